This design comes from an exercise in tuning for small area on the open sky130 flow, not from production work.
The RTL was checked by simulation tests, not by an equivalence proof against the original design.
Runs are listed by start time; runs that overlapped did not see each other's results, and the first one shown may already differ from the original design.
The series may have gaps, and a smaller design here may also do less where the tests do not look.
Power is estimated from default activity; no workload was simulated.

### constraint.sdc
create_clock -name core_clock -period 10.0 [get_ports {CLK}]
set_input_delay 2.0000 -clock core_clock [delete_from_list [all_inputs] [get_ports {CLK}]]
set_output_delay 2.0000 -clock core_clock [all_outputs]
set_load 0.01 [all_outputs]
### run.sh
#!/bin/bash
# synth_recipe.tcl (not shown) runs the flow's synth.tcl, then flattens the netlist and writes it again
# the make line also repeats each setting of config.mk as NAME=value (left out here)
make -C /OpenROAD-flow-scripts/flow DESIGN_CONFIG=/design/flow/config.mk WORK_HOME=/design/flow/orfs CLKGATE_MAP_FILE= SYNTH_SCRIPT=/design/flow/synth_recipe.tcl finish
### design.v
package sccb_pkg;
  localparam logic       SCCB_ACK    = 1'b0;
  localparam logic       SCCB_NACK   = 1'b1;
  localparam logic [7:0] SCCB_DEF_ID = 8'h42;
  localparam int BIT_CNT_W = 4;
  localparam logic [BIT_CNT_W-1:0] BYTE_BITS = 4'd8;
  typedef logic [3:0] sccb_state_t;
  localparam sccb_state_t ST_IDLE      = 4'd0;
  localparam sccb_state_t ST_ID        = 4'd1;
  localparam sccb_state_t ST_ID_ACK    = 4'd2;
  localparam sccb_state_t ST_SUB       = 4'd3;
  localparam sccb_state_t ST_SUB_ACK   = 4'd4;
  localparam sccb_state_t ST_WDATA     = 4'd5;
  localparam sccb_state_t ST_WDATA_ACK = 4'd6;
  localparam sccb_state_t ST_RDATA     = 4'd7;
  localparam sccb_state_t ST_RDATA_ACK = 4'd8;
  localparam sccb_state_t ST_IGNORE    = 4'd9;
endpackage
module sccb_line_filter #(
  parameter int FILT_LEN = 3
) (
  input  logic clk,
  input  logic rst,
  input  logic din,
  output logic level,
  output logic rise,
  output logic fall
);
  localparam logic [3:0] LIM = 4'(FILT_LEN - 1);
  logic       s0;
  logic       s1;
  logic [3:0] cnt;
  always_ff @(posedge clk) begin
    s0 <= din;
    s1 <= s0;
  end
  always_ff @(posedge clk) begin
    if (rst) begin
      level <= s1;
      cnt   <= '0;
      rise  <= 1'b0;
      fall  <= 1'b0;
    end else begin
      rise <= 1'b0;
      fall <= 1'b0;
      if (s1 == level) begin
        cnt <= '0;
      end else if (cnt == LIM) begin
        level <= s1;
        cnt   <= '0;
        rise  <= s1;
        fall  <= ~s1;
      end else begin
        cnt <= cnt + 4'd1;
      end
    end
  end
endmodule
module sccb_responder #(
  parameter logic [7:0] DEV_ID   = sccb_pkg::SCCB_DEF_ID,
  parameter int         FILT_LEN = 3
) (
  input  logic       CLK,
  input  logic       RST,
  input  logic       scl_i,
  input  logic       sda_i,
  input  logic [7:0] rd_addr,
  output logic       sda_oe,
  output logic       busy,
  output logic       wr_valid,
  output logic [7:0] wr_addr,
  output logic [7:0] wr_data,
  output logic [7:0] rd_data
);
  logic scl_lvl, scl_rise, scl_fall;
  logic sda_lvl, sda_rise, sda_fall;
  sccb_line_filter #(.FILT_LEN(FILT_LEN)) u_scl (
    .clk(CLK), .rst(RST), .din(scl_i),
    .level(scl_lvl), .rise(scl_rise), .fall(scl_fall)
  );
  sccb_line_filter #(.FILT_LEN(FILT_LEN)) u_sda (
    .clk(CLK), .rst(RST), .din(sda_i),
    .level(sda_lvl), .rise(sda_rise), .fall(sda_fall)
  );
  logic scl_edge, start, stop;
  assign scl_edge = scl_rise | scl_fall;
  assign start = sda_fall & scl_lvl & ~scl_edge;
  assign stop  = sda_rise & scl_lvl & ~scl_edge;
  sccb_pkg::sccb_state_t          state;
  logic [sccb_pkg::BIT_CNT_W-1:0] bitcnt;
  logic [7:0]           shreg;
  logic [7:0]           ptr;
  logic                 sda_oe_q;
  logic                 busy_q;
  logic                 wr_valid_q;
  logic [7:0]           wr_addr_q;
  logic [7:0]           wr_data_q;
  logic [7:0]           rd_data_q;
  logic                 rd_mode;
  logic                 mack;
  logic [7:0]           rf_rd;
  logic [7:0] regfile [256];
  logic       sweeping;
  logic [7:0] clr_cnt;
  logic [7:0] byte_in;
  logic       commit;
  logic       rf_we;
  logic [7:0] rf_wa;
  logic [7:0] rf_wd;
  assign byte_in = {shreg[6:0], sda_lvl};
  assign commit  = ~RST & ~sweeping & scl_rise
                 & (state == sccb_pkg::ST_WDATA) & (bitcnt == 4'd7);
  assign rf_we   = sweeping | commit;
  assign rf_wa   = sweeping ? clr_cnt : ptr;
  assign rf_wd   = sweeping ? 8'h00 : byte_in;
  assign rf_rd   = sweeping ? 8'h00 : regfile[ptr];
  always_ff @(posedge CLK) begin
    if (rf_we) regfile[rf_wa] <= rf_wd;
  end
  always_ff @(posedge CLK) begin
    if (RST) begin
      sweeping <= 1'b1;
      clr_cnt  <= '0;
    end else if (sweeping) begin
      clr_cnt <= clr_cnt + 8'd1;
      if (clr_cnt == 8'hFF) sweeping <= 1'b0;
    end
  end
  always_ff @(posedge CLK) begin
    if (RST || sweeping)
      rd_data_q <= '0;
    else if (commit && rd_addr == ptr)
      rd_data_q <= byte_in;
    else
      rd_data_q <= regfile[rd_addr];
  end
  always_ff @(posedge CLK) begin
    wr_valid_q <= 1'b0;
    if (RST) begin
      state     <= sccb_pkg::ST_IDLE;
      bitcnt    <= '0;
      shreg     <= '0;
      ptr       <= '0;
      sda_oe_q  <= 1'b0;
      busy_q    <= 1'b0;
      wr_addr_q <= '0;
      wr_data_q <= '0;
      rd_mode   <= 1'b0;
      mack      <= sccb_pkg::SCCB_NACK;
    end else if (start) begin
      state    <= sccb_pkg::ST_ID;
      bitcnt   <= '0;
      sda_oe_q <= 1'b0;
      busy_q   <= 1'b1;
    end else if (stop) begin
      state    <= sccb_pkg::ST_IDLE;
      sda_oe_q <= 1'b0;
      busy_q   <= 1'b0;
    end else begin
      case (state)
        sccb_pkg::ST_ID, sccb_pkg::ST_SUB, sccb_pkg::ST_WDATA: begin
          if (scl_rise) begin
            shreg  <= byte_in;
            bitcnt <= bitcnt + 4'd1;
          end
          if (commit) begin
            wr_valid_q <= 1'b1;
            wr_addr_q  <= ptr;
            wr_data_q  <= byte_in;
            ptr        <= ptr + 8'd1;
          end
          if (scl_fall && bitcnt == sccb_pkg::BYTE_BITS) begin
            bitcnt   <= '0;
            sda_oe_q <= ~sccb_pkg::SCCB_ACK;
            if (state == sccb_pkg::ST_SUB) begin
              ptr   <= shreg;
              state <= sccb_pkg::ST_SUB_ACK;
            end else if (state == sccb_pkg::ST_WDATA) begin
              state <= sccb_pkg::ST_WDATA_ACK;
            end else if (shreg == DEV_ID) begin
              state <= sccb_pkg::ST_ID_ACK;
              rd_mode <= 1'b0;
            end else if (shreg == (DEV_ID | 8'h01)) begin
              state   <= sccb_pkg::ST_ID_ACK;
              rd_mode <= 1'b1;
            end else begin
              state    <= sccb_pkg::ST_IGNORE;
              sda_oe_q <= ~sccb_pkg::SCCB_NACK;
            end
          end
        end
        sccb_pkg::ST_ID_ACK: begin
          if (scl_fall) begin
            bitcnt   <= '0;
            sda_oe_q <= 1'b0;
            if (rd_mode) begin
              state    <= sccb_pkg::ST_RDATA;
              shreg    <= rf_rd;
              sda_oe_q <= ~rf_rd[7];
            end else begin
              state <= sccb_pkg::ST_SUB;
            end
          end
        end
        sccb_pkg::ST_SUB_ACK, sccb_pkg::ST_WDATA_ACK: begin
          if (scl_fall) begin
            bitcnt   <= '0;
            sda_oe_q <= 1'b0;
            state    <= sccb_pkg::ST_WDATA;
          end
        end
        sccb_pkg::ST_RDATA: begin
          if (scl_rise) bitcnt <= bitcnt + 4'd1;
          if (scl_fall) begin
            if (bitcnt == sccb_pkg::BYTE_BITS) begin
              bitcnt   <= '0;
              sda_oe_q <= 1'b0;
              ptr      <= ptr + 8'd1;
              state    <= sccb_pkg::ST_RDATA_ACK;
            end else begin
              sda_oe_q <= ~shreg[6];
              shreg    <= {shreg[6:0], 1'b0};
            end
          end
        end
        sccb_pkg::ST_RDATA_ACK: begin
          if (scl_rise) mack <= sda_lvl;
          if (scl_fall) begin
            if (mack == sccb_pkg::SCCB_ACK) begin
              state    <= sccb_pkg::ST_RDATA;
              bitcnt   <= '0;
              shreg    <= rf_rd;
              sda_oe_q <= ~rf_rd[7];
            end else begin
              state <= sccb_pkg::ST_IGNORE;
            end
          end
        end
        default: ;
      endcase
    end
  end
  assign sda_oe   = sda_oe_q & ~RST;
  assign busy     = busy_q;
  assign wr_valid = wr_valid_q;
  assign wr_addr  = wr_addr_q;
  assign wr_data  = wr_data_q;
  assign rd_data  = rd_data_q;
endmodule
### config.mk
export PLATFORM = sky130hd
export DESIGN_NAME = sccb_responder
export DESIGN_NICKNAME = sccb_responder
export VERILOG_FILES = /design/flow/design.v
export SDC_FILE = /design/flow/constraint.sdc
export NUM_CORES = 4
export LEC_CHECK = 0
export CAP_MARGIN = 40
export CORE_MARGIN = 2
export CORE_UTILIZATION = 45
export SLEW_MARGIN = 30
==> summary.txt, run 1 <==
# Max-Cap Violations=0; worst-skew pair later-pin latency=roughly 900 ps; combinational share of power=under 10%; Seq cells post-synth=approximately 2,100; Avg Synthesized Cell Area=between 15 and 20 sq um; Clk pwr share=between 40% and 50%; Clk pin slew, worst setup/hold paths=approximately 60 ps; Worst Path Max Fanout=54; Worst Setup SP=RST; PostCTS Resize Cnt=0; Die Area=225,000 sq um; PortBufs=38; post-synthesis sequential area ratio=63.5%; # DRC=0; Iter 0 DRT Violations=between 10,000 and 15,000; vias per inst=7.02; routed via count=~60,000; area grow syn2layout=13.0%; CTS Sinks=around 2,100; total wire length=between 300 and 400 mm; H-tree depth=4; slowest CP cell=buf_4; CTS tree=done; R2R cell count=8; initial antenna violation count=13; Adder-Cell Fraction of Synth Area=less than 1%; die height=around 470 microns; # setup viols final=0; largest net degree at the start of global routing=101; post-synthesis instance area=99,600 sq um; yosys warns=2; Core ar.=around 220,000 sq um; root cell of the clock tree=clkbuf_16; Overall Global Routing Usage=a little under a third; largest family of logic cells by synthesized area=multiplexers; fin. max-slew vios=0; Hold Fails Final Rpt=0; fillcell total=17,400; actual slew at the worst max-slew pin=963 ps; Synth Flop Type=edfxtp_1; compound-cell area share of the yosys netlist=under 10%; Die Wd=474 microns; Sequential Power Share=between 50% and 60%; hold-critical path depth=0; ranking of synthesized cells by area=edfxtp_1 62%, mux4_2 25%, dfxtp_1 1.7%; Peak VDD IR=~0.00015 V; CP max stage delay=around 510 ps; routability cong.=around 0.96; Slew HR=35.3%; HPWL after DPL=~220 mm; fraction of registers with async set/reset=0%; fmax=approximately 190 MHz; post-synth cell types=73; status=timing/DRC/antenna clean; Worst Clk Skew=between 50 and 60 ps; synthesized instance count=around 5,200; multi-input logic area=roughly 35,000 sq um; CTS Buf Count=about 220; post-CTS setup buffers=0; global-route wire length before repair=about 470 mm; share of layout cells above drive strength 1=about a third; final worst path period share=about 53%; area fraction of the dominant cell type after synthesis=61.8%; crit end category=output port; r2r endpoint=shreg[5]$_SDFFE_PP0P_; TritonRoute pass-1 iters=7; Pwr per Cell Area=165 nW/um^2; Post-synth top cells=2,050 x edfxtp_1, 1,088 x mux4_2, 344 x nor2_1; CP Cell Sequence=buf_2, buf_4, nor2_1, clkdlybuf4s50_1; switching power total=0.00397 W; # hold bufs at CTS=0; # IOs=39; DP Worst Slack=a little under 4000 ps; Initial Util=45.3%; Setup CP Type=input pin to output port; number of flops mapped to enable cells by yosys=about 2,000; most common cell in the netlist=edfxtp_1; unrepaired setup endpoints after global routing=no; Worst EP arrival=3250 ps; switch share=a little over a fifth; hold crit path type=flop to flop; Lkg Pwr=approximately 36 nW; Rows=172; xor-xnor portion of the synthesized cell area=less than 1%; Reg area=approximately 63,000 sq um; simple-gate share of the synthesized area=roughly 3.7%; nets=roughly 5,400; PnR worst setup slack=4750 ps; fin crit period=5250 ps; Routed WL per cell=about 40 microns; grt ovf=0; internal power=about 0.015 W; CP Launch Type=input pin; Synth area leader=edfxtp_1; Max Root-Sink Buffers=3; Hold Startpoint=u_scl.s0$_DFF_P_; TNS Setup=0 ps; Antenna Nets Post-Route=0; mux contribution to synthesized area=between 20% and 30%; Min-Delay Endpoint=u_scl.s1$_DFF_P_; vias in the first global route=approximately 57,000; CP required=around 8000 ps; reg-to-reg slack, setup=between 5000 and 6000 ps
## layout make-up
| type | count | share of cell area, % |
|---|---|---|
| Sequential cell | 2136 | 56.2 |
| Timing Repair Buffer | 358 | 3.12 |
| Antenna cell | 11 | 0.0245 |
| Inverter | 13 | 0.0445 |
| Clock buffer | 274 | 5.27 |
| Multi-Input combinational cell | 2639 | 30.8 |
| Tap cell | 2958 | 3.29 |
| Clock inverter | 136 | 1.17 |
## flip-flops by register name, indices dropped and copies added (netlist names), 8 cells and up, named ones only
name and cells:
shreg 8, wr_data_q 8, ptr 8, clr_cnt 8, wr_addr_q 8, regfile 2048
rd_data_q 8
## metrics by stage
stage | hold WS (ps) | instance area, sq um | utilization [%] | power, W | instances
4_1_cts | 337 | 112000 | 51.0 | 0.0186 | 8492
2_1_floorplan | 310 | 99600 | - | 0.0102 | 5207
3_5_place_dp | 316 | 105000 | 47.7 | 0.0104 | 8082
3_3_place_gp | 319 | 103000 | 47.0 | 0.0104 | 7979
5_1_grt | 343 | 113000 | 51.2 | 0.0189 | 8515
6_report | 331 | 113000 | 51.2 | 0.0185 | 8525
## logic make-up after synthesis
group           count (synthesis)
compound gates                565
xor+xnor                       24
fa+ha+maj                       8
buf+inv                       432
flops                        2136
mux                          1250
simple gates                  792
## critical path, delay by kind of cell
family	cells	cell delay, ps
buffers and inverters	3	1110
AND/OR/NAND/NOR	1	140
## metal layers
layer  up-vias  global-route usage, %  part of all wire [%]
met5         -                      0                 0.026
met4        12                   14.2                   5.3
met1     31800                   41.6                    37
li1      22700                      -                     -
met2      4512                   44.5                    45
met3       778                   8.72                    13
## placed cells by master (no fill, tap or decap), types with 31 or more instances in the layout
cell / synthesis / final
a21oi_1: 86 / 86
buf_12: 0 / 36
clkbuf_1: 178 / 39
nor2b_1: 52 / 31
a22o_1: 42 / 42
mux2i_1: 151 / 151
o21ai_0: 47 / 46
clkinv_1: 0 / 59
clkinv_2: 0 / 40
o22ai_1: 38 / 38
dfxtp_1: 86 / 79
nor2_1: 344 / 198
edfxtp_1: 2050 / 2050
nand2_1: 176 / 176
mux4_2: 1088 / 1088
nor2_2: 0 / 143
a221oi_1: 44 / 43
buf_4: 66 / 233
nand3_1: 70 / 69
clkdlybuf4s50_1: 0 / 33
a22oi_1: 161 / 161
clkbuf_16: 0 / 227
## power by group through the flow
stage | clock network, W | logic [W] | registers, W
floorplan | 0 | 0.000320 | 0.00986
global placement | 0 | 0.000513 | 0.00986
detailed placement | 0 | 0.000520 | 0.00986
CTS | 0.00839 | 0.000522 | 0.00967
global route | 0.00872 | 0.000544 | 0.00967
finish | 0.00833 | 0.000535 | 0.00967
## how the worst max path moves through the flow
stage / endpoint / slack (ps)
final: sda_oe / 4750
after floorplan: regfile[0][0]$_DFFE_PP_ / 1300
after global routing: rd_data_q[2]$_SDFF_PP0_ / 4650
after CTS: sda_oe / 4760
after detailed placement: rd_data_q[6]$_SDFF_PP0_ / 3930
after global placement: rd_data_q[5]$_SDFF_PP0_ / 3790
==> run 2, diff against run 1 <==
--- a/design.v
+++ b/design.v
@@ -100,31 +100,51 @@
   logic                 mack;
   logic [7:0]           rf_rd;
-  logic [7:0] regfile [256];
+  localparam int NPORT = 8;
+  localparam int PSTEP = 256 / NPORT;
+  logic [2047:0] ring;
+  logic [7:0] off;
   logic       sweeping;
-  logic [7:0] clr_cnt;
   logic [7:0] byte_in;
   logic       commit;
-  logic       rf_we;
-  logic [7:0] rf_wa;
-  logic [7:0] rf_wd;
+  logic [7:0] wpos;
+  logic [7:0] wval;
+  logic       wany;
+  logic [7:0] fa;
+  logic [7:0] fpos;
+  logic [7:0] shadow;
+  logic [7:0] hpos;
+  logic [7:0] hraw;
   assign byte_in = {shreg[6:0], sda_lvl};
   assign commit  = ~RST & ~sweeping & scl_rise
                  & (state == sccb_pkg::ST_WDATA) & (bitcnt == 4'd7);
-  assign rf_we   = sweeping | commit;
-  assign rf_wa   = sweeping ? clr_cnt : ptr;
-  assign rf_wd   = sweeping ? 8'h00 : byte_in;
-  assign rf_rd   = sweeping ? 8'h00 : regfile[ptr];
-  always_ff @(posedge CLK) begin
-    if (rf_we) regfile[rf_wa] <= rf_wd;
+  assign wpos = wr_addr_q + off + 8'd1;
+  assign wany = sweeping | (wpos[4:0] == 5'd0);
+  assign wval = sweeping ? 8'h00 : wr_data_q;
+  always_ff @(posedge CLK) begin
+    ring <= {ring[2039:0], ring[2047:2040]};
+    for (int k = 0; k < NPORT; k++)
+      if (wany && (sweeping || wpos[7:5] == 3'(k)))
+        ring[k*PSTEP*8 +: 8] <= wval;
   end
   always_ff @(posedge CLK) begin
     if (RST) begin
       sweeping <= 1'b1;
-      clr_cnt  <= '0;
-    end else if (sweeping) begin
-      clr_cnt <= clr_cnt + 8'd1;
-      if (clr_cnt == 8'hFF) sweeping <= 1'b0;
+      off      <= '0;
+    end else begin
+      off <= off + 8'd1;
+      if (off == 8'hFF) sweeping <= 1'b0;
     end
   end
+  assign fa   = (state == sccb_pkg::ST_RDATA) ? ptr + 8'd1 : ptr;
+  assign fpos = fa + off;
+  always_ff @(posedge CLK) begin
+    if (RST || sweeping)
+      shadow <= '0;
+    else if (fpos[4:0] == 5'd0)
+      shadow <= ring[{fpos[7:5], 5'd0, 3'd0} +: 8];
+  end
+  assign rf_rd = (ptr == wr_addr_q) ? wr_data_q : shadow;
+  assign hpos = rd_addr + off;
+  assign hraw = ring[{hpos, 3'd0} +: 8];
   always_ff @(posedge CLK) begin
     if (RST || sweeping)
@@ -132,6 +152,8 @@
     else if (commit && rd_addr == ptr)
       rd_data_q <= byte_in;
+    else if (rd_addr == wr_addr_q)
+      rd_data_q <= wr_data_q;
     else
-      rd_data_q <= regfile[rd_addr];
+      rd_data_q <= hraw;
   end
   always_ff @(posedge CLK) begin
==> run 2 against run 1 <==
Against the previous run:
- fmax is 10% lower
- synthesized cell count down 23%
- total power shrank 6.9%
- global-route usage is 12 points lower
- synthesized area shrank 35%
- setup slack got worse by 600 ps
- count of clock-buffer cells in the layout rose by 15
- routed wire length down 61%
- die area down 35%
- sequential cell count is the same
- combinational power grew about 80%
- first-iteration DRC count down 81%
- critical path type is now input pin to flop
==> summary.txt, run 2 <==
Synth Flop Type=dfxtp_1; vias per inst=roughly 5.3; max reg flops=between 2,000 and 2,500; CTS Sinks=roughly 2,100; final worst path period share=58.5%; largest net degree at the start of global routing=roughly 110; CTS tree=done; Slew HR=about a third; # Max-Cap Violations=0; area fraction of the dominant cell type after synthesis=between 60% and 70%; # IOs=39; TNS Setup=0 ps; most flop-heavy register=ring; fraction of registers with async set/reset=0%; Rows=138; most common cell in the netlist=dfxtp_1; # hold bufs at CTS=0; synthesized instance count=3,986; post-route cell area=approximately 74,000 sq um; Overall Global Routing Usage=18.4%; die height=about 380 microns; PostCTS Resize Cnt=0; routability cong.=0.755; fmax=approximately 170 MHz; Core ar.=142,000 sq um; yosys warns=2; routed via count=32,300; fin crit period=~5900 ps; post-CTS setup buffers=0; Worst Path Max Fanout=between 80 and 90; H-tree depth=4; HPWL after DPL=between 70 and 80 mm; PortBufs=38; crit end category=flop; Max Root-Sink Buffers=3; Peak VDD IR=just over 0.0002 V; Placed Instance Area=approximately 67,000 sq um; global-route wire length before repair=205 mm; hold crit path type=flop to flop; Die Wd=383 microns; # DRC=0; post-synthesis sequential area ratio=between 60 and 70%; fin. max-slew vios=0; worst-skew pair later-pin latency=~810 ps; grt ovf=0; number of flops mapped to enable cells by yosys=2; Synth area leader=dfxtp_1; Worst Clk Skew=between 30 and 40 ps; Hold Fails Final Rpt=0; initial antenna violation count=6; Initial Util=between 40% and 50%; vias in the first global route=33,500; nets=approximately 4,100; CTS Buf Count=approximately 200; Lkg Pwr=roughly 28 nW; ranking of synthesized cells by area=dfxtp_1 66%, mux4_2 22%, mux2i_1 2.4%; Setup CP Type=input pin to flop; Iter 0 DRT Violations=~2,000; share of layout cells above drive strength 1=25.2%; post-synth cell types=85; most frequent cells in the layout=2,133 x dfxtp_1, 623 x mux4_2, 209 x clkbuf_16; Clk pin slew, worst setup/hold paths=about 60 ps; Routed WL per cell=~22 microns; status=timing/DRC/antenna clean; Post-synth top cells=2,134 x dfxtp_1, 623 x mux4_2, 183 x nand2_1; # setup viols final=0; area grow syn2layout=14.7%; CP Launch Type=input pin; post-synthesis instance area=between 60,000 and 70,000 sq um; Antenna Nets Post-Route=0; commonest non-fill, non-tap cell in the layout=dfxtp_1; Seq cells post-synth=about 2,100; TritonRoute pass-1 iters=5; Avg Synthesized Cell Area=16.2 sq um; actual slew at the worst max-slew pin=978 ps; Die Area=between 100,000 and 150,000 sq um; final hold slack=around 330 ps; CP required=~11,000 ps; root cell of the clock tree=clkbuf_16; Worst EP arrival=approximately 6500 ps; unrepaired setup endpoints after global routing=no; Pwr per Cell Area=around 230 nW/um^2; total wire length=133 mm
-- run 2: cell types whose count changed in the layout (fill, tap and decap cells not counted), sizes merged, moves of 25 or more --
| cell | before | now |
|---|---|---|
| a22oi | 161 | 1 |
| mux4 | 1088 | 625 |
| edfxtp | 2050 | 2 |
| buf | 315 | 66 |
| nor2 | 344 | 159 |
| a22o | 42 | 2 |
| nor2b | 52 | 10 |
| a221oi | 46 | 1 |
| nand3 | 70 | 24 |
| clkinv | 107 | 44 |
| xnor2 | 15 | 40 |
| dfxtp | 86 | 2134 |
-- run 2: cell families (layout without fill, tap and decap cells) --
kind of cell	Yosys count	in the layout	synth area share (%)
compound gates	235	235	2.43
buf+inv	236	486	1.83
flops	2136	2136	66.3
mux	790	790	24.4
simple gates	490	490	3.49
fa+ha+maj	32	32	0.643
xor+xnor	67	67	0.950
other cells	0	3	0
-- run 2: area by class of cell --
| type | count | area [sq um] |
|---|---|---|
| Antenna cell | 3 | 7.51 |
| Clock buffer | 289 | 5980 |
| Clock inverter | 74 | 902 |
| Fill cell | 11700 | 67900 |
| Inverter | 19 | 71.3 |
| Multi-Input combinational cell | 1614 | 20800 |
| Sequential cell | 2136 | 42800 |
| Tap cell | 1890 | 2360 |
| Timing Repair Buffer | 104 | 1160 |
-- run 2: stage by stage --
step | worst slack (ps) | power (W) | utilization (%) | instances
final | 4150 | 0.0173 | 52.2 | 6129
after global routing | 3800 | 0.0178 | 52.2 | 6126
after CTS | 4160 | 0.0175 | 52.1 | 6123
after detailed placement | 3260 | 0.00970 | 47.3 | 5760
after global placement | 3100 | 0.00969 | 47.1 | 5747
after floorplan | 4960 | 0.00942 | - | 3986
-- run 2: worst paths after layout --
kind / startpoint / end / slack, ps / cells past startpoint
min reg2reg: ring[2001]$_DFF_P_ / ring[2009]$_DFF_P_ / 330 / 0
max: rd_addr[0] / rd_data_q[5]$_SDFF_PP0_ / 4150 / 12
min: ring[2001]$_DFF_P_ / ring[2009]$_DFF_P_ / 330 / 0
max reg2reg: state[0]$_SDFFE_PP0P_ / shadow[2]$_SDFFE_PP0N_ / 4330 / 16
-- run 2: critical path: stages --
cell and delay [ps]:
clkdlybuf4s50_1 590, ha_4 180, inv_1 50, fa_4 1040, buf_12 290, buf_12 410
mux4_2 570, mux4_2 480, mux2i_1 240, o32ai_1 130, nor4_1 280, a21oi_1 110
-- run 2: metal layers --
metal  share of wire, %  vias up  track usage (%)
met5                  0        -                0
met4                2.4        0             5.80
met3                5.2      212             3.92
met2                 45      664             28.0
met1                 47    16600             26.5
li1                   -    14900                -
-- run 2: power by group --
part	internal, W	switching [W]	leakage [nW]	total, W
registers	0.00851	0.00000564	17.2	0.00852
logic	0.000379	0.000583	7.32	0.000962
clock network	0.00457	0.00321	3.41	0.00778
total	0.0135	0.00379	27.9	0.0173
==> run 3, diff against run 2 <==
--- a/config.mk
+++ b/config.mk
@@ -8,4 +8,8 @@
 export CAP_MARGIN = 40
 export CORE_MARGIN = 2
-export CORE_UTILIZATION = 45
+export CORE_UTILIZATION = 65
+export CTS_BUF_LIST = sky130_fd_sc_hd__clkbuf_8
+export CTS_CLUSTER_DIAMETER = 50
+export CTS_CLUSTER_SIZE = 20
+export PLACE_DENSITY = 0.75
 export SLEW_MARGIN = 30
==> run 3 against run 2 <==
Against the previous run:
- fmax fell by 0.19%
- die area decreased by 30%
- still clean on timing, DRC and antenna
- critical endpoint unchanged
- clock power is 43% lower
- first-iteration DRC count grew 19%
- highest routed layer unchanged
- core utilization increased by 18 points
- routed wire length shrank 7.1%
- critical path type unchanged
- synthesized cell count did not move
- global-route usage rose by 6.4 points
- largest cell class unchanged
- synthesized area did not move
==> summary.txt, run 3 <==
final worst path period share=between 50% and 60%; max reg flops=2,048; Avg Synthesized Cell Area=approximately 16 sq um; crit end category=flop; Critical Path Sink=rd_data_q[5]$_SDFF_PP0_; Slew HR=a little under a third; PostCTS Resize Cnt=0; Final Power=roughly 0.014 W; vias in the first global route=32,500; global-route wire length before repair=slightly below 200 mm; largest net degree at the start of global routing=roughly 120; hold crit path type=flop to flop; unrepaired setup endpoints after global routing=no; Hold Fails Final Rpt=0; number of flops mapped to enable cells by yosys=2; fmax=~170 MHz; CTS Sinks=~2,100; synthesized instance count=3,986; Die Area=roughly 100,000 sq um; Post-synth top cells=2,134 x dfxtp_1, 623 x mux4_2, 183 x nand2_1; post-synth cell types=85; PortBufs=38; area fraction of the dominant cell type after synthesis=around 66%; # setup viols final=0; grt ovf=0; most common cell in the netlist=dfxtp_1; # IOs=39; Worst Path Max Fanout=46; post-synthesis sequential area ratio=about 66%; fin. max-slew vios=0; most frequent cells in the layout=2,133 x dfxtp_1, 623 x mux4_2, 181 x nand2_1; ranking of synthesized cells by area=dfxtp_1 66%, mux4_2 22%, mux2i_1 2.4%; Worst EP arrival=between 6000 and 7000 ps; total wire length=about 120 mm; Rows=between 100 and 150; CTS tree=done; HPWL after DPL=roughly 77 mm; fraction of registers with async set/reset=0%; actual slew at the worst max-slew pin=1020 ps; Max Root-Sink Buffers=3; Iter 0 DRT Violations=between 2,000 and 2,500; CP Launch Type=input pin; Lkg Pwr=approximately 26 nW; Worst Setup SP=rd_addr[0]; post-CTS setup buffers=0; die height=319 microns; TritonRoute pass-1 iters=5; Synth area leader=dfxtp_1; Seq cells post-synth=between 2,000 and 2,500; r2r endpoint=shadow[2]$_SDFFE_PP0N_; commonest non-fill, non-tap cell in the layout=dfxtp_1; fin crit period=about 5900 ps; Worst Clk Skew=between 30 and 40 ps; fillcell total=6,472; H-tree depth=4; root cell of the clock tree=clkbuf_8; Initial Util=between 60 and 70%; # Max-Cap Violations=0; reg-to-reg slack, setup=about 4600 ps; R2R cell count=16; Setup CP Type=input pin to flop; TNS Setup=0 ps; Die Wd=~320 microns; Routed WL per cell=~23 microns; area grow syn2layout=7.24%; vias per inst=~5.9; CP required=approximately 11,000 ps; Overall Global Routing Usage=24.8%; worst r2r src=state[0]$_SDFFE_PP0P_; Antenna Nets Post-Route=0; Core ar.=98,400 sq um; Peak VDD IR=0.000171 V; Clk pin slew, worst setup/hold paths=around 110 ps; share of layout cells above drive strength 1=between 20% and 30%; Pwr per Cell Area=approximately 200 nW/um^2; worst-skew pair later-pin latency=between 800 and 900 ps; Synth Flop Type=dfxtp_1; post-synthesis instance area=between 60,000 and 70,000 sq um; routability cong.=0.837; nets=slightly above 4,000; # DRC=0; # hold bufs at CTS=0; most flop-heavy register=ring; CTS Buf Count=roughly 140; yosys warns=2; initial antenna violation count=1; routed via count=roughly 32,000; status=timing/DRC/antenna clean
[run 3: cells by family after synthesis]
family / after synthesis / share of synthesized area (%)
muxes: 790 / 24.4
and+or+nand+nor: 490 / 3.49
buffers and inverters: 236 / 1.83
xor gates and xnor gates: 67 / 0.950
adders and majority gates: 32 / 0.643
AOI/OAI and AO/OA: 235 / 2.43
DFF: 2136 / 66.3
[run 3: worst min path at each step]
stage / start / end / depth (start not counted) / slack, ps
finish: ring[2007]$_DFF_P_ / ring[2015]$_DFF_P_ / 0 / 330
global route: ring[1167]$_DFF_P_ / ring[1175]$_DFF_P_ / 0 / 330
CTS: ring[531]$_DFF_P_ / ring[539]$_DFF_P_ / 0 / 320
detailed placement: u_scl.s0$_DFF_P_ / u_scl.s1$_DFF_P_ / 0 / 310
global placement: u_scl.s0$_DFF_P_ / u_scl.s1$_DFF_P_ / 0 / 310
floorplan: u_scl.s0$_DFF_P_ / u_scl.s1$_DFF_P_ / 0 / 310
[run 3: through the flow]
step / hold slack [ps] / setup slack [ps] / cells / utilization [%] / instance area [sq um]
4_1_cts: 324 / 4200 / 5374 / 70.3 / 69200
2_1_floorplan: 310 / 4960 / 3986 / - / 64600
3_5_place_dp: 314 / 3210 / 5146 / 67.3 / 66200
3_3_place_gp: 312 / 3320 / 5129 / 67.0 / 65900
6_report: 327 / 4140 / 5383 / 70.3 / 69200
5_1_grt: 328 / 3980 / 5380 / 70.3 / 69200
[run 3: layout make-up]
type	instances	area, sq um	area share (%)
Inverter	19	71.3	0.103
Sequential cell	2136	42800	61.8
Clock inverter	64	664	0.960
Multi-Input combinational cell	1614	20800	30.0
Clock buffer	164	2260	3.26
Antenna cell	4	10.0	0.0145
Timing Repair Buffer	95	1080	1.56
Tap cell	1287	1610	2.33
[run 3: worst max-delay path, stage by stage]
cell             delay, ps
clkdlybuf4s50_1        600
ha_4                   200
inv_1                   50
fa_4                  1180
buf_4                  700
mux4_2                 590
mux4_2                 480
mux2i_1                180
o22ai_1                120
nor4_1                 320
a21oi_1                100
[run 3: power breakdown]
group	switching, W	internal, W	leakage, nW
sequential	0.00000542	0.00851	17.2
clock	0.00267	0.00175	1.51
combinational	0.000559	0.000367	7.30
[run 3: routing by layer]
| layer | global-route usage, % | part of all wire [%] | wire length [microns] | vias to the layer above |
|---|---|---|---|---|
| li1 | - | - | - | 14600 |
| met4 | 7.89 | 2.7 | 3290 | 0 |
| met3 | 5.42 | 6.2 | 7670 | 181 |
| met1 | 37.0 | 46 | 57500 | 16300 |
| met5 | 0 | 0 | 0 | - |
| met2 | 36.8 | 45 | 55600 | 741 |
==> run 4, diff against run 3 <==
--- a/config.mk
+++ b/config.mk
@@ -9,7 +9,7 @@
 export CORE_MARGIN = 2
 export CORE_UTILIZATION = 65
-export CTS_BUF_LIST = sky130_fd_sc_hd__clkbuf_8
-export CTS_CLUSTER_DIAMETER = 50
-export CTS_CLUSTER_SIZE = 20
+export CTS_BUF_LIST = sky130_fd_sc_hd__clkbuf_16
+export CTS_CLUSTER_DIAMETER = 60
+export CTS_CLUSTER_SIZE = 30
 export PLACE_DENSITY = 0.75
 export SLEW_MARGIN = 30
==> run 4 against run 3 <==
Against the previous run:
- combinational power about the same
- final cell count is 0.19% lower
- setup slack worse by 140 ps
- sequential share of layout area decreased by 1.2 points
- sequential power about the same
- largest power group unchanged
- sequential cell count stayed put
- critical path type unchanged
==> summary.txt, run 4 <==
Lkg Pwr=26.6 nW; grt ovf=0; TNS Setup=0 ps; # setup viols final=0; ranking of synthesized cells by area=dfxtp_1 66%, mux4_2 22%, mux2i_1 2.4%; Avg Synthesized Cell Area=16.2 sq um; die height=between 300 and 400 microns; area grow syn2layout=9.30%; TritonRoute pass-1 iters=7; final worst path period share=approximately three fifths; Pwr per Cell Area=between 200 and 250 nW/um^2; status=timing/DRC/antenna clean; CTS Sinks=around 2,100; PostCTS Resize Cnt=0; # IOs=39; Reg area=between 40,000 and 50,000 sq um; Routed WL per cell=23.2 microns; Peak VDD IR=around 0.0002 V; area fraction of the dominant cell type after synthesis=roughly two thirds; PnR worst setup slack=approximately 4000 ps; CTS tree=done; nets=4,028; Hold Fails Final Rpt=0; # Max-Cap Violations=0; antenna cells=0; Synth area leader=dfxtp_1; Worst EP arrival=~6600 ps; most frequent cells in the layout=2,133 x dfxtp_1, 623 x mux4_2, 181 x nand2_1; post-synth cell types=85; root cell of the clock tree=clkbuf_16; slowest CP cell=fa_4; Post-synth top cells=2,134 x dfxtp_1, 623 x mux4_2, 183 x nand2_1; initial antenna violation count=1; Top Usage Layer GRT=met2; vias per inst=approximately 5.9; PortBufs=38; CP Cell Sequence=clkdlybuf4s50_1, ha_4, inv_1, fa_4, buf_4, mux4_2, mux4_2, mux2i_1, o22ai_1, nor4_1, a21oi_1; routability cong.=0.837; Worst Clk Skew=about 36 ps; Worst Path Max Fanout=between 40 and 50; actual slew at the worst max-slew pin=between 1000 and 1500 ps; global-route wire length before repair=195 mm; multi-input logic area=20,800 sq um; H-tree depth=3; most flop-heavy register=ring; Synth Flop Type=dfxtp_1; post-synthesis instance area=64,600 sq um; Iter 0 DRT Violations=between 2,000 and 3,000; Initial Util=65.6%; CTS Buf Count=roughly 120; GR Util met3=5.14%; met2 track demand over resource=~38%; unrepaired setup endpoints after global routing=no; Worst path most repeated cell=mux4_2; CP max stage delay=1170 ps; HPWL after DPL=76.7 mm; Clk pin slew, worst setup/hold paths=100 ps; Setup CP Type=input pin to flop; most common cell in the netlist=dfxtp_1; Slew HR=between 30% and 40%; post-CTS setup buffers=0; fmax=167 MHz; Seq cells post-synth=approximately 2,100; worst-skew pair later-pin latency=approximately 740 ps; Core ar.=just under 100,000 sq um; total wire length=125 mm; share of layout cells above drive strength 1=23.0%; max reg flops=2,048; final hold slack=328 ps; # DRC=0; Overall Global Routing Usage=25.0%; # hold bufs at CTS=0; met1 Use GR=37.4%; Max Root-Sink Buffers=3; Antenna Nets Post-Route=0; vias in the first global route=32,600; CP Launch Type=input pin; fillcell total=~6,300; R2R cell count=16; largest net degree at the start of global routing=between 100 and 150; CP required=10,590 ps; commonest non-fill, non-tap cell in the layout=dfxtp_1; routed via count=~32,000; Rows=115; fin. max-slew vios=0; hold crit path type=flop to flop; DP Worst Slack=3210 ps; yosys warns=2; synthesized instance count=roughly 4,000; number of flops mapped to enable cells by yosys=2; hold-critical path depth=0; fraction of registers with async set/reset=0%; crit end category=flop; Die Area=approximately 100,000 sq um; Core Util, Final=between 70% and 80%; post-synthesis sequential area ratio=between 60% and 70%; Die Wd=roughly 320 microns; fin crit period=between 6000 and 7000 ps
## run 4: cell counts after synthesis
No cell type changed its count.
## run 4: cell type report
cell class              count  area share, %
well taps                1287           2.28
flip-flops and latches   2136           60.6
repair buffers             95           1.53
clock inverters           104           1.86
clock buffers             118           4.18
multi-input cells        1614           29.4
inverters                  19          0.101
## run 4: worst paths after layout
check                        startpoint                 endpoint  slack, ps
setup / recovery             rd_addr[0]  rd_data_q[5]$_SDFF_PP0_       4000
hold reg to reg       ring[264]$_DFF_P_        ring[272]$_DFF_P_        330
hold / removal        ring[264]$_DFF_P_        ring[272]$_DFF_P_        330
setup reg to reg  state[0]$_SDFFE_PP0P_   shadow[2]$_SDFFE_PP0N_       4600
## run 4: metal layers
| metal | wire length [microns] | part of all wire, % |
|---|---|---|
| met5 | 0 | 0 |
| met4 | 3210 | 2.6 |
| met3 | 7210 | 5.8 |
| met2 | 56400 | 45 |
| met1 | 58100 | 47 |
## run 4: cell families after synthesis
family	Yosys count	share of synthesized area (%)
xor+xnor	67	0.950
simple gates	490	3.49
fa+ha+maj	32	0.643
mux	790	24.4
compound gates	235	2.43
buf+inv	236	1.83
flops	2136	66.3
## run 4: critical path, delay by kind of cell
kind | cells | cell delay, ps
AOI/OAI and AO/OA | 2 | 220
muxes | 3 | 1250
buffers and inverters | 3 | 1360
adders and majority gates | 2 | 1370
and+or+nand+nor | 1 | 320
## run 4: power by group
group	total, W	internal [W]	leakage, nW	switching [W]
clock network	0.00558	0.00247	2.07	0.00312
registers	0.00851	0.00850	17.2	0.00000545
logic	0.000928	0.000367	7.30	0.000561
## run 4: metrics by stage
stage	cell area, sq um	std cells	total power (W)
floorplan	64600	3986	0.00942
global placement	65900	5129	0.00964
detailed placement	66200	5146	0.00965
CTS	70500	5368	0.0151
global route	70600	5373	0.0155
finish	70600	5373	0.0150
==> run 5, diff against run 4 <==
--- a/design.v
+++ b/design.v
@@ -17,43 +17,10 @@
   localparam sccb_state_t ST_IGNORE    = 4'd9;
 endpackage
-module sccb_line_filter #(
-  parameter int FILT_LEN = 3
-) (
-  input  logic clk,
-  input  logic rst,
-  input  logic din,
-  output logic level,
-  output logic rise,
-  output logic fall
+module sccb_aoi3 (
+  input  logic [2:0] d,
+  input  logic [2:0] s,
+  output logic       y_n
 );
-  localparam logic [3:0] LIM = 4'(FILT_LEN - 1);
-  logic       s0;
-  logic       s1;
-  logic [3:0] cnt;
-  always_ff @(posedge clk) begin
-    s0 <= din;
-    s1 <= s0;
-  end
-  always_ff @(posedge clk) begin
-    if (rst) begin
-      level <= s1;
-      cnt   <= '0;
-      rise  <= 1'b0;
-      fall  <= 1'b0;
-    end else begin
-      rise <= 1'b0;
-      fall <= 1'b0;
-      if (s1 == level) begin
-        cnt <= '0;
-      end else if (cnt == LIM) begin
-        level <= s1;
-        cnt   <= '0;
-        rise  <= s1;
-        fall  <= ~s1;
-      end else begin
-        cnt <= cnt + 4'd1;
-      end
-    end
-  end
+  assign y_n = ~|(d & s);
 endmodule
 module sccb_responder #(
@@ -75,12 +42,40 @@
   logic scl_lvl, scl_rise, scl_fall;
   logic sda_lvl, sda_rise, sda_fall;
-  sccb_line_filter #(.FILT_LEN(FILT_LEN)) u_scl (
-    .clk(CLK), .rst(RST), .din(scl_i),
-    .level(scl_lvl), .rise(scl_rise), .fall(scl_fall)
-  );
-  sccb_line_filter #(.FILT_LEN(FILT_LEN)) u_sda (
-    .clk(CLK), .rst(RST), .din(sda_i),
-    .level(sda_lvl), .rise(sda_rise), .fall(sda_fall)
-  );
+  logic [1:0] pad;
+  logic [1:0] f_s0, f_s1;
+  logic [1:0] f_hist [FILT_LEN-1];
+  logic [1:0] f_lvl, f_rise, f_fall;
+  logic [1:0] f_chg;
+  assign pad = {sda_i, scl_i};
+  always_comb begin
+    for (int i = 0; i < 2; i++) begin
+      f_chg[i] = (f_s1[i] != f_lvl[i]);
+      for (int k = 0; k < FILT_LEN - 1; k++)
+        if (f_hist[k][i] != f_s1[i]) f_chg[i] = 1'b0;
+    end
+  end
+  always_ff @(posedge CLK) begin
+    f_s0 <= pad;
+    f_s1 <= f_s0;
+    f_hist[0] <= f_s1;
+    for (int k = 1; k < FILT_LEN - 1; k++) f_hist[k] <= f_hist[k-1];
+  end
+  always_ff @(posedge CLK) begin
+    if (RST) begin
+      f_lvl  <= f_s1;
+      f_rise <= '0;
+      f_fall <= '0;
+    end else begin
+      f_lvl  <= f_lvl ^ f_chg;
+      f_rise <= f_chg & f_s1;
+      f_fall <= f_chg & ~f_s1;
+    end
+  end
+  assign scl_lvl  = f_lvl[0];
+  assign scl_rise = f_rise[0];
+  assign scl_fall = f_fall[0];
+  assign sda_lvl  = f_lvl[1];
+  assign sda_rise = f_rise[1];
+  assign sda_fall = f_fall[1];
   logic scl_edge, start, stop;
   assign scl_edge = scl_rise | scl_fall;
@@ -145,6 +140,28 @@
   end
   assign rf_rd = (ptr == wr_addr_q) ? wr_data_q : shadow;
+  localparam int NGRP = (256 + 2) / 3;
+  logic [15:0]     hsel_lo, hsel_hi;
+  logic [3*NGRP-1:0] hsel;
   assign hpos = rd_addr + off;
-  assign hraw = ring[{hpos, 3'd0} +: 8];
+  always_comb begin
+    for (int i = 0; i < 16; i++) begin
+      hsel_lo[i] = (hpos[3:0] == 4'(i));
+      hsel_hi[i] = (hpos[7:4] == 4'(i));
+    end
+    hsel = '0;
+    for (int i = 0; i < 256; i++) hsel[i] = hsel_hi[i / 16] & hsel_lo[i % 16];
+  end
+  for (genvar b = 0; b < 8; b++) begin : g_hbit
+    logic [3*NGRP-1:0] col;
+    logic [NGRP-1:0]   grp_n;
+    always_comb begin
+      col = '0;
+      for (int i = 0; i < 256; i++) col[i] = ring[i*8 + b];
+    end
+    for (genvar g = 0; g < NGRP; g++) begin : g_grp
+      sccb_aoi3 u_aoi (.d(col[3*g +: 3]), .s(hsel[3*g +: 3]), .y_n(grp_n[g]));
+    end
+    assign hraw[b] = ~&grp_n;
+  end
   always_ff @(posedge CLK) begin
     if (RST || sweeping)
--- a/config.mk
+++ b/config.mk
@@ -9,7 +9,9 @@
 export CORE_MARGIN = 2
 export CORE_UTILIZATION = 65
-export CTS_BUF_LIST = sky130_fd_sc_hd__clkbuf_16
-export CTS_CLUSTER_DIAMETER = 60
-export CTS_CLUSTER_SIZE = 30
+export CTS_BUF_LIST = sky130_fd_sc_hd__clkbuf_8
+export CTS_CLUSTER_DIAMETER = 50
+export CTS_CLUSTER_SIZE = 20
 export PLACE_DENSITY = 0.75
 export SLEW_MARGIN = 30
+export SYNTH_HIERARCHICAL = 1
+export SYNTH_MINIMUM_KEEP_SIZE = 0
==> run 5 against run 4 <==
Against the previous run:
- routed wire length is 55% higher
- core utilization is 0.37 points lower
- clock skew is 7.6 ps lower
- count of clock-buffer cells in the layout is 45 higher
- largest cell class unchanged
==> summary.txt, run 5 <==
post-route non-filler standard cell count=5,810; post-synth cell types=76; status=timing/DRC/antenna clean; vias in the first global route=38,100; R2R cell count=18; Worst Clk Skew=28.7 ps; reg-to-reg slack, setup=about 3300 ps; Seq cells post-synth=approximately 2,100; Pwr per Cell Area=~210 nW/um^2; post-CTS setup buffers=0; # hold bufs at CTS=0; fmax=127 MHz; CP required=approximately 11,000 ps; Clk pin slew, worst setup/hold paths=110 ps; PostCTS Resize Cnt=0; # placed instances=around 5,600; CP Launch Type=input pin; fillcell total=6,167; number of flops mapped to enable cells by yosys=0; nets=about 4,600; global-route wire length before repair=between 200 and 300 mm; TNS Setup=0 ps; # DRC=0; fin crit period=roughly 8000 ps; share of layout cells above drive strength 1=6.71%; commonest non-fill, non-tap cell in the layout=dfxtp_1; synthesized instance count=between 4,000 and 5,000; largest net degree at the start of global routing=65; unrepaired setup endpoints after global routing=no; initial antenna violation count=19; post-synthesis instance area=roughly 58,000 sq um; CTS Buf Count=about 140; Core ar.=88,500 sq um; Die Wd=roughly 300 microns; Routed WL per cell=around 33 microns; Slew HR=a little under 30%; die height=approximately 300 microns; worst-skew pair later-pin latency=880 ps; # IOs=39; Final Power=0.0131 W; grt ovf=0; most common cell in the netlist=dfxtp_1; most frequent cells in the layout=2,131 x dfxtp_1, 688 x a222oi_1, 377 x nor2_1; vias per inst=slightly above 7; Overall Global Routing Usage=41.3%; Hold Fails Final Rpt=0; final worst path period share=between 70% and 80%; routability cong.=1.06; Avg Synthesized Cell Area=approximately 13 sq um; area grow syn2layout=8.50%; Setup CP Type=input pin to flop; Initial Util=about 66%; Die Area=between 90,000 and 100,000 sq um; Antenna Nets Post-Route=0; routed via count=about 40,000; r2r endpoint=rd_data_q[5]$_SDFF_PP0_; # Max-Cap Violations=0; Worst Setup SP=rd_addr[0]; Post-synth top cells=2,132 x dfxtp_1, 688 x a222oi_1, 382 x nor2_1; actual slew at the worst max-slew pin=approximately 1100 ps; Max Root-Sink Buffers=3; yosys warns=8; root cell of the clock tree=clkbuf_8; crit end category=flop; Worst EP arrival=8640 ps; fraction of registers with async set/reset=0%; Worst Path Max Fanout=51; # setup viols final=0; TritonRoute pass-1 iters=14; PortBufs=38; total wire length=slightly below 200 mm; CTS tree=done; hold crit path type=flop to flop; fin. max-slew vios=0; ranking of synthesized cells by area=dfxtp_1 73%, a222oi_1 12%, nor2_1 2.5%; max reg flops=2,048; area fraction of the dominant cell type after synthesis=about 73%; CTS Sinks=roughly 2,100; worst r2r src=off[0]$_SDFF_PP0_; Critical Path Sink=rd_data_q[5]$_SDFF_PP0_; Iter 0 DRT Violations=approximately 9,900; HPWL after DPL=143 mm; most flop-heavy register=ring; Rows=109; Lkg Pwr=22.7 nW; Peak VDD IR=around 0.00014 V; post-synthesis sequential area ratio=approximately three quarters; H-tree depth=4; Synth Flop Type=dfxtp_1; Synth area leader=dfxtp_1
[run 5: changes by cell type after synthesis, moves of 76 or more]
cell,change
o21ai_0,+76
nor2_1,+223
mux2i_1,-123
a222oi_1,+688
nand4_1,+163
mux4_2,-623
nand3_1,+82
[run 5: metal layers]
metal,part of all wire [%],track usage [%]
met4,7.1,25.6
met2,42,58.6
met3,13,11.4
met5,0.046,0
met1,39,56.1
[run 5: worst min-delay path by stage]
stage	slack, ps	end	depth (start not counted)	from
3_5_place_dp	320	f_s1[0]$_DFF_P_	0	f_s0[0]$_DFF_P_
5_1_grt	340	f_s1[1]$_DFF_P_	0	f_s0[1]$_DFF_P_
4_1_cts	330	ring[909]$_DFF_P_	0	ring[901]$_DFF_P_
2_1_floorplan	310	f_s1[0]$_DFF_P_	0	f_s0[0]$_DFF_P_
3_3_place_gp	320	f_s1[1]$_DFF_P_	0	f_s0[1]$_DFF_P_
6_report	330	ring[909]$_DFF_P_	0	ring[901]$_DFF_P_
[run 5: modules after synthesis, one instance, submodules excluded]
module          times used  flops+latches  cells inside
sccb_responder           1           2132          3721
sccb_aoi3              688              0             1
[run 5: final cells by class]
| cell class | instances | area (sq um) | share of cell area (%) |
|---|---|---|---|
| diodes | 12 | 30.0 | 0.0476 |
| clock buffers | 163 | 2240 | 3.55 |
| clock inverters | 56 | 602 | 0.953 |
| inverters | 28 | 105 | 0.166 |
| multi-input cells | 2159 | 15200 | 24.0 |
| flip-flops and latches | 2132 | 42700 | 67.6 |
| well taps | 1165 | 1460 | 2.31 |
| repair buffers | 95 | 830 | 1.31 |
[run 5: per-stage QoR]
stage | hold WS [ps] | worst slack (ps) | area [sq um] | util [%]
detailed placement | 316 | 1510 | 60200 | 68.0
global route | 337 | 2080 | 63100 | 71.3
finish | 330 | 2110 | 63100 | 71.3
floorplan | 310 | 3960 | 58300 | -
global placement | 315 | 1490 | 60000 | 67.8
CTS | 334 | 2420 | 63100 | 71.2
[run 5: where the power goes]
part	total (W)	internal [W]	leakage, nW	switching [W]
clock	0.00438	0.00165	1.46	0.00273
sequential	0.00850	0.00849	17.2	0.00000676
combinational	0.000231	0.0000527	4.12	0.000178
[run 5: kinds of logic (layout without fill, tap and decap cells)]
kind of cell               after synthesis  in the layout  share of synthesized area, %
adders and majority gates               28             28                         0.628
AOI/OAI and AO/OA                     1017           1017                          15.3
other                                    1             44                       0.00645
xor gates and xnor gates                65             65                         0.978
buffers and inverters                  149            342                          1.01
and+or+nand+nor                        984            984                          8.16
muxes                                   33             33                         0.570
DFF                                   2132           2132                          73.4
[run 5: worst max-delay path, cell delays in order]
cell and delay (ps):
clkdlybuf4s50_1 480, ha_1 270, fa_1 450, a21o_1 190, a21oi_1 380, o21bai_1 150
a21oi_1 390, or3_1 170, o21a_2 260, buf_4 570, nor2_1 380, a222oi_1 500
nand4_1 300, nor4_1 780, nand2_1 350, nor4_1 510, and4_1 270, o31a_1 120
nor2_1 40
==> run 6, diff against run 5 <==
--- a/design.v
+++ b/design.v
@@ -140,7 +140,7 @@
   end
   assign rf_rd = (ptr == wr_addr_q) ? wr_data_q : shadow;
-  localparam int NGRP = (256 + 2) / 3;
-  logic [15:0]     hsel_lo, hsel_hi;
-  logic [3*NGRP-1:0] hsel;
+  localparam int NGRP = 255 / 3;
+  logic [15:0]  hsel_lo, hsel_hi;
+  logic [255:0] hsel;
   assign hpos = rd_addr + off;
   always_comb begin
@@ -149,17 +149,16 @@
       hsel_hi[i] = (hpos[7:4] == 4'(i));
     end
-    hsel = '0;
     for (int i = 0; i < 256; i++) hsel[i] = hsel_hi[i / 16] & hsel_lo[i % 16];
   end
   for (genvar b = 0; b < 8; b++) begin : g_hbit
-    logic [3*NGRP-1:0] col;
-    logic [NGRP-1:0]   grp_n;
-    always_comb begin
-      col = '0;
-      for (int i = 0; i < 256; i++) col[i] = ring[i*8 + b];
+    logic [255:0]  col;
+    logic [NGRP:0] grp_n;
+    for (genvar i = 0; i < 256; i++) begin : g_col
+      assign col[i] = ring[i*8 + b];
     end
     for (genvar g = 0; g < NGRP; g++) begin : g_grp
       sccb_aoi3 u_aoi (.d(col[3*g +: 3]), .s(hsel[3*g +: 3]), .y_n(grp_n[g]));
     end
+    assign grp_n[NGRP] = ~(col[255] & hsel[255]);
     assign hraw[b] = ~&grp_n;
   end
==> run 6 against run 5 <==
Against the previous run:
- largest power group unchanged
- fmax fell by 2.1%
- count of clock-buffer cells in the layout fell by 3
- final cell count fell by 3.6%
- critical path depth fell by 1
- still clean
==> summary.txt, run 6 <==
status=timing/DRC/antenna clean; Worst EP arrival=slightly below 9000 ps; # setup viols final=0; post-synth cell types=between 70 and 80; Die Wd=approximately 300 microns; area grow syn2layout=8.49%; Post-synth top cells=2,132 x dfxtp_1, 680 x a222oi_1, 339 x nor2_1; post-CTS setup buffers=0; reg-to-reg slack, setup=between 3000 and 4000 ps; commonest non-fill, non-tap cell in the layout=dfxtp_1; routed via count=a little under 40,000; number of flops mapped to enable cells by yosys=0; CTS tree=done; most flop-heavy register=ring; Setup CP Type=input pin to flop; total wire length=approximately 170 mm; r2r endpoint=rd_data_q[0]$_SDFF_PP0_; Slew HR=21.9%; # Max-Cap Violations=0; most common cell in the netlist=dfxtp_1; vias per inst=~7; # IOs=39; HPWL after DPL=122 mm; die height=302 microns; CP Launch Type=input pin; yosys warns=8; post-synthesis instance area=between 50,000 and 60,000 sq um; Core Util, Final=between 70% and 80%; post-route cell area=about 63,000 sq um; root cell of the clock tree=clkbuf_8; Synth Flop Type=dfxtp_1; unrepaired setup endpoints after global routing=no; Lkg Pwr=between 20 and 25 nW; hold-critical path depth=0; fmax=124 MHz; ranking of synthesized cells by area=dfxtp_1 74%, a222oi_1 12%, nor2_1 2.2%; Worst Clk Skew=roughly 51 ps; PortBufs=38; Pwr per Cell Area=roughly 210 nW/um^2; max reg flops=2,048; routability cong.=between 0.9 and 1; worst r2r src=off[0]$_SDFF_PP0_; fin. max-slew vios=0; vias in the first global route=around 36,000; Antenna Nets Post-Route=0; Placed Instance Area=around 60,000 sq um; CTS Buf Count=~140; Rows=about 110; fin crit period=8060 ps; Overall Global Routing Usage=between 30 and 40%; Die Area=91,400 sq um; largest net degree at the start of global routing=75; final worst path period share=about four fifths; # hold bufs at CTS=0; TNS Setup=0 ps; initial antenna violation count=5; synthesized instance count=4,224; final hold slack=roughly 330 ps; # DRC=0; Synth area leader=dfxtp_1; Hold Fails Final Rpt=0; actual slew at the worst max-slew pin=~1200 ps; Peak VDD IR=0.000177 V; PostCTS Resize Cnt=0; Core ar.=approximately 88,000 sq um; area fraction of the dominant cell type after synthesis=between 70% and 80%; share of layout cells above drive strength 1=7.24%; CP required=between 10,000 and 15,000 ps; fraction of registers with async set/reset=0%; CTS Sinks=between 2,000 and 2,500; Worst Path Max Fanout=16; nets=4,401; Seq cells post-synth=2,132; H-tree depth=4; Routed WL per cell=between 30 and 40 microns; worst-skew pair later-pin latency=~870 ps; most frequent cells in the layout=2,131 x dfxtp_1, 680 x a222oi_1, 339 x nor2_1; crit end category=flop; Iter 0 DRT Violations=slightly below 9,000; TritonRoute pass-1 iters=15; Clk pin slew, worst setup/hold paths=120 ps; grt ovf=0; hold crit path type=flop to flop; R2R cell count=17; post-synthesis sequential area ratio=73.7%; Initial Util=approximately 65%; Hold Startpoint=ring[719]$_DFF_P_; Max Root-Sink Buffers=3; Avg Synthesized Cell Area=13.7 sq um; global-route wire length before repair=about 240 mm; Min-Delay Endpoint=ring[727]$_DFF_P_
-- run 6: changes by cell type in the layout (fill, tap and decap cells not counted), moves of 59 or more --
cell	delta
a21oi_1	-72
mux2i_1	+76
nand2_1	-59
nand2b_1	+76
nand3_1	-67
o21ai_0	-59
-- run 6: power by group --
group	switching [W]	leakage (nW)	internal [W]
sequential	0.00000666	17.2	0.00849
combinational	0.000183	4.36	0.0000451
clock	0.00268	1.49	0.00178
-- run 6: layout make-up --
class / instances / area (sq um)
diodes: 3 / 7.51
clock buffers: 160 / 2200
clock inverters: 57 / 707
fillers: 6052 / 25600
inverters: 18 / 67.6
multi-input cells: 1973 / 14800
flip-flops and latches: 2132 / 42700
well taps: 1165 / 1460
repair buffers: 94 / 857
-- run 6: routing by layer --
layer | GRT usage (%) | wire (microns) | vias to the layer above
li1 | - | - | 16900
met1 | 52.2 | 70800 | 18900
met2 | 54.8 | 74400 | 2437
met3 | 6.76 | 17800 | 408
met4 | 17.3 | 8170 | 0
met5 | 0 | 0 | -
-- run 6: cells by family after synthesis --
group           share of synthesized area, %
compound gates                          14.2
mux                                     2.22
fa+ha+maj                              0.610
flops                                   73.7
buf+inv                                0.850
simple gates                            7.59
xor+xnor                               0.802
-- run 6: modules after synthesis (local to each module, per instance) --
module,times used,cells,flops+latches
sccb_aoi3,680,1,0
sccb_responder,1,3544,2132
-- run 6: how the worst max path moves through the flow --
stage,from,end,cells past startpoint
finish,rd_addr[0],rd_data_q[0]$_SDFF_PP0_,18
global route,rd_addr[0],rd_data_q[0]$_SDFF_PP0_,18
CTS,rd_addr[0],rd_data_q[0]$_SDFF_PP0_,18
detailed placement,rd_addr[0],rd_data_q[0]$_SDFF_PP0_,18
global placement,rd_addr[0],rd_data_q[0]$_SDFF_PP0_,18
floorplan,rd_addr[0],rd_data_q[0]$_SDFF_PP0_,17
-- run 6: worst max-delay path, cell delays in order --
cell and delay (ps):
clkdlybuf4s50_1 500, ha_1 290, fa_1 420, a21o_1 190, a21o_1 240, a2111oi_0 490
a311o_1 470, nor2_1 210, nand2_1 660, nor2_1 350, a222oi_1 700, nand4_1 270
nor4_2 720, nand4_1 330, buf_4 220, o31ai_1 390, o21ai_1 140, a22o_1 210
-- run 6: stage by stage --
| step | std cells | setup WS [ps] | total power, W |
|---|---|---|---|
| after floorplan | 4224 | 4310 | 0.00879 |
| after global placement | 5356 | 1150 | 0.00890 |
| after detailed placement | 5375 | 1270 | 0.00891 |
| after CTS | 5592 | 2220 | 0.0132 |
| after global routing | 5600 | 1950 | 0.0135 |
| final | 5602 | 1940 | 0.0132 |
==> run 7, diff against run 6 <==
==> flow/run.sh (new file) <==
#!/bin/bash
# The standard layout, with the port buffers made from the smallest buffer cell
# instead of the one buffer_ports picks by itself. Each tool's output goes to
# ORFS's own logs under orfs/logs; make's output goes to make_finish.log here.
set -euo pipefail
bash standard.sh finish "BUFFER_PORTS_ARGS=-buffer_cell sky130_fd_sc_hd__buf_1" > make_finish.log 2>&1
==> standard.sh (new file) <==
#!/bin/bash
# synth_recipe.tcl (not shown) runs the flow's synth.tcl, then flattens the netlist and writes it again
# the make line also repeats each setting of config.mk as NAME=value (left out here)
make -C /OpenROAD-flow-scripts/flow DESIGN_CONFIG=/design/flow/config.mk WORK_HOME=/design/flow/orfs CLKGATE_MAP_FILE= SYNTH_SCRIPT=/design/flow/synth_recipe.tcl "${@:-finish}"
removed: run.sh
==> run 7 against run 6 <==
Against the previous run:
- global-route usage fell by 0.22 points
- sequential power about the same
- non-clock buffer count is 6 higher
- clock skew fell by 12 ps
- largest cell class unchanged
- final cell count is essentially flat
- sequential share of layout area is 0.23 points higher
- via count is 0.26% higher
- synthesized cell count unchanged
==> summary.txt, run 7 <==
Rows=109; CTS Sinks=~2,100; most frequent cells in the layout=2,131 x dfxtp_1, 680 x a222oi_1, 339 x nor2_1; post-synthesis sequential area ratio=between 70% and 80%; Overall Global Routing Usage=36.5%; Iter 0 DRT Violations=a little over 8,000; Hold Fails Final Rpt=0; Initial Util=roughly two thirds; Core Util, Final=a little over two thirds; TNS Setup=0 ps; Worst EP arrival=a little over 8000 ps; Sequential Power Share=between 60% and 70%; switching power total=approximately 0.0029 W; # Max-Cap Violations=0; fillcell total=approximately 6,000; die height=just over 300 microns; post-synth cell types=72; Core ar.=a little under 90,000 sq um; commonest non-fill, non-tap cell in the layout=dfxtp_1; share of layout cells above drive strength 1=about 7.3%; Die Area=roughly 91,000 sq um; area grow syn2layout=8.12%; crit end category=flop; ranking of synthesized cells by area=dfxtp_1 74%, a222oi_1 12%, nor2_1 2.2%; max reg flops=roughly 2,000; actual slew at the worst max-slew pin=about 1100 ps; CP Cell Sequence=buf_1, ha_1, fa_1, a21o_1, a21o_1, a2111oi_0, a311o_1, buf_4, nor2_1, nand2_1, nor2_1, buf_4, a222oi_1, nand4_1, nor4_1, nand4_1, o31ai_1, o21ai_1, a22o_1; worst r2r src=off[0]$_SDFF_PP0_; CP max stage delay=around 900 ps; combinational share of power=1.8%; Peak VDD IR=around 0.00018 V; Hold Startpoint=ring[1930]$_DFF_P_; final hold slack=about 330 ps; R2R cell count=18; CTS Buf Count=143; Final Power=0.0132 W; # setup viols final=0; CTS tree=done; # hold bufs at CTS=0; CP Launch Type=input pin; largest net degree at the start of global routing=75; Pwr per Cell Area=210 nW/um^2; status=timing/DRC/antenna clean; area fraction of the dominant cell type after synthesis=73.7%; # IOs=39; family with the most delay on the worst path=simple AND/OR/NAND/NOR gates; post-synthesis instance area=57,900 sq um; Min-Delay Endpoint=ring[1938]$_DFF_P_; Clk pin slew, worst setup/hold paths=~100 ps; post-CTS setup buffers=0; PortBufs=38; PostCTS Resize Cnt=0; fin. max-slew vios=0; Routed WL per cell=roughly 30 microns; internal power=a little over 0.01 W; PnR worst setup slack=between 2000 and 3000 ps; Avg Synthesized Cell Area=about 14 sq um; fmax=between 100 and 150 MHz; switch share=between 20% and 30%; Max Root-Sink Buffers=3; DP Worst Slack=approximately 2100 ps; unrepaired setup endpoints after global routing=no; r2r endpoint=rd_data_q[3]$_SDFF_PP0_; global-route wire length before repair=about 240 mm; final worst path period share=74.2%; nets=approximately 4,400; fin crit period=~7400 ps; Setup CP Type=input pin to flop; Die Wd=302 microns; fraction of registers with async set/reset=0%; reg-to-reg slack, setup=about 3500 ps; worst-skew pair later-pin latency=~880 ps; Synth area leader=dfxtp_1; vias per inst=6.92; Slew HR=a little under a quarter; Worst Clk Skew=between 30 and 40 ps; synthesized instance count=4,224; worst path bufs/invs=3; Seq cells post-synth=~2,100; TritonRoute pass-1 iters=14; total wire length=about 170 mm; Worst Path Max Fanout=16; grt ovf=0; slowest CP cell=nor4_1; HPWL after DPL=about 120 mm; yosys warns=8; vias in the first global route=~36,000; # DRC=0; initial antenna violation count=8; Synth Flop Type=dfxtp_1; most common cell in the netlist=dfxtp_1; most flop-heavy register=ring; routed via count=between 30,000 and 40,000; routability cong.=slightly above 1; root cell of the clock tree=clkbuf_8; Antenna Nets Post-Route=0; CP required=10,780 ps; Post-synth top cells=2,132 x dfxtp_1, 680 x a222oi_1, 339 x nor2_1; Clk pwr share=around 34%; hold-critical path depth=0; number of flops mapped to enable cells by yosys=0; Lkg Pwr=around 23 nW; H-tree depth=4; hold crit path type=flop to flop
## run 7: per-module statistics from Yosys (local to each module, per instance)
module | flops+latches | copies in the design | cells | area (sq um)
sccb_responder | 2132 | 1 | 3544 | 51100
sccb_aoi3 | 0 | 680 | 1 | 10.0
## run 7: cells by family (layout without fill, tap and decap cells)
logic type / count (synthesis) / in the layout / share of synthesized area, %
other: 0 / 2 / 0
multiplexers: 122 / 122 / 2.22
adder cells (fa/ha/maj): 27 / 27 / 0.610
flip-flops: 2132 / 2132 / 73.7
buffers and inverters: 119 / 332 / 0.850
AND/OR/NAND/NOR: 882 / 882 / 7.59
XOR/XNOR: 53 / 53 / 0.802
AO/OA/AOI/OAI: 889 / 889 / 14.2
## run 7: cell type report
class,instances,area (sq um),area share (%)
Sequential cell,2132,42700,68.2
Multi-Input combinational cell,1973,14800,23.7
Clock buffer,158,2170,3.48
Tap cell,1165,1460,2.33
Clock inverter,56,696,1.11
Timing Repair Buffer,100,681,1.09
Inverter,18,67.6,0.108
Antenna cell,2,5.00,0.00800
## run 7: per-stage QoR
step	cell area, sq um	cells
finish	62600	5604
global route	62600	5603
detailed placement	59600	5376
CTS	62500	5590
floorplan	57900	4224
global placement	59300	5359
## run 7: per-layer routing
metal / part of all wire [%] / routed length (microns) / global-route usage [%]
met4: 5.1 / 8750 / 17.7
met2: 43 / 73000 / 53.8
met1: 41 / 69400 / 51.4
met3: 11 / 18900 / 7.97
met5: 0.024 / 41 / 0
## run 7: worst max path at each step
stage               startpoint                      end  slack [ps]  depth (start not counted)
global placement    rd_addr[0]  rd_data_q[3]$_SDFF_PP0_        1480                         18
CTS                 rd_addr[0]  rd_data_q[3]$_SDFF_PP0_        3030                         18
floorplan           rd_addr[0]  rd_data_q[0]$_SDFF_PP0_        4310                         17
detailed placement  rd_addr[0]  rd_data_q[3]$_SDFF_PP0_        2120                         18
global route        rd_addr[0]  rd_data_q[3]$_SDFF_PP0_        2510                         19
finish              rd_addr[0]  rd_data_q[3]$_SDFF_PP0_        2580                         19
## run 7: power groups by stage
stage | sequential (W) | combinational [W] | clock [W]
finish | 0.00850 | 0.000231 | 0.00444
floorplan | 0.00869 | 0.000101 | 0
CTS | 0.00850 | 0.000214 | 0.00448
global placement | 0.00869 | 0.000202 | 0
global route | 0.00850 | 0.000230 | 0.00477
detailed placement | 0.00869 | 0.000213 | 0
==> run 8, diff against run 7 <==
--- a/design.v
+++ b/design.v
@@ -102,5 +102,5 @@
   logic [7:0] byte_in;
   logic       commit;
-  logic [7:0] wpos;
+  logic       pend;
   logic [7:0] wval;
   logic       wany;
@@ -113,12 +113,21 @@
   assign commit  = ~RST & ~sweeping & scl_rise
                  & (state == sccb_pkg::ST_WDATA) & (bitcnt == 4'd7);
-  assign wpos = wr_addr_q + off + 8'd1;
-  assign wany = sweeping | (wpos[4:0] == 5'd0);
+  assign fa   = (state == sccb_pkg::ST_RDATA) ? ptr + 8'd1 : ptr;
+  assign fpos = fa + off;
+  assign wany = sweeping | (pend & (fpos[4:0] == 5'd0));
   assign wval = sweeping ? 8'h00 : wr_data_q;
   always_ff @(posedge CLK) begin
     ring <= {ring[2039:0], ring[2047:2040]};
     for (int k = 0; k < NPORT; k++)
-      if (wany && (sweeping || wpos[7:5] == 3'(k)))
+      if (wany && (sweeping || fpos[7:5] == 3'(k)))
         ring[k*PSTEP*8 +: 8] <= wval;
+  end
+  always_ff @(posedge CLK) begin
+    if (RST)
+      pend <= 1'b0;
+    else if (commit)
+      pend <= 1'b1;
+    else if (fpos[4:0] == 5'd0)
+      pend <= 1'b0;
   end
   always_ff @(posedge CLK) begin
@@ -131,6 +140,4 @@
     end
   end
-  assign fa   = (state == sccb_pkg::ST_RDATA) ? ptr + 8'd1 : ptr;
-  assign fpos = fa + off;
   always_ff @(posedge CLK) begin
     if (RST || sweeping)
==> flow/run.sh (replaced) <==
#!/bin/bash
# The standard layout with two changes: the port buffers are made from the
# smallest buffer cell instead of the one buffer_ports picks by itself, and
# clock tree synthesis inserts no dummy loads. Each tool's output goes to
# ORFS's own logs under orfs/logs; make's output goes to make_finish.log here.
set -euo pipefail
bash standard.sh finish \
  "BUFFER_PORTS_ARGS=-buffer_cell sky130_fd_sc_hd__buf_1" \
  "CTS_ARGS=-sink_clustering_enable -repair_clock_nets -sink_clustering_size 20 -sink_clustering_max_diameter 50 -buf_list sky130_fd_sc_hd__clkbuf_8 -dont_use_dummy_load" \
  > make_finish.log 2>&1
==> run 8 against run 7 <==
Against the previous run:
- still clean
- hold slack worse by 43 ps
- routed wire length increased by 4.1%
- register-to-register slack improved by 660 ps
- count of clock-buffer cells in the layout shrank 17
- sequential share of layout area increased by 1.1 points
- cell area down 1.6%
==> summary.txt, run 8 <==
crit end category=flop; Lkg Pwr=22.3 nW; reg-to-reg slack, setup=just over 4000 ps; global-route wire length before repair=roughly 250 mm; most flop-heavy register=ring; post-synthesis sequential area ratio=approximately 74%; initial antenna violation count=10; post-CTS setup buffers=0; fin. max-slew vios=0; R2R cell count=15; vias per inst=slightly above 7; fmax=approximately 150 MHz; # hold bufs at CTS=0; CTS tree=done; Max Root-Sink Buffers=3; post-route non-filler standard cell count=around 5,600; most frequent cells in the layout=2,132 x dfxtp_1, 680 x a222oi_1, 314 x nor2_1; ranking of synthesized cells by area=dfxtp_1 74%, a222oi_1 12%, nor2_1 2.0%; Die Area=a little over 90,000 sq um; Iter 0 DRT Violations=just over 9,000; HPWL after DPL=between 100 and 150 mm; # Max-Cap Violations=0; number of flops mapped to enable cells by yosys=0; most common cell in the netlist=dfxtp_1; status=timing/DRC/antenna clean; Setup CP Type=input pin to flop; fraction of registers with async set/reset=0%; Worst EP arrival=approximately 7500 ps; commonest non-fill, non-tap cell in the layout=dfxtp_1; Core ar.=88,200 sq um; max reg flops=a little over 2,000; Synth area leader=dfxtp_1; Synth Flop Type=dfxtp_1; TNS Setup=0 ps; CTS Sinks=roughly 2,100; share of layout cells above drive strength 1=about 5.5%; largest net degree at the start of global routing=between 70 and 80; Core Util, Final=a little over two thirds; post-synth cell types=67; # setup viols final=0; Min-Delay Endpoint=ring[1535]$_DFF_P_; Clk pwr share=between 20% and 30%; Overall Global Routing Usage=about two fifths; Slew HR=21.1%; switching power total=approximately 0.0026 W; # DRC=0; CP required=10,690 ps; Initial Util=between 60% and 70%; switch share=21.3%; PostCTS Resize Cnt=0; r2r endpoint=rd_data_q[6]$_SDFF_PP0_; H-tree depth=4; Pwr per Cell Area=a little over 200 nW/um^2; Die Wd=approximately 300 microns; Worst Path Max Fanout=16; hold crit path type=flop to flop; internal power=0.00981 W; # placed instances=5,387; TritonRoute pass-1 iters=14; yosys warns=8; routed via count=roughly 40,000; unrepaired setup endpoints after global routing=no; synthesized instance count=4,238; area grow syn2layout=6.54%; CP Launch Type=input pin; final worst path period share=67.9%; Routed WL per cell=between 30 and 40 microns; Antenna Nets Post-Route=0; root cell of the clock tree=clkbuf_8; CTS Buf Count=about 140; actual slew at the worst max-slew pin=1180 ps; worst r2r src=off[0]$_SDFF_PP0_; die height=a little over 300 microns; Sequential Power Share=about two thirds; Hold Fails Final Rpt=0; area fraction of the dominant cell type after synthesis=73.9%; post-synthesis instance area=roughly 58,000 sq um; worst-skew pair later-pin latency=about 900 ps; combinational share of power=around 1.9%; routability cong.=1.07; nets=between 4,000 and 5,000; Peak VDD IR=0.000170 V; vias in the first global route=~36,000; # IOs=39; Worst Clk Skew=98.9 ps; hold-critical path depth=0; Rows=~110; grt ovf=0; Hold Startpoint=ring[1527]$_DFF_P_; Avg Synthesized Cell Area=between 10 and 15 sq um; Seq cells post-synth=2,133; fin crit period=around 6800 ps; PortBufs=38; Clk pin slew, worst setup/hold paths=about 100 ps; Post-synth top cells=2,133 x dfxtp_1, 680 x a222oi_1, 314 x nor2_1; total wire length=between 150 and 200 mm
run 8: worst max path at each step:
stage / startpoint / endpoint / slack, ps / depth (start not counted)
2_1_floorplan: rd_addr[0] / rd_data_q[0]$_SDFF_PP0_ / 4380 / 17
4_1_cts: rd_addr[0] / rd_data_q[4]$_SDFF_PP0_ / 3660 / 16
3_3_place_gp: rd_addr[0] / rd_data_q[4]$_SDFF_PP0_ / 2090 / 16
6_report: rd_addr[0] / rd_data_q[6]$_SDFF_PP0_ / 3210 / 16
3_5_place_dp: rd_addr[0] / rd_data_q[4]$_SDFF_PP0_ / 2800 / 16
5_1_grt: rd_addr[0] / rd_data_q[6]$_SDFF_PP0_ / 3210 / 16
run 8: critical path, cell delays in order:
cell	delay [ps]
buf_1	130
ha_1	250
fa_1	410
a21o_1	170
a21oi_1	280
xnor2_1	190
and3_1	230
nand3_1	510
nor2_1	300
a222oi_1	1010
nand4_1	310
nor4_2	690
and4_1	490
a31oi_1	170
a22oi_1	200
o21ai_0	110
run 8: layer usage:
layer	track usage, %	vias up	share of wire [%]
met5	0	-	0.047
met4	18.4	10	5.3
met3	10.6	471	13
met2	52.4	2766	40
met1	55.7	19000	41
li1	-	16900	-
run 8: Yosys stat by module (local to each module, per instance):
module,cells inside,flip-flops and latches,times used,area [sq um]
sccb_aoi3,1,0,680,10.0
sccb_responder,3558,2133,1,51000
run 8: cell type report:
type	instances	area, sq um
inverter	29	109
fill	6212	26700
multi-input combinational	1966	14600
clock buffer	141	1940
timing repair buffer	109	727
tap	1165	1460
antenna	10	25.0
sequential	2133	42700
run 8: power groups by stage:
| stage | logic (W) | registers, W | clock network [W] |
|---|---|---|---|
| 2_1_floorplan | 0.0000964 | 0.00869 | 0 |
| 3_3_place_gp | 0.000209 | 0.00870 | 0 |
| 3_5_place_dp | 0.000216 | 0.00870 | 0 |
| 4_1_cts | 0.000217 | 0.00850 | 0.00374 |
| 5_1_grt | 0.000231 | 0.00850 | 0.00403 |
| 6_report | 0.000232 | 0.00850 | 0.00372 |
run 8: cell families after synthesis:
kind of cell | synth area share [%]
flops | 73.9
compound gates | 14.9
simple gates | 7.72
buf+inv | 0.933
mux | 1.30
xor+xnor | 0.773
fa+ha+maj | 0.459
run 8: through the flow:
stage	total power [W]	hold slack [ps]	worst slack [ps]	cell area (sq um)
2_1_floorplan	0.00879	310	4380	57800
3_3_place_gp	0.00890	313	2090	59300
3_5_place_dp	0.00891	315	2800	59500
4_1_cts	0.0125	283	3660	61500
5_1_grt	0.0128	288	3210	61600
6_report	0.0125	291	3210	61600
==> run 9, diff against run 8 <==
--- a/design.v
+++ b/design.v
@@ -95,6 +95,6 @@
   logic                 mack;
   logic [7:0]           rf_rd;
-  localparam int NPORT = 8;
-  localparam int PSTEP = 256 / NPORT;
+  localparam int NPORT = 5;
+  localparam int PSTEP = 52;
   logic [2047:0] ring;
   logic [7:0] off;
@@ -103,4 +103,7 @@
   logic       commit;
   logic       pend;
+  logic [NPORT-1:0] fhit;
+  logic       fany;
+  logic [7:0] ftap;
   logic [7:0] wval;
   logic       wany;
@@ -115,10 +118,13 @@
   assign fa   = (state == sccb_pkg::ST_RDATA) ? ptr + 8'd1 : ptr;
   assign fpos = fa + off;
-  assign wany = sweeping | (pend & (fpos[4:0] == 5'd0));
+  always_comb
+    for (int k = 0; k < NPORT; k++) fhit[k] = (fpos == 8'(k * PSTEP));
+  assign fany = |fhit;
+  assign wany = sweeping | (pend & fany);
   assign wval = sweeping ? 8'h00 : wr_data_q;
   always_ff @(posedge CLK) begin
     ring <= {ring[2039:0], ring[2047:2040]};
     for (int k = 0; k < NPORT; k++)
-      if (wany && (sweeping || fpos[7:5] == 3'(k)))
+      if (wany && (sweeping || fhit[k]))
         ring[k*PSTEP*8 +: 8] <= wval;
   end
@@ -128,5 +134,5 @@
     else if (commit)
       pend <= 1'b1;
-    else if (fpos[4:0] == 5'd0)
+    else if (fany)
       pend <= 1'b0;
   end
@@ -140,9 +146,14 @@
     end
   end
+  always_comb begin
+    ftap = '0;
+    for (int k = 0; k < NPORT; k++)
+      if (fhit[k]) ftap = ftap | ring[k*PSTEP*8 +: 8];
+  end
   always_ff @(posedge CLK) begin
     if (RST || sweeping)
       shadow <= '0;
-    else if (fpos[4:0] == 5'd0)
-      shadow <= ring[{fpos[7:5], 5'd0, 3'd0} +: 8];
+    else if (fany)
+      shadow <= ftap;
   end
   assign rf_rd = (ptr == wr_addr_q) ? wr_data_q : shadow;
==> run 9 against run 8 <==
Against the previous run:
- still clean on timing, DRC and antenna
- global-route usage is 1.1 points lower
- sequential share of layout area is 1.1 points higher
- via count is 1.6% lower
- die area is 1.7% lower
- count of clock-buffer cells in the layout is 1 lower
- setup slack worse by 1300 ps
- sequential cell count stayed put
- sequential power hardly changed
- synthesized cell count is 3.1% lower
- combinational power is 9.1% higher
- core utilization is 0.11 points higher
- hold slack worse by 43 ps
- critical endpoint is now rd_data_q[7]$_SDFF_PP0_
- highest routed layer unchanged
==> summary.txt, run 9 <==
Synth area leader=dfxtp_1; root cell of the clock tree=clkbuf_8; Overall Global Routing Usage=37.1%; Setup CP Type=input pin to flop; Rows=between 100 and 150; Clk pin slew, worst setup/hold paths=120 ps; ranking of synthesized cells by area=dfxtp_1 75%, a222oi_1 12%, nand4_1 1.9%; Die Area=~90,000 sq um; CTS Buf Count=140; nets=around 4,300; routed via count=between 30,000 and 40,000; # DRC=0; commonest non-fill, non-tap cell in the layout=dfxtp_1; fin. max-slew vios=0; number of flops mapped to enable cells by yosys=0; vias in the first global route=35,800; Pwr per Cell Area=approximately 210 nW/um^2; post-route cell area=slightly above 60,000 sq um; Hold Fails Final Rpt=0; most frequent cells in the layout=2,133 x dfxtp_1, 680 x a222oi_1, 284 x nor2_1; Initial Util=65.5%; Worst Clk Skew=91.5 ps; Reg area=between 40,000 and 50,000 sq um; grt ovf=0; # setup viols final=0; CP required=between 10,000 and 15,000 ps; Hold Startpoint=ring[37]$_DFF_P_; post-synthesis instance area=56,800 sq um; largest net degree at the start of global routing=between 40 and 50; most flop-heavy register=ring; # hold bufs at CTS=0; area grow syn2layout=6.73%; Peak VDD IR=about 0.00016 V; hold crit path type=flop to flop; fillcell total=just over 6,000; Lkg Pwr=between 20 and 25 nW; status=timing/DRC/antenna clean; R2R cell count=20; CTS Sinks=2,133; initial antenna violation count=6; fin crit period=a little over 8000 ps; multi-input logic area=13,700 sq um; crit end category=flop; Final Power=around 0.012 W; vias per inst=~7.1; CP Launch Type=input pin; Die Wd=300 microns; Max Root-Sink Buffers=3; Synth Flop Type=dfxtp_1; PostCTS Resize Cnt=0; Core ar.=about 87,000 sq um; Post-synth top cells=2,133 x dfxtp_1, 680 x a222oi_1, 284 x nor2_1; HPWL after DPL=121 mm; most common cell in the netlist=dfxtp_1; max reg flops=between 2,000 and 2,500; TritonRoute pass-1 iters=17; routability cong.=slightly above 1; Worst EP arrival=just under 9000 ps; synthesized instance count=roughly 4,100; fraction of registers with async set/reset=0%; unrepaired setup endpoints after global routing=no; post-synth cell types=75; TNS Setup=0 ps; actual slew at the worst max-slew pin=about 1200 ps; Placed Instance Area=slightly below 60,000 sq um; post-CTS setup buffers=0; Iter 0 DRT Violations=9,422; area fraction of the dominant cell type after synthesis=75.2%; hold-critical path depth=0; Slew HR=around a fifth; fmax=between 100 and 150 MHz; Worst Path Max Fanout=17; yosys warns=8; Antenna Nets Post-Route=0; # Max-Cap Violations=0; worst r2r src=off[0]$_SDFF_PP0_; global-route wire length before repair=243 mm; CTS tree=done; # IOs=39; post-synthesis sequential area ratio=between 70% and 80%; total wire length=roughly 170 mm; Worst Setup SP=rd_addr[0]; share of layout cells above drive strength 1=under 10%; Seq cells post-synth=about 2,100; H-tree depth=4; Avg Synthesized Cell Area=about 14 sq um; Routed WL per cell=approximately 31 microns; die height=300 microns; worst-skew pair later-pin latency=slightly below 900 ps; final worst path period share=about four fifths; PortBufs=38
## run 9: cell types whose count changed after synthesis, moves of 12 or more
cell      before  now
a211o_1       17    3
o211ai_1      13    0
inv_1         29   16
nor2_1       314  284
nor3_1        22   87
mux2i_1       73   53
nand2_1      125  139
buf_1         16    2
nor4_1        43   55
nand2b_1      79    4
## run 9: layout make-up
class | count | share of cell area [%]
Antenna cell | 3 | 0.0124
Clock buffer | 140 | 3.18
Inverter | 17 | 0.105
Multi-Input combinational cell | 1861 | 22.6
Sequential cell | 2133 | 70.4
Tap cell | 1155 | 2.38
Timing Repair Buffer | 137 | 1.26
## run 9: report_power, final
group          switching (W)  internal (W)  total, W
clock                0.00244       0.00126   0.00370
combinational       0.000211     0.0000429  0.000253
sequential        0.00000661       0.00849   0.00850
## run 9: final timing paths
kind	to	slack (ps)
worst min register to register	ring[45]$_DFF_P_	250
worst min-delay path	ring[45]$_DFF_P_	250
worst max register to register	rd_data_q[7]$_SDFF_PP0_	2830
worst max-delay path	rd_data_q[7]$_SDFF_PP0_	1880
## run 9: metal layers
layer  up-vias  global-route usage, %  wire (microns)
met1     18800                   52.2           68900
met3       515                   9.85           20800
met2      2736                   52.6           70300
li1      16500                      -               -
met4         4                   19.5           10200
met5         -                      0              26
## run 9: critical path: stages
cell      delay (ps)
buf_1            120
ha_1             240
fa_1             430
a21o_1           190
a21oi_2          250
o21bai_1         100
a21oi_1          750
xor2_1           210
clkbuf_4         260
nand2_1          590
buf_4            400
nor3_1           160
buf_2            200
a222oi_1         500
nand4_1          230
nor4_1           740
nand4_1          410
nor4_1           660
nor2_1            90
mux2i_1          190
o21ai_1           90
## run 9: cell families after synthesis
logic type | synth area share (%)
flops | 75.2
fa+ha+maj | 0.489
mux | 0.974
buf+inv | 0.800
simple gates | 7.34
xor+xnor | 0.910
compound gates | 14.3
## run 9: Yosys stat by module, one instance, submodules excluded
module	times used	cell area [sq um]	flops+latches
sccb_responder	1	50000	2133
sccb_aoi3	680	10.0	0
## run 9: metrics by stage
stage | instances | hold slack (ps) | setup slack (ps) | utilization [%]
floorplan | 4105 | 310 | 4120 | -
detailed placement | 5266 | 314 | 1350 | 67.4
global placement | 5242 | 312 | 1260 | 67.2
finish | 5446 | 248 | 1880 | 69.9
global route | 5444 | 267 | 1800 | 69.9
CTS | 5406 | 256 | 2240 | 69.6
==> run 10, diff against run 9 <==
--- a/config.mk
+++ b/config.mk
@@ -8,9 +8,9 @@
 export CAP_MARGIN = 40
 export CORE_MARGIN = 2
-export CORE_UTILIZATION = 65
+export CORE_UTILIZATION = 72
 export CTS_BUF_LIST = sky130_fd_sc_hd__clkbuf_8
 export CTS_CLUSTER_DIAMETER = 50
 export CTS_CLUSTER_SIZE = 20
-export PLACE_DENSITY = 0.75
+export PLACE_DENSITY = 0.8
 export SLEW_MARGIN = 30
 export SYNTH_HIERARCHICAL = 1
==> run 10 against run 9 <==
Against the previous run:
- still clean on timing, DRC and antenna
- via count up 0.46%
- clock power about the same
- cell area is 0.23% lower
- fmax is 4.5% higher
- register-to-register slack improved by 400 ps
- global-route usage is 4.3 points higher
- count of clock-buffer cells in the layout up 1
- largest cell class unchanged
==> summary.txt, run 10 <==
status=timing/DRC/antenna clean; Antenna Nets Post-Route=0; ranking of synthesized cells by area=dfxtp_1 75%, a222oi_1 12%, nand4_1 1.9%; hold crit path type=flop to flop; Die Area=approximately 81,000 sq um; CTS Buf Count=about 140; PostCTS Resize Cnt=0; area fraction of the dominant cell type after synthesis=75.2%; max reg flops=a little over 2,000; worst-skew pair later-pin latency=850 ps; vias per inst=a little over 7; # placed instances=between 5,000 and 6,000; switch share=around a fifth; Hold Startpoint=ring[1577]$_DFF_P_; R2R cell count=18; Seq cells post-synth=approximately 2,100; Overall Global Routing Usage=between 40% and 50%; post-route non-filler standard cell count=between 5,000 and 6,000; synthesized instance count=around 4,100; CTS tree=done; fin. max-slew vios=0; fin crit period=between 7000 and 8000 ps; Peak VDD IR=0.000181 V; CP required=roughly 11,000 ps; most frequent cells in the layout=2,133 x dfxtp_1, 680 x a222oi_1, 284 x nor2_1; Worst EP arrival=approximately 8400 ps; # DRC=0; Worst Path Max Fanout=20; Core ar.=slightly below 80,000 sq um; # Max-Cap Violations=0; root cell of the clock tree=clkbuf_8; worst r2r src=off[1]$_SDFF_PP0_; Iter 0 DRT Violations=9,224; # hold bufs at CTS=0; unrepaired setup endpoints after global routing=no; area grow syn2layout=6.48%; Avg Synthesized Cell Area=~14 sq um; actual slew at the worst max-slew pin=~1200 ps; # IOs=39; number of flops mapped to enable cells by yosys=0; total wire length=~170 mm; nets=4,310; Clk pin slew, worst setup/hold paths=approximately 110 ps; global-route wire length before repair=between 200 and 250 mm; grt ovf=0; post-CTS setup buffers=0; initial antenna violation count=8; post-synth cell types=75; Setup CP Type=input pin to flop; fmax=129 MHz; Worst Clk Skew=about 110 ps; Max Root-Sink Buffers=3; Die Wd=285 microns; Hold Fails Final Rpt=0; HPWL after DPL=between 100 and 150 mm; Synth area leader=dfxtp_1; crit end category=flop; CTS Sinks=roughly 2,100; Synth Flop Type=dfxtp_1; fraction of registers with async set/reset=0%; most common cell in the netlist=dfxtp_1; PortBufs=38; fillcell total=between 4,000 and 5,000; Post-synth top cells=2,133 x dfxtp_1, 680 x a222oi_1, 284 x nor2_1; TNS Setup=0 ps; Min-Delay Endpoint=ring[1585]$_DFF_P_; Sequential Power Share=roughly 68%; hold-critical path depth=0; Rows=approximately 100; TritonRoute pass-1 iters=17; Initial Util=between 70 and 80%; post-synthesis sequential area ratio=between 70% and 80%; die height=about 280 microns; # setup viols final=0; Clk pwr share=29.7%; post-synthesis instance area=between 50,000 and 60,000 sq um; share of layout cells above drive strength 1=between 6 and 7%; final worst path period share=roughly 78%; switching power total=about 0.0027 W; most flop-heavy register=ring; Slew HR=between 10% and 20%; Pwr per Cell Area=roughly 210 nW/um^2; reg-to-reg slack, setup=between 3000 and 4000 ps; routability cong.=about 1; r2r endpoint=rd_data_q[2]$_SDFF_PP0_; H-tree depth=4; CP Launch Type=input pin; routed via count=around 39,000; final hold slack=305 ps; largest net degree at the start of global routing=44; yosys warns=8; vias in the first global route=between 30,000 and 40,000; combinational share of power=2.1%; Lkg Pwr=roughly 22 nW; internal power=about 0.01 W; commonest non-fill, non-tap cell in the layout=dfxtp_1; Routed WL per cell=roughly 32 microns
==> run 10: cell counts after synthesis <==
No cell type changed its count.
==> run 10: cell families after synthesis <==
group           count (synthesis)  share of synthesized area, %
flops                        2133                          75.2
compound gates                881                          14.3
simple gates                  845                          7.34
buf+inv                       111                         0.800
xor+xnor                       59                         0.910
mux                            55                         0.974
fa+ha+maj                      21                         0.489
==> run 10: area by class of cell <==
type	count	area, sq um	area share, %
inverters	17	63.8	0.105
multi-input cells	1861	13700	22.7
repair buffers	123	719	1.19
flip-flops and latches	2133	42700	70.6
diodes	3	7.51	0.0124
well taps	1050	1310	2.17
clock buffers	141	1940	3.21
==> run 10: Yosys stat by module (local to each module, per instance) <==
module          cells inside  copies in the design  area (sq um)
sccb_aoi3                  1                   680          10.0
sccb_responder          3425                     1         50000
==> run 10: worst max-delay path by stage <==
| stage | slack, ps | start | cells past startpoint | to |
|---|---|---|---|---|
| 3_5_place_dp | 1810 | rd_addr[0] | 18 | rd_data_q[7]$_SDFF_PP0_ |
| 5_1_grt | 2370 | rd_addr[1] | 19 | rd_data_q[2]$_SDFF_PP0_ |
| 3_3_place_gp | 1520 | rd_addr[0] | 18 | rd_data_q[4]$_SDFF_PP0_ |
| 6_report | 2230 | rd_addr[1] | 19 | rd_data_q[2]$_SDFF_PP0_ |
| 2_1_floorplan | 4120 | rd_addr[0] | 19 | rd_data_q[0]$_SDFF_PP0_ |
| 4_1_cts | 2600 | rd_addr[0] | 18 | rd_data_q[7]$_SDFF_PP0_ |
==> run 10: through the flow <==
stage | worst slack, ps | utilization (%) | power [W] | cell area [sq um]
2_1_floorplan | 4120 | - | 0.00880 | 56800
3_3_place_gp | 1520 | 74.1 | 0.00893 | 58200
3_5_place_dp | 1810 | 74.3 | 0.00893 | 58300
4_1_cts | 2600 | 76.8 | 0.0124 | 60300
5_1_grt | 2370 | 77.1 | 0.0128 | 60500
6_report | 2230 | 77.1 | 0.0125 | 60500
==> run 10: worst max-delay path, stage by stage <==
cell      delay (ps)
buf_1            240
ha_1             280
a21o_1           180
a21oi_1          370
o21a_1           240
o21bai_1         100
a21oi_1          540
xnor2_1          290
clkbuf_2         220
nand2_2          540
nor3_1           300
a222oi_1         750
nand4_1          260
nor4_1           720
nand4_1          330
nor4_1           740
nor2_1            90
mux2i_1          140
o21ai_1           70
==> run 10: power by group through the flow <==
stage | Combinational (W) | Clock, W | Sequential, W
after floorplan | 0.000108 | 0 | 0.00869
after detailed placement | 0.000236 | 0 | 0.00870
after global routing | 0.000253 | 0.00400 | 0.00850
final | 0.000257 | 0.00370 | 0.00850
after CTS | 0.000237 | 0.00370 | 0.00850
after global placement | 0.000231 | 0 | 0.00870
==> run 10: metal layers <==
layer	track usage, %	vias to the layer above	share of wire (%)
met5	0	-	0.023
met4	21.4	6	6.1
met3	9.84	523	13
met2	61.0	3033	43
met1	57.5	18700	39
li1	-	16500	-
==> run 11, diff against run 10 <==
--- a/config.mk
+++ b/config.mk
@@ -6,12 +6,12 @@
 export NUM_CORES = 4
 export LEC_CHECK = 0
-export CAP_MARGIN = 40
+export CAP_MARGIN = 10
 export CORE_MARGIN = 2
-export CORE_UTILIZATION = 72
+export CORE_UTILIZATION = 65
 export CTS_BUF_LIST = sky130_fd_sc_hd__clkbuf_8
 export CTS_CLUSTER_DIAMETER = 50
 export CTS_CLUSTER_SIZE = 20
-export PLACE_DENSITY = 0.8
-export SLEW_MARGIN = 30
+export PLACE_DENSITY = 0.75
+export SLEW_MARGIN = 10
 export SYNTH_HIERARCHICAL = 1
 export SYNTH_MINIMUM_KEEP_SIZE = 0
==> run 11 against run 10 <==
Against the previous run:
- hold slack worse by 19 ps
- still clean on timing, DRC and antenna
- largest power group unchanged
- register-to-register slack worse by 650 ps
- critical endpoint is now rd_data_q[3]$_SDFF_PP0_
- fmax down 7.2%
- clock power about the same
- sequential power about the same
- via count down 1.4%
- critical path type unchanged
- die area up 11%
- total power about the same
- combinational power down 3%
- setup slack worse by 600 ps
==> summary.txt, run 11 <==
post-CTS setup buffers=0; R2R cell count=18; compound-cell area share of the yosys netlist=between 10 and 15%; PnR worst setup slack=1630 ps; Adder-Cell Fraction of Synth Area=less than 1%; hold crit path type=flop to flop; max reg flops=2,048; Worst Path Max Fanout=17; number of flops mapped to enable cells by yosys=0; fin. max-slew vios=0; Die Area=89,800 sq um; CTS Sinks=between 2,000 and 2,500; commonest non-fill, non-tap cell in the layout=dfxtp_1; Overall Global Routing Usage=approximately 37%; CP required=around 11,000 ps; post-synthesis instance area=~57,000 sq um; routability cong.=~1.0; Peak VDD IR=~0.00017 V; total wire length=around 170 mm; grt ovf=0; actual slew at the worst max-slew pin=1320 ps; Die Wd=300 microns; slowest CP cell=nor4_1; reg-to-reg slack, setup=about 2600 ps; CTS Buf Count=roughly 140; Lkg Pwr=between 20 and 25 nW; crit end category=flop; vias in the first global route=~36,000; simple-gate share of the synthesized area=~7.3%; ranking of synthesized cells by area=dfxtp_1 75%, a222oi_1 12%, nand4_1 1.9%; CP max stage delay=around 1200 ps; Hold Startpoint=f_s0[1]$_DFF_P_; most flop-heavy register=ring; area fraction of the dominant cell type after synthesis=75.2%; routed via count=approximately 38,000; Avg Synthesized Cell Area=approximately 14 sq um; TNS Setup=0 ps; PortBufs=38; most frequent cells in the layout=2,133 x dfxtp_1, 680 x a222oi_1, 284 x nor2_1; unrepaired setup endpoints after global routing=no; synthesized instance count=4,105; fraction of registers with async set/reset=0%; CTS tree=done; Max Root-Sink Buffers=3; die height=between 200 and 300 microns; mux contribution to synthesized area=less than 1%; r2r endpoint=rd_data_q[3]$_SDFF_PP0_; nets=between 4,000 and 5,000; Initial Util=65.5%; Min-Delay Endpoint=f_s1[1]$_DFF_P_; # hold bufs at CTS=0; vias per inst=7.09; fmax=~120 MHz; H-tree depth=4; share of layout cells above drive strength 1=4.99%; TritonRoute pass-1 iters=22; Worst EP arrival=~9000 ps; largest net degree at the start of global routing=44; Synth area leader=dfxtp_1; Slew HR=10.9%; root cell of the clock tree=clkbuf_8; worst-skew pair later-pin latency=approximately 870 ps; xor-xnor portion of the synthesized cell area=less than 1%; Pwr per Cell Area=about 210 nW/um^2; Clk pin slew, worst setup/hold paths=around 100 ps; CP Cell Sequence=buf_1, ha_1, fa_1, a21o_1, a21oi_2, o21bai_1, a21oi_1, xor2_1, nand2_1, buf_4, nor3_1, a222oi_1, nand4_1, nor4_1, nand4_1, nor4_1, nor2_1, mux2i_1, o21ai_1; status=timing/DRC/antenna clean; global-route wire length before repair=243 mm; post-synthesis sequential area ratio=75.2%; hold-critical path depth=0; # Max-Cap Violations=0; worst r2r src=off[0]$_SDFF_PP0_; Setup CP Type=input pin to flop; Antenna Nets Post-Route=0; HPWL after DPL=~120 mm; Iter 0 DRT Violations=about 9,300; Seq cells post-synth=roughly 2,100; Core ar.=between 80,000 and 90,000 sq um; post-route non-filler standard cell count=roughly 5,400; PostCTS Resize Cnt=0; Hold Fails Final Rpt=0; CP Launch Type=input pin; # DRC=0; final worst path period share=a little over four fifths; largest family of logic cells by synthesized area=compound AO/OA/AOI/OAI gates; Worst Clk Skew=88.9 ps; # IOs=39; yosys warns=8; Routed WL per cell=about 31 microns; Rows=108; most common cell in the netlist=dfxtp_1; post-synth cell types=75; fillcell total=just over 6,000; fin crit period=roughly 8400 ps; # setup viols final=0; # placed instances=between 5,000 and 6,000; area grow syn2layout=6.07%; DP Worst Slack=~1100 ps; Post-synth top cells=2,133 x dfxtp_1, 680 x a222oi_1, 284 x nor2_1; Synth Flop Type=dfxtp_1; initial antenna violation count=6
==> run 11: cell families after synthesis <==
| group | count (synthesis) |
|---|---|
| flops | 2133 |
| simple gates | 845 |
| mux | 55 |
| xor+xnor | 59 |
| buf+inv | 111 |
| compound gates | 881 |
| fa+ha+maj | 21 |
==> run 11: report_power, final <==
part / internal, W / leakage [nW] / switching [W]
clock network: 0.00127 / 1.01 / 0.00243
registers: 0.00849 / 17.2 / 0.00000658
logic: 0.0000399 / 3.60 / 0.000209
==> run 11: layout make-up <==
| cell class | instances | area, sq um | share of cell area [%] |
|---|---|---|---|
| multi-input combinational | 1861 | 13700 | 22.7 |
| clock buffer | 141 | 1940 | 3.22 |
| timing repair buffer | 76 | 429 | 0.712 |
| antenna | 6 | 15.0 | 0.0249 |
| sequential | 2133 | 42700 | 70.9 |
| tap | 1155 | 1450 | 2.40 |
| inverter | 17 | 63.8 | 0.106 |
==> run 11: per-module statistics from Yosys, one instance, submodules excluded <==
module          flops+latches  area, sq um  cells  copies in the design
sccb_aoi3                   0         10.0      1                   680
sccb_responder           2133        50000   3425                     1
==> run 11: per-stage QoR <==
step           cell area [sq um]  total power [W]  util [%]  hold slack, ps
2_1_floorplan              56800          0.00880         -             310
3_3_place_gp               58300          0.00893      67.2             312
3_5_place_dp               58300          0.00893      67.2             315
4_1_cts                    60200           0.0125      69.4             291
5_1_grt                    60300           0.0128      69.5             297
6_report                   60300           0.0125      69.5             286
==> run 11: critical path, delay by kind of cell <==
family | cells | cell delay (ps)
muxes | 1 | 140
AOI/OAI and AO/OA | 6 | 1770
buffers and inverters | 2 | 510
xor gates and xnor gates | 1 | 460
adders and majority gates | 2 | 670
and+or+nand+nor | 7 | 3500
==> run 11: metal layers <==
layer	GRT usage, %	vias up	part of all wire, %
met5	0	-	0.034
met2	52.9	2697	41
met4	19.7	6	6.0
li1	-	16400	-
met1	52.4	18500	40
met3	8.97	547	13
==> run 11: worst max-delay path by stage <==
stage | cells past startpoint | endpoint | from | slack, ps
after floorplan | 19 | rd_data_q[0]$_SDFF_PP0_ | rd_addr[0] | 4120
after global placement | 19 | rd_data_q[3]$_SDFF_PP0_ | rd_addr[0] | 1260
after detailed placement | 19 | rd_data_q[3]$_SDFF_PP0_ | rd_addr[0] | 1090
after CTS | 19 | rd_data_q[3]$_SDFF_PP0_ | rd_addr[0] | 1990
after global routing | 19 | rd_data_q[3]$_SDFF_PP0_ | rd_addr[0] | 1750
final | 19 | rd_data_q[3]$_SDFF_PP0_ | rd_addr[0] | 1630
==> run 12, diff against run 11 <==
--- a/design.v
+++ b/design.v
@@ -24,4 +24,26 @@
   assign y_n = ~|(d & s);
 endmodule
+module sccb_add8 (
+  input  logic [7:0] a,
+  input  logic [7:0] b,
+  input  logic       ci,
+  output logic [7:0] s
+);
+  logic [8:0] c;
+  always_comb begin
+    c[0] = ci;
+    for (int i = 0; i < 8; i++) begin
+      s[i]   = a[i] ^ b[i] ^ c[i];
+      c[i+1] = (a[i] & b[i]) | (c[i] & (a[i] ^ b[i]));
+    end
+  end
+endmodule
+module sccb_sel (
+  input  logic lo_n,
+  input  logic hi_n,
+  output logic sel
+);
+  assign sel = ~(lo_n | hi_n);
+endmodule
 module sccb_responder #(
   parameter logic [7:0] DEV_ID   = sccb_pkg::SCCB_DEF_ID,
@@ -108,5 +130,4 @@
   logic [7:0] wval;
   logic       wany;
-  logic [7:0] fa;
   logic [7:0] fpos;
   logic [7:0] shadow;
@@ -116,6 +137,7 @@
   assign commit  = ~RST & ~sweeping & scl_rise
                  & (state == sccb_pkg::ST_WDATA) & (bitcnt == 4'd7);
-  assign fa   = (state == sccb_pkg::ST_RDATA) ? ptr + 8'd1 : ptr;
-  assign fpos = fa + off;
+  logic fa_inc;
+  assign fa_inc = (state == sccb_pkg::ST_RDATA);
+  sccb_add8 u_fpos (.a(ptr), .b(off), .ci(fa_inc), .s(fpos));
   always_comb
     for (int k = 0; k < NPORT; k++) fhit[k] = (fpos == 8'(k * PSTEP));
@@ -159,13 +181,15 @@
   assign rf_rd = (ptr == wr_addr_q) ? wr_data_q : shadow;
   localparam int NGRP = 255 / 3;
-  logic [15:0]  hsel_lo, hsel_hi;
+  logic [15:0]  hsel_lo_n, hsel_hi_n;
   logic [255:0] hsel;
-  assign hpos = rd_addr + off;
+  sccb_add8 u_hpos (.a(rd_addr), .b(off), .ci(1'b0), .s(hpos));
   always_comb begin
     for (int i = 0; i < 16; i++) begin
-      hsel_lo[i] = (hpos[3:0] == 4'(i));
-      hsel_hi[i] = (hpos[7:4] == 4'(i));
+      hsel_lo_n[i] = (hpos[3:0] != 4'(i));
+      hsel_hi_n[i] = (hpos[7:4] != 4'(i));
     end
-    for (int i = 0; i < 256; i++) hsel[i] = hsel_hi[i / 16] & hsel_lo[i % 16];
+  end
+  for (genvar i = 0; i < 256; i++) begin : g_sel
+    sccb_sel u_sel (.lo_n(hsel_lo_n[i % 16]), .hi_n(hsel_hi_n[i / 16]), .sel(hsel[i]));
   end
   for (genvar b = 0; b < 8; b++) begin : g_hbit
--- a/config.mk
+++ b/config.mk
@@ -6,5 +6,5 @@
 export NUM_CORES = 4
 export LEC_CHECK = 0
-export CAP_MARGIN = 10
+export CAP_MARGIN = 40
 export CORE_MARGIN = 2
 export CORE_UTILIZATION = 65
@@ -13,5 +13,5 @@
 export CTS_CLUSTER_SIZE = 20
 export PLACE_DENSITY = 0.75
-export SLEW_MARGIN = 10
+export SLEW_MARGIN = 30
 export SYNTH_HIERARCHICAL = 1
 export SYNTH_MINIMUM_KEEP_SIZE = 0
==> run 12 against run 11 <==
Against the previous run:
- non-clock buffer count rose by 28
- still clean
- combinational power barely moved
- synthesized area fell by 1.1%
- sequential power barely moved
- sequential share of layout area rose by 0.31 points
- largest cell class unchanged
- setup slack improved by 220 ps
- die area fell by 1.1%
- routed wire length fell by 2.9%
- global-route usage fell by 0.85 points
- hold slack improved by 21 ps
- final cell count fell by 0.69%
==> summary.txt, run 12 <==
Post-synth top cells=2,133 x dfxtp_1, 681 x a222oi_1, 305 x nor2_1; status=timing/DRC/antenna clean; # DRC=0; Max Root-Sink Buffers=3; routed via count=approximately 38,000; post-synth cell types=a little over 70; Worst EP arrival=8830 ps; Worst Path Max Fanout=16; Iter 0 DRT Violations=8,236; CP required=between 10,000 and 15,000 ps; area fraction of the dominant cell type after synthesis=76.0%; area grow syn2layout=6.82%; Antenna Nets Post-Route=0; largest net degree at the start of global routing=43; Pwr per Cell Area=approximately 210 nW/um^2; global-route wire length before repair=236 mm; Seq cells post-synth=approximately 2,100; number of flops mapped to enable cells by yosys=0; grt ovf=0; # Max-Cap Violations=0; most flop-heavy register=ring; Hold Fails Final Rpt=0; max reg flops=slightly above 2,000; share of layout cells above drive strength 1=about 5.5%; unrepaired setup endpoints after global routing=no; Core Util, Final=about 70%; die height=approximately 300 microns; Die Area=slightly below 90,000 sq um; fin. max-slew vios=0; yosys warns=9; commonest non-fill, non-tap cell in the layout=dfxtp_1; CTS tree=done; CTS Sinks=between 2,000 and 2,500; Slew HR=between 20% and 30%; met1 Use GR=between 50% and 60%; Clk pin slew, worst setup/hold paths=approximately 100 ps; synthesized instance count=4,025; post-synthesis sequential area ratio=76.0%; actual slew at the worst max-slew pin=between 1000 and 1500 ps; fmax=around 120 MHz; most common cell in the netlist=dfxtp_1; worst-skew pair later-pin latency=~860 ps; Rows=107; PostCTS Resize Cnt=0; CTS Buf Count=142; total wire length=between 150 and 200 mm; Peak VDD IR=~0.00016 V; CP Launch Type=input pin; final worst path period share=between 80 and 90%; # IOs=39; Die Wd=around 300 microns; Initial Util=approximately 66%; Synth Flop Type=dfxtp_1; TritonRoute pass-1 iters=22; Synth area leader=dfxtp_1; # hold bufs at CTS=0; fin crit period=8150 ps; nets=4,239; Overall Global Routing Usage=a little over a third; HPWL after DPL=between 100 and 150 mm; root cell of the clock tree=clkbuf_8; fraction of registers with async set/reset=0%; GR Util met3=under 10%; Setup CP Type=input pin to flop; Top Usage Layer GRT=met2; Worst Clk Skew=around 60 ps; fillcell total=between 5,000 and 6,000; post-CTS setup buffers=0; hold crit path type=flop to flop; most frequent cells in the layout=2,133 x dfxtp_1, 681 x a222oi_1, 305 x nor2_1; PortBufs=38; Avg Synthesized Cell Area=around 14 sq um; met2 track demand over resource=a little over half; post-synthesis instance area=between 50,000 and 60,000 sq um; vias per inst=roughly 7.0; hold-critical path depth=0; H-tree depth=4; R2R cell count=20; TNS Setup=0 ps; # setup viols final=0; crit end category=flop; Lkg Pwr=between 20 and 25 nW; Routed WL per cell=approximately 31 microns; Core ar.=between 80,000 and 90,000 sq um; initial antenna violation count=3; ranking of synthesized cells by area=dfxtp_1 76%, a222oi_1 12%, nor2_1 2.0%; vias in the first global route=between 30,000 and 40,000; routability cong.=roughly 1
## run 12: changes by cell type after synthesis, sizes merged, moves of 15 or more
cell | previous run | this run
nor3 | 88 | 17
mux2i | 53 | 12
nand3 | 46 | 86
clkbuf | 81 | 54
nor2 | 284 | 305
a21oi | 64 | 84
o21ai | 48 | 31
xnor2 | 35 | 19
ha | 19 | 4
## run 12: path summary, 6_finish.rpt
kind	slack, ps	startpoint	end
max	1850	rd_addr[0]	rd_data_q[2]$_SDFF_PP0_
min	310	ring[2024]$_DFF_P_	ring[2032]$_DFF_P_
max reg2reg	2770	off[0]$_SDFF_PP0_	rd_data_q[2]$_SDFF_PP0_
min reg2reg	310	ring[2024]$_DFF_P_	ring[2032]$_DFF_P_
## run 12: power breakdown
part,internal (W),leakage [nW],switching (W),total [W]
clock,0.00128,1.02,0.00243,0.00371
sequential,0.00849,17.2,0.00000670,0.00850
combinational,0.0000429,3.08,0.000205,0.000248
total,0.00982,21.3,0.00264,0.0125
## run 12: metrics by stage
step                      power [W]  instance area, sq um  hold WS [ps]  worst slack, ps  instances
after floorplan             0.00880                 56200           310             3320       4025
final                        0.0125                 60000           307             1850       5352
after detailed placement    0.00893                 58000           315             1260       5205
after global placement      0.00892                 57900           316             1160       5199
after global routing         0.0128                 60000           301             1760       5352
after CTS                    0.0125                 59900           307             2120       5347
## run 12: modules after synthesis, one instance, submodules excluded
module / flops+latches / cells inside
sccb_responder: 2133 / 3063
sccb_add8: 0 / 13
sccb_aoi3: 0 / 1
sccb_sel: 0 / 1
## run 12: kinds of logic (layout without fill, tap and decap cells)
family                   after synthesis  after routing  share of synthesized area, %
flip-flops                          2133           2133                          76.0
AO/OA/AOI/OAI                        897            897                          14.6
AND/OR/NAND/NOR                      834            834                          7.26
buffers and inverters                 94            276                         0.677
XOR/XNOR                              36             36                         0.615
adder cells (fa/ha/maj)               18             18                         0.588
multiplexers                          12             12                         0.214
other                                  1              2                       0.00668
## run 12: per-layer routing
layer / vias to the layer above / wire length (microns)
li1: 16200 / -
met2: 2536 / 71300
met5: - / 26
met1: 18400 / 66500
met3: 378 / 19300
met4: 4 / 7450
## run 12: area by class of cell
class	count	area (sq um)	area share, %
Sequential cell	2133	42700	71.2
Clock buffer	142	1950	3.26
Antenna cell	1	2.50	0.00417
Inverter	30	113	0.188
Timing Repair Buffer	104	664	1.11
Multi-Input combinational cell	1798	13100	21.9
Tap cell	1144	1430	2.39
## run 12: critical path, stage by stage
cell and delay, ps:
buf_1 120, inv_1 100, fa_1 190, inv_1 70
fa_1 400, fa_1 400, fa_1 430, fa_1 410
fa_1 410, fa_1 380, xor3_1 260, buf_4 160
nor2b_1 70, nand2_1 680, nor2_1 340, a222oi_1 1030
nand4_1 240, nor4_1 640, nand4_1 170, o221ai_1 220
mux2i_1 100
==> run 13, diff against run 12 <==
--- a/config.mk
+++ b/config.mk
@@ -6,5 +6,5 @@
 export NUM_CORES = 4
 export LEC_CHECK = 0
-export CAP_MARGIN = 40
+export CAP_MARGIN = 10
 export CORE_MARGIN = 2
 export CORE_UTILIZATION = 65
@@ -13,5 +13,5 @@
 export CTS_CLUSTER_SIZE = 20
 export PLACE_DENSITY = 0.75
-export SLEW_MARGIN = 30
+export SLEW_MARGIN = 10
 export SYNTH_HIERARCHICAL = 1
 export SYNTH_MINIMUM_KEEP_SIZE = 0
==> run 13 against run 12 <==
Against the previous run:
- combinational power barely moved
- cell area down 0.20%
- sequential power barely moved
- the layout now fails its checks (capacitance limit, slew limit)
- first-iteration DRC count is 1.8% higher
- via count fell by 0.65%
- synthesized area is the same
- setup slack got worse by 240 ps
- global-route usage fell by 0.087 points
- critical path type unchanged
- hold slack got worse by 4.2 ps
- fmax down 2.9%
==> summary.txt, run 13 <==
H-tree depth=4; fraction of registers with async set/reset=0%; # DRC=0; SO Faults=capacitance limit, slew limit; Clk pin slew, worst setup/hold paths=around 100 ps; fin crit period=8390 ps; vias per inst=~7; vias in the first global route=between 30,000 and 40,000; # placed instances=just over 5,000; Antenna Nets Post-Route=0; CP Launch Type=input pin; hold crit path type=flop to flop; TritonRoute pass-1 iters=14; largest net degree at the start of global routing=between 40 and 50; PortBufs=38; Peak VDD IR=0.000183 V; Hold Fails Final Rpt=0; Max Root-Sink Buffers=3; Rows=107; unrepaired setup endpoints after global routing=no; # setup viols final=0; # Max-Cap Violations=1; nets=~4,200; die height=about 300 microns; fmax=roughly 120 MHz; TNS Setup=0 ps; Worst Clk Skew=69.7 ps; Post-synth top cells=2,133 x dfxtp_1, 681 x a222oi_1, 305 x nor2_1; # hold bufs at CTS=0; fin. max-slew vios=2; Initial Util=around 66%; area grow syn2layout=6.60%; commonest non-fill, non-tap cell in the layout=dfxtp_1; Worst Path Max Fanout=16; most frequent cells in the layout=2,133 x dfxtp_1, 681 x a222oi_1, 305 x nor2_1; fillcell total=just under 6,000; root cell of the clock tree=clkbuf_8; # IOs=39; worst-skew pair later-pin latency=approximately 870 ps; CTS Sinks=between 2,000 and 2,500; Die Area=between 80,000 and 90,000 sq um; PostCTS Resize Cnt=0; share of layout cells above drive strength 1=under 10%; Synth area leader=dfxtp_1; Overall Global Routing Usage=a little over a third; Synth Flop Type=dfxtp_1; CTS tree=done; post-synthesis instance area=~56,000 sq um; routed via count=approximately 37,000; Worst EP arrival=roughly 9100 ps; Iter 0 DRT Violations=around 8,400; Pwr per Cell Area=around 210 nW/um^2; ranking of synthesized cells by area=dfxtp_1 76%, a222oi_1 12%, nor2_1 2.0%; post-CTS setup buffers=0; most flop-heavy register=ring; Slew HR=-4.86%; final worst path period share=83.9%; routability cong.=0.996; area fraction of the dominant cell type after synthesis=between 70% and 80%; Seq cells post-synth=2,133; Setup CP Type=input pin to flop; grt ovf=0; total wire length=between 150 and 200 mm; max reg flops=between 2,000 and 2,500; Avg Synthesized Cell Area=14.0 sq um; crit end category=flop; Core ar.=approximately 85,000 sq um; Routed WL per cell=~31 microns; HPWL after DPL=approximately 120 mm; post-route non-filler standard cell count=roughly 5,300; CP required=between 10,000 and 15,000 ps; number of flops mapped to enable cells by yosys=0; synthesized instance count=4,025; actual slew at the worst max-slew pin=1560 ps; Lkg Pwr=around 21 nW; post-synthesis sequential area ratio=about three quarters; initial antenna violation count=3; global-route wire length before repair=about 240 mm; post-synth cell types=72; status=finished with violations; most common cell in the netlist=dfxtp_1; yosys warns=9; Die Wd=between 200 and 300 microns; CTS Buf Count=around 140
==> run 13: changes by cell type in the layout (fill, tap and decap cells not counted), sizes merged <==
| cell | change |
|---|---|
| buf | -6 |
| clkbuf | -1 |
| clkdlybuf4s18 | -1 |
| diode | +2 |
| clkdlybuf4s15 | -1 |
==> run 13: critical path: stages <==
cell      delay [ps]
buf_1            120
inv_1             90
fa_1             190
inv_1             60
fa_1             390
fa_1             400
fa_1             440
fa_1             430
fa_1             400
fa_1             380
xor3_1           250
buf_4            150
nor2b_1           70
nand2_1          660
nor2_1           360
a222oi_1         620
nand4_1          180
nor4_1          1290
o211ai_1         210
o221ai_1         240
mux2i_1           90
==> run 13: per-layer routing <==
metal | wire length, microns | global-route usage [%] | up-vias
met3 | 19400 | 7.99 | 377
met1 | 66400 | 51.3 | 18300
met4 | 7450 | 15.0 | 0
met2 | 70800 | 53.7 | 2474
li1 | - | - | 16200
met5 | 0 | 0 | -
==> run 13: worst paths after layout <==
| kind | startpoint | end | slack [ps] | cells past startpoint |
|---|---|---|---|---|
| setup / recovery | rd_addr[0] | rd_data_q[3]$_SDFF_PP0_ | 1610 | 21 |
| hold / removal | ring[2024]$_DFF_P_ | ring[2032]$_DFF_P_ | 300 | 0 |
| setup reg to reg | off[0]$_SDFF_PP0_ | rd_data_q[3]$_SDFF_PP0_ | 2500 | 20 |
| hold reg to reg | ring[2024]$_DFF_P_ | ring[2032]$_DFF_P_ | 300 | 0 |
==> run 13: per-stage QoR <==
| stage | power, W | utilization, % | hold slack, ps | setup slack [ps] | instance area [sq um] |
|---|---|---|---|---|---|
| after floorplan | 0.00880 | - | 310 | 3320 | 56200 |
| after global placement | 0.00892 | 67.8 | 316 | 1160 | 57900 |
| after detailed placement | 0.00892 | 67.8 | 315 | 1220 | 57900 |
| after CTS | 0.0125 | 70.1 | 303 | 2100 | 59900 |
| after global routing | 0.0128 | 70.1 | 295 | 1690 | 59900 |
| final | 0.0125 | 70.1 | 302 | 1610 | 59900 |
==> run 13: final cells by class <==
type,count,area [sq um],share of cell area (%)
Sequential cell,2133,42700,71.3
Multi-Input combinational cell,1798,13100,21.9
Clock buffer,143,1970,3.29
Tap cell,1144,1430,2.39
Timing Repair Buffer,94,564,0.943
Inverter,30,113,0.188
Antenna cell,3,7.51,0.0125
==> run 13: where the power goes <==
part           total, W  internal, W  switching [W]
clock           0.00371      0.00129        0.00242
sequential      0.00850      0.00849     0.00000662
combinational  0.000245    0.0000399       0.000205
==> run 13: cells by family after synthesis <==
group                    share of synthesized area, %
multiplexers                                    0.214
XOR/XNOR                                        0.615
flip-flops                                       76.0
AND/OR/NAND/NOR                                  7.26
other                                         0.00668
AO/OA/AOI/OAI                                    14.6
buffers and inverters                           0.677
adder cells (fa/ha/maj)                         0.588
==> run 13: per-module statistics from Yosys (local to each module, per instance) <==
module	area, sq um	flip-flops and latches
sccb_responder	48000	2133
sccb_sel	3.75	0
sccb_add8	183	0
sccb_aoi3	10.0	0
==> run 14, diff against run 13 <==
--- a/config.mk
+++ b/config.mk
@@ -6,5 +6,5 @@
 export NUM_CORES = 4
 export LEC_CHECK = 0
-export CAP_MARGIN = 10
+export CAP_MARGIN = 0
 export CORE_MARGIN = 2
 export CORE_UTILIZATION = 65
@@ -13,5 +13,5 @@
 export CTS_CLUSTER_SIZE = 20
 export PLACE_DENSITY = 0.75
-export SLEW_MARGIN = 10
+export SLEW_MARGIN = 0
 export SYNTH_HIERARCHICAL = 1
 export SYNTH_MINIMUM_KEEP_SIZE = 0
==> run 14 against run 13 <==
Against the previous run:
- still fails the layout checks on capacitance limit, slew limit
- cell area is essentially flat
- sequential share of layout area about the same
- sequential cell count did not move
- core utilization is essentially flat
- fmax grew 0.99%
- global-route usage about the same
- setup slack better by 82 ps
- non-clock buffer count is the same
- critical endpoint is now rd_data_q[4]$_SDFF_PP0_
- largest cell class unchanged
==> summary.txt, run 14 <==
Final Power=0.0124 W; # IOs=39; max reg flops=roughly 2,000; Worst Setup SP=rd_addr[0]; Max Root-Sink Buffers=3; Die Area=88,800 sq um; final hold slack=around 290 ps; total wire length=~160 mm; fmax=120 MHz; crit end category=flop; most flop-heavy register=ring; Core ar.=approximately 85,000 sq um; PortBufs=38; Seq cells post-synth=2,133; H-tree depth=4; Antenna Nets Post-Route=0; vias in the first global route=approximately 35,000; CTS Buf Count=141; Setup CP Type=input pin to flop; Post-synth top cells=2,133 x dfxtp_1, 681 x a222oi_1, 305 x nor2_1; global-route wire length before repair=between 200 and 250 mm; fraction of registers with async set/reset=0%; synthesized instance count=~4,000; vias per inst=7.00; # setup viols final=0; CP required=10,690 ps; # hold bufs at CTS=0; # DRC=0; CP Launch Type=input pin; Lkg Pwr=around 21 nW; Slew HR=-3.37%; actual slew at the worst max-slew pin=1550 ps; post-synth cell types=just over 70; hold crit path type=flop to flop; grt ovf=0; compound-cell area share of the yosys netlist=around 15%; TNS Setup=0 ps; final worst path period share=between 80% and 90%; Rows=107; yosys warns=9; Placed Instance Area=57,900 sq um; nets=about 4,200; die height=about 300 microns; PnR worst setup slack=1690 ps; Overall Global Routing Usage=between 30% and 40%; Avg Synthesized Cell Area=approximately 14 sq um; share of layout cells above drive strength 1=~5.1%; CTS Sinks=around 2,100; area grow syn2layout=6.55%; Synth Flop Type=dfxtp_1; SO Faults=capacitance limit, slew limit; post-route cell area=approximately 60,000 sq um; HPWL after DPL=roughly 120 mm; Hold Startpoint=ring[1768]$_DFF_P_; ranking of synthesized cells by area=dfxtp_1 76%, a222oi_1 12%, nor2_1 2.0%; post-synthesis instance area=around 56,000 sq um; worst-skew pair later-pin latency=880 ps; unrepaired setup endpoints after global routing=no; post-CTS setup buffers=0; Worst Clk Skew=73.0 ps; largest net degree at the start of global routing=43; post-synthesis sequential area ratio=approximately 76%; fin crit period=just over 8000 ps; root cell of the clock tree=clkbuf_8; fin. max-slew vios=11; TritonRoute pass-1 iters=17; routability cong.=between 0.9 and 1; Worst Path Max Fanout=16; Peak VDD IR=0.000180 V; DP Worst Slack=~1200 ps; Adder-Cell Fraction of Synth Area=less than 1%; area fraction of the dominant cell type after synthesis=between 70% and 80%; commonest non-fill, non-tap cell in the layout=dfxtp_1; Worst EP arrival=9000 ps; Synth area leader=dfxtp_1; simple-gate share of the synthesized area=about 7.3%; number of flops mapped to enable cells by yosys=0; PostCTS Resize Cnt=0; mux contribution to synthesized area=0.214%; most common cell in the netlist=dfxtp_1; Hold Fails Final Rpt=0; most frequent cells in the layout=2,133 x dfxtp_1, 681 x a222oi_1, 305 x nor2_1; Clk pin slew, worst setup/hold paths=approximately 110 ps; CTS tree=done; # Max-Cap Violations=1; largest family of logic cells by synthesized area=compound AO/OA/AOI/OAI gates; Die Wd=298 microns; worst r2r src=off[0]$_SDFF_PP0_; initial antenna violation count=5; xor-xnor portion of the synthesized cell area=0.615%; Initial Util=between 60 and 70%; Routed WL per cell=30.8 microns; status=finished with violations; Pwr per Cell Area=roughly 210 nW/um^2; routed via count=about 37,000; Iter 0 DRT Violations=8,596
## run 14: cell types whose count changed in the layout (fill, tap and decap cells not counted)
cell and delta:
clkbuf_8 -2, nand3_1 +1, nand3_2 -1
## run 14: worst paths after layout
path                             end  slack [ps]  depth (start not counted)
min reg2reg       ring[1776]$_DFF_P_         290                          0
max reg2reg  rd_data_q[4]$_SDFF_PP0_        2600                         20
max          rd_data_q[4]$_SDFF_PP0_        1690                         21
min               ring[1776]$_DFF_P_         290                          0
## run 14: layout make-up
type                    instances  area, sq um
well taps                    1144         1430
diodes                          3         7.51
clock buffers                 141         1940
inverters                      30          113
flip-flops and latches       2133        42700
fillers                      6015        25600
multi-input cells            1798        13100
repair buffers                 94          564
## run 14: through the flow
stage,utilization [%],instances
global placement,67.8,5199
floorplan,-,4025
global route,70.1,5342
finish,70.1,5343
detailed placement,67.8,5199
CTS,70.0,5340
## run 14: kinds of logic (layout without fill, tap and decap cells)
logic type,after synthesis,after routing
buffers and inverters,94,265
adders and majority gates,18,18
xor gates and xnor gates,36,36
and+or+nand+nor,834,834
DFF,2133,2133
other,1,4
muxes,12,12
AOI/OAI and AO/OA,897,897
## run 14: metal layers
| layer | up-vias | wire length [microns] | GRT usage [%] |
|---|---|---|---|
| met2 | 2522 | 71100 | 53.6 |
| met4 | 2 | 7480 | 15.5 |
| li1 | 16200 | - | - |
| met3 | 369 | 19800 | 7.78 |
| met5 | - | 9 | 0 |
| met1 | 18300 | 66400 | 51.3 |
## run 14: per-module statistics from Yosys, one instance, submodules excluded
module | cells | area (sq um) | times used
sccb_add8 | 13 | 183 | 2
sccb_responder | 3063 | 48000 | 1
sccb_aoi3 | 1 | 10.0 | 680
sccb_sel | 1 | 3.75 | 256
## run 14: report_power, final
group	leakage, nW	switching (W)	internal (W)
logic	3.01	0.000205	0.0000398
clock network	1.01	0.00242	0.00127
registers	17.2	0.00000671	0.00849
total	21.2	0.00264	0.00981
## run 14: worst max-delay path, stage by stage
cell      delay, ps
buf_1           120
inv_1           110
fa_1            190
inv_1            60
fa_1            390
fa_1            400
fa_1            430
fa_1            430
fa_1            400
fa_1            390
xor3_1          280
buf_4           160
nor2b_1          80
nand2_1         640
nor2_1          340
a222oi_1        740
nand4_1         250
nor4_1          930
o211ai_1        280
o221ai_1        260
mux2i_1         100
==> run 15, diff against run 14 <==
--- a/config.mk
+++ b/config.mk
@@ -6,5 +6,5 @@
 export NUM_CORES = 4
 export LEC_CHECK = 0
-export CAP_MARGIN = 0
+export CAP_MARGIN = 20
 export CORE_MARGIN = 2
 export CORE_UTILIZATION = 65
@@ -13,5 +13,5 @@
 export CTS_CLUSTER_SIZE = 20
 export PLACE_DENSITY = 0.75
-export SLEW_MARGIN = 0
+export SLEW_MARGIN = 20
 export SYNTH_HIERARCHICAL = 1
 export SYNTH_MINIMUM_KEEP_SIZE = 0
==> run 15 against run 14 <==
Against the previous run:
- now clean on timing, DRC and antenna
- final cell count is essentially flat
- combinational power about the same
- clock power about the same
- total power hardly changed
- critical path type unchanged
- largest cell class unchanged
- largest power group unchanged
- highest routed layer unchanged
==> summary.txt, run 15 <==
number of flops mapped to enable cells by yosys=0; fmax=approximately 120 MHz; Core ar.=between 80,000 and 90,000 sq um; area grow syn2layout=6.61%; Initial Util=about two thirds; total wire length=164 mm; simple-gate share of the synthesized area=between 7 and 8%; Rows=107; largest family of logic cells by synthesized area=compound AO/OA/AOI/OAI gates; Hold Startpoint=ring[1529]$_DFF_P_; Routed WL per cell=between 30 and 40 microns; grt ovf=0; # DRC=0; unrepaired setup endpoints after global routing=no; ranking of synthesized cells by area=dfxtp_1 76%, a222oi_1 12%, nor2_1 2.0%; # IOs=39; worst-skew pair later-pin latency=approximately 870 ps; CTS Buf Count=142; Pwr per Cell Area=roughly 210 nW/um^2; Max Root-Sink Buffers=3; Worst EP arrival=roughly 9000 ps; crit end category=flop; Peak VDD IR=approximately 0.00018 V; global-route wire length before repair=around 240 mm; mux contribution to synthesized area=0.214%; post-CTS setup buffers=0; largest net degree at the start of global routing=43; root cell of the clock tree=clkbuf_8; TritonRoute pass-1 iters=14; Iter 0 DRT Violations=between 7,000 and 8,000; vias in the first global route=about 35,000; H-tree depth=4; Min-Delay Endpoint=ring[1537]$_DFF_P_; final hold slack=around 300 ps; hold crit path type=flop to flop; Hold Fails Final Rpt=0; fraction of registers with async set/reset=0%; area fraction of the dominant cell type after synthesis=between 70% and 80%; most common cell in the netlist=dfxtp_1; Die Area=88,800 sq um; CP Launch Type=input pin; routability cong.=0.996; status=timing/DRC/antenna clean; fin. max-slew vios=0; HPWL after DPL=between 100 and 150 mm; routed via count=approximately 37,000; Synth Flop Type=dfxtp_1; initial antenna violation count=5; Seq cells post-synth=approximately 2,100; commonest non-fill, non-tap cell in the layout=dfxtp_1; # hold bufs at CTS=0; PortBufs=38; actual slew at the worst max-slew pin=1220 ps; die height=298 microns; vias per inst=between 7 and 8; fin crit period=8330 ps; xor-xnor portion of the synthesized cell area=0.615%; fillcell total=a little under 6,000; Clk pin slew, worst setup/hold paths=roughly 110 ps; CTS Sinks=around 2,100; r2r endpoint=rd_data_q[4]$_SDFF_PP0_; Post-synth top cells=2,133 x dfxtp_1, 681 x a222oi_1, 305 x nor2_1; Adder-Cell Fraction of Synth Area=less than 1%; yosys warns=9; synthesized instance count=about 4,000; most frequent cells in the layout=2,133 x dfxtp_1, 681 x a222oi_1, 305 x nor2_1; PostCTS Resize Cnt=0; CP required=around 11,000 ps; # Max-Cap Violations=0; compound-cell area share of the yosys netlist=14.6%; Avg Synthesized Cell Area=approximately 14 sq um; Lkg Pwr=~21 nW; Die Wd=just under 300 microns; worst r2r src=off[0]$_SDFF_PP0_; CTS tree=done; Worst Path Max Fanout=16; Setup CP Type=input pin to flop; share of layout cells above drive strength 1=5.17%; R2R cell count=20; hold-critical path depth=0; nets=about 4,200; post-synthesis instance area=between 50,000 and 60,000 sq um; post-synthesis sequential area ratio=around 76%; max reg flops=2,048; Synth area leader=dfxtp_1; Worst Clk Skew=between 70 and 80 ps; Slew HR=a little under a fifth; reg-to-reg slack, setup=roughly 2600 ps; final worst path period share=around 83%; post-synth cell types=slightly above 70; TNS Setup=0 ps; Overall Global Routing Usage=between 30 and 40%; most flop-heavy register=ring; Antenna Nets Post-Route=0; # setup viols final=0
[run 15: cell counts after synthesis]
Identical to the previous run, type by type.
[run 15: worst max-delay path by stage]
| stage | start | endpoint | cells past startpoint |
|---|---|---|---|
| after global routing | rd_addr[0] | rd_data_q[4]$_SDFF_PP0_ | 21 |
| after global placement | rd_addr[0] | rd_data_q[2]$_SDFF_PP0_ | 19 |
| final | rd_addr[0] | rd_data_q[4]$_SDFF_PP0_ | 21 |
| after floorplan | rd_addr[0] | rd_data_q[0]$_SDFF_PP0_ | 19 |
| after detailed placement | rd_addr[0] | rd_data_q[4]$_SDFF_PP0_ | 21 |
| after CTS | rd_addr[0] | rd_data_q[4]$_SDFF_PP0_ | 21 |
[run 15: cell families (layout without fill, tap and decap cells)]
family,Yosys count,in the layout
flops,2133,2133
compound gates,897,897
simple gates,834,834
buf+inv,94,266
xor+xnor,36,36
fa+ha+maj,18,18
mux,12,12
other cells,1,6
[run 15: critical path: stages]
cell and delay, ps:
buf_1 120, inv_1 90, fa_1 180, inv_1 60, fa_1 390, fa_1 400
fa_1 420, fa_1 430, fa_1 420, fa_1 380, xor3_1 250, buf_4 150
nor2b_1 70, nand2_1 650, nor2_1 340, a222oi_1 720, nand4_1 250, nor4_1 950
o211ai_1 310, o221ai_1 270, mux2i_1 100
[run 15: cell type report]
cell class	instances	area [sq um]	area share, %
multi-input combinational	1798	13100	21.9
tap	1144	1430	2.39
timing repair buffer	94	564	0.942
sequential	2133	42700	71.3
clock buffer	142	1950	3.26
antenna	5	12.5	0.0209
inverter	30	113	0.188
[run 15: per-module statistics from Yosys (local to each module, per instance)]
module | flops+latches | cell area, sq um | cells inside | times used
sccb_aoi3 | 0 | 10.0 | 1 | 680
sccb_responder | 2133 | 48000 | 3063 | 1
sccb_add8 | 0 | 183 | 13 | 2
sccb_sel | 0 | 3.75 | 1 | 256
[run 15: report_power, final]
group	total, W	switching, W	leakage, nW	internal, W
combinational	0.000244	0.000204	3.02	0.0000398
clock	0.00370	0.00242	1.02	0.00128
sequential	0.00850	0.00000664	17.2	0.00849
[run 15: layer usage]
layer	up-vias	track usage (%)	wire [microns]
met4	4	15.0	7430
met3	398	7.80	19600
met5	-	0	18
li1	16200	-	-
met2	2515	53.8	70900
met1	18300	51.3	66200
[run 15: stage by stage]
step	power [W]	utilization, %	instances	setup WS, ps	area [sq um]
after floorplan	0.00880	-	4025	3320	56200
after global placement	0.00892	67.8	5199	1160	57900
after detailed placement	0.00892	67.8	5199	1280	57900
after global routing	0.0128	70.1	5343	1610	59900
after CTS	0.0125	70.1	5341	2130	59900
final	0.0124	70.1	5346	1670	59900
==> run 16, diff against run 15 <==
--- a/config.mk
+++ b/config.mk
@@ -6,5 +6,5 @@
 export NUM_CORES = 4
 export LEC_CHECK = 0
-export CAP_MARGIN = 20
+export CAP_MARGIN = 15
 export CORE_MARGIN = 2
 export CORE_UTILIZATION = 65
@@ -13,5 +13,5 @@
 export CTS_CLUSTER_SIZE = 20
 export PLACE_DENSITY = 0.75
-export SLEW_MARGIN = 20
+export SLEW_MARGIN = 15
 export SYNTH_HIERARCHICAL = 1
 export SYNTH_MINIMUM_KEEP_SIZE = 0
==> run 16 against run 15 <==
Against the previous run:
- highest routed layer is now met4
- sequential share of layout area about the same
- the layout now fails its checks (capacitance limit, slew limit)
- critical path depth unchanged
- hold slack lost 2.2 ps
- fmax shrank 0.77%
==> summary.txt, run 16 <==
yosys warns=9; # hold bufs at CTS=0; actual slew at the worst max-slew pin=1560 ps; # Max-Cap Violations=1; largest net degree at the start of global routing=43; Post-synth top cells=2,133 x dfxtp_1, 681 x a222oi_1, 305 x nor2_1; post-CTS setup buffers=0; # setup viols final=0; commonest non-fill, non-tap cell in the layout=dfxtp_1; status=finished with violations; H-tree depth=4; Peak VDD IR=between 0.00015 and 0.0002 V; final worst path period share=a little over four fifths; Sequential Power Share=68.3%; fin. max-slew vios=2; Worst EP arrival=9060 ps; Die Area=between 80,000 and 90,000 sq um; Synth area leader=dfxtp_1; routability cong.=between 0.9 and 1; post-synth cell types=72; hold crit path type=flop to flop; synthesized instance count=4,025; CTS Buf Count=roughly 140; max reg flops=approximately 2,000; fraction of registers with async set/reset=0%; root cell of the clock tree=clkbuf_8; Worst Path Max Fanout=16; area fraction of the dominant cell type after synthesis=between 70% and 80%; Avg Synthesized Cell Area=about 14 sq um; most common cell in the netlist=dfxtp_1; switch share=between 20% and 30%; Pwr per Cell Area=about 210 nW/um^2; routed via count=between 30,000 and 40,000; area grow syn2layout=6.60%; CP required=between 10,000 and 15,000 ps; Die Wd=298 microns; internal power=0.00982 W; most flop-heavy register=ring; Overall Global Routing Usage=36.1%; # IOs=39; Core ar.=about 85,000 sq um; Lkg Pwr=~21 nW; fmax=between 100 and 150 MHz; Clk pin slew, worst setup/hold paths=100 ps; CP Launch Type=input pin; Clk pwr share=slightly below 30%; number of flops mapped to enable cells by yosys=0; HPWL after DPL=between 100 and 150 mm; initial antenna violation count=3; die height=slightly below 300 microns; Core Util, Final=70.1%; Worst Clk Skew=approximately 70 ps; Max Root-Sink Buffers=3; crit end category=flop; Setup CP Type=input pin to flop; TNS Setup=0 ps; nets=between 4,000 and 5,000; Slew HR=-4.86%; PortBufs=38; Rows=around 110; global-route wire length before repair=roughly 240 mm; SO Faults=capacitance limit, slew limit; vias per inst=~7; combinational share of power=2.0%; total wire length=between 150 and 200 mm; Seq cells post-synth=approximately 2,100; switching power total=roughly 0.0026 W; Iter 0 DRT Violations=around 8,400; PostCTS Resize Cnt=0; post-synthesis instance area=~56,000 sq um; ranking of synthesized cells by area=dfxtp_1 76%, a222oi_1 12%, nor2_1 2.0%; share of layout cells above drive strength 1=5.15%; most frequent cells in the layout=2,133 x dfxtp_1, 681 x a222oi_1, 305 x nor2_1; grt ovf=0; TritonRoute pass-1 iters=14; fin crit period=approximately 8400 ps; Routed WL per cell=between 30 and 40 microns; reg-to-reg slack, setup=approximately 2500 ps; vias in the first global route=~35,000; post-synthesis sequential area ratio=76.0%; worst-skew pair later-pin latency=870 ps; Antenna Nets Post-Route=0; Synth Flop Type=dfxtp_1; CTS Sinks=2,133; # DRC=0; Hold Fails Final Rpt=0; Initial Util=between 60 and 70%; unrepaired setup endpoints after global routing=no; CTS tree=done
-- run 16: cell types whose count changed in the layout (fill, tap and decap cells not counted) --
cell / before / now
diode_2: 5 / 3
clkbuf_8: 142 / 143
nor4_1: 44 / 46
nor4_2: 4 / 2
-- run 16: logic make-up (layout without fill, tap and decap cells) --
kind of cell | after synthesis | in the layout | share of synthesized area [%]
adder cells (fa/ha/maj) | 18 | 18 | 0.588
AO/OA/AOI/OAI | 897 | 897 | 14.6
multiplexers | 12 | 12 | 0.214
XOR/XNOR | 36 | 36 | 0.615
other | 1 | 4 | 0.00668
buffers and inverters | 94 | 267 | 0.677
flip-flops | 2133 | 2133 | 76.0
AND/OR/NAND/NOR | 834 | 834 | 7.26
-- run 16: area by class of cell --
cell class | count | area [sq um]
flip-flops and latches | 2133 | 42700
clock buffers | 143 | 1970
multi-input cells | 1798 | 13100
inverters | 30 | 113
fillers | 5961 | 25500
diodes | 3 | 7.51
well taps | 1144 | 1430
repair buffers | 94 | 564
-- run 16: per-layer routing --
| metal | part of all wire, % | GRT usage, % |
|---|---|---|
| met5 | 0 | 0 |
| met4 | 4.5 | 15.0 |
| met3 | 12 | 7.99 |
| met2 | 43 | 53.7 |
| met1 | 40 | 51.3 |
-- run 16: final timing paths --
check | depth (start not counted) | from | to
min reg2reg | 0 | ring[2024]$_DFF_P_ | ring[2032]$_DFF_P_
max reg2reg | 20 | off[0]$_SDFF_PP0_ | rd_data_q[3]$_SDFF_PP0_
max | 21 | rd_addr[0] | rd_data_q[3]$_SDFF_PP0_
min | 0 | ring[2024]$_DFF_P_ | ring[2032]$_DFF_P_
-- run 16: power by group through the flow --
stage | combinational, W | sequential, W | clock [W]
floorplan | 0.000102 | 0.00869 | 0
finish | 0.000245 | 0.00850 | 0.00371
global placement | 0.000228 | 0.00870 | 0
global route | 0.000243 | 0.00850 | 0.00403
detailed placement | 0.000228 | 0.00870 | 0
CTS | 0.000229 | 0.00850 | 0.00374
-- run 16: per-stage QoR --
step,std cells,total power (W),setup WS (ps),instance area (sq um),hold slack (ps)
detailed placement,5199,0.00892,1220,57900,315
floorplan,4025,0.00880,3320,56200,310
CTS,5342,0.0125,2100,59900,303
global route,5343,0.0128,1690,59900,295
finish,5345,0.0125,1610,59900,302
global placement,5199,0.00892,1160,57900,316
-- run 16: critical path, cell delays in order --
cell	delay, ps
buf_1	120
inv_1	90
fa_1	190
inv_1	60
fa_1	390
fa_1	400
fa_1	440
fa_1	430
fa_1	400
fa_1	380
xor3_1	250
buf_4	150
nor2b_1	70
nand2_1	660
nor2_1	360
a222oi_1	620
nand4_1	180
nor4_1	1290
o211ai_1	210
o221ai_1	240
mux2i_1	90
-- run 16: per-module statistics from Yosys, one instance, submodules excluded --
module	times used	flops+latches	cell area (sq um)
sccb_sel	256	0	3.75
sccb_aoi3	680	0	10.0
sccb_responder	1	2133	48000
sccb_add8	2	0	183
==> run 17, diff against run 16 <==
--- a/flow/run.sh
+++ b/flow/run.sh
@@ -7,4 +7,4 @@
 bash standard.sh finish \
   "BUFFER_PORTS_ARGS=-buffer_cell sky130_fd_sc_hd__buf_1" \
-  "CTS_ARGS=-sink_clustering_enable -repair_clock_nets -sink_clustering_size 20 -sink_clustering_max_diameter 50 -buf_list sky130_fd_sc_hd__clkbuf_8 -dont_use_dummy_load" \
+  "CTS_ARGS=-sink_clustering_enable -repair_clock_nets -sink_clustering_size 22 -sink_clustering_max_diameter 50 -buf_list sky130_fd_sc_hd__clkbuf_8 -dont_use_dummy_load" \
   > make_finish.log 2>&1
--- a/config.mk
+++ b/config.mk
@@ -6,12 +6,12 @@
 export NUM_CORES = 4
 export LEC_CHECK = 0
-export CAP_MARGIN = 15
+export CAP_MARGIN = 20
 export CORE_MARGIN = 2
 export CORE_UTILIZATION = 65
 export CTS_BUF_LIST = sky130_fd_sc_hd__clkbuf_8
 export CTS_CLUSTER_DIAMETER = 50
-export CTS_CLUSTER_SIZE = 20
+export CTS_CLUSTER_SIZE = 22
 export PLACE_DENSITY = 0.75
-export SLEW_MARGIN = 15
+export SLEW_MARGIN = 20
 export SYNTH_HIERARCHICAL = 1
 export SYNTH_MINIMUM_KEEP_SIZE = 0
==> run 17 against run 16 <==
Against the previous run:
- now clean on timing, DRC and antenna
- final cell count about the same
- clock power about the same
- via count about the same
- sequential power about the same
- clock skew up 31 ps
- first-iteration DRC count down 4.0%
- critical path type unchanged
- largest cell class unchanged
==> summary.txt, run 17 <==
Core Util, Final=about 70%; post-CTS setup buffers=0; Overall Global Routing Usage=approximately 36%; largest net degree at the start of global routing=43; Initial Util=about two thirds; fraction of registers with async set/reset=0%; Worst Path Max Fanout=16; vias in the first global route=between 30,000 and 40,000; Routed WL per cell=roughly 30 microns; number of flops mapped to enable cells by yosys=0; Hold Fails Final Rpt=0; most flop-heavy register=ring; crit end category=flop; yosys warns=9; grt ovf=0; # DRC=0; synthesized instance count=roughly 4,000; combinational share of power=around 2.0%; Clk pin slew, worst setup/hold paths=roughly 120 ps; Die Wd=298 microns; unrepaired setup endpoints after global routing=no; switch share=21.2%; Synth Flop Type=dfxtp_1; Peak VDD IR=between 0.00015 and 0.0002 V; nets=between 4,000 and 5,000; area grow syn2layout=6.53%; routed via count=37,400; share of layout cells above drive strength 1=under 10%; # setup viols final=0; vias per inst=6.99; Pwr per Cell Area=between 200 and 250 nW/um^2; Worst EP arrival=between 9000 and 10,000 ps; global-route wire length before repair=236 mm; worst-skew pair later-pin latency=around 900 ps; Clk pwr share=between 20 and 30%; TritonRoute pass-1 iters=14; final worst path period share=a little over four fifths; initial antenna violation count=4; post-synthesis sequential area ratio=76.0%; CTS tree=done; actual slew at the worst max-slew pin=roughly 1300 ps; routability cong.=around 1; ranking of synthesized cells by area=dfxtp_1 76%, a222oi_1 12%, nor2_1 2.0%; most common cell in the netlist=dfxtp_1; post-synthesis instance area=~56,000 sq um; Top Usage Layer GRT=met2; status=timing/DRC/antenna clean; CP Launch Type=input pin; CTS Sinks=~2,100; die height=298 microns; met2 track demand over resource=54.0%; Setup CP Type=input pin to flop; Avg Synthesized Cell Area=approximately 14 sq um; Sequential Power Share=68.4%; fin crit period=~8400 ps; H-tree depth=4; Max Root-Sink Buffers=3; PostCTS Resize Cnt=0; root cell of the clock tree=clkbuf_8; HPWL after DPL=119 mm; commonest non-fill, non-tap cell in the layout=dfxtp_1; PortBufs=38; TNS Setup=0 ps; Worst Clk Skew=101 ps; GR Util met3=about 7.8%; hold crit path type=flop to flop; fmax=between 100 and 150 MHz; area fraction of the dominant cell type after synthesis=76.0%; CP required=10,670 ps; met1 Use GR=approximately half; CTS Buf Count=139; switching power total=around 0.0026 W; Rows=107; # hold bufs at CTS=0; Core ar.=85,400 sq um; Post-synth top cells=2,133 x dfxtp_1, 681 x a222oi_1, 305 x nor2_1; # IOs=39; Die Area=a little under 90,000 sq um; most frequent cells in the layout=2,133 x dfxtp_1, 681 x a222oi_1, 305 x nor2_1; # Max-Cap Violations=0; internal power=roughly 0.0098 W; Seq cells post-synth=about 2,100; total wire length=around 160 mm; Antenna Nets Post-Route=0; final hold slack=just under 300 ps; Synth area leader=dfxtp_1; Lkg Pwr=21.2 nW; Iter 0 DRT Violations=slightly above 8,000; max reg flops=2,048; Slew HR=between 10% and 20%; post-synth cell types=72; fin. max-slew vios=0
==> run 17: cell counts after synthesis <==
Identical to the previous run, type by type.
==> run 17: cell families after synthesis <==
group / count (synthesis) / synth area share (%)
AO/OA/AOI/OAI: 897 / 14.6
XOR/XNOR: 36 / 0.615
adder cells (fa/ha/maj): 18 / 0.588
buffers and inverters: 94 / 0.677
flip-flops: 2133 / 76.0
multiplexers: 12 / 0.214
other: 1 / 0.00668
AND/OR/NAND/NOR: 834 / 7.26
==> run 17: stage by stage <==
stage                     instance area (sq um)  total power [W]  std cells  setup WS [ps]
after global routing                      59800           0.0127       5339           1580
after CTS                                 59800           0.0124       5338           2130
final                                     59800           0.0124       5340           1610
after detailed placement                  57900          0.00892       5199           1280
after global placement                    57900          0.00892       5199           1160
after floorplan                           56200          0.00880       4025           3320
==> run 17: final timing paths <==
path	slack, ps	startpoint	endpoint	cells after the start
setup / recovery	1610	rd_addr[0]	rd_data_q[4]$_SDFF_PP0_	21
hold / removal	290	ring[1596]$_DFF_P_	ring[1604]$_DFF_P_	0
setup reg to reg	2480	off[0]$_SDFF_PP0_	rd_data_q[4]$_SDFF_PP0_	20
hold reg to reg	290	ring[1596]$_DFF_P_	ring[1604]$_DFF_P_	0
==> run 17: worst max-delay path: stages <==
cell	delay [ps]
buf_1	120
inv_1	100
fa_1	180
inv_1	60
fa_1	400
fa_1	400
fa_1	430
fa_1	430
fa_1	410
fa_1	380
xor3_1	250
buf_4	150
nor2b_1	70
nand2_1	630
nor2_1	340
a222oi_1	740
nand4_1	250
nor4_1	1000
o211ai_1	310
o221ai_1	270
mux2i_1	100
==> run 17: routing by layer <==
metal	part of all wire, %	vias to the layer above	wire (microns)
met2	43	2461	70900
met4	4.5	4	7430
li1	-	16200	-
met3	12	386	19100
met5	0.014	-	23
met1	41	18300	66700
==> run 17: layout make-up <==
type,instances,area (sq um)
Sequential cell,2133,42700
Fill cell,5978,25600
Multi-Input combinational cell,1798,13100
Clock buffer,139,1910
Tap cell,1144,1430
Timing Repair Buffer,94,564
Inverter,30,113
Antenna cell,2,5.00
==> run 17: Yosys stat by module, one instance, submodules excluded <==
module          cells inside  flops+latches
sccb_add8                 13              0
sccb_responder          3063           2133
sccb_aoi3                  1              0
sccb_sel                   1              0
==> run 17: power by group through the flow <==
stage	Sequential [W]	Clock (W)	Combinational (W)
floorplan	0.00869	0	0.000102
global placement	0.00870	0	0.000228
detailed placement	0.00870	0	0.000228
CTS	0.00850	0.00369	0.000229
global route	0.00851	0.00398	0.000242
finish	0.00850	0.00368	0.000244

## re-timing with driven ports
The flow's constraints put no driver on any port. The routed layouts listed below were extracted and timed again, unchanged, in two steps. Step 1: set_driving_cell puts a clkbuf_16 on CLK and a buf_2 on each other input, an assumption about the parent block. Step 2 moves the port delays by t, midway between the first and last clock arrival at a register: inputs arrive t later, outputs are due t later. That takes back most of the time a late clock gives input paths. Three values: no drivers, after step 1, after step 2; two values: the first two.
| run | t (ns) | slack for setup (ns) | hold WS [ns] | worst setup path after step 2 |
|---|---|---|---|---|
| run 1 | 0.965 | 4.748 / 4.724 / 3.878 | 0.331 / 0.331 / 0.331 | input to register |
| run 2 | 0.867 | 4.148 / 4.194 / 3.327 | 0.326 / 0.326 / 0.326 | input to register |
| run 3 | 0.910 | 4.137 / 4.169 / 3.259 | 0.327 / 0.327 / 0.327 | input to register |
| run 4 | 0.794 | 3.998 / 4.033 / 3.239 | 0.328 / 0.328 / 0.328 | input to register |
| run 5 | 0.948 | 2.110 / 2.162 / 1.214 | 0.330 / 0.330 / 0.330 | input to register |
| run 6 | 0.913 | 1.940 / 1.981 / 1.067 | 0.330 / 0.330 / 0.330 | input to register |
| run 7 | 0.919 | 2.583 / 2.624 / 1.704 | 0.334 / 0.334 / 0.334 | input to register |
| run 8 | 0.905 | 3.211 / 3.255 / 2.350 | 0.291 / 0.291 / 0.291 | input to register |
| run 9 | 0.904 | 1.884 / 1.936 / 1.032 | 0.248 / 0.248 / 0.248 | input to register |
| run 10 | 0.864 | 2.231 / 2.279 / 1.415 | 0.305 / 0.305 / 0.305 | input to register |
| run 11 | 0.905 | 1.629 / 1.679 / 0.773 | 0.286 / 0.286 / 0.286 | input to register |
| run 12 | 0.904 | 1.847 / 1.896 / 0.992 | 0.307 / 0.307 / 0.307 | input to register |
| run 13 | 0.897 | 1.606 / 1.645 / 0.747 | 0.302 / 0.302 / 0.302 | input to register |
| run 14 | 0.911 | 1.689 / 1.739 / 0.827 | 0.294 / 0.294 / 0.294 | input to register |
| run 15 | 0.898 | 1.671 / 1.716 / 0.818 | 0.305 / 0.305 / 0.305 | input to register |
| run 16 | 0.897 | 1.606 / 1.645 / 0.747 | 0.302 / 0.302 / 0.302 | input to register |
| run 17 | 0.916 | 1.612 / 1.650 / 0.734 | 0.289 / 0.289 / 0.289 | input to register |
The setup slack of run 5, which loses most, moves by +0.052 ns with the drivers and by -0.896 ns with both steps.
